Background: an optimization exercise with open tools, aiming at a short achievable clock period and few clock cycles per item. Do not read the settings as production practice.
Where RTL was checked, it was by simulation tests only, not by an equivalence proof against the original.
Order is by start time. A run may have started before the one above it ended, and the first run may already hold edits.
Not every run is shown, and edits may drop behaviour that the tests do not exercise.
Only the layout flow was run in runs 7, 9, 10, 13 and 14; the RTL was not checked for function there.
No driver is modelled on the clock port, so clocking that relies on it looks cheaper here than on a real chip.
Power and IR drop assume default switching activity.

## flow/config.mk

```make
export PLATFORM = sky130hd
export DESIGN_NAME = edge_notify_backoff_logger
export DESIGN_NICKNAME = edge_notify_backoff_logger
export VERILOG_FILES = /design/flow/design.v
export SDC_FILE = /design/flow/constraint.sdc
export NUM_CORES = 4
export LEC_CHECK = 0
export CAP_MARGIN = 20
export CORE_MARGIN = 2
export CORE_UTILIZATION = 40
export PLACE_DENSITY = 0.6
export SLEW_MARGIN = 20
```

## flow/constraint.sdc

```tcl
create_clock -name core_clock -period 8.0 [get_ports {clk}]
set_input_delay 1.6000 -clock core_clock [delete_from_list [all_inputs] [get_ports {clk}]]
set_output_delay 1.6000 -clock core_clock [all_outputs]
set_load 0.01 [all_outputs]
```

## flow/design.v

```verilog
package enbl_pkg;
	localparam int TIME_W      = 32;
	localparam int CNT_W       = 16;
	localparam int SECS_W      = 16;
	localparam int CFG_IDX_W   = 2;
	localparam int CFG_DATA_W  = 16;
	localparam int DRAIN_W     = 3;
	localparam int LOG_DEPTH_DEF = 8;
	localparam logic [SECS_W-1:0]  MIN_BACKOFF_S = 16'd30;
	localparam logic [TIME_W-1:0]  MS_PER_S      = 32'd1000;
	localparam logic [TIME_W-1:0]  DEBOUNCE_MS   = 32'd1000;
	localparam logic [TIME_W-1:0]  WRAP_LIMIT    = 32'd65536000;
	localparam logic [DRAIN_W-1:0] MAX_DRAIN     = 3'd7;
	localparam logic [CNT_W-1:0]   CNT_MAX       = 16'hFFFF;
	localparam logic [CFG_IDX_W-1:0] CFG_ENABLED         = 2'd0;
	localparam logic [CFG_IDX_W-1:0] CFG_RISING_EDGE     = 2'd1;
	localparam logic [CFG_IDX_W-1:0] CFG_BACKOFF_SECONDS = 2'd2;
	localparam logic RPT_STATUS = 1'b0;
	localparam logic RPT_ENTRY  = 1'b1;
	localparam logic [3:0] S_IDLE = 4'b0001;
	localparam logic [3:0] S_EVAL = 4'b0010;
	localparam logic [3:0] S_READ = 4'b0100;
	localparam logic [3:0] S_WAIT = 4'b1000;
endpackage
import enbl_pkg::*;
module edge_notify_backoff_logger #(
	parameter int LOG_DEPTH = LOG_DEPTH_DEF
) (
	input  logic                  clk,
	input  logic                  arst_n,
	input  logic                  tick_valid,
	output logic                  tick_ready,
	input  logic [TIME_W-1:0]     tick_time_ms,
	input  logic                  tick_pin_level,
	output logic                  report_valid,
	input  logic                  report_ready,
	output logic                  report_type,
	output logic                  report_push_request,
	output logic                  report_led_state,
	output logic                  report_backoff_ended,
	output logic [CNT_W-1:0]      report_suppressed_count,
	output logic [CNT_W-1:0]      report_overrun_total,
	output logic [TIME_W-1:0]     report_log_time,
	output logic                  report_last,
	input  logic                  cfg_we,
	input  logic [CFG_IDX_W-1:0]  cfg_index,
	input  logic [CFG_DATA_W-1:0] cfg_data
);
	localparam int IW = 3;
	localparam int BW = 1 + 1 + 1 + 1 + CNT_W + CNT_W + TIME_W + 1;
	function automatic logic [TIME_W-1:0] window_ms(input logic [SECS_W-1:0] secs);
		window_ms = TIME_W'((secs < MIN_BACKOFF_S) ? MIN_BACKOFF_S : secs) * MS_PER_S;
	endfunction
	function automatic logic [CNT_W-1:0] sat_inc(input logic [CNT_W-1:0] v);
		sat_inc = (v == CNT_MAX) ? v : v + 1'b1;
	endfunction
	logic              en_q;
	logic              rise_q;
	logic [TIME_W-1:0] win_q;
	logic              prev_q, primed_q, active_q, wp_q, wet_gt_q;
	logic [TIME_W-1:0] wet_q, deb_lim_q;
	logic [CNT_W-1:0]  supp_q, ovr_q;
	logic [IW-1:0]     wr_q, rd_q, cnt_q;
	logic [TIME_W-1:0] ring_q [8];
	logic              drain_q;
	logic [IW-1:0]     dptr_q, left_q;
	logic [CNT_W-1:0]  dovr_q;
	logic              rdy_q;
	logic [1:0]        fcnt_q;
	logic              fwp_q, frp_q;
	logic [TIME_W-1:0] ft_q [2];
	logic              fp_q [2];
	logic              acc, pop;
	logic [TIME_W-1:0] h_t;
	logic              h_p;
	assign tick_ready = rdy_q;
	assign acc = tick_valid && rdy_q;
	assign h_t = ft_q[frp_q];
	assign h_p = fp_q[frp_q];
	always_ff @(posedge clk) begin
		if (rdy_q) begin
			ft_q[fwp_q] <= tick_time_ms;
			fp_q[fwp_q] <= tick_pin_level;
		end
	end
	logic [1:0] fcnt_n;
	always_comb begin
		fcnt_n = fcnt_q + {1'b0, acc} - {1'b0, pop};
	end
	always_ff @(posedge clk or negedge arst_n) begin
		if (!arst_n) begin
			rdy_q  <= 1'b1;
			fcnt_q <= '0;
			fwp_q  <= 1'b0;
			frp_q  <= 1'b0;
		end else begin
			fcnt_q <= fcnt_n;
			rdy_q  <= (fcnt_n != 2'd2);
			if (acc) fwp_q <= !fwp_q;
			if (pop) frp_q <= !frp_q;
		end
	end
	logic              r_v;
	logic [TIME_W-1:0] r_t, r_sum, r_tp1k;
	logic              r_p, r_carry, r_le_win, r_lt_win, r_gt_deb, r_ge_wet;
	logic              e_go, produce, r_load;
	logic              hit, open_win, supp_hit, wrap_fix, log_we, full;
	logic              wp1, wp2, act_or, ge_end, ended, act_n, more;
	logic [CNT_W-1:0]  supp_n, ovr1;
	logic [IW-1:0]     cnt1, rd1;
	logic              o_v, s_v, o_load;
	logic [BW-1:0]     o_d, s_d, b_d;
	assign produce = (drain_q || r_v) && !s_v;
	assign e_go    = r_v && !drain_q && !s_v;
	assign r_load  = !r_v || e_go;
	assign pop     = (fcnt_q != 2'd0) && r_load;
	always_comb begin
		hit      = en_q && primed_q &&
			(rise_q ? (r_p && !prev_q) : (!r_p && prev_q));
		open_win = hit && !active_q;
		supp_hit = hit && active_q && r_gt_deb;
		wrap_fix = en_q && primed_q && !hit && r_lt_win && wet_gt_q;
		log_we   = open_win || supp_hit;
		wp1    = wp_q || (open_win && r_carry);
		wp2    = wp1 && !r_le_win;
		ge_end = open_win ? r_carry : (wrap_fix ? 1'b1 : r_ge_wet);
		act_or = active_q || open_win;
		ended  = act_or && !wp2 && ge_end;
		act_n  = act_or && !ended;
		if (open_win) begin
			supp_n = '0;
		end else if (supp_hit) begin
			supp_n = sat_inc(supp_q);
		end else begin
			supp_n = supp_q;
		end
		full = log_we && (cnt_q == 3'd7);
		cnt1 = (log_we && !full) ? cnt_q + 1'b1 : cnt_q;
		rd1  = full ? rd_q + 1'b1 : rd_q;
		ovr1 = full ? sat_inc(ovr_q) : ovr_q;
		more = ended && (cnt1 != '0);
	end
	logic [TIME_W:0] p_sum;
	logic            c_deb_old, c_deb_fwd, c_wet_old, c_wet_fwd;
	always_comb begin
		p_sum     = {1'b0, h_t} + {1'b0, win_q};
		c_deb_old = h_t > deb_lim_q;
		c_deb_fwd = h_t > r_tp1k;
		c_wet_old = h_t >= wet_q;
		c_wet_fwd = h_t >= r_sum;
	end
	always_ff @(posedge clk or negedge arst_n) begin
		if (!arst_n) begin
			r_v <= 1'b0;
		end else if (r_load) begin
			r_v <= (fcnt_q != 2'd0);
		end
	end
	always_ff @(posedge clk) begin
		if (r_load) begin
			r_t      <= h_t;
			r_p      <= h_p;
			r_sum    <= p_sum[TIME_W-1:0];
			r_carry  <= p_sum[TIME_W];
			r_tp1k   <= h_t + DEBOUNCE_MS;
			r_le_win <= h_t <= win_q;
			r_lt_win <= h_t < win_q;
			if (e_go) begin
				r_gt_deb <= hit ? c_deb_fwd : c_deb_old;
				r_ge_wet <= open_win ? c_wet_fwd : (wrap_fix ? 1'b1 : c_wet_old);
			end else begin
				r_gt_deb <= c_deb_old;
				r_ge_wet <= c_wet_old;
			end
		end
	end
	always_ff @(posedge clk or negedge arst_n) begin
		if (!arst_n) begin
			en_q      <= 1'b0;
			rise_q    <= 1'b1;
			win_q     <= window_ms(MIN_BACKOFF_S);
			prev_q    <= 1'b0;
			primed_q  <= 1'b0;
			active_q  <= 1'b0;
			wp_q      <= 1'b0;
			wet_q     <= '0;
			wet_gt_q  <= 1'b0;
			deb_lim_q <= DEBOUNCE_MS;
			supp_q    <= '0;
			ovr_q     <= '0;
			wr_q      <= '0;
			rd_q      <= '0;
			cnt_q     <= '0;
			drain_q   <= 1'b0;
			dptr_q    <= '0;
			left_q    <= '0;
			dovr_q    <= '0;
		end else begin
			if (e_go) begin
				if (en_q) begin
					primed_q <= 1'b1;
					prev_q   <= r_p;
				end
				if (hit) begin
					deb_lim_q <= r_tp1k;
				end
				if (open_win) begin
					wet_q    <= r_sum;
					wet_gt_q <= r_sum > WRAP_LIMIT;
				end else if (wrap_fix) begin
					wet_q    <= '0;
					wet_gt_q <= 1'b0;
				end
				wp_q     <= wp2;
				active_q <= act_n;
				supp_q   <= supp_n;
				if (ended) begin
					wr_q  <= '0;
					rd_q  <= '0;
					cnt_q <= '0;
					ovr_q <= '0;
				end else begin
					wr_q  <= log_we ? wr_q + 1'b1 : wr_q;
					rd_q  <= rd1;
					cnt_q <= cnt1;
					ovr_q <= ovr1;
				end
				if (more) begin
					drain_q <= 1'b1;
					dptr_q  <= rd1;
					left_q  <= cnt1;
					dovr_q  <= ovr1;
				end
			end else if (drain_q && !s_v) begin
				dptr_q <= dptr_q + 1'b1;
				left_q <= left_q - 1'b1;
				if (left_q == 3'd1) begin
					drain_q <= 1'b0;
				end
			end
			if (cfg_we) begin
				case (cfg_index)
					CFG_ENABLED: begin
						en_q     <= cfg_data[0];
						active_q <= 1'b0;
						wp_q     <= 1'b0;
						primed_q <= 1'b0;
					end
					CFG_RISING_EDGE: begin
						rise_q <= cfg_data[0];
					end
					CFG_BACKOFF_SECONDS: begin
						win_q <= window_ms(SECS_W'(cfg_data));
					end
					default: begin
					end
				endcase
			end
		end
	end
	always_ff @(posedge clk) begin
		for (int k = 0; k < 8; k++) begin
			if (e_go && log_we && (wr_q == IW'(k))) begin
				ring_q[k] <= r_t;
			end
		end
	end
	always_comb begin
		if (drain_q) begin
			b_d = {RPT_ENTRY, 1'b0, 1'b0, 1'b1, supp_q, dovr_q, ring_q[dptr_q], (left_q == 3'd1)};
		end else begin
			b_d = {RPT_STATUS, open_win, act_n, ended, supp_n, ovr1, {TIME_W{1'b0}}, !more};
		end
	end
	assign o_load = !o_v || report_ready;
	always_ff @(posedge clk or negedge arst_n) begin
		if (!arst_n) begin
			o_v <= 1'b0;
			s_v <= 1'b0;
		end else begin
			if (o_load) begin
				o_v <= s_v || produce;
			end
			if (s_v) begin
				s_v <= !o_load;
			end else begin
				s_v <= produce && !o_load;
			end
		end
	end
	always_ff @(posedge clk) begin
		if (!s_v) begin
			s_d <= b_d;
		end
		if (o_load) begin
			o_d <= s_v ? s_d : b_d;
		end
	end
	assign report_valid = o_v;
	assign {report_type, report_push_request, report_led_state, report_backoff_ended,
		report_suppressed_count, report_overrun_total, report_log_time, report_last} = o_d;
endmodule
```

## flow/run.sh

```bash
#!/bin/bash
# synth_recipe.tcl (not shown) runs the flow's synth.tcl, then flattens the netlist and writes it again
# the make line also repeats each setting of config.mk as NAME=value (left out here)
make -C /OpenROAD-flow-scripts/flow DESIGN_CONFIG=/design/flow/config.mk WORK_HOME=/design/flow/orfs CLKGATE_MAP_FILE= SYNTH_SCRIPT=/design/flow/synth_recipe.tcl finish
```

==> results of run 1 <==
[report_power, final]
part	leakage, uW	switching (uW)	internal, uW	total [uW]
clock network	0.00122	1440	2090	3530
registers	0.00729	619	5350	5970
logic	0.00739	3730	2450	6180
[worst max-delay path: stages]
cell,delay [ns]
clkdlybuf4s50_1,0.48
inv_1,0.12
ha_1,0.17
nor4b_1,0.31
nand4_1,0.38
and2_1,0.37
fa_1,0.56
fa_1,0.53
inv_1,0.05
fa_1,0.47
fa_1,0.51
inv_1,0.04
ha_1,0.22
a2111oi_0,0.31
o21ai_0,0.18
a41oi_1,0.35
o22ai_1,0.18
or3_1,0.38
a21oi_1,0.19
nor2_1,0.06
a211o_1,0.27
[routing by layer]
layer  part of all wire [%]  up-vias  global-route usage, %
met4                    2.3        2                   5.44
met5                  0.014        -                      0
li1                       -    10600                      -
met1                     43    10900                   22.5
met2                     50      523                   31.3
met3                    4.4      123                   2.30
[synth_stat cells, drive strengths merged, types with 26 or more instances]
library cell	count
nand3	43
mux2i	27
o21ai	176
a221oi	38
a21oi	105
nand2	251
dfrtp	151
fa	54
ha	258
a22o	42
a222oi	34
xor2	26
nor2	133
dfxtp	69
a21o	56
a22oi	27
mux2	66
clkbuf	86
inv	289
edfxtp	487
xnor2	62
nand4	39
[cell families after synthesis]
group	after synthesis	share of synthesized area [%]
buffers and inverters	391	4.26
multiplexers	93	2.91
AND/OR/NAND/NOR	617	8.23
adder cells (fa/ha/maj)	312	12.4
AO/OA/AOI/OAI	619	12.0
XOR/XNOR	88	2.21
flip-flops	722	58.0
[area by class of cell]
class,instances,share of cell area (%)
inverter,290,2.72
sequential,722,50.5
antenna,2,0.0125
timing repair buffer,159,3.83
clock inverter,37,0.904
multi-input combinational,1729,33.0
clock buffer,107,5.41
tap,1155,3.61
[metrics by stage]
step	hold WS, ns	worst slack (ns)
floorplan	0.412	1.15
global placement	0.436	0.153
detailed placement	0.438	0.0587
CTS	0.453	0.720
global route	0.478	0.291
finish	0.446	0.769
[registers in the layout, summed over array words and instances (netlist names), 23 cells and up]
name / flops
ring_q: 256
o_d: 69
s_d: 69
ft_q: 64
deb_lim_q: 32
r_tp1k: 32
wet_q: 32
r_sum: 29
r_t: 29
win_q: 23
[worst max path at each step]
stage,end,slack (ns),cells past startpoint
2_1_floorplan,win_q[25]$_DFFE_PN0P_,1.15,20
3_3_place_gp,win_q[25]$_DFFE_PN0P_,0.15,21
3_5_place_dp,win_q[25]$_DFFE_PN0P_,0.06,21
4_1_cts,win_q[23]$_DFFE_PN0P_,0.72,21
5_1_grt,win_q[25]$_DFFE_PN0P_,0.29,21
6_report,win_q[25]$_DFFE_PN0P_,0.77,21
==> flow_summary.json, run 1 <==
{
  "critPathMaxFanout": 7,
  "p_per_area_mw_per_mm2": 392,
  "fin_cells": 4201,
  "finalHoldViolCount": 0,
  "clock.fmax_mhz": 138,
  "cts_root_buffer": "clkbuf_16",
  "synth_nets": 3210,
  "drc": 0,
  "cts_hold_buf": 0,
  "clock_path_buffers": 3,
  "drv_cap": 0,
  "drt_iter0_markers": 1616,
  "yosysTopAreaCellShare_pct": 42.0,
  "setup_tns_ns": 0,
  "yosysSeqAreaShare_pct": 58.0,
  "gp_congestion": 0.907,
  "synth_edf_count": 487,
  "multiInputGateArea_mm2": 0.0132,
  "leakage_uw": 0.0159,
  "ys.flop_type": "edfxtp_1",
  "start_kind": "input pin",
  "grt.overflow.total": 0,
  "ant_nets": 0,
  "rows": 108,
  "synth_cell_type_count": 75,
  "ioPinCount": 127,
  "synth.area.top_cells": "edfxtp_1 42%, dfrtp_1 11%, ha_1 9.3%",
  "cts_htree_levels": 3,
  "setup_violations": 0,
  "holdCritPathClass": "flop to flop",
  "syn_area_mm2": 0.0348,
  "hold_depth": 2,
  "grt_pass1_vias": 22900,
  "async_flop_share_pct": 23.0,
  "grtUsageTotal_pct": 17.7,
  "yosys_warnings": 2,
  "dieArea_mm2": 0.0894,
  "layout.area.seq_mm2": 0.0202,
  "drt-total-wl_um": 79100,
  "ys_ff_latch": 722,
  "wl_per_cell_um": 18.8,
  "final_util_pct": 46.2,
  "clk_pin_slew_ns": 0.05,
  "antenna_found_initial": 3,
  "grt_max_degree": 75,
  "min_from": "s_d[0]$_DFF_P_",
  "r2r_start": "frp_q$_DFFE_PN0P_",
  "die_x_um": 299,
  "core_area_mm2": 0.0865,
  "maxSlewHeadroom_pct": 28.6,
  "period_needed_ns": 7.23,
  "cts-buffers-inserted": 78,
  "whs_endpoint": "s_d[0]$_DFF_P_",
  "vias": 22200,
  "drive_above_1_share_pct": 8.48,
  "fin_total_pwr_uw": 15700,
  "cp.arrival_ns": 7.72,
  "rsz0062_at_grt": "false",
  "cp.required_ns": 8.49,
  "end_kind": "flop",
  "vdd_drop_max_v": 0.000187,
  "synthToLayoutAreaGrowth_pct": 14.9,
  "fin_area_mm2": 0.0400,
  "fillerInstances": 7792,
  "final_max_slew_viol_count": 0,
  "layout_common_cells": "487 x edfxtp_1, 289 x inv_1, 256 x ha_1, 250 x nand2_1, 171 x o21ai_0",
  "first_pass_iters": 6,
  "yosysTopAreaCell": "edfxtp_1",
  "dpl.cell_count": 4055,
  "fp.dieH_um": 299,
  "insertion_delay_ns": 0.61,
  "synthesis.instances": 2842,
  "status": "finished clean",
  "postCtsResizedCells": 0,
  "r2r.worst_path.cells": 12,
  "dp_hpwl_um": 54300,
  "placed_area_mm2": 0.0374,
  "layout_worst_path_cycle_share_pct": 90.4,
  "initial_core_util_pct": 40.2,
  "cts_tree": "built",
  "timing.rr.end": "r_sum[28]$_DFFE_PN_",
  "grt_pass1_wl_um": 126000,
  "via_per_inst": 5.27,
  "io_buffers": 126,
  "final_common_cell": "edfxtp_1",
  "tightest_slew_ns": 1.07,
  "post-cts-setup-buffers": 0,
  "syn_avg_cell_area_um2": 12.2,
  "fin_skew_ns": 0.0190,
  "reg2reg_setup_slack_ns": 3.20,
  "fin_nets": 3348,
  "critPathLaunch": "cfg_data[14]",
  "worstSetupPathType": "input pin to flop",
  "cts_sinks": 722
}
Testbench counts, summed over its fixed seeds: cycles 5,983, ticks 4,800.
==> run 2, diff against run 1 <==
--- a/flow/design.v
+++ b/flow/design.v
@@ -58,4 +58,8 @@
 	logic              rise_q;
 	logic [TIME_W-1:0] win_q;
+	logic [SECS_W-1:0] secs_q;
+	logic                  cw_q;
+	logic [CFG_IDX_W-1:0]  ci_q;
+	logic [CFG_DATA_W-1:0] cd_q;
 	logic              prev_q, primed_q, active_q, wp_q, wet_gt_q;
 	logic [TIME_W-1:0] wet_q, deb_lim_q;
@@ -66,42 +70,44 @@
 	logic [IW-1:0]     dptr_q, left_q;
 	logic [CNT_W-1:0]  dovr_q;
-	logic              rdy_q;
-	logic [1:0]        fcnt_q;
-	logic              fwp_q, frp_q;
-	logic [TIME_W-1:0] ft_q [2];
-	logic              fp_q [2];
+	logic              rdy_q, hv_q, sv_q;
+	logic [TIME_W-1:0] h_t, s2_t;
+	logic              h_p, s2_p;
 	logic              acc, pop;
-	logic [TIME_W-1:0] h_t;
-	logic              h_p;
 	assign tick_ready = rdy_q;
 	assign acc = tick_valid && rdy_q;
-	assign h_t = ft_q[frp_q];
-	assign h_p = fp_q[frp_q];
 	always_ff @(posedge clk) begin
-		if (rdy_q) begin
-			ft_q[fwp_q] <= tick_time_ms;
-			fp_q[fwp_q] <= tick_pin_level;
+		if (!sv_q) begin
+			s2_t <= tick_time_ms;
+			s2_p <= tick_pin_level;
+		end
+		if (!hv_q || pop) begin
+			h_t <= sv_q ? s2_t : tick_time_ms;
+			h_p <= sv_q ? s2_p : tick_pin_level;
 		end
 	end
-	logic [1:0] fcnt_n;
+	logic sv_n;
 	always_comb begin
-		fcnt_n = fcnt_q + {1'b0, acc} - {1'b0, pop};
+		if (sv_q) begin
+			sv_n = !pop;
+		end else begin
+			sv_n = acc && hv_q && !pop;
+		end
 	end
 	always_ff @(posedge clk or negedge arst_n) begin
 		if (!arst_n) begin
-			rdy_q  <= 1'b1;
-			fcnt_q <= '0;
-			fwp_q  <= 1'b0;
-			frp_q  <= 1'b0;
+			rdy_q <= 1'b1;
+			hv_q  <= 1'b0;
+			sv_q  <= 1'b0;
 		end else begin
-			fcnt_q <= fcnt_n;
-			rdy_q  <= (fcnt_n != 2'd2);
-			if (acc) fwp_q <= !fwp_q;
-			if (pop) frp_q <= !frp_q;
+			sv_q  <= sv_n;
+			rdy_q <= !sv_n;
+			if (!hv_q || pop) begin
+				hv_q <= sv_q || acc;
+			end
 		end
 	end
 	logic              r_v;
 	logic [TIME_W-1:0] r_t, r_sum, r_tp1k;
-	logic              r_p, r_carry, r_le_win, r_lt_win, r_gt_deb, r_ge_wet;
+	logic              r_hit, r_p, r_carry, r_le_win, r_lt_win, r_gt_deb, r_ge_wet;
 	logic              e_go, produce, r_load;
 	logic              hit, open_win, supp_hit, wrap_fix, log_we, full;
@@ -114,8 +120,7 @@
 	assign e_go    = r_v && !drain_q && !s_v;
 	assign r_load  = !r_v || e_go;
-	assign pop     = (fcnt_q != 2'd0) && r_load;
+	assign pop     = hv_q && r_load;
 	always_comb begin
-		hit      = en_q && primed_q &&
-			(rise_q ? (r_p && !prev_q) : (!r_p && prev_q));
+		hit      = r_hit;
 		open_win = hit && !active_q;
 		supp_hit = hit && active_q && r_gt_deb;
@@ -143,5 +148,8 @@
 	logic [TIME_W:0] p_sum;
 	logic            c_deb_old, c_deb_fwd, c_wet_old, c_wet_fwd;
+	logic            f_prev, f_primed;
 	always_comb begin
+		f_prev    = (e_go && en_q) ? r_p : prev_q;
+		f_primed  = (e_go && en_q) ? 1'b1 : primed_q;
 		p_sum     = {1'b0, h_t} + {1'b0, win_q};
 		c_deb_old = h_t > deb_lim_q;
@@ -154,5 +162,5 @@
 			r_v <= 1'b0;
 		end else if (r_load) begin
-			r_v <= (fcnt_q != 2'd0);
+			r_v <= hv_q;
 		end
 	end
@@ -161,4 +169,6 @@
 			r_t      <= h_t;
 			r_p      <= h_p;
+			r_hit    <= en_q && f_primed &&
+				(rise_q ? (h_p && !f_prev) : (!h_p && f_prev));
 			r_sum    <= p_sum[TIME_W-1:0];
 			r_carry  <= p_sum[TIME_W];
@@ -180,4 +190,5 @@
 			rise_q    <= 1'b1;
 			win_q     <= window_ms(MIN_BACKOFF_S);
+			secs_q    <= MIN_BACKOFF_S;
 			prev_q    <= 1'b0;
 			primed_q  <= 1'b0;
@@ -239,8 +250,9 @@
 				end
 			end
-			if (cfg_we) begin
-				case (cfg_index)
+			win_q <= TIME_W'(secs_q) * MS_PER_S;
+			if (cw_q) begin
+				case (ci_q)
 					CFG_ENABLED: begin
-						en_q     <= cfg_data[0];
+						en_q     <= cd_q[0];
 						active_q <= 1'b0;
 						wp_q     <= 1'b0;
@@ -248,8 +260,8 @@
 					end
 					CFG_RISING_EDGE: begin
-						rise_q <= cfg_data[0];
+						rise_q <= cd_q[0];
 					end
 					CFG_BACKOFF_SECONDS: begin
-						win_q <= window_ms(SECS_W'(cfg_data));
+						secs_q <= (cd_q < MIN_BACKOFF_S) ? MIN_BACKOFF_S : cd_q;
 					end
 					default: begin
@@ -259,4 +271,15 @@
 		end
 	end
+	always_ff @(posedge clk or negedge arst_n) begin
+		if (!arst_n) begin
+			cw_q <= 1'b0;
+		end else begin
+			cw_q <= cfg_we;
+		end
+	end
+	always_ff @(posedge clk) begin
+		ci_q <= cfg_index;
+		cd_q <= cfg_data;
+	end
 	always_ff @(posedge clk) begin
 		for (int k = 0; k < 8; k++) begin
--- a/flow/config.mk
+++ b/flow/config.mk
@@ -6,7 +6,9 @@
 export NUM_CORES = 4
 export LEC_CHECK = 0
+export ABC_CLOCK_PERIOD_IN_PS = 2500
 export CAP_MARGIN = 20
 export CORE_MARGIN = 2
 export CORE_UTILIZATION = 40
 export PLACE_DENSITY = 0.6
+export SETUP_SLACK_MARGIN = 5
 export SLEW_MARGIN = 20
==> run 2 against run 1 <==
  * Clock-buffer cell count up 7
  * Via count up 0.89%
  * Sequential power up 8.9%
  * Register-to-register slack better by 0.21 ns
  * Worst setup slack better by 2.6 ns
  * Cell count up 0.36%
  * Critical path type is now flop to flop
==> flow_summary.json, run 2 <==
{
  "status": "finished clean",
  "cts_root_buffer": "clkbuf_16",
  "p_sw_share_pct": 38.3,
  "fp.dieH_um": 299,
  "cts_htree_levels": 3,
  "yosysTopAreaCellShare_pct": 39.2,
  "num_antenna_cells": 0,
  "switchingPower_uw": 7480,
  "clk_pin_slew_ns": 0.05,
  "synth_edf_count": 455,
  "fin_area_mm2": 0.0413,
  "fin_nets": 3344,
  "final_max_slew_viol_count": 0,
  "cts_tree": "built",
  "synth_nets": 3147,
  "worstSetupPathType": "flop to flop",
  "wl_per_cell_um": 19.0,
  "endpoint": "win_q[24]$_DFF_PN0_",
  "r2r_start": "secs_q[2]$_DFFE_PN1P_",
  "grt_max_degree": 93,
  "cts_sinks": 756,
  "cts_hold_buf": 0,
  "cp.required_ns": 8.55,
  "reg_top3": "ring_q (256), o_d (69), s_d (69)",
  "syn_area_mm2": 0.0348,
  "fin_skew_ns": 0.0486,
  "timing.rr.end": "win_q[24]$_DFF_PN0_",
  "cts-buffers-inserted": 84,
  "ys.flop_type": "edfxtp_1",
  "rows": 108,
  "gp_congestion": 0.849,
  "fillerInstances": 7585,
  "largest_register_ffs": 256,
  "maxSlewHeadroom_pct": 31.9,
  "critPathMaxFanout": 3,
  "final_common_cell": "edfxtp_1",
  "power.share.clock_pct": 20.6,
  "layout_worst_path_cycle_share_pct": 57.3,
  "vias": 22400,
  "grtUsageTotal_pct": 17.9,
  "drc": 0,
  "via_per_inst": 5.30,
  "drt_iter0_markers": 1630,
  "tightest_slew_ns": 1.02,
  "reg2reg_setup_slack_ns": 3.41,
  "ant_nets": 0,
  "layout_common_cells": "455 x edfxtp_1, 245 x inv_1, 232 x nand2_1, 228 x ha_1, 156 x dfrtp_1",
  "rsz0062_at_grt": "true",
  "clock.fmax_mhz": 218,
  "cp.arrival_ns": 5.13,
  "setup_tns_ns": 0,
  "finalHoldViolCount": 0,
  "insertion_delay_ns": 0.65,
  "dieArea_mm2": 0.0894,
  "p_per_area_mw_per_mm2": 473,
  "synthToLayoutAreaGrowth_pct": 18.7,
  "yosys_warnings": 2,
  "drv_cap": 0,
  "p_comb_share_pct": 46.2,
  "grt.overflow.total": 0,
  "antenna_found_initial": 1,
  "io_buffers": 126,
  "clock_path_buffers": 3,
  "r2r.worst_path.cells": 16,
  "synth.area.top_cells": "edfxtp_1 39%, dfrtp_1 12%, ha_1 8.8%",
  "initial_core_util_pct": 40.3,
  "async_flop_share_pct": 23.9,
  "start_kind": "flop",
  "drive_above_1_share_pct": 13.7,
  "ioPinCount": 127,
  "die_x_um": 299,
  "yosysTopAreaCell": "edfxtp_1",
  "grt_pass1_wl_um": 128000,
  "power.internal_uw": 12100,
  "grt_pass1_vias": 23700,
  "synth_cell_type_count": 86,
  "period_needed_ns": 4.59,
  "yosysSeqAreaShare_pct": 59.2,
  "holdCritPathClass": "flop to flop",
  "placed_area_mm2": 0.0374,
  "synth_most_common_cell": "edfxtp_1",
  "dp_hpwl_um": 51900,
  "syn_avg_cell_area_um2": 12.5,
  "synthesis.instances": 2792,
  "first_pass_iters": 5,
  "end_kind": "flop",
  "core_area_mm2": 0.0865,
  "largest-register": "ring_q",
  "critPathLaunch": "secs_q[2]$_DFFE_PN1P_",
  "drt-total-wl_um": 80100,
  "setup_violations": 0,
  "ys_ff_latch": 756,
  "vdd_drop_max_v": 0.000373,
  "seqPwrFrac_pct": 33.3,
  "leakage_uw": 0.0165,
  "yosys-top-cells-count": "455 x edfxtp_1, 260 x inv_1, 244 x ha_1, 236 x nand2_1, 162 x dfrtp_1"
}
run 2: per-stage QoR:
stage	power [uW]	instances	hold slack, ns	setup slack (ns)	utilization (%)
global placement	13800	3992	0.398	3.36	43.3
CTS	19000	4190	0.447	3.42	47.3
detailed placement	14100	3992	0.402	3.27	43.3
finish	19500	4216	0.444	3.41	47.8
global route	21000	4216	0.469	3.22	47.8
floorplan	11900	2792	0.387	3.60	-
run 2: what timing repair did:
| item | CTS | global route |
|---|---|---|
| cloned | 1 | 1 |
| setup buffers | 39 | 25 |
| pin swaps | 30 | 46 |
| resized for setup | 139 | 44 |
| endpoints found under the setup margin | 461 | 338 |
| endpoints found under the hold margin | 0 | 0 |
run 2: final cells by class:
cell class	count	area, um2	share of cell area (%)
Clock buffer	114	2310	5.58
Multi-Input combinational cell	1668	13300	32.3
Sequential cell	756	20600	49.9
Inverter	264	1000	2.42
Timing Repair Buffer	215	1960	4.74
Tap cell	1155	1450	3.50
Clock inverter	44	649	1.57
run 2: per-layer routing:
| metal | GRT usage, % | part of all wire [%] |
|---|---|---|
| met5 | 0 | 0 |
| met4 | 5.68 | 2.4 |
| met3 | 2.91 | 4.5 |
| met2 | 31.4 | 50 |
| met1 | 22.5 | 43 |
run 2: power by group through the flow:
stage / logic [uW] / registers [uW] / clock network, uW
detailed placement: 7390 / 6710 / 0
floorplan: 5640 / 6260 / 0
finish: 9020 / 6500 / 4020
global route: 10100 / 6640 / 4290
global placement: 7110 / 6660 / 0
CTS: 8370 / 6550 / 4130
run 2: worst min-delay path by stage:
| stage | start | slack, ns | end | depth (start not counted) |
|---|---|---|---|---|
| 4_1_cts | cd_q[12]$_DFF_P_ | 0.45 | secs_q[12]$_DFFE_PN0P_ | 2 |
| 2_1_floorplan | secs_q[1]$_DFFE_PN1P_ | 0.39 | win_q[4]$_DFF_PN1_ | 0 |
| 6_report | cd_q[12]$_DFF_P_ | 0.44 | secs_q[12]$_DFFE_PN0P_ | 2 |
| 5_1_grt | cd_q[12]$_DFF_P_ | 0.47 | secs_q[12]$_DFFE_PN0P_ | 2 |
| 3_5_place_dp | secs_q[1]$_DFFE_PN1P_ | 0.40 | win_q[4]$_DFF_PN1_ | 0 |
| 3_3_place_gp | secs_q[1]$_DFFE_PN1P_ | 0.40 | win_q[4]$_DFF_PN1_ | 0 |
run 2: cells by family after synthesis:
family | Yosys count | share of synthesized area, %
fa+ha+maj | 299 | 11.9
flops | 756 | 59.2
mux | 69 | 2.17
xor+xnor | 85 | 2.16
simple gates | 559 | 7.72
compound gates | 654 | 12.8
buf+inv | 370 | 4.01
run 2: worst max-delay path, cell delays in order, from the launching register on:
cell and delay, ns:
dfstp_2 0.57, inv_2 0.05, fa_1 0.55, fa_1 0.42, fa_1 0.46, fa_1 0.50, inv_2 0.05, ha_4 0.21
a21o_1 0.20, a31oi_4 0.21, o31ai_4 0.10, a21oi_2 0.16, o211ai_1 0.14, a221o_1 0.40, a41o_1 0.21, a21oi_2 0.14
xnor2_1 0.14
Testbench counts for the RTL of run 2, summed over its fixed seeds: cycles 5,983, ticks 4,800.
==> run 3, diff against run 2 <==
--- a/flow/config.mk
+++ b/flow/config.mk
@@ -6,5 +6,4 @@
 export NUM_CORES = 4
 export LEC_CHECK = 0
-export ABC_CLOCK_PERIOD_IN_PS = 2500
 export CAP_MARGIN = 20
 export CORE_MARGIN = 2
==> run 3 against run 2 <==
  * Combinational power barely moved
  * Register-to-register slack barely moved
  * Largest power group unchanged
  * Still clean on timing, DRC and antenna
  * Clock-buffer cell count did not move
  * Wire length did not move
==> flow_summary.json, run 3 <==
{
  "yosys_warnings": 2,
  "drt-total-wl_um": 80100,
  "die_x_um": 299,
  "yosysTopAreaCellShare_pct": 39.2,
  "cts_hold_buf": 0,
  "cts_root_buffer": "clkbuf_16",
  "cp.required_ns": 8.55,
  "synth.area.top_cells": "edfxtp_1 39%, dfrtp_1 12%, ha_1 8.8%",
  "fin_skew_ns": 0.0486,
  "tightest_slew_ns": 1.02,
  "io_buffers": 126,
  "synthesis.instances": 2792,
  "period_needed_ns": 4.59,
  "ioPinCount": 127,
  "synth_most_common_cell": "edfxtp_1",
  "fp.dieH_um": 299,
  "rows": 108,
  "status": "finished clean",
  "seqPwrFrac_pct": 33.3,
  "cts_htree_levels": 3,
  "critPathLaunch": "secs_q[2]$_DFFE_PN1P_",
  "via_per_inst": 5.30,
  "syn_area_mm2": 0.0348,
  "min_from": "cd_q[12]$_DFF_P_",
  "synth_nets": 3147,
  "synth_edf_count": 455,
  "holdCritPathClass": "flop to flop",
  "power.share.clock_pct": 20.6,
  "leakage_uw": 0.0165,
  "clock.fmax_mhz": 218,
  "clock_path_buffers": 3,
  "cts-buffers-inserted": 84,
  "vdd_drop_max_v": 0.000373,
  "p_per_area_mw_per_mm2": 473,
  "syn_avg_cell_area_um2": 12.5,
  "p_sw_share_pct": 38.3,
  "initial_core_util_pct": 40.3,
  "core_area_mm2": 0.0865,
  "start_kind": "flop",
  "r2r_start": "secs_q[2]$_DFFE_PN1P_",
  "critPathMaxFanout": 3,
  "ant_nets": 0,
  "grt_max_degree": 93,
  "rsz0062_at_grt": "true",
  "first_pass_iters": 5,
  "drv_cap": 0,
  "gp_congestion": 0.849,
  "switchingPower_uw": 7480,
  "vias": 22400,
  "cts_tree": "built",
  "grt_pass1_wl_um": 128000,
  "synthToLayoutAreaGrowth_pct": 18.7,
  "final_common_cell": "edfxtp_1",
  "wl_per_cell_um": 19.0,
  "largest-register": "ring_q",
  "power.internal_uw": 12100,
  "insertion_delay_ns": 0.65,
  "final_util_pct": 47.8,
  "grtUsageTotal_pct": 17.9,
  "worstSetupPathType": "flop to flop",
  "clk_pin_slew_ns": 0.05,
  "ys.flop_type": "edfxtp_1",
  "async_flop_share_pct": 23.9,
  "ys_ff_latch": 756,
  "hold_depth": 2,
  "final_max_slew_viol_count": 0,
  "end_kind": "flop",
  "antenna_found_initial": 1,
  "cp.arrival_ns": 5.13,
  "yosys-top-cells-count": "455 x edfxtp_1, 260 x inv_1, 244 x ha_1, 236 x nand2_1, 162 x dfrtp_1",
  "finalHoldViolCount": 0,
  "maxSlewHeadroom_pct": 31.9,
  "layout_common_cells": "455 x edfxtp_1, 245 x inv_1, 232 x nand2_1, 228 x ha_1, 156 x dfrtp_1",
  "dieArea_mm2": 0.0894,
  "r2r.worst_path.cells": 16,
  "num_antenna_cells": 0,
  "grt.overflow.total": 0,
  "p_comb_share_pct": 46.2,
  "fin_nets": 3344,
  "grt_pass1_vias": 23700,
  "drive_above_1_share_pct": 13.7,
  "yosysSeqAreaShare_pct": 59.2,
  "cts_sinks": 756,
  "drt_iter0_markers": 1630,
  "setup_tns_ns": 0,
  "reg_top3": "ring_q (256), o_d (69), s_d (69)",
  "synth_cell_type_count": 86,
  "yosysTopAreaCell": "edfxtp_1",
  "dp_hpwl_um": 51900,
  "layout_worst_path_cycle_share_pct": 57.3,
  "setup_violations": 0,
  "largest_register_ffs": 256,
  "drc": 0
}
## run 3: cell counts after synthesis
Identical to the previous run, type by type.
## run 3: repair_timing
item                       in CTS  in global routing
gates resized for setup       139                 44
pin swaps                      30                 46
gates cloned                    1                  1
setup buffers                  39                 25
setup endpoints to repair     461                338
## run 3: path summary, 6_finish.rpt
kind                                     endpoint  slack [ns]
setup / recovery              win_q[24]$_DFF_PN0_        3.41
hold / removal             secs_q[12]$_DFFE_PN0P_        0.44
setup reg to reg              win_q[24]$_DFF_PN0_        3.41
hold reg to reg            secs_q[12]$_DFFE_PN0P_        0.44
max in group asynchronous    wet_q[1]$_DFFE_PN0P_        5.65
min in group asynchronous   supp_q[4]$_DFFE_PN0P_        1.00
## run 3: cell type report
class	count	area, um2
fillers	7585	45100
flip-flops and latches	756	20600
multi-input cells	1668	13300
clock buffers	114	2310
repair buffers	215	1960
well taps	1155	1450
inverters	264	1000
clock inverters	44	649
## run 3: critical path, stage by stage, from the launching register on
cell and delay (ns):
dfstp_2 0.57, inv_2 0.05, fa_1 0.55, fa_1 0.42, fa_1 0.46, fa_1 0.50, inv_2 0.05, ha_4 0.21
a21o_1 0.20, a31oi_4 0.21, o31ai_4 0.10, a21oi_2 0.16, o211ai_1 0.14, a221o_1 0.40, a41o_1 0.21, a21oi_2 0.14
xnor2_1 0.14
## run 3: power by group through the flow
stage          combinational [uW]  sequential, uW  clock, uW
5_1_grt                     10100            6640       4290
4_1_cts                      8370            6550       4130
3_3_place_gp                 7110            6660          0
2_1_floorplan                5640            6260          0
3_5_place_dp                 7390            6710          0
6_report                     9020            6500       4020
## run 3: cells by family (layout without fill, tap and decap cells)
group,Yosys count,after routing,share of synthesized area (%)
AOI/OAI and AO/OA,654,654,12.8
xor gates and xnor gates,85,85,2.16
adders and majority gates,299,299,11.9
buffers and inverters,370,637,4.01
DFF,756,756,59.2
muxes,69,69,2.17
and+or+nand+nor,559,561,7.72
## run 3: routing by layer
metal	GRT usage, %	share of wire (%)	up-vias
li1	-	-	10600
met5	0	0	-
met1	22.5	43	11100
met2	31.4	50	538
met3	2.91	4.5	122
met4	5.68	2.4	0
## run 3: stage by stage
step           total power (uW)  setup WS (ns)  instance area, um2  cells  hold WS, ns
6_report                  19500           3.41               41300   4216        0.444
5_1_grt                   21000           3.22               41300   4216        0.469
4_1_cts                   19000           3.42               40900   4190        0.447
3_5_place_dp              14100           3.27               37400   3992        0.402
3_3_place_gp              13800           3.36               37400   3992        0.398
2_1_floorplan             11900           3.60               34900   2792        0.387
==> run 4, diff against run 3 <==
--- a/flow/design.v
+++ b/flow/design.v
@@ -48,8 +48,6 @@
 );
 	localparam int IW = 3;
+	localparam int WW = 26;    
 	localparam int BW = 1 + 1 + 1 + 1 + CNT_W + CNT_W + TIME_W + 1;
-	function automatic logic [TIME_W-1:0] window_ms(input logic [SECS_W-1:0] secs);
-		window_ms = TIME_W'((secs < MIN_BACKOFF_S) ? MIN_BACKOFF_S : secs) * MS_PER_S;
-	endfunction
 	function automatic logic [CNT_W-1:0] sat_inc(input logic [CNT_W-1:0] v);
 		sat_inc = (v == CNT_MAX) ? v : v + 1'b1;
@@ -57,9 +55,7 @@
 	logic              en_q;
 	logic              rise_q;
-	logic [TIME_W-1:0] win_q;
 	logic [SECS_W-1:0] secs_q;
-	logic                  cw_q;
-	logic [CFG_IDX_W-1:0]  ci_q;
-	logic [CFG_DATA_W-1:0] cd_q;
+	logic [SECS_W+1:0] m3_q;
+	logic [WW-1:0]     win_q;
 	logic              prev_q, primed_q, active_q, wp_q, wet_gt_q;
 	logic [TIME_W-1:0] wet_q, deb_lim_q;
@@ -73,5 +69,5 @@
 	logic [TIME_W-1:0] h_t, s2_t;
 	logic              h_p, s2_p;
-	logic              acc, pop;
+	logic              acc, pop, sv_n;
 	assign tick_ready = rdy_q;
 	assign acc = tick_valid && rdy_q;
@@ -86,5 +82,4 @@
 		end
 	end
-	logic sv_n;
 	always_comb begin
 		if (sv_q) begin
@@ -107,8 +102,26 @@
 		end
 	end
-	logic              r_v;
+	logic              p_v, p_load;
+	logic [TIME_W-1:0] p_t, p_sum, p_tp1k;
+	logic              p_p, p_carry;
+	always_ff @(posedge clk or negedge arst_n) begin
+		if (!arst_n) begin
+			p_v <= 1'b0;
+		end else if (p_load) begin
+			p_v <= hv_q;
+		end
+	end
+	always_ff @(posedge clk) begin
+		if (p_load) begin
+			p_t                <= h_t;
+			p_p                <= h_p;
+			{p_carry, p_sum}   <= {1'b0, h_t} + {7'b0, win_q};
+			p_tp1k             <= h_t + DEBOUNCE_MS;
+		end
+	end
+	logic              r_v, r_load;
 	logic [TIME_W-1:0] r_t, r_sum, r_tp1k;
-	logic              r_hit, r_p, r_carry, r_le_win, r_lt_win, r_gt_deb, r_ge_wet;
-	logic              e_go, produce, r_load;
+	logic              r_hit, r_p, r_carry, r_le_win, r_wfb, r_gt_deb, r_ge_wet;
+	logic              e_go, produce;
 	logic              hit, open_win, supp_hit, wrap_fix, log_we, full;
 	logic              wp1, wp2, act_or, ge_end, ended, act_n, more;
@@ -120,14 +133,53 @@
 	assign e_go    = r_v && !drain_q && !s_v;
 	assign r_load  = !r_v || e_go;
-	assign pop     = hv_q && r_load;
+	assign p_load  = !p_v || r_load;
+	assign pop     = hv_q && p_load;
+	logic c_deb_old, c_deb_fwd, c_wet_old, c_wet_fwd;
+	logic f_prev, f_primed, f_hit, f_lt_win;
+	always_comb begin
+		f_prev    = (e_go && en_q) ? r_p : prev_q;
+		f_primed  = (e_go && en_q) ? 1'b1 : primed_q;
+		f_hit     = en_q && f_primed && (rise_q ? (p_p && !f_prev) : (!p_p && f_prev));
+		f_lt_win  = p_t < {6'b0, win_q};
+		c_deb_old = p_t > deb_lim_q;
+		c_deb_fwd = p_t > r_tp1k;
+		c_wet_old = p_t >= wet_q;
+		c_wet_fwd = p_t >= r_sum;
+	end
+	always_ff @(posedge clk or negedge arst_n) begin
+		if (!arst_n) begin
+			r_v <= 1'b0;
+		end else if (r_load) begin
+			r_v <= p_v;
+		end
+	end
+	always_ff @(posedge clk) begin
+		if (r_load) begin
+			r_t      <= p_t;
+			r_p      <= p_p;
+			r_sum    <= p_sum;
+			r_carry  <= p_carry;
+			r_tp1k   <= p_tp1k;
+			r_hit    <= f_hit;
+			r_le_win <= p_t <= {6'b0, win_q};
+			r_wfb    <= en_q && f_primed && !f_hit && f_lt_win;
+			if (e_go) begin
+				r_gt_deb <= hit ? c_deb_fwd : c_deb_old;
+				r_ge_wet <= open_win ? c_wet_fwd : (wrap_fix || c_wet_old);
+			end else begin
+				r_gt_deb <= c_deb_old;
+				r_ge_wet <= c_wet_old;
+			end
+		end
+	end
 	always_comb begin
 		hit      = r_hit;
 		open_win = hit && !active_q;
 		supp_hit = hit && active_q && r_gt_deb;
-		wrap_fix = en_q && primed_q && !hit && r_lt_win && wet_gt_q;
+		wrap_fix = r_wfb && wet_gt_q;
 		log_we   = open_win || supp_hit;
 		wp1    = wp_q || (open_win && r_carry);
 		wp2    = wp1 && !r_le_win;
-		ge_end = open_win ? r_carry : (wrap_fix ? 1'b1 : r_ge_wet);
+		ge_end = open_win ? r_carry : (wrap_fix || r_ge_wet);
 		act_or = active_q || open_win;
 		ended  = act_or && !wp2 && ge_end;
@@ -144,51 +196,15 @@
 		rd1  = full ? rd_q + 1'b1 : rd_q;
 		ovr1 = full ? sat_inc(ovr_q) : ovr_q;
-		more = ended && (cnt1 != '0);
-	end
-	logic [TIME_W:0] p_sum;
-	logic            c_deb_old, c_deb_fwd, c_wet_old, c_wet_fwd;
-	logic            f_prev, f_primed;
-	always_comb begin
-		f_prev    = (e_go && en_q) ? r_p : prev_q;
-		f_primed  = (e_go && en_q) ? 1'b1 : primed_q;
-		p_sum     = {1'b0, h_t} + {1'b0, win_q};
-		c_deb_old = h_t > deb_lim_q;
-		c_deb_fwd = h_t > r_tp1k;
-		c_wet_old = h_t >= wet_q;
-		c_wet_fwd = h_t >= r_sum;
-	end
-	always_ff @(posedge clk or negedge arst_n) begin
-		if (!arst_n) begin
-			r_v <= 1'b0;
-		end else if (r_load) begin
-			r_v <= hv_q;
-		end
-	end
-	always_ff @(posedge clk) begin
-		if (r_load) begin
-			r_t      <= h_t;
-			r_p      <= h_p;
-			r_hit    <= en_q && f_primed &&
-				(rise_q ? (h_p && !f_prev) : (!h_p && f_prev));
-			r_sum    <= p_sum[TIME_W-1:0];
-			r_carry  <= p_sum[TIME_W];
-			r_tp1k   <= h_t + DEBOUNCE_MS;
-			r_le_win <= h_t <= win_q;
-			r_lt_win <= h_t < win_q;
-			if (e_go) begin
-				r_gt_deb <= hit ? c_deb_fwd : c_deb_old;
-				r_ge_wet <= open_win ? c_wet_fwd : (wrap_fix ? 1'b1 : c_wet_old);
-			end else begin
-				r_gt_deb <= c_deb_old;
-				r_ge_wet <= c_wet_old;
-			end
-		end
+		more = ended && (log_we || (cnt_q != '0));
 	end
+	logic cfg_en_w;
+	assign cfg_en_w = cfg_we && (cfg_index == CFG_ENABLED);
 	always_ff @(posedge clk or negedge arst_n) begin
 		if (!arst_n) begin
 			en_q      <= 1'b0;
 			rise_q    <= 1'b1;
-			win_q     <= window_ms(MIN_BACKOFF_S);
 			secs_q    <= MIN_BACKOFF_S;
+			m3_q      <= 18'(3 * MIN_BACKOFF_S);
+			win_q     <= WW'(MIN_BACKOFF_S * MS_PER_S);
 			prev_q    <= 1'b0;
 			primed_q  <= 1'b0;
@@ -209,8 +225,4 @@
 		end else begin
 			if (e_go) begin
-				if (en_q) begin
-					primed_q <= 1'b1;
-					prev_q   <= r_p;
-				end
 				if (hit) begin
 					deb_lim_q <= r_tp1k;
@@ -223,6 +235,4 @@
 					wet_gt_q <= 1'b0;
 				end
-				wp_q     <= wp2;
-				active_q <= act_n;
 				supp_q   <= supp_n;
 				if (ended) begin
@@ -250,36 +260,27 @@
 				end
 			end
-			win_q <= TIME_W'(secs_q) * MS_PER_S;
-			if (cw_q) begin
-				case (ci_q)
-					CFG_ENABLED: begin
-						en_q     <= cd_q[0];
-						active_q <= 1'b0;
-						wp_q     <= 1'b0;
-						primed_q <= 1'b0;
-					end
-					CFG_RISING_EDGE: begin
-						rise_q <= cd_q[0];
-					end
-					CFG_BACKOFF_SECONDS: begin
-						secs_q <= (cd_q < MIN_BACKOFF_S) ? MIN_BACKOFF_S : cd_q;
-					end
-					default: begin
-					end
-				endcase
+			if (cfg_en_w) begin
+				en_q     <= cfg_data[0];
+				active_q <= 1'b0;
+				wp_q     <= 1'b0;
+				primed_q <= 1'b0;
+			end else if (e_go) begin
+				active_q <= act_n;
+				wp_q     <= wp2;
+				if (en_q) begin
+					primed_q <= 1'b1;
+					prev_q   <= r_p;
+				end
 			end
+			if (cfg_we && (cfg_index == CFG_RISING_EDGE)) begin
+				rise_q <= cfg_data[0];
+			end
+			if (cfg_we && (cfg_index == CFG_BACKOFF_SECONDS)) begin
+				secs_q <= (cfg_data < MIN_BACKOFF_S) ? MIN_BACKOFF_S : cfg_data;
+			end
+			m3_q  <= {2'b0, secs_q} + {1'b0, secs_q, 1'b0};
+			win_q <= {secs_q, 10'b0} - {5'b0, m3_q, 3'b0};
 		end
 	end
-	always_ff @(posedge clk or negedge arst_n) begin
-		if (!arst_n) begin
-			cw_q <= 1'b0;
-		end else begin
-			cw_q <= cfg_we;
-		end
-	end
-	always_ff @(posedge clk) begin
-		ci_q <= cfg_index;
-		cd_q <= cfg_data;
-	end
 	always_ff @(posedge clk) begin
 		for (int k = 0; k < 8; k++) begin
--- a/flow/config.mk
+++ b/flow/config.mk
@@ -6,4 +6,5 @@
 export NUM_CORES = 4
 export LEC_CHECK = 0
+export ABC_CLOCK_PERIOD_IN_PS = 2500
 export CAP_MARGIN = 20
 export CORE_MARGIN = 2
==> run 4 against run 3 <==
  * Still clean
  * Sequential power is 19% higher
  * Combinational power is 37% lower
  * Sequential cell count is 92 higher
  * Design area is 2.0% higher
  * Clock-buffer cell count is 13 higher
  * First-iteration DRC count is 12% higher
  * Synthesized cell count is 2.0% higher
  * Clock skew is 0.0016 ns higher
  * Utilization is 1.0 points lower
  * Global-route usage is 0.073 points lower
  * Cell count is 1.2% higher
  * Non-clock buffer count is 49 lower
==> flow_summary.json, run 4 <==
{
  "status": "finished clean",
  "dp_hpwl_um": 56200,
  "worstSetupPathType": "flop to primary output",
  "cp.arrival_ns": 1.34,
  "p_per_area_mw_per_mm2": 415,
  "synth_nets": 3130,
  "synthesis.instances": 2848,
  "final_max_slew_viol_count": 0,
  "via_per_inst": 5.38,
  "largest_register_ffs": 256,
  "cts_root_buffer": "clkbuf_16",
  "fin_skew_ns": 0.0502,
  "antenna_found_initial": 0,
  "ys.flop_type": "edfxtp_1",
  "cp.required_ns": 6.40,
  "layout_worst_path_cycle_share_pct": 36.8,
  "ys_ff_latch": 848,
  "synthToLayoutAreaGrowth_pct": 15.7,
  "end_kind": "primary output",
  "clock_path_buffers": 3,
  "holdCritPathClass": "flop to flop",
  "wl_per_cell_um": 19.5,
  "grt_pass1_vias": 23500,
  "cpMaxStageDelayCell": "edfxtp_1",
  "dieArea_mm2": 0.0935,
  "drc": 0,
  "yosysTopAreaCellShare_pct": 45.1,
  "num_antenna_cells": 0,
  "critPathMaxFanout": 1,
  "fin_cells": 4266,
  "finalHoldViolCount": 0,
  "grt_pass1_wl_um": 131000,
  "dpl.cell_count": 4087,
  "cts_tree": "built",
  "layout_common_cells": "547 x edfxtp_1, 275 x nand2_1, 224 x ha_1, 199 x inv_1, 184 x o21ai_0",
  "die_x_um": 306,
  "synth_cell_type_count": 76,
  "insertion_delay_ns": 0.67,
  "largest-register": "ring_q",
  "yosys_warnings": 2,
  "syn_avg_cell_area_um2": 12.8,
  "setup_violations": 0,
  "async_flop_share_pct": 23.5,
  "cts_htree_levels": 3,
  "drt-total-wl_um": 83200,
  "maxSlewHeadroom_pct": 30.2,
  "synth.area.top_cells": "edfxtp_1 45%, dfrtp_1 12%, ha_1 7.7%",
  "clk_pin_slew_ns": 0.06,
  "setup_tns_ns": 0,
  "io_buffers": 126,
  "worstPathCellList": "clkdlybuf4s15_1",
  "grt_max_degree": 156,
  "core_area_mm2": 0.0901,
  "cts_sinks": 848,
  "fin_total_pwr_uw": 17500,
  "crit_buf_inv": 1,
  "syn_area_mm2": 0.0364,
  "period_needed_ns": 2.94,
  "yosysSeqAreaShare_pct": 64.4,
  "rows": 110,
  "vias": 23000,
  "vdd_drop_max_v": 0.000176,
  "ant_nets": 0,
  "cts-buffers-inserted": 89,
  "start_kind": "flop",
  "yosysTopAreaCell": "edfxtp_1",
  "grtUsageTotal_pct": 17.8,
  "fp.dieH_um": 306,
  "yosys-top-cells-count": "547 x edfxtp_1, 277 x nand2_1, 224 x ha_1, 199 x inv_1, 187 x o21ai_0",
  "drv_cap": 0,
  "first_pass_iters": 7,
  "reg_top3": "ring_q (256), o_d (69), s_d (69)",
  "drive_above_1_share_pct": 9.39,
  "fin_nets": 3295,
  "drt_iter0_markers": 1822,
  "initial_core_util_pct": 40.4,
  "rsz0062_at_grt": "false",
  "clock.fmax_mhz": 340,
  "final_util_pct": 46.8,
  "cpPeakStageDelay_ns": 0.40,
  "grt.overflow.total": 0,
  "tightest_slew_ns": 1.05,
  "gp_congestion": 0.865,
  "synth_edf_count": 547,
  "hold_ws_ns": 0.399,
  "ioPinCount": 127,
  "synth_most_common_cell": "edfxtp_1",
  "crit_family": "flip-flops",
  "leakage_uw": 0.0167,
  "final_common_cell": "edfxtp_1"
}
==> run 4: layout make-up <==
| type | count | area, um2 |
|---|---|---|
| multi-input cells | 1708 | 12000 |
| fillers | 7871 | 48000 |
| clock inverters | 41 | 442 |
| repair buffers | 166 | 1590 |
| flip-flops and latches | 848 | 23500 |
| well taps | 1176 | 1470 |
| clock buffers | 127 | 2470 |
| inverters | 200 | 752 |
==> run 4: kinds of logic after synthesis <==
kind of cell	synth area share [%]
fa+ha+maj	7.80
xor+xnor	2.38
simple gates	8.30
buf+inv	3.04
mux	1.91
flops	64.4
compound gates	12.1
==> run 4: path summary, 6_finish.rpt <==
kind | from | endpoint | slack [ns] | cells after the start
min reg2reg | p_tp1k[26]$_DFFE_PN_ | r_tp1k[26]$_DFFE_PP_ | 0.40 | 0
max in group asynchronous | arst_n | m3_q[0]$_DFF_PN0_ | 5.82 | 2
max reg2reg | h_t[7]$_DFFE_PP_ | p_sum[24]$_DFFE_PN_ | 5.09 | 8
min in group asynchronous | arst_n | dovr_q[1]$_DFFE_PN0P_ | 0.88 | 1
min | p_tp1k[26]$_DFFE_PN_ | r_tp1k[26]$_DFFE_PP_ | 0.40 | 0
max | o_d[42]$_DFFE_PN_ | report_overrun_total[9] | 5.06 | 1
==> run 4: timing repair <==
item,CTS,global route
cloned,1,0
setup buffers,5,4
gates resized for setup,118,17
hold buffers,0,0
endpoints found under the setup margin,404,275
pin swaps,2,1
==> run 4: where the power goes <==
part / switching, uW / leakage (uW) / internal, uW
logic: 3390 / 0.00677 / 2300
clock network: 1700 / 0.00142 / 2370
registers: 1100 / 0.00853 / 6620
==> run 4: stage by stage <==
stage          instance area, um2  setup slack, ns
2_1_floorplan               36500             5.03
3_3_place_gp                39100             4.63
3_5_place_dp                39100             4.52
4_1_cts                     42100             5.00
5_1_grt                     42200             4.96
6_report                    42200             5.06
==> run 4: routing by layer <==
| metal | vias to the layer above | track usage, % | part of all wire [%] |
|---|---|---|---|
| li1 | 10900 | - | - |
| met1 | 11300 | 23.2 | 43 |
| met2 | 596 | 31.0 | 50 |
| met3 | 129 | 2.41 | 4.6 |
| met4 | 0 | 5.10 | 2.3 |
| met5 | - | 0 | 0 |
Testbench counts for the RTL of run 4, summed over its fixed seeds: cycles 5,991, ticks 4,800.
==> run 5, diff against run 4 <==
--- a/flow/config.mk
+++ b/flow/config.mk
@@ -9,6 +9,8 @@
 export CAP_MARGIN = 20
 export CORE_MARGIN = 2
-export CORE_UTILIZATION = 40
-export PLACE_DENSITY = 0.6
+export CORE_UTILIZATION = 55
+export CTS_CLUSTER_DIAMETER = 60
+export CTS_CLUSTER_SIZE = 40
+export PLACE_DENSITY = 0.7
 export SETUP_SLACK_MARGIN = 5
 export SLEW_MARGIN = 20
==> run 5 against run 4 <==
  * Worst setup slack worse by 0.0075 ns
  * Via count down 0.84%
  * Design area down 3.3%
  * Clock skew down 0.016 ns
  * Synthesized area unchanged
  * Die area down 27%
  * Worst hold slack better by 0.020 ns
  * Total power down 6.6%
  * Register-to-register slack worse by 0.02 ns
  * Maximum frequency down 0.25%
  * Critical path type unchanged
  * Largest power group unchanged
  * Highest routed layer unchanged
==> flow_summary.json, run 5 <==
{
  "yosysTopAreaCellShare_pct": 45.1,
  "io_buffers": 126,
  "fp.dieH_um": 261,
  "ys.flop_type": "edfxtp_1",
  "cp.arrival_ns": 1.35,
  "cts_hold_buf": 0,
  "tightest_slew_ns": 1.05,
  "largest_register_ffs": 256,
  "wl_per_cell_um": 20.2,
  "ioPinCount": 127,
  "drt-total-wl_um": 78600,
  "synthesis.instances": 2848,
  "grtUsageTotal_pct": 23.3,
  "cpMaxStageDelayCell": "edfxtp_1",
  "reg2reg_setup_slack_ns": 5.07,
  "power.internal_uw": 10300,
  "worstSetupPathType": "flop to primary output",
  "cts_tree": "built",
  "dieArea_mm2": 0.0683,
  "r2r_start": "cnt_q[0]$_DFFE_PN0P_",
  "synth_most_common_cell": "edfxtp_1",
  "clock.fmax_mhz": 339,
  "synth_cell_type_count": 76,
  "num_antenna_cells": 0,
  "die_x_um": 261,
  "status": "finished clean",
  "antenna_found_initial": 0,
  "ant_nets": 0,
  "switchingPower_uw": 6050,
  "vdd_drop_max_v": 0.000292,
  "place_ws_ns": 4.14,
  "fin_skew_ns": 0.0344,
  "period_needed_ns": 2.95,
  "finalHoldViolCount": 0,
  "synth.area.top_cells": "edfxtp_1 45%, dfrtp_1 12%, ha_1 7.7%",
  "dp_hpwl_um": 53400,
  "reg_top3": "ring_q (256), o_d (69), s_d (69)",
  "cts_sinks": 848,
  "end_kind": "primary output",
  "largest-register": "ring_q",
  "drv_cap": 0,
  "hold_depth": 0,
  "start_kind": "flop",
  "grt_pass1_wl_um": 124000,
  "critPathLaunch": "o_d[19]$_DFFE_PN_",
  "final_max_slew_viol_count": 0,
  "worstPathCellList": "dlygate4sd2_1",
  "initial_core_util_pct": 55.5,
  "rows": 94,
  "holdCritPathClass": "flop to flop",
  "r2r.worst_path.cells": 8,
  "leakage_uw": 0.0162,
  "drc": 0,
  "cts-buffers-inserted": 53,
  "grt_max_degree": 79,
  "synth_nets": 3130,
  "cp.required_ns": 6.40,
  "whs_endpoint": "r_tp1k[9]$_DFFE_PP_",
  "min_from": "p_tp1k[9]$_DFFE_PN_",
  "grt.overflow.total": 0,
  "synth_edf_count": 547,
  "cts_htree_levels": 2,
  "fin_nets": 3258,
  "drive_above_1_share_pct": 8.57,
  "via_per_inst": 5.86,
  "first_pass_iters": 7,
  "timing.rr.end": "o_d[47]$_DFFE_PN_",
  "fillerInstances": 4927,
  "insertion_delay_ns": 0.65,
  "yosys_warnings": 2,
  "final_common_cell": "edfxtp_1",
  "power.share.clock_pct": 18.1,
  "vias": 22800,
  "crit_family": "flip-flops",
  "syn_avg_cell_area_um2": 12.8,
  "maxSlewHeadroom_pct": 29.7,
  "async_flop_share_pct": 23.5,
  "cpPeakStageDelay_ns": 0.42,
  "clk_pin_slew_ns": 0.09,
  "setup_tns_ns": 0,
  "p_per_area_mw_per_mm2": 400,
  "syn_area_mm2": 0.0364,
  "crit_buf_inv": 1,
  "yosys-top-cells-count": "547 x edfxtp_1, 277 x nand2_1, 224 x ha_1, 199 x inv_1, 187 x o21ai_0",
  "cts_root_buffer": "clkbuf_16",
  "yosysTopAreaCell": "edfxtp_1",
  "yosysSeqAreaShare_pct": 64.4,
  "setup_violations": 0,
  "synthToLayoutAreaGrowth_pct": 11.9,
  "gp_congestion": 0.896,
  "grt_pass1_vias": 22900,
  "p_sw_share_pct": 37.0,
  "seqPwrFrac_pct": 47.1,
  "core_area_mm2": 0.0656,
  "ys_ff_latch": 848,
  "layout_worst_path_cycle_share_pct": 36.9,
  "layout_setup_ws_ns": 5.05,
  "drt_iter0_markers": 1997,
  "critPathMaxFanout": 1,
  "layout_common_cells": "547 x edfxtp_1, 272 x nand2_1, 224 x ha_1, 199 x inv_1, 184 x o21ai_0",
  "clock_path_buffers": 3,
  "p_comb_share_pct": 34.9,
  "rsz0062_at_grt": "true"
}
[run 5: cell counts after synthesis]
No cell type changed its count.
[run 5: cells by family (layout without fill, tap and decap cells)]
logic type	after synthesis	after routing	share of synthesized area, %
xor+xnor	99	99	2.38
mux	63	63	1.91
flops	848	848	64.4
compound gates	668	668	12.1
buf+inv	293	465	3.04
fa+ha+maj	226	226	7.80
simple gates	651	652	8.30
[run 5: final cells by class]
cell class                      instances  area (um2)  area share, %
Sequential cell                       848       23500           57.6
Clock inverter                         43         470           1.15
Timing Repair Buffer                  165        1610           3.95
Clock buffer                           57        1360           3.34
Tap cell                              864        1080           2.65
Multi-Input combinational cell       1708       12000           29.5
Inverter                              200         753           1.85
[run 5: what timing repair did]
| action | in CTS | in global routing |
|---|---|---|
| cloned | 1 | 0 |
| endpoints found under the hold margin | 0 | 0 |
| setup endpoints to repair | 695 | 462 |
| pin swaps | 2 | 0 |
| resized for setup | 117 | 31 |
| setup buffers | 5 | 4 |
[run 5: how the worst max path moves through the flow]
| stage | to | slack (ns) | cells past startpoint |
|---|---|---|---|
| 2_1_floorplan | p_carry$_DFFE_PN_ | 5.03 | 4 |
| 3_3_place_gp | p_t[6]$_DFFE_PN_ | 4.28 | 5 |
| 3_5_place_dp | p_t[1]$_DFFE_PN_ | 4.14 | 5 |
| 4_1_cts | left_q[0]$_DFFE_PN0P_ | 5.00 | 7 |
| 5_1_grt | left_q[0]$_DFFE_PN0P_ | 4.96 | 7 |
| 6_report | report_log_time[18] | 5.05 | 1 |
[run 5: per-stage QoR]
step	hold WS, ns	util (%)	area (um2)	cells	power [uW]
2_1_floorplan	0.390	-	36500	2848	11300
3_3_place_gp	0.402	58.9	38700	3773	13000
3_5_place_dp	0.405	58.9	38700	3773	13300
4_1_cts	0.421	61.9	40600	3879	16300
5_1_grt	0.432	62.1	40800	3885	17400
6_report	0.419	62.1	40800	3885	16300
[run 5: per-layer routing]
metal | share of wire, % | wire [um] | track usage [%]
met1 | 42 | 33300 | 30.6
met3 | 4.9 | 3820 | 2.87
met2 | 50 | 39600 | 40.9
met5 | 0 | 0 | 0
met4 | 2.4 | 1890 | 6.49
[run 5: power by group through the flow]
stage / clock network, uW / logic (uW) / registers, uW
after floorplan: 0 / 3960 / 7330
after global placement: 0 / 5270 / 7730
after detailed placement: 0 / 5510 / 7780
after CTS: 3010 / 5620 / 7680
after global routing: 3160 / 6410 / 7850
final: 2950 / 5690 / 7680
==> run 6, diff against run 5 <==
==> flow/flow/run.sh (new file) <==
#!/bin/bash
set -euo pipefail
bash standard.sh SETUP_SLACK_MARGIN=5.6 finish > standard_finish.log 2>&1
==> flow/standard.sh (new file) <==
#!/bin/bash
# synth_recipe.tcl (not shown) runs the flow's synth.tcl, then flattens the netlist and writes it again
# the make line also repeats each setting of config.mk as NAME=value (left out here)
make -C /OpenROAD-flow-scripts/flow DESIGN_CONFIG=/design/flow/config.mk WORK_HOME=/design/flow/orfs CLKGATE_MAP_FILE= SYNTH_SCRIPT=/design/flow/synth_recipe.tcl "${@:-finish}"
--- a/flow/config.mk
+++ b/flow/config.mk
@@ -9,8 +9,6 @@
 export CAP_MARGIN = 20
 export CORE_MARGIN = 2
-export CORE_UTILIZATION = 55
-export CTS_CLUSTER_DIAMETER = 60
-export CTS_CLUSTER_SIZE = 40
-export PLACE_DENSITY = 0.7
+export CORE_UTILIZATION = 40
+export PLACE_DENSITY = 0.6
 export SETUP_SLACK_MARGIN = 5
 export SLEW_MARGIN = 20
removed: flow/run.sh
==> run 6 against run 5 <==
  * Utilization shrank 12 points
  * Worst hold slack lost 0.0021 ns
  * Synthesized area is the same
  * Sequential cell count is the same
  * Clock skew shrank 0.014 ns
  * Clock power grew 48%
  * Total power grew 17%
  * Die area grew 37%
  * Critical path type unchanged
  * Largest power group unchanged
  * Highest routed layer unchanged
==> flow_summary.json, run 6 <==
{
  "synth_nets": 3130,
  "yosysTopAreaCell": "edfxtp_1",
  "cpPeakStageDelay_ns": 0.48,
  "synth_most_common_cell": "edfxtp_1",
  "gp_congestion": 0.900,
  "drc": 0,
  "clock.fmax_mhz": 346,
  "cts_tree": "built",
  "vdd_drop_max_v": 0.000205,
  "final_util_pct": 49.7,
  "maxSlewHeadroom_pct": 40.0,
  "layout_worst_path_cycle_share_pct": 36.1,
  "antenna_found_initial": 0,
  "period_needed_ns": 2.89,
  "final_max_slew_viol_count": 0,
  "largest_register_ffs": 256,
  "die_x_um": 306,
  "yosys-top-cells-count": "547 x edfxtp_1, 277 x nand2_1, 224 x ha_1, 199 x inv_1, 187 x o21ai_0",
  "synthesis.instances": 2848,
  "dp_hpwl_um": 56700,
  "grt.overflow.total": 0,
  "fin_area_mm2": 0.0448,
  "layout_common_cells": "547 x edfxtp_1, 267 x nand2_1, 194 x ha_1, 192 x inv_1, 168 x dfrtp_1",
  "end_kind": "primary output",
  "yosys_warnings": 2,
  "drv_cap": 0,
  "clk_pin_slew_ns": 0.06,
  "drt_iter0_markers": 2051,
  "grtUsageMet2_pct": 32.5,
  "grt_pass1_vias": 24300,
  "cts_sinks": 848,
  "synth_cell_type_count": 76,
  "yosysSeqAreaShare_pct": 64.4,
  "via_per_inst": 5.41,
  "layout.area.seq_mm2": 0.0235,
  "grtUsageTotal_pct": 18.9,
  "crit_family": "flip-flops",
  "ys_ff_latch": 848,
  "first_pass_iters": 8,
  "worstSetupPathType": "flop to primary output",
  "wl_per_cell_um": 20.6,
  "hold_ws_ns": 0.417,
  "initial_core_util_pct": 40.4,
  "start_kind": "flop",
  "fillerInstances": 7602,
  "io_buffers": 126,
  "cts_htree_levels": 3,
  "cts-buffers-inserted": 89,
  "cts_hold_buf": 0,
  "drive_above_1_share_pct": 20.9,
  "cpMaxStageDelayCell": "edfxtp_1",
  "final_common_cell": "edfxtp_1",
  "synth.area.top_cells": "edfxtp_1 45%, dfrtp_1 12%, ha_1 7.7%",
  "fin_total_pwr_uw": 19100,
  "finalHoldViolCount": 0,
  "crit_buf_inv": 1,
  "multiInputGateArea_mm2": 0.0132,
  "synth_edf_count": 547,
  "met1_usage_pct": 24.1,
  "ant_nets": 0,
  "rows": 110,
  "ioPinCount": 127,
  "status": "finished clean",
  "dieArea_mm2": 0.0935,
  "insertion_delay_ns": 0.64,
  "use_met3_pct": 3.40,
  "placed_area_mm2": 0.0391,
  "grt-busiest-layer": "met2",
  "grt_pass1_wl_um": 138000,
  "reg_top3": "ring_q (256), o_d (69), s_d (69)",
  "syn_area_mm2": 0.0364,
  "rsz0062_at_grt": "true",
  "grt_max_degree": 104,
  "fin_skew_ns": 0.0202,
  "setup_violations": 0,
  "ys.flop_type": "edfxtp_1",
  "fin_nets": 3441,
  "cp.arrival_ns": 1.29,
  "tightest_slew_ns": 0.900,
  "syn_avg_cell_area_um2": 12.8,
  "vias": 23900,
  "clock_path_buffers": 3,
  "leakage_uw": 0.0178,
  "p_per_area_mw_per_mm2": 427,
  "holdCritPathClass": "flop to flop",
  "synthToLayoutAreaGrowth_pct": 22.9,
  "largest-register": "ring_q",
  "num_antenna_cells": 0,
  "drt-total-wl_um": 91000,
  "async_flop_share_pct": 23.5,
  "critPathMaxFanout": 1,
  "setup_tns_ns": 0,
  "cts_root_buffer": "clkbuf_16",
  "worstPathCellList": "buf_6",
  "core_area_mm2": 0.0901,
  "yosysTopAreaCellShare_pct": 45.1,
  "fp.dieH_um": 306,
  "cp.required_ns": 6.40
}
==> run 6: cell families after synthesis <==
family                   after synthesis  share of synthesized area, %
adder cells (fa/ha/maj)              226                          7.80
AND/OR/NAND/NOR                      651                          8.30
multiplexers                          63                          1.91
buffers and inverters                293                          3.04
XOR/XNOR                              99                          2.38
flip-flops                           848                          64.4
AO/OA/AOI/OAI                        668                          12.1
==> run 6: path summary, 6_finish.rpt <==
path                                startpoint  slack [ns]  depth (start not counted)                        to
max                          o_d[19]$_DFFE_PN_        5.11                          1       report_log_time[18]
min                        p_tp1k[7]$_DFFE_PN_        0.42                          0       r_tp1k[7]$_DFFE_PP_
max in group asynchronous               arst_n        5.83                          2  deb_lim_q[6]$_DFFE_PN1P_
min reg2reg                p_tp1k[7]$_DFFE_PN_        0.42                          0       r_tp1k[7]$_DFFE_PP_
min in group asynchronous               arst_n        0.97                          1     supp_q[4]$_DFFE_PN0P_
max reg2reg                   h_t[7]$_DFFE_PP_        5.37                          9       p_sum[31]$_DFFE_PN_
==> run 6: metal layers <==
layer	share of wire (%)	wire length [um]
met2	49	44900
met1	42	38200
met3	5.5	4980
met5	0	0
met4	3.3	3000
==> run 6: where the power goes <==
group | internal [uW] | switching (uW)
clock | 2670 | 1700
combinational | 3050 | 4120
sequential | 6610 | 968
total | 12300 | 6790
==> run 6: final cells by class <==
type                    instances  share of cell area (%)
well taps                    1176                    3.28
flip-flops and latches        848                    52.4
multi-input cells            1719                    29.4
inverters                     200                    1.68
clock inverters                46                    1.36
clock buffers                 121                    5.71
repair buffers                301                    6.08
==> run 6: worst reg2reg max path, delay by kind of cell (launching register included) <==
kind	cells	cell delay (ns)
compound gates	6	1.40
xor+xnor	1	0.16
fa+ha+maj	1	0.22
buf+inv	1	0.15
flops	1	0.44
==> run 6: stage by stage <==
stage	cells	setup slack (ns)
after global placement	4082	4.51
after global routing	4411	5.08
after detailed placement	4082	4.43
final	4411	5.11
after floorplan	2848	5.46
after CTS	4344	5.08
==> run 6: timing repair <==
item,in CTS,in global routing
resized for setup,506,113
setup buffers,84,62
gates cloned,11,5
pin swaps,69,51
endpoints found under the setup margin,804,728
==> run 7, diff against run 6 <==
--- a/flow/design.v
+++ b/flow/design.v
@@ -103,6 +103,7 @@
 	end
 	logic              p_v, p_load;
-	logic [TIME_W-1:0] p_t, p_sum, p_tp1k;
-	logic              p_p, p_carry;
+	logic [TIME_W-1:0] p_t;
+	logic [16:0]       p_lo, p_tlo;
+	logic              p_p, p_le_win, p_lt_win;
 	always_ff @(posedge clk or negedge arst_n) begin
 		if (!arst_n) begin
@@ -114,10 +115,17 @@
 	always_ff @(posedge clk) begin
 		if (p_load) begin
-			p_t                <= h_t;
-			p_p                <= h_p;
-			{p_carry, p_sum}   <= {1'b0, h_t} + {7'b0, win_q};
-			p_tp1k             <= h_t + DEBOUNCE_MS;
+			p_t      <= h_t;
+			p_p      <= h_p;
+			p_lo     <= {1'b0, h_t[15:0]} + {1'b0, win_q[15:0]};
+			p_tlo    <= {1'b0, h_t[15:0]} + 17'(DEBOUNCE_MS);
+			p_le_win <= h_t <= {6'b0, win_q};
+			p_lt_win <= h_t < {6'b0, win_q};
 		end
 	end
+	logic [16:0] p_hi, p_thi;
+	always_comb begin
+		p_hi  = {1'b0, p_t[31:16]} + {7'b0, win_q[WW-1:16]} + {16'b0, p_lo[16]};
+		p_thi = {1'b0, p_t[31:16]} + {16'b0, p_tlo[16]};
+	end
 	logic              r_v, r_load;
 	logic [TIME_W-1:0] r_t, r_sum, r_tp1k;
@@ -141,5 +149,5 @@
 		f_primed  = (e_go && en_q) ? 1'b1 : primed_q;
 		f_hit     = en_q && f_primed && (rise_q ? (p_p && !f_prev) : (!p_p && f_prev));
-		f_lt_win  = p_t < {6'b0, win_q};
+		f_lt_win  = p_lt_win;
 		c_deb_old = p_t > deb_lim_q;
 		c_deb_fwd = p_t > r_tp1k;
@@ -158,9 +166,9 @@
 			r_t      <= p_t;
 			r_p      <= p_p;
-			r_sum    <= p_sum;
-			r_carry  <= p_carry;
-			r_tp1k   <= p_tp1k;
+			r_sum    <= {p_hi[15:0], p_lo[15:0]};
+			r_carry  <= p_hi[16];
+			r_tp1k   <= {p_thi[15:0], p_tlo[15:0]};
 			r_hit    <= f_hit;
-			r_le_win <= p_t <= {6'b0, win_q};
+			r_le_win <= p_le_win;
 			r_wfb    <= en_q && f_primed && !f_hit && f_lt_win;
 			if (e_go) begin
==> flow/flow/run.sh (replaced) <==
#!/bin/bash
set -euo pipefail
bash standard.sh SETUP_SLACK_MARGIN=5.8 finish > standard_finish.log 2>&1
==> run 7 against run 6 <==
  * Still clean
  * Maximum frequency increased by 0.48%
  * Clock power decreased by 4%
  * Combinational power increased by 4.3%
  * Clock-buffer cell count increased by 2
  * Total power decreased by 1.5%
  * Sequential cell count decreased by 29
  * Worst setup slack improved by 0.014 ns
  * Worst hold slack got worse by 0.0027 ns
  * Synthesized area decreased by 2.4%
  * Largest cell class unchanged
  * Largest power group is now combinational cells
==> flow_summary.json, run 7 <==
{
  "fin_skew_ns": 0.0267,
  "io_buffers": 126,
  "yosysTopAreaCell": "edfxtp_1",
  "crit_family": "flip-flops",
  "cpMaxStageDelayCell": "edfxtp_1",
  "largest_register_ffs": 256,
  "synth_cell_type_count": 85,
  "grt_max_degree": 77,
  "gp_congestion": 0.856,
  "drv_cap": 0,
  "synth_edf_count": 518,
  "yosys_warnings": 2,
  "hold_depth": 0,
  "synthToLayoutAreaGrowth_pct": 28.1,
  "ys_ff_latch": 819,
  "r2r_start": "secs_q[1]$_DFFE_PN1P_",
  "dieArea_mm2": 0.0913,
  "cts_root_buffer": "clkbuf_16",
  "fillerInstances": 7363,
  "grt_pass1_vias": 24700,
  "setup_violations": 0,
  "cp.depth": 1,
  "vias": 23900,
  "rsz0062_at_grt": "true",
  "synthAdderAreaFrac_pct": 8.14,
  "maxSlewHeadroom_pct": 43.0,
  "dp_hpwl_um": 52500,
  "ioPinCount": 127,
  "crit_buf_inv": 1,
  "async_flop_share_pct": 24.3,
  "period_needed_ns": 2.87,
  "num_antenna_cells": 0,
  "initial_core_util_pct": 40.3,
  "clock_path_buffers": 3,
  "first_pass_iters": 7,
  "synthXorXnorAreaFrac_pct": 2.36,
  "drive_above_1_share_pct": 28.0,
  "grt.overflow.total": 0,
  "worstSetupPathType": "flop to primary output",
  "final_max_slew_viol_count": 0,
  "clock.fmax_mhz": 348,
  "reg2reg_setup_slack_ns": 5.36,
  "fp.dieH_um": 302,
  "via_per_inst": 5.39,
  "yosysTopAreaCellShare_pct": 43.7,
  "insertion_delay_ns": 0.65,
  "drt-total-wl_um": 91800,
  "min_from": "h_p$_DFFE_PP_",
  "core_area_mm2": 0.0882,
  "cts-buffers-inserted": 87,
  "final_common_cell": "edfxtp_1",
  "drt_iter0_markers": 1912,
  "end_kind": "primary output",
  "cp.arrival_ns": 1.27,
  "grtUsageTotal_pct": 19.5,
  "wl_per_cell_um": 20.7,
  "p_per_area_mw_per_mm2": 413,
  "synth_most_common_cell": "edfxtp_1",
  "finalHoldViolCount": 0,
  "antenna_found_initial": 1,
  "synth.area.top_cells": "edfxtp_1 44%, dfrtp_1 12%, ha_1 7.9%",
  "vdd_drop_max_v": 0.000198,
  "timing.rr.end": "win_q[24]$_DFF_PN0_",
  "cts_htree_levels": 3,
  "holdCritPathClass": "flop to flop",
  "r2r.worst_path.cells": 8,
  "yosys-top-cells-count": "518 x edfxtp_1, 269 x nand2_1, 225 x ha_1, 218 x inv_1, 176 x dfrtp_1",
  "fin_nets": 3480,
  "tightest_slew_ns": 0.854,
  "layout_setup_ws_ns": 5.13,
  "worstPathCellList": "buf_2",
  "synth_simple_gate_area_share_pct": 7.90,
  "synth_nets": 3074,
  "synth_compound_area_share_pct": 11.9,
  "critPathLaunch": "o_d[32]$_DFFE_PN_",
  "setup_tns_ns": 0,
  "hold_ws_ns": 0.414,
  "cts_tree": "built",
  "critPathMaxFanout": 1,
  "syn_area_mm2": 0.0356,
  "rows": 109,
  "cts_sinks": 819,
  "drc": 0,
  "layout_worst_path_cycle_share_pct": 35.9,
  "status": "finished clean",
  "endpoint": "report_log_time[31]",
  "largest-register": "ring_q",
  "cp.required_ns": 6.40,
  "start_kind": "flop",
  "cpPeakStageDelay_ns": 0.44,
  "reg_top3": "ring_q (256), o_d (69), s_d (69)",
  "yosysSeqAreaShare_pct": 63.6,
  "fin_total_pwr_uw": 18800,
  "synth_mux_area_share_pct": 2.74,
  "clk_pin_slew_ns": 0.06,
  "ys.flop_type": "edfxtp_1",
  "syn_avg_cell_area_um2": 12.8,
  "synthesis.instances": 2789,
  "leakage_uw": 0.0180,
  "layout_common_cells": "518 x edfxtp_1, 260 x nand2_1, 206 x inv_1, 198 x ha_1, 191 x buf_4",
  "grt_pass1_wl_um": 139000,
  "place_ws_ns": 3.57,
  "ant_nets": 0,
  "synth_comb_area_leader": "compound AO/OA/AOI/OAI gates",
  "die_x_um": 302
}
-- run 7: cell count changes after synthesis, moves of 21 or more --
| cell | previous run | this run |
|---|---|---|
| a21o_1 | 74 | 50 |
| a22oi_1 | 52 | 27 |
| nand3_1 | 76 | 55 |
| edfxtp_1 | 547 | 518 |
| a21oi_1 | 130 | 105 |
| o21ai_1 | 0 | 105 |
| mux2_2 | 53 | 76 |
| o21ai_0 | 187 | 97 |
-- run 7: power by group --
group / leakage (uW) / switching, uW / internal (uW) / total (uW)
combinational: 0.00835 / 4160 / 3320 / 7480
sequential: 0.00823 / 884 / 6280 / 7160
clock: 0.00148 / 1690 / 2500 / 4190
total: 0.0180 / 6740 / 12100 / 18800
-- run 7: cells by family after synthesis --
group,after synthesis
adder cells (fa/ha/maj),229
flip-flops,819
AO/OA/AOI/OAI,636
buffers and inverters,317
XOR/XNOR,96
multiplexers,88
AND/OR/NAND/NOR,604
-- run 7: worst min-delay path by stage --
stage	end
floorplan	win_q[3]$_DFF_PN0_
global placement	r_sum[3]$_DFFE_PP_
detailed placement	r_sum[6]$_DFFE_PP_
CTS	r_sum[13]$_DFFE_PP_
global route	r_sum[13]$_DFFE_PP_
finish	p_p$_DFFE_PN_
-- run 7: final cells by class --
cell class	instances	area [um2]	share of cell area, %
sequential	819	22600	49.7
multi-input combinational	1669	14000	30.7
timing repair buffer	396	3590	7.89
clock buffer	123	2540	5.57
tap	1165	1460	3.20
inverter	222	856	1.88
clock inverter	41	490	1.08
-- run 7: what timing repair did --
| item | in CTS | in global routing |
|---|---|---|
| setup buffers | 168 | 78 |
| gates resized for setup | 565 | 186 |
| hold buffers | 0 | 0 |
| endpoints found under the setup margin | 886 | 478 |
| cloned | 17 | 7 |
| pin swaps | 134 | 136 |
-- run 7: per-stage QoR --
stage / instances / area (um2) / utilization, %
final: 4435 / 45600 / 51.6
after global routing: 4435 / 45600 / 51.6
after CTS: 4350 / 43900 / 49.7
after detailed placement: 4001 / 38300 / 43.4
after global placement: 4000 / 38300 / 43.4
after floorplan: 2789 / 35900 / -
-- run 7: routing by layer --
layer / global-route usage [%] / share of wire [%] / vias up
met3: 2.73 / 5.4 / 124
met2: 34.4 / 50 / 675
li1: - / - / 11200
met4: 5.28 / 2.4 / 0
met5: 0 / 0 / -
met1: 25.2 / 42 / 11900
==> run 8, diff against run 7 <==
--- a/flow/design.v
+++ b/flow/design.v
@@ -91,5 +91,5 @@
 	always_ff @(posedge clk or negedge arst_n) begin
 		if (!arst_n) begin
-			rdy_q <= 1'b1;
+			rdy_q <= 1'b0;
 			hv_q  <= 1'b0;
 			sv_q  <= 1'b0;
--- a/flow/config.mk
+++ b/flow/config.mk
@@ -9,6 +9,6 @@
 export CAP_MARGIN = 20
 export CORE_MARGIN = 2
-export CORE_UTILIZATION = 40
-export PLACE_DENSITY = 0.6
+export CORE_UTILIZATION = 52
+export PLACE_DENSITY = 0.7
 export SETUP_SLACK_MARGIN = 5
 export SLEW_MARGIN = 20
==> run 8 against run 7 <==
  * Total power is 0.73% lower
  * Largest power group unchanged
  * Sequential share of layout area is 0.61 points higher
  * Clock skew is 0.0073 ns lower
  * Sequential power hardly changed
  * Register-to-register slack worse by 0.04 ns
  * Clock power is 4% lower
  * Combinational power is 0.7% higher
  * Global-route usage is 5.1 points higher
  * Die area is 23% lower
  * Still clean
  * First-iteration DRC count is 18% higher
==> flow_summary.json, run 8 <==
{
  "ys.flop_type": "edfxtp_1",
  "leakage_uw": 0.0180,
  "p_comb_share_pct": 40.3,
  "async_flop_share_pct": 24.3,
  "synthToLayoutAreaGrowth_pct": 26.6,
  "p_per_area_mw_per_mm2": 415,
  "final_util_pct": 66.8,
  "drive_above_1_share_pct": 27.5,
  "r2r.worst_path.cells": 8,
  "cts-buffers-inserted": 85,
  "first_pass_iters": 8,
  "cts_root_buffer": "clkbuf_16",
  "end_kind": "primary output",
  "synth_cell_type_count": 85,
  "fillerInstances": 4533,
  "maxSlewHeadroom_pct": 47.3,
  "ys_ff_latch": 819,
  "grt.overflow.total": 0,
  "cts_tree": "built",
  "crit_buf_inv": 1,
  "cts_hold_buf": 0,
  "synth.area.top_cells": "edfxtp_1 44%, dfrtp_1 12%, ha_1 7.9%",
  "setup_violations": 0,
  "cp.required_ns": 6.40,
  "wl_per_cell_um": 22.1,
  "ioPinCount": 127,
  "power.share.clock_pct": 21.6,
  "largest-register": "ring_q",
  "crit_family": "flip-flops",
  "synthesis.instances": 2789,
  "cpPeakStageDelay_ns": 0.45,
  "drc": 0,
  "largest_register_ffs": 256,
  "io_buffers": 126,
  "reg_top3": "ring_q (256), o_d (69), s_d (69)",
  "dp_hpwl_um": 50700,
  "core_area_mm2": 0.0674,
  "grt_pass1_wl_um": 136000,
  "drv_cap": 0,
  "vdd_drop_max_v": 0.000209,
  "timing.rr.end": "win_q[24]$_DFF_PN0_",
  "synth_nets": 3074,
  "yosysTopAreaCell": "edfxtp_1",
  "via_per_inst": 5.90,
  "rsz0062_at_grt": "true",
  "grtUsageTotal_pct": 24.7,
  "seqPwrFrac_pct": 38.1,
  "grt_max_degree": 92,
  "gp_congestion": 0.870,
  "yosys-top-cells-count": "518 x edfxtp_1, 269 x nand2_1, 225 x ha_1, 218 x inv_1, 177 x dfrtp_1",
  "vias": 24400,
  "ant_nets": 0,
  "status": "finished clean",
  "rows": 95,
  "initial_core_util_pct": 52.8,
  "drt-total-wl_um": 91400,
  "clk_pin_slew_ns": 0.06,
  "dieArea_mm2": 0.0705,
  "final_common_cell": "edfxtp_1",
  "endpoint": "report_log_time[17]",
  "worstPathCellList": "buf_2",
  "fin_skew_ns": 0.0194,
  "power.internal_uw": 12000,
  "yosysSeqAreaShare_pct": 63.6,
  "num_antenna_cells": 0,
  "syn_avg_cell_area_um2": 12.8,
  "cts_htree_levels": 3,
  "yosysTopAreaCellShare_pct": 43.7,
  "synth_edf_count": 518,
  "start_kind": "flop",
  "die_x_um": 266,
  "clock.fmax_mhz": 350,
  "reg2reg_setup_slack_ns": 5.32,
  "yosys_warnings": 2,
  "switchingPower_uw": 6720,
  "syn_area_mm2": 0.0356,
  "grt_pass1_vias": 24300,
  "r2r_start": "secs_q[1]$_DFFE_PN1P_",
  "synth_most_common_cell": "edfxtp_1",
  "tightest_slew_ns": 0.791,
  "drt_iter0_markers": 2250,
  "fin_total_pwr_uw": 18700,
  "critPathLaunch": "o_d[18]$_DFFE_PN_",
  "layout_common_cells": "518 x edfxtp_1, 262 x nand2_1, 207 x inv_1, 202 x ha_1, 173 x buf_4",
  "cp.depth": 1,
  "clock_path_buffers": 3,
  "cts_sinks": 819,
  "critPathMaxFanout": 1,
  "layout_worst_path_cycle_share_pct": 35.7,
  "cp.arrival_ns": 1.26,
  "cpMaxStageDelayCell": "edfxtp_1",
  "holdCritPathClass": "flop to flop",
  "fin_nets": 3477,
  "finalHoldViolCount": 0,
  "setup_tns_ns": 0,
  "fp.dieH_um": 266,
  "insertion_delay_ns": 0.64,
  "antenna_found_initial": 0,
  "p_sw_share_pct": 36.0,
  "period_needed_ns": 2.86,
  "final_max_slew_viol_count": 0,
  "worstSetupPathType": "flop to primary output"
}
==> run 8: cell type report <==
type | instances | area [um2] | area share (%)
tap | 873 | 1090 | 2.43
sequential | 819 | 22600 | 50.3
clock inverter | 46 | 478 | 1.06
multi-input combinational | 1671 | 13900 | 30.8
clock buffer | 111 | 2370 | 5.26
timing repair buffer | 393 | 3730 | 8.28
inverter | 222 | 848 | 1.88
==> run 8: metal layers <==
layer  part of all wire [%]  GRT usage [%]
met5                      0              0
met4                    3.9           9.38
met3                    6.0           3.32
met2                     51           43.7
met1                     39           30.8
==> run 8: stage by stage <==
| stage | instances | hold slack, ns | cell area (um2) | worst slack, ns |
|---|---|---|---|---|
| global placement | 3711 | 0.403 | 38000 | 4.62 |
| floorplan | 2789 | 0.396 | 35900 | 5.46 |
| CTS | 4029 | 0.416 | 43200 | 5.13 |
| global route | 4135 | 0.423 | 45000 | 5.13 |
| finish | 4135 | 0.411 | 45000 | 5.14 |
| detailed placement | 3712 | 0.405 | 38000 | 4.49 |
==> run 8: kinds of logic (layout without fill, tap and decap cells) <==
| kind of cell | Yosys count | count (layout) | synth area share, % |
|---|---|---|---|
| xor+xnor | 96 | 96 | 2.36 |
| simple gates | 604 | 621 | 7.90 |
| buf+inv | 317 | 772 | 3.36 |
| flops | 819 | 819 | 63.6 |
| fa+ha+maj | 229 | 229 | 8.14 |
| mux | 88 | 88 | 2.74 |
| compound gates | 636 | 637 | 11.9 |
==> run 8: power by group through the flow <==
stage                     clock network (uW)  registers [uW]  logic [uW]
after detailed placement                   0            7360        5330
after global placement                     0            7300        5060
after CTS                               4060            7130        6770
after floorplan                            0            6960        3910
final                                   4030            7130        7530
after global routing                    4240            7250        8210
==> run 8: how the worst min path moves through the flow <==
stage          slack (ns)  cells after the start                    to                 from
4_1_cts              0.42                      0    r_sum[6]$_DFFE_PP_    p_lo[6]$_DFFE_PN_
5_1_grt              0.42                      0    r_sum[8]$_DFFE_PP_    p_lo[8]$_DFFE_PN_
3_3_place_gp         0.40                      0  r_tp1k[10]$_DFFE_PP_  p_tlo[10]$_DFFE_PN_
3_5_place_dp         0.40                      0   r_sum[15]$_DFFE_PP_   p_lo[15]$_DFFE_PN_
2_1_floorplan        0.40                      0    win_q[3]$_DFF_PN0_    m3_q[0]$_DFF_PN0_
6_report             0.41                      0   r_sum[15]$_DFFE_PP_   p_lo[15]$_DFFE_PN_
==> run 8: repair_timing <==
item,in CTS,in global routing
setup endpoints to repair,934,741
pin swaps,123,122
gates resized for setup,562,175
gates cloned,22,7
setup buffers,138,99
Testbench counts for the RTL of run 8, summed over its fixed seeds: cycles 5,991, ticks 4,800.
==> run 9, diff against run 8 <==
--- a/flow/design.v
+++ b/flow/design.v
@@ -56,4 +56,5 @@
 	logic              rise_q;
 	logic [SECS_W-1:0] secs_q;
+	logic [SECS_W-1:0] sh_q;
 	logic [SECS_W+1:0] m3_q;
 	logic [WW-1:0]     win_q;
@@ -104,5 +105,6 @@
 	logic              p_v, p_load;
 	logic [TIME_W-1:0] p_t;
-	logic [16:0]       p_lo, p_tlo;
+	logic [16:0]       p_lo, p_tlo, p_hi0, p_hi1;
+	logic [15:0]       p_thi1;
 	logic              p_p, p_le_win, p_lt_win;
 	always_ff @(posedge clk or negedge arst_n) begin
@@ -119,12 +121,16 @@
 			p_lo     <= {1'b0, h_t[15:0]} + {1'b0, win_q[15:0]};
 			p_tlo    <= {1'b0, h_t[15:0]} + 17'(DEBOUNCE_MS);
+			p_hi0    <= {1'b0, h_t[31:16]} + {7'b0, win_q[WW-1:16]};
+			p_hi1    <= {1'b0, h_t[31:16]} + {7'b0, win_q[WW-1:16]} + 17'd1;
+			p_thi1   <= h_t[31:16] + 16'd1;
 			p_le_win <= h_t <= {6'b0, win_q};
 			p_lt_win <= h_t < {6'b0, win_q};
 		end
 	end
-	logic [16:0] p_hi, p_thi;
+	logic [16:0] p_hi;
+	logic [15:0] p_thi;
 	always_comb begin
-		p_hi  = {1'b0, p_t[31:16]} + {7'b0, win_q[WW-1:16]} + {16'b0, p_lo[16]};
-		p_thi = {1'b0, p_t[31:16]} + {16'b0, p_tlo[16]};
+		p_hi  = p_lo[16] ? p_hi1 : p_hi0;
+		p_thi = p_tlo[16] ? p_thi1 : p_t[31:16];
 	end
 	logic              r_v, r_load;
@@ -213,6 +219,4 @@
 			rise_q    <= 1'b1;
 			secs_q    <= MIN_BACKOFF_S;
-			m3_q      <= 18'(3 * MIN_BACKOFF_S);
-			win_q     <= WW'(MIN_BACKOFF_S * MS_PER_S);
 			prev_q    <= 1'b0;
 			primed_q  <= 1'b0;
@@ -287,9 +291,12 @@
 				secs_q <= (cfg_data < MIN_BACKOFF_S) ? MIN_BACKOFF_S : cfg_data;
 			end
-			m3_q  <= {2'b0, secs_q} + {1'b0, secs_q, 1'b0};
-			win_q <= {secs_q, 10'b0} - {5'b0, m3_q, 3'b0};
 		end
 	end
 	always_ff @(posedge clk) begin
+		sh_q  <= secs_q;
+		m3_q  <= {2'b0, secs_q} + {1'b0, secs_q, 1'b0};
+		win_q <= {sh_q, 10'b0} - {5'b0, m3_q, 3'b0};
+	end
+	always_ff @(posedge clk) begin
 		for (int k = 0; k < 8; k++) begin
 			if (e_go && log_we && (wr_q == IW'(k))) begin
==> flow/flow/run.sh (replaced) <==
#!/bin/bash
set -euo pipefail
here=$(pwd)
bash standard.sh SETUP_SLACK_MARGIN=5.8 PRE_CTS_TCL="$here/flow/pre_cts.tcl" finish > standard_finish.log 2>&1
==> flow/flow/pre_cts.tcl (new file) <==
# Move each flip-flop that drives an output port's buffer next to that
# buffer, then legalize the placement.
set block [ord::get_db_block]
set core [$block getCoreArea]
set cx [expr {([$core xMin] + [$core xMax]) / 2}]
set cy [expr {([$core yMin] + [$core yMax]) / 2}]
set moved 0
foreach bt [$block getBTerms] {
  if {[$bt getIoType] ne "OUTPUT"} { continue }
  set net [$bt getNet]
  if {$net eq "NULL"} { continue }
  set drv "NULL"
  foreach it [$net getITerms] {
    if {[$it isOutputSignal]} { set drv $it }
  }
  if {$drv eq "NULL"} { continue }
  set buf [$drv getInst]
  set in "NULL"
  foreach it [$buf getITerms] {
    if {[$it isInputSignal] && [$it getNet] ne "NULL"} { set in [$it getNet] }
  }
  if {$in eq "NULL"} { continue }
  set fdrv "NULL"
  foreach it [$in getITerms] {
    if {[$it isOutputSignal]} { set fdrv $it }
  }
  if {$fdrv eq "NULL"} { continue }
  set ff [$fdrv getInst]
  if {![[$ff getMaster] isSequential]} { continue }
  # only move a flop whose output feeds just this buffer and little else
  if {[llength [$in getITerms]] > 3} { continue }
  set bb [$buf getBBox]
  set bx [$bb xMin]
  set by [$bb yMin]
  # step from the buffer toward the core centre
  set dx [expr {$cx > $bx ? 1 : -1}]
  set dy [expr {$cy > $by ? 1 : -1}]
  set w [[$ff getMaster] getWidth]
  if {abs($cx - $bx) > abs($cy - $by)} {
    set nx [expr {$bx + $dx * ($w + 1000)}]
    set ny $by
  } else {
    set nx $bx
    set ny [expr {$by + $dy * 5440}]
  }
  $ff setLocation $nx $ny
  incr moved
}
puts "pre_cts: moved $moved output flip-flops next to their port buffers"
detailed_placement
==> run 9 against run 8 <==
  * Still clean
  * Critical path depth is 8 higher
  * Design area is 7.4% higher
  * Global-route usage is 0.055 points higher
  * Synthesized area is 7.2% higher
  * Via count is 5.8% higher
  * Total power is 6.6% higher
  * Worst hold slack worse by 0.0043 ns
  * Wire length is 5.8% higher
==> flow_summary.json, run 9 <==
{
  "status": "finished clean",
  "leakage_uw": 0.0192,
  "final_util_pct": 66.4,
  "via_per_inst": 5.86,
  "ys.flop_type": "edfxtp_1",
  "end_kind": "flop",
  "yosysTopAreaCell": "edfxtp_1",
  "largest-register": "ring_q",
  "syn_avg_cell_area_um2": 12.8,
  "placed_area_mm2": 0.0408,
  "clock.fmax_mhz": 346,
  "synth.area.top_cells": "edfxtp_1 45%, dfrtp_1 9.6%, dfxtp_1 8.3%",
  "dieArea_mm2": 0.0755,
  "cts_sinks": 884,
  "rsz0062_at_grt": "true",
  "grtUsageTotal_pct": 24.7,
  "cts-buffers-inserted": 90,
  "maxSlewHeadroom_pct": 39.7,
  "largest_register_ffs": 256,
  "yosys-top-cells-count": "568 x edfxtp_1, 300 x nand2_1, 225 x inv_1, 223 x ha_1, 187 x o21ai_0",
  "core_area_mm2": 0.0728,
  "syn_area_mm2": 0.0381,
  "die_x_um": 275,
  "setup_violations": 0,
  "synth_most_common_cell": "edfxtp_1",
  "drv_cap": 0,
  "gp_congestion": 0.855,
  "p_per_area_mw_per_mm2": 412,
  "fin_nets": 3655,
  "ys_ff_latch": 884,
  "yosysSeqAreaShare_pct": 63.4,
  "vias": 25800,
  "critPathMaxFanout": 4,
  "start_kind": "flop",
  "dp_hpwl_um": 52600,
  "finalHoldViolCount": 0,
  "layout_common_cells": "568 x edfxtp_1, 280 x nand2_1, 215 x inv_1, 186 x buf_4, 175 x ha_1",
  "rows": 99,
  "grt.overflow.total": 0,
  "insertion_delay_ns": 0.66,
  "drt-total-wl_um": 96700,
  "synth_nets": 3257,
  "synthesis.instances": 2975,
  "fin_area_mm2": 0.0483,
  "layout.area.seq_mm2": 0.0242,
  "ioPinCount": 127,
  "synthAdderAreaFrac_pct": 7.47,
  "clk_pin_slew_ns": 0.06,
  "synth_cell_type_count": 89,
  "fin_skew_ns": 0.0234,
  "vdd_drop_max_v": 0.000393,
  "tightest_slew_ns": 0.905,
  "drt_iter0_markers": 2464,
  "grt_pass1_vias": 25900,
  "multiInputGateArea_mm2": 0.0153,
  "worstSetupPathType": "flop to flop",
  "ant_nets": 0,
  "layout_worst_path_cycle_share_pct": 36.1,
  "num_antenna_cells": 0,
  "cts_tree": "built",
  "synth_simple_gate_area_share_pct": 8.47,
  "cp.arrival_ns": 3.28,
  "grt_pass1_wl_um": 145000,
  "final_common_cell": "edfxtp_1",
  "io_buffers": 126,
  "cts_hold_buf": 0,
  "antenna_found_initial": 0,
  "synthXorXnorAreaFrac_pct": 2.29,
  "cp.required_ns": 8.39,
  "synth_mux_area_share_pct": 4.41,
  "yosysTopAreaCellShare_pct": 44.7,
  "async_flop_share_pct": 17.9,
  "synth_comb_area_leader": "compound AO/OA/AOI/OAI gates",
  "setup_tns_ns": 0,
  "synth_edf_count": 568,
  "holdCritPathClass": "flop to flop",
  "reg_top3": "ring_q (256), o_d (69), s_d (69)",
  "fillerInstances": 4973,
  "final_max_slew_viol_count": 0,
  "drc": 0,
  "drive_above_1_share_pct": 29.7,
  "fp.dieH_um": 275,
  "grt_max_degree": 91,
  "initial_core_util_pct": 52.4,
  "wl_per_cell_um": 21.9,
  "yosys_warnings": 2,
  "period_needed_ns": 2.89,
  "first_pass_iters": 8,
  "synth_compound_area_share_pct": 10.7,
  "synthToLayoutAreaGrowth_pct": 26.8
}
[run 9: cell types whose count changed after synthesis, moves of 26 or more]
cell	before	now
dfxtp_1	102	158
nand2_1	269	300
o21ai_0	97	187
mux2_2	76	137
dfrtp_1	177	147
o21ai_1	105	12
edfxtp_1	518	568
a22oi_1	27	1
[run 9: cell families (layout without fill, tap and decap cells)]
kind of cell / count (synthesis) / after routing
buffers and inverters: 330 / 794
multiplexers: 151 / 151
flip-flops: 884 / 884
XOR/XNOR: 99 / 99
AND/OR/NAND/NOR: 682 / 693
adder cells (fa/ha/maj): 226 / 226
AO/OA/AOI/OAI: 603 / 604
[run 9: path summary, 6_finish.rpt]
check / to / cells past startpoint / start / slack (ns)
worst max register to register: p_hi1[15]$_DFFE_PN_ / 9 / h_t[17]$_DFFE_PP_ / 5.11
worst max-delay path: p_hi1[15]$_DFFE_PN_ / 9 / h_t[17]$_DFFE_PP_ / 5.11
max in group asynchronous: drain_q$_DFFE_PN0P_ / 2 / arst_n / 5.99
worst min-delay path: win_q[3]$_DFF_P_ / 0 / m3_q[0]$_DFF_P_ / 0.41
worst min register to register: win_q[3]$_DFF_P_ / 0 / m3_q[0]$_DFF_P_ / 0.41
min in group asynchronous: secs_q[15]$_DFFE_PN0P_ / 1 / arst_n / 1.00
[run 9: report_power, final]
part | internal (uW) | switching, uW | total [uW]
combinational | 3690 | 4360 | 8050
clock | 2450 | 1770 | 4220
sequential | 6690 | 959 | 7650
total | 12800 | 7090 | 19900
[run 9: cell type report]
class / instances / area share [%]
Sequential cell: 884 / 50.1
Multi-Input combinational cell: 1773 / 31.7
Timing Repair Buffer: 398 / 7.79
Clock buffer: 130 / 5.42
Tap cell: 959 / 2.48
Inverter: 226 / 1.75
Clock inverter: 40 / 0.743
[run 9: stage by stage]
step / power [uW] / hold slack (ns) / setup slack (ns) / cells
finish: 19900 / 0.407 / 5.11 / 4410
global route: 21000 / 0.418 / 5.03 / 4410
CTS: 19200 / 0.409 / 5.09 / 4335
detailed placement: 13500 / 0.405 / 4.12 / 3978
global placement: 13200 / 0.403 / 4.24 / 3978
floorplan: 11800 / 0.373 / 1.33 / 2975
[run 9: repair_timing]
action                                  in CTS  in global routing
gates resized for setup                    663                195
cloned                                      21                  4
pin swaps                                  146                130
hold endpoints to repair                     0                  0
setup buffers                              166                 71
endpoints found under the setup margin     909                395
[run 9: layer usage]
layer | vias up | global-route usage (%) | part of all wire, %
li1 | 11800 | - | -
met1 | 12800 | 31.2 | 39
met2 | 1027 | 43.5 | 51
met3 | 233 | 3.43 | 6.0
met4 | 0 | 9.03 | 4.2
met5 | - | 0 | 0
[run 9: critical path, cell delays in order, from the launching register on]
cell	delay, ns
edfxtp_1	0.50
ha_4	0.27
nand2b_4	0.15
a211o_4	0.36
a211oi_4	0.36
o311ai_4	0.17
nor4b_4	0.32
and2_4	0.23
nand3b_1	0.12
xor2_1	0.17
==> run 10, diff against run 9 <==
--- a/flow/design.v
+++ b/flow/design.v
@@ -122,5 +122,5 @@
 			p_tlo    <= {1'b0, h_t[15:0]} + 17'(DEBOUNCE_MS);
 			p_hi0    <= {1'b0, h_t[31:16]} + {7'b0, win_q[WW-1:16]};
-			p_hi1    <= {1'b0, h_t[31:16]} + {7'b0, win_q[WW-1:16]} + 17'd1;
+			p_hi1    <= {1'b0, h_t[31:16]} - ~{7'b0, win_q[WW-1:16]};
 			p_thi1   <= h_t[31:16] + 16'd1;
 			p_le_win <= h_t <= {6'b0, win_q};
==> run 10 against run 9 <==
  * Still clean on timing, DRC and antenna
  * Clock skew increased by 0.0093 ns
  * Worst hold slack gained 0.0056 ns
  * Sequential cell count unchanged
  * Clock power grew 3%
  * Synthesized cell count increased by 1.1%
  * Register-to-register slack better by 0.43 ns
  * Sequential power rose by 2%
  * Design area rose by 2.1%
  * Total power grew 6.3%
  * Cell count up 2.0%
  * Sequential share of layout area decreased by 1.0 points
  * Maximum frequency increased by 2.7%
  * Largest cell class unchanged
  * Largest power group unchanged
  * Highest routed layer is now met5
==> flow_summary.json, run 10 <==
{
  "wl_met2_um": 51000,
  "top_layer": "met5",
  "ant_nets": 0,
  "async_flop_share_pct": 17.9,
  "synth.area.top_cells": "edfxtp_1 44%, dfrtp_1 9.6%, dfxtp_1 8.2%",
  "cts-buffers-inserted": 91,
  "finalHoldViolCount": 0,
  "synthesis.instances": 3009,
  "largest-register": "ring_q",
  "largest_register_ffs": 256,
  "io_buffers": 126,
  "dieArea_mm2": 0.0760,
  "ioPinCount": 127,
  "period_needed_ns": 2.81,
  "layout_common_cells": "568 x edfxtp_1, 293 x nand2_1, 234 x buf_4, 216 x inv_1, 169 x ha_1",
  "place_ws_ns": 4.33,
  "yosysSeqAreaShare_pct": 63.1,
  "hold_ws_ns": 0.413,
  "dr_wl_met3_um": 6520,
  "first_pass_iters": 6,
  "synth_most_common_cell": "edfxtp_1",
  "reg_top3": "ring_q (256), o_d (69), s_d (69)",
  "gp_congestion": 0.872,
  "grt_pass1_vias": 26600,
  "num_antenna_cells": 0,
  "start_kind": "flop",
  "final_max_slew_viol_count": 0,
  "p_per_area_mw_per_mm2": 429,
  "die_x_um": 276,
  "cts_hold_buf": 0,
  "worstPathCellList": "buf_2",
  "synth_edf_count": 568,
  "rsz0062_at_grt": "true",
  "dp_hpwl_um": 55800,
  "syn_avg_cell_area_um2": 12.7,
  "status": "finished clean",
  "drv_cap": 0,
  "yosysTopAreaCellShare_pct": 44.5,
  "grt_max_degree": 96,
  "clock.fmax_mhz": 356,
  "grt.overflow.total": 0,
  "maxSlewHeadroom_pct": 34.5,
  "critPathMaxFanout": 1,
  "core_area_mm2": 0.0730,
  "initial_core_util_pct": 52.6,
  "cp.required_ns": 6.40,
  "ys_ff_latch": 884,
  "leakage_uw": 0.0194,
  "dpl.cell_count": 4004,
  "insertion_delay_ns": 0.65,
  "yosys_warnings": 2,
  "synth_cell_type_count": 89,
  "end_kind": "primary output",
  "setup_tns_ns": 0,
  "grtUsageTotal_pct": 25.3,
  "final_util_pct": 67.7,
  "holdCritPathClass": "flop to flop",
  "fp.dieH_um": 276,
  "layout_worst_path_cycle_share_pct": 35.1,
  "cpMaxStageDelayCell": "edfxtp_1",
  "syn_area_mm2": 0.0384,
  "synth_nets": 3292,
  "wl_met1_um": 39800,
  "cts_sinks": 884,
  "wl_per_cell_um": 22.5,
  "rows": 99,
  "setup_violations": 0,
  "cts_tree": "built",
  "synthToLayoutAreaGrowth_pct": 28.7,
  "tightest_slew_ns": 0.983,
  "antenna_found_initial": 1,
  "cpPeakStageDelay_ns": 0.40,
  "fin_cells": 4497,
  "vias": 26700,
  "fillerInstances": 4849,
  "via_per_inst": 5.95,
  "ys.flop_type": "edfxtp_1",
  "final_common_cell": "edfxtp_1",
  "drt-total-wl_um": 101000,
  "drive_above_1_share_pct": 30.7,
  "drt_iter0_markers": 2651,
  "crit_buf_inv": 1,
  "vdd_drop_max_v": 0.000270,
  "worstSetupPathType": "flop to primary output",
  "fin_skew_ns": 0.0327,
  "layout_setup_ws_ns": 5.19,
  "yosys-top-cells-count": "568 x edfxtp_1, 304 x nand2_1, 229 x inv_1, 223 x ha_1, 178 x o21ai_0",
  "crit_family": "flip-flops",
  "grt_pass1_wl_um": 149000,
  "clk_pin_slew_ns": 0.06,
  "cp.arrival_ns": 1.21,
  "fin_nets": 3743,
  "yosysTopAreaCell": "edfxtp_1",
  "drc": 0
}
==> run 10: changes by cell type in the layout (fill, tap and decap cells not counted), moves of 14 or more <==
cell and change:
and3_4 +15, o21ai_2 -18, a21oi_1 +14, nor2_1 +23, a21o_1 -27, buf_4 +48
==> run 10: metal layers <==
metal	up-vias	global-route usage, %
met3	252	3.10
met2	1082	44.3
met4	2	9.72
met1	13300	32.2
met5	-	0
li1	12100	-
==> run 10: final timing paths <==
path                                       start                        to  slack, ns  depth (start not counted)
setup / recovery               o_d[45]$_DFFE_PN_  report_overrun_total[12]       5.19                          1
hold / removal                   m3_q[0]$_DFF_P_          win_q[3]$_DFF_P_       0.41                          0
setup reg to reg           dptr_q[0]$_DFFE_PN0P_          o_d[2]$_DFFE_PN_       5.54                          9
hold reg to reg                  m3_q[0]$_DFF_P_          win_q[3]$_DFF_P_       0.41                          0
max in group asynchronous                 arst_n      ovr_q[3]$_DFFE_PN0P_       6.10                          2
min in group asynchronous                 arst_n           rdy_q$_DFF_PN0_       0.89                          1
==> run 10: final cells by class <==
class                   count  area, um2  area share, %
clock buffers             127       2630           5.32
well taps                 959       1200           2.43
flip-flops and latches    884      24200           49.1
repair buffers            452       4290           8.69
inverters                 231        898           1.82
multi-input cells        1800      15600           31.7
clock inverters            44        468          0.948
==> run 10: stage by stage <==
step           area [um2]  power [uW]
3_3_place_gp        40700       13500
2_1_floorplan       38600       11900
6_report            49400       21200
5_1_grt             49400       22200
3_5_place_dp        40700       13800
4_1_cts             46800       19600
==> run 10: repair_timing <==
| action | 4_1_cts | 5_1_grt |
|---|---|---|
| gates resized for setup | 587 | 310 |
| setup buffers | 169 | 123 |
| endpoints found under the setup margin | 1005 | 418 |
| cloned | 25 | 5 |
| pin swaps | 103 | 167 |
==> run 10: kinds of logic (layout without fill, tap and decap cells) <==
group / Yosys count / count (layout) / share of synthesized area [%]
flops: 884 / 884 / 63.1
simple gates: 675 / 689 / 8.29
compound gates: 631 / 633 / 11.1
buf+inv: 341 / 854 / 3.40
fa+ha+maj: 227 / 227 / 7.48
mux: 147 / 147 / 4.28
xor+xnor: 104 / 104 / 2.37
==> run 10: report_power, final <==
group	total, uW	internal [uW]	switching (uW)	leakage [uW]
combinational	9050	4110	4940	0.00919
sequential	7770	6800	966	0.00867
clock	4350	2560	1790	0.00152
total	21200	13500	7700	0.0194
==> run 11, diff against run 10 <==
--- a/flow/design.v
+++ b/flow/design.v
@@ -56,5 +56,4 @@
 	logic              rise_q;
 	logic [SECS_W-1:0] secs_q;
-	logic [SECS_W-1:0] sh_q;
 	logic [SECS_W+1:0] m3_q;
 	logic [WW-1:0]     win_q;
@@ -105,6 +104,5 @@
 	logic              p_v, p_load;
 	logic [TIME_W-1:0] p_t;
-	logic [16:0]       p_lo, p_tlo, p_hi0, p_hi1;
-	logic [15:0]       p_thi1;
+	logic [16:0]       p_lo, p_tlo;
 	logic              p_p, p_le_win, p_lt_win;
 	always_ff @(posedge clk or negedge arst_n) begin
@@ -121,16 +119,12 @@
 			p_lo     <= {1'b0, h_t[15:0]} + {1'b0, win_q[15:0]};
 			p_tlo    <= {1'b0, h_t[15:0]} + 17'(DEBOUNCE_MS);
-			p_hi0    <= {1'b0, h_t[31:16]} + {7'b0, win_q[WW-1:16]};
-			p_hi1    <= {1'b0, h_t[31:16]} - ~{7'b0, win_q[WW-1:16]};
-			p_thi1   <= h_t[31:16] + 16'd1;
 			p_le_win <= h_t <= {6'b0, win_q};
 			p_lt_win <= h_t < {6'b0, win_q};
 		end
 	end
-	logic [16:0] p_hi;
-	logic [15:0] p_thi;
+	logic [16:0] p_hi, p_thi;
 	always_comb begin
-		p_hi  = p_lo[16] ? p_hi1 : p_hi0;
-		p_thi = p_tlo[16] ? p_thi1 : p_t[31:16];
+		p_hi  = {1'b0, p_t[31:16]} + {7'b0, win_q[WW-1:16]} + {16'b0, p_lo[16]};
+		p_thi = {1'b0, p_t[31:16]} + {16'b0, p_tlo[16]};
 	end
 	logic              r_v, r_load;
@@ -219,4 +213,6 @@
 			rise_q    <= 1'b1;
 			secs_q    <= MIN_BACKOFF_S;
+			m3_q      <= 18'(3 * MIN_BACKOFF_S);
+			win_q     <= WW'(MIN_BACKOFF_S * MS_PER_S);
 			prev_q    <= 1'b0;
 			primed_q  <= 1'b0;
@@ -291,12 +287,9 @@
 				secs_q <= (cfg_data < MIN_BACKOFF_S) ? MIN_BACKOFF_S : cfg_data;
 			end
+			m3_q  <= {2'b0, secs_q} + {1'b0, secs_q, 1'b0};
+			win_q <= {secs_q, 10'b0} - {5'b0, m3_q, 3'b0};
 		end
 	end
 	always_ff @(posedge clk) begin
-		sh_q  <= secs_q;
-		m3_q  <= {2'b0, secs_q} + {1'b0, secs_q, 1'b0};
-		win_q <= {sh_q, 10'b0} - {5'b0, m3_q, 3'b0};
-	end
-	always_ff @(posedge clk) begin
 		for (int k = 0; k < 8; k++) begin
 			if (e_go && log_we && (wr_q == IW'(k))) begin
==> run 11 against run 10 <==
  * Wire length decreased by 8.9%
  * Clock-buffer cell count is 13 lower
  * Largest cell class unchanged
  * Synthesized cell count shrank 7.3%
  * Cell count shrank 7.7%
  * Design area fell by 7.9%
  * Non-clock buffer count decreased by 45
  * Largest power group unchanged
  * Still clean on timing, DRC and antenna
  * Maximum frequency increased by 0.91%
  * Highest routed layer is now met4
  * Combinational power decreased by 17%
==> flow_summary.json, run 11 <==
{
  "first_pass_iters": 7,
  "reg_top3": "ring_q (256), o_d (69), s_d (69)",
  "num_antenna_cells": 0,
  "drive_above_1_share_pct": 28.7,
  "grtUsageMet2_pct": 44.3,
  "fin_total_pwr_uw": 18800,
  "drt-total-wl_um": 92200,
  "holdCritPathClass": "flop to flop",
  "synth.area.top_cells": "edfxtp_1 44%, dfrtp_1 12%, ha_1 7.9%",
  "yosysSeqAreaShare_pct": 63.6,
  "via_per_inst": 5.93,
  "gp_congestion": 0.870,
  "grt_pass1_vias": 24600,
  "initial_core_util_pct": 52.8,
  "fin_cells": 4152,
  "maxSlewHeadroom_pct": 45.4,
  "io_buffers": 126,
  "synth_most_common_cell": "edfxtp_1",
  "critPathMaxFanout": 1,
  "cp.arrival_ns": 1.19,
  "placed_area_mm2": 0.0380,
  "cts-buffers-inserted": 86,
  "clk_pin_slew_ns": 0.06,
  "grt_max_degree": 92,
  "cts_tree": "built",
  "fin_skew_ns": 0.0198,
  "dpl.cell_count": 3712,
  "period_needed_ns": 2.79,
  "syn_area_mm2": 0.0356,
  "vias": 24600,
  "wl_per_cell_um": 22.2,
  "vdd_drop_max_v": 0.000213,
  "grtUsageTotal_pct": 25.1,
  "synthToLayoutAreaGrowth_pct": 27.8,
  "p_per_area_mw_per_mm2": 413,
  "yosysTopAreaCellShare_pct": 43.7,
  "yosys-top-cells-count": "518 x edfxtp_1, 269 x nand2_1, 225 x ha_1, 218 x inv_1, 177 x dfrtp_1",
  "synth_edf_count": 518,
  "ant_nets": 0,
  "met1_usage_pct": 31.9,
  "layout_common_cells": "518 x edfxtp_1, 260 x nand2_1, 205 x inv_1, 200 x ha_1, 186 x buf_4",
  "largest_register_ffs": 256,
  "dp_hpwl_um": 50700,
  "status": "finished clean",
  "worstSetupPathType": "flop to primary output",
  "yosysTopAreaCell": "edfxtp_1",
  "core_area_mm2": 0.0674,
  "largest-register": "ring_q",
  "layout_worst_path_cycle_share_pct": 34.8,
  "fin_nets": 3491,
  "end_kind": "primary output",
  "setup_tns_ns": 0,
  "grt_pass1_wl_um": 138000,
  "rows": 95,
  "ys_ff_latch": 819,
  "yosys_warnings": 2,
  "async_flop_share_pct": 24.3,
  "cts_sinks": 819,
  "cpPeakStageDelay_ns": 0.41,
  "cpMaxStageDelayCell": "edfxtp_1",
  "rsz0062_at_grt": "true",
  "fin_area_mm2": 0.0454,
  "synthesis.instances": 2789,
  "worstPathCellList": "buf_6",
  "ioPinCount": 127,
  "cp.required_ns": 6.40,
  "setup_violations": 0,
  "fp.dieH_um": 266,
  "crit_family": "flip-flops",
  "dieArea_mm2": 0.0705,
  "tightest_slew_ns": 0.819,
  "ys.flop_type": "edfxtp_1",
  "final_common_cell": "edfxtp_1",
  "synth_nets": 3074,
  "insertion_delay_ns": 0.64,
  "clock.fmax_mhz": 359,
  "drc": 0,
  "syn_avg_cell_area_um2": 12.8,
  "drt_iter0_markers": 2510,
  "antenna_found_initial": 0,
  "crit_buf_inv": 1,
  "finalHoldViolCount": 0,
  "grt.overflow.total": 0,
  "grt-busiest-layer": "met2",
  "final_max_slew_viol_count": 0,
  "drv_cap": 0,
  "start_kind": "flop",
  "synth_cell_type_count": 85,
  "use_met3_pct": 3.38,
  "die_x_um": 266,
  "leakage_uw": 0.0182
}
## run 11: changes by cell type after synthesis, moves of 15 or more
cell	delta
o21ai_1	+96
nand2_1	-35
a21o_1	+28
o21ai_0	-81
a221oi_1	-15
mux2_2	-61
edfxtp_1	-50
dfrtp_1	+30
a22oi_1	+22
dfxtp_1	-56
## run 11: layout make-up
cell class	count	area (um2)
inverters	222	853
multi-input cells	1670	14100
flip-flops and latches	819	22600
clock inverters	47	542
fillers	4498	22000
repair buffers	407	3870
well taps	873	1090
clock buffers	114	2380
## run 11: what timing repair did
| action | in CTS | in global routing |
|---|---|---|
| pin swaps | 159 | 162 |
| setup buffers | 174 | 79 |
| gates cloned | 20 | 6 |
| hold buffers | 0 | 0 |
| setup endpoints to repair | 932 | 684 |
| resized for setup | 573 | 212 |
## run 11: per-stage QoR
step	setup slack [ns]	hold slack, ns	utilization (%)
finish	5.21	0.409	67.4
global route	5.17	0.424	67.4
CTS	5.18	0.415	64.9
detailed placement	4.49	0.405	56.4
global placement	4.62	0.403	56.3
floorplan	5.46	0.396	-
## run 11: where the power goes
group	internal [uW]	switching (uW)
logic	3340	4210
clock network	2410	1680
registers	6270	878
total	12000	6770
## run 11: kinds of logic (layout without fill, tap and decap cells)
family | count (synthesis) | count (layout) | share of synthesized area (%)
flip-flops | 819 | 819 | 63.6
AO/OA/AOI/OAI | 636 | 638 | 11.9
XOR/XNOR | 96 | 96 | 2.36
adder cells (fa/ha/maj) | 229 | 229 | 8.14
multiplexers | 88 | 88 | 2.74
AND/OR/NAND/NOR | 604 | 619 | 7.90
buffers and inverters | 317 | 790 | 3.36
## run 11: worst register-to-register path: cells and delay by family (launching register included)
| family | cells | cell delay, ns |
|---|---|---|
| adders and majority gates | 2 | 0.47 |
| xor gates and xnor gates | 1 | 0.15 |
| buffers and inverters | 4 | 0.33 |
| and+or+nand+nor | 1 | 0.12 |
| AOI/OAI and AO/OA | 5 | 0.92 |
| DFF | 1 | 0.57 |
## run 11: worst paths after layout
path                                       start  cells after the start                        to  slack, ns
max                            o_d[42]$_DFFE_PN_                      1   report_overrun_total[9]       5.21
min                          p_tlo[14]$_DFFE_PN_                      0      r_tp1k[14]$_DFFE_PP_       0.41
max reg2reg                secs_q[1]$_DFFE_PN1P_                     13        m3_q[15]$_DFF_PN0_       5.35
min reg2reg                  p_tlo[14]$_DFFE_PN_                      0      r_tp1k[14]$_DFFE_PP_       0.41
max in group asynchronous                 arst_n                      2  deb_lim_q[5]$_DFFE_PN1P_       5.98
min in group asynchronous                 arst_n                      1     dovr_q[3]$_DFFE_PN0P_       0.99
## run 11: metal layers
layer	vias up	wire length [um]
met5	-	0
met1	12300	36900
met4	0	2890
met2	918	47000
met3	203	5460
li1	11200	-
Testbench counts for the RTL of run 11, summed over its fixed seeds: cycles 5,991, ticks 4,800.
==> run 12, diff against run 11 <==
--- a/flow/design.v
+++ b/flow/design.v
@@ -56,4 +56,5 @@
 	logic              rise_q;
 	logic [SECS_W-1:0] secs_q;
+	logic [SECS_W-1:0] sh_q;
 	logic [SECS_W+1:0] m3_q;
 	logic [WW-1:0]     win_q;
@@ -104,5 +105,6 @@
 	logic              p_v, p_load;
 	logic [TIME_W-1:0] p_t;
-	logic [16:0]       p_lo, p_tlo;
+	logic [16:0]       p_lo, p_tlo, p_hi0, p_hi1;
+	logic [15:0]       p_thi1;
 	logic              p_p, p_le_win, p_lt_win;
 	always_ff @(posedge clk or negedge arst_n) begin
@@ -119,12 +121,16 @@
 			p_lo     <= {1'b0, h_t[15:0]} + {1'b0, win_q[15:0]};
 			p_tlo    <= {1'b0, h_t[15:0]} + 17'(DEBOUNCE_MS);
+			p_hi0    <= {1'b0, h_t[31:16]} + {7'b0, win_q[WW-1:16]};
+			p_hi1    <= {1'b0, h_t[31:16]} - ~{7'b0, win_q[WW-1:16]};
+			p_thi1   <= h_t[31:16] + 16'd1;
 			p_le_win <= h_t <= {6'b0, win_q};
 			p_lt_win <= h_t < {6'b0, win_q};
 		end
 	end
-	logic [16:0] p_hi, p_thi;
+	logic [16:0] p_hi;
+	logic [15:0] p_thi;
 	always_comb begin
-		p_hi  = {1'b0, p_t[31:16]} + {7'b0, win_q[WW-1:16]} + {16'b0, p_lo[16]};
-		p_thi = {1'b0, p_t[31:16]} + {16'b0, p_tlo[16]};
+		p_hi  = p_lo[16] ? p_hi1 : p_hi0;
+		p_thi = p_tlo[16] ? p_thi1 : p_t[31:16];
 	end
 	logic              r_v, r_load;
@@ -213,6 +219,4 @@
 			rise_q    <= 1'b1;
 			secs_q    <= MIN_BACKOFF_S;
-			m3_q      <= 18'(3 * MIN_BACKOFF_S);
-			win_q     <= WW'(MIN_BACKOFF_S * MS_PER_S);
 			prev_q    <= 1'b0;
 			primed_q  <= 1'b0;
@@ -287,9 +291,12 @@
 				secs_q <= (cfg_data < MIN_BACKOFF_S) ? MIN_BACKOFF_S : cfg_data;
 			end
-			m3_q  <= {2'b0, secs_q} + {1'b0, secs_q, 1'b0};
-			win_q <= {secs_q, 10'b0} - {5'b0, m3_q, 3'b0};
 		end
 	end
 	always_ff @(posedge clk) begin
+		sh_q  <= secs_q;
+		m3_q  <= {2'b0, secs_q} + {1'b0, secs_q, 1'b0};
+		win_q <= {sh_q, 10'b0} - {5'b0, m3_q, 3'b0};
+	end
+	always_ff @(posedge clk) begin
 		for (int k = 0; k < 8; k++) begin
 			if (e_go && log_we && (wr_q == IW'(k))) begin
@@ -321,10 +328,16 @@
 		end
 	end
+	logic [BW-1:0] c_d;
 	always_ff @(posedge clk) begin
 		if (!s_v) begin
 			s_d <= b_d;
 		end
-		if (o_load) begin
-			o_d <= s_v ? s_d : b_d;
+		o_d <= o_load ? (s_v ? s_d : b_d) : c_d;
+	end
+	always_ff @(posedge clk or negedge arst_n) begin
+		if (!arst_n) begin
+			c_d <= '0;
+		end else if (o_load) begin
+			c_d <= s_v ? s_d : b_d;
 		end
 	end
==> flow/flow/run.sh (replaced) <==
#!/bin/bash
set -euo pipefail
here=$(pwd)
bash standard.sh SETUP_SLACK_MARGIN=5.3 PRE_CTS_TCL="$here/flow/pre_cts.tcl" finish > standard_finish.log 2>&1
==> run 12 against run 11 <==
  * Design area rose by 1.9%
  * Worst hold slack improved by 0.011 ns
  * Worst setup slack better by 0.0064 ns
  * Synthesized area increased by 13%
  * Utilization is 6.7 points lower
  * Total power rose by 5.0%
  * Global-route usage decreased by 3.0 points
  * Critical endpoint is now report_valid
  * Largest cell class unchanged
  * Highest routed layer unchanged
==> flow_summary.json, run 12 <==
{
  "status": "finished clean",
  "start_kind": "flop",
  "final_util_pct": 60.8,
  "dp_hpwl_um": 57700,
  "insertion_delay_ns": 0.65,
  "p_per_area_mw_per_mm2": 426,
  "cts_sinks": 953,
  "drv_cap": 0,
  "layout_common_cells": "499 x edfxtp_1, 315 x nand2_1, 221 x inv_1, 215 x ha_1, 214 x dfrtp_1",
  "die_x_um": 282,
  "final_max_slew_viol_count": 0,
  "largest-register": "ring_q",
  "holdCritPathClass": "flop to flop",
  "worstPathCellList": "buf_2",
  "synth_most_common_cell": "edfxtp_1",
  "yosysSeqAreaShare_pct": 62.8,
  "leakage_uw": 0.0188,
  "layout_setup_ws_ns": 5.22,
  "crit_buf_inv": 1,
  "ys.flop_type": "edfxtp_1",
  "antenna_found_initial": 0,
  "setup_tns_ns": 0,
  "ys_ff_latch": 953,
  "vdd_drop_max_v": 0.000259,
  "yosysTopAreaCellShare_pct": 37.3,
  "syn_avg_cell_area_um2": 12.7,
  "setup_violations": 0,
  "grtUsageTotal_pct": 22.1,
  "end_kind": "primary output",
  "cpPeakStageDelay_ns": 0.38,
  "cpMaxStageDelayCell": "dfrtp_1",
  "dpl.cell_count": 4229,
  "crit_family": "flip-flops",
  "layout_worst_path_cycle_share_pct": 34.7,
  "drive_above_1_share_pct": 16.6,
  "initial_core_util_pct": 52.7,
  "drc": 0,
  "io_buffers": 126,
  "yosys_warnings": 2,
  "cts-buffers-inserted": 97,
  "grt.overflow.total": 0,
  "clk_pin_slew_ns": 0.06,
  "num_antenna_cells": 0,
  "grt_pass1_vias": 25400,
  "drt_iter0_markers": 2131,
  "power.internal_uw": 12900,
  "wl_per_cell_um": 19.7,
  "yosys-top-cells-count": "499 x edfxtp_1, 319 x nand2_1, 227 x dfxtp_1, 223 x ha_1, 221 x inv_1",
  "cp.arrival_ns": 1.18,
  "rows": 101,
  "syn_area_mm2": 0.0401,
  "via_per_inst": 5.71,
  "core_area_mm2": 0.0762,
  "place_ws_ns": 4.06,
  "cp.required_ns": 6.40,
  "fin_nets": 3612,
  "fin_cells": 4442,
  "synthesis.instances": 3161,
  "fin_skew_ns": 0.0218,
  "hold_depth": 0,
  "synth_nets": 3444,
  "largest_register_ffs": 256,
  "p_comb_share_pct": 32.9,
  "vias": 25300,
  "seqPwrFrac_pct": 43.3,
  "tightest_slew_ns": 0.937,
  "fp.dieH_um": 282,
  "drt-total-wl_um": 87700,
  "grt_max_degree": 163,
  "synthToLayoutAreaGrowth_pct": 15.3,
  "maxSlewHeadroom_pct": 37.5,
  "first_pass_iters": 7,
  "synth.area.top_cells": "edfxtp_1 37%, dfrtp_1 13%, dfxtp_1 11%",
  "critPathMaxFanout": 2,
  "clock.fmax_mhz": 360,
  "async_flop_share_pct": 23.8,
  "rsz0062_at_grt": "true",
  "final_common_cell": "edfxtp_1",
  "period_needed_ns": 2.78,
  "power.share.clock_pct": 23.7,
  "finalHoldViolCount": 0,
  "grt_pass1_wl_um": 139000,
  "synth_edf_count": 499,
  "cts_tree": "built",
  "worstSetupPathType": "flop to primary output",
  "ant_nets": 0,
  "dieArea_mm2": 0.0794,
  "yosysTopAreaCell": "edfxtp_1",
  "ioPinCount": 127,
  "cp.depth": 1,
  "synth_cell_type_count": 98,
  "p_sw_share_pct": 34.5,
  "switchingPower_uw": 6810,
  "r2r.worst_path.cells": 7,
  "gp_congestion": 0.919
}
run 12: cell count changes after synthesis, moves of 21 or more:
cell     previous run  this run
mux2_2             76       166
o21ai_0            97       170
o21ai_1           105        22
dfrtp_1           177       216
a21oi_1           105       126
nand2_1           269       319
nor2_1            103       126
dfxtp_1           102       227
run 12: path summary, 6_finish.rpt:
path	start	end	slack, ns
min reg2reg	p_tlo[12]$_DFFE_PN_	r_tp1k[12]$_DFFE_PP_	0.42
min	p_tlo[12]$_DFFE_PN_	r_tp1k[12]$_DFFE_PP_	0.42
max reg2reg	p_t[27]$_DFFE_PN_	r_gt_deb$_DFFE_PP_	5.32
min in group asynchronous	arst_n	rdy_q$_DFF_PN0_	0.93
max in group asynchronous	arst_n	dptr_q[2]$_DFFE_PN0P_	5.67
max	o_v$_DFFE_PN0N_	report_valid	5.22
run 12: stage by stage:
stage | total power, uW | area (um2) | hold slack [ns]
after floorplan | 12600 | 40200 | 0.373
after global placement | 14500 | 42400 | 0.405
after detailed placement | 14800 | 42400 | 0.408
after CTS | 19600 | 45800 | 0.423
after global routing | 21000 | 46300 | 0.425
final | 19700 | 46300 | 0.419
run 12: layout make-up:
class                      count  area, um2
sequential                   953      25300
clock buffer                 130       2710
fill                        5772      29900
timing repair buffer         183       1740
multi-input combinational   1870      13800
clock inverter                52        641
inverter                     224        846
tap                         1030       1290
run 12: power by group through the flow:
stage / sequential, uW / clock (uW) / combinational, uW
final: 8540 / 4680 / 6500
after global routing: 8720 / 4970 / 7280
after CTS: 8540 / 4760 / 6260
after detailed placement: 8640 / 0 / 6160
after global placement: 8560 / 0 / 5890
after floorplan: 8080 / 0 / 4510
run 12: kinds of logic after synthesis:
kind of cell | Yosys count | synth area share (%)
AOI/OAI and AO/OA | 663 | 11.2
xor gates and xnor gates | 97 | 2.12
adders and majority gates | 227 | 7.15
buffers and inverters | 339 | 3.37
DFF | 953 | 62.8
muxes | 177 | 4.93
and+or+nand+nor | 705 | 8.36
run 12: timing repair:
| action | CTS | global route |
|---|---|---|
| resized for setup | 347 | 79 |
| pin swaps | 3 | 9 |
| setup buffers | 5 | 21 |
| endpoints found under the setup margin | 502 | 130 |
| cloned | 2 | 3 |
| hold buffers | 0 | 0 |
run 12: metal layers:
metal | up-vias | global-route usage [%] | routed length [um]
met1 | 12600 | 30.4 | 38500
li1 | 11900 | - | -
met3 | 141 | 3.03 | 4680
met4 | 0 | 6.87 | 2200
met2 | 727 | 36.6 | 42300
met5 | - | 0 | 0
Testbench counts for the RTL of run 12, summed over its fixed seeds: cycles 5,991, ticks 4,800.
==> run 13, diff against run 12 <==
--- a/flow/design.v
+++ b/flow/design.v
@@ -312,12 +312,15 @@
 		end
 	end
-	assign o_load = !o_v || report_ready;
+	logic ov_c;
+	assign o_load = !ov_c || report_ready;
 	always_ff @(posedge clk or negedge arst_n) begin
 		if (!arst_n) begin
-			o_v <= 1'b0;
-			s_v <= 1'b0;
+			o_v  <= 1'b0;
+			ov_c <= 1'b0;
+			s_v  <= 1'b0;
 		end else begin
+			o_v <= o_load ? (s_v || produce) : ov_c;
 			if (o_load) begin
-				o_v <= s_v || produce;
+				ov_c <= s_v || produce;
 			end
 			if (s_v) begin
==> run 13 against run 12 <==
  * Global-route usage rose by 0.39 points
  * Largest cell class unchanged
  * Largest power group unchanged
  * Sequential cell count did not move
  * Clock skew rose by 0.0050 ns
  * Sequential share of layout area rose by 0.43 points
  * Design area fell by 0.72%
  * Critical path type unchanged
==> flow_summary.json, run 13 <==
{
  "crit_family": "flip-flops",
  "ioPinCount": 127,
  "cts_tree": "built",
  "setup_tns_ns": 0,
  "die_x_um": 281,
  "cts-buffers-inserted": 96,
  "syn_area_mm2": 0.0399,
  "drive_above_1_share_pct": 16.1,
  "ant_nets": 0,
  "synth_compound_area_share_pct": 11.0,
  "start_kind": "flop",
  "end_kind": "primary output",
  "layout_worst_path_cycle_share_pct": 35.0,
  "synth_mux_area_share_pct": 4.83,
  "dieArea_mm2": 0.0789,
  "io_buffers": 126,
  "dp_hpwl_um": 57900,
  "cts_sinks": 953,
  "fin_skew_ns": 0.0267,
  "cpMaxStageDelayCell": "dfrtp_1",
  "ys.flop_type": "edfxtp_1",
  "yosysSeqAreaShare_pct": 63.2,
  "synthesis.instances": 3148,
  "vdd_drop_max_v": 0.000231,
  "synth_nets": 3431,
  "drt-total-wl_um": 89000,
  "synth_comb_area_leader": "compound AO/OA/AOI/OAI gates",
  "fillerInstances": 5761,
  "fin_area_mm2": 0.0460,
  "layout_common_cells": "499 x edfxtp_1, 279 x nand2_1, 218 x ha_1, 215 x inv_1, 213 x dfrtp_1",
  "critPathMaxFanout": 2,
  "drv_cap": 0,
  "worstSetupPathType": "flop to primary output",
  "fin_nets": 3586,
  "leakage_uw": 0.0184,
  "gp_congestion": 0.883,
  "synthAdderAreaFrac_pct": 7.20,
  "synth_edf_count": 499,
  "placed_area_mm2": 0.0422,
  "period_needed_ns": 2.80,
  "synth_simple_gate_area_share_pct": 8.32,
  "vias": 25200,
  "drt_iter0_markers": 1935,
  "fin_total_pwr_uw": 19400,
  "synthXorXnorAreaFrac_pct": 2.17,
  "cp.required_ns": 6.40,
  "final_common_cell": "edfxtp_1",
  "synth_most_common_cell": "edfxtp_1",
  "grt_pass1_wl_um": 140000,
  "grtUsageTotal_pct": 22.5,
  "finalHoldViolCount": 0,
  "core_area_mm2": 0.0759,
  "via_per_inst": 5.71,
  "clock.fmax_mhz": 357,
  "synthToLayoutAreaGrowth_pct": 15.2,
  "largest-register": "ring_q",
  "syn_avg_cell_area_um2": 12.7,
  "rsz0062_at_grt": "true",
  "yosys-top-cells-count": "499 x edfxtp_1, 282 x nand2_1, 227 x dfxtp_1, 223 x ha_1",
  "holdCritPathClass": "flop to flop",
  "cpPeakStageDelay_ns": 0.41,
  "yosysTopAreaCell": "edfxtp_1",
  "antenna_found_initial": 3,
  "maxSlewHeadroom_pct": 47.5,
  "insertion_delay_ns": 0.65,
  "yosysTopAreaCellShare_pct": 37.6,
  "fp.dieH_um": 281,
  "first_pass_iters": 7,
  "status": "finished clean",
  "clk_pin_slew_ns": 0.06,
  "crit_buf_inv": 1,
  "grt_max_degree": 110,
  "largest_register_ffs": 256,
  "p_per_area_mw_per_mm2": 423,
  "grt.overflow.total": 0,
  "final_max_slew_viol_count": 0,
  "drc": 0,
  "cts_hold_buf": 0,
  "rows": 101,
  "ys_ff_latch": 953,
  "setup_violations": 0,
  "synth.area.top_cells": "edfxtp_1 38%, dfrtp_1 14%, dfxtp_1 11%",
  "synth_cell_type_count": 86,
  "tightest_slew_ns": 0.787,
  "async_flop_share_pct": 23.8,
  "worstPathCellList": "buf_2",
  "grt_pass1_vias": 25400,
  "wl_per_cell_um": 20.1,
  "initial_core_util_pct": 52.5,
  "cp.arrival_ns": 1.20,
  "yosys_warnings": 2
}
run 13: metrics by stage:
stage | utilization (%) | hold slack, ns | std cells | worst slack (ns)
final | 60.5 | 0.404 | 4418 | 5.20
after global routing | 60.5 | 0.410 | 4418 | 5.12
after CTS | 60.0 | 0.401 | 4404 | 5.13
after detailed placement | 55.6 | 0.394 | 4212 | 4.08
after global placement | 55.6 | 0.400 | 4212 | 4.22
after floorplan | - | 0.368 | 3148 | 5.32
run 13: where the power goes:
part | switching [uW] | leakage [uW] | internal, uW
combinational | 3710 | 0.00730 | 2630
sequential | 1210 | 0.00953 | 7330
clock | 1860 | 0.00160 | 2680
run 13: repair_timing:
item                       CTS  global route
setup buffers                7            11
cloned                       3             2
pin swaps                    3             7
resized for setup          373            77
setup endpoints to repair  537           324
run 13: final timing paths:
kind,from,endpoint,slack [ns],depth (start not counted)
min reg2reg,m3_q[0]$_DFF_P_,win_q[3]$_DFF_P_,0.40,0
max,ov_c$_DFFE_PN0N_,report_valid,5.20,1
max in group asynchronous,arst_n,s_v$_DFF_PN0_,5.86,2
min,m3_q[0]$_DFF_P_,win_q[3]$_DFF_P_,0.40,0
max reg2reg,drain_q$_DFFE_PN0P_,r_ge_wet$_DFFE_PP_,5.28,10
min in group asynchronous,arst_n,c_d[13]$_DFF_PN0_,0.93,1
run 13: cells by family (layout without fill, tap and decap cells):
kind of cell	after synthesis	count (layout)
adders and majority gates	227	227
AOI/OAI and AO/OA	659	659
buffers and inverters	340	575
muxes	172	172
and+or+nand+nor	698	702
xor gates and xnor gates	99	99
other	0	1
DFF	953	953
run 13: routing by layer:
metal	vias to the layer above	track usage, %	share of wire, %	routed length [um]
met1	12400	29.8	43	37900
met2	782	38.5	50	44200
met5	-	0	0.036	32
met3	160	3.22	5.1	4560
met4	4	6.72	2.6	2290
li1	11800	-	-	-
run 13: layout make-up:
cell class                 instances  area, um2  area share [%]
antenna                            1       2.50         0.00544
timing repair buffer             173       1670            3.63
clock inverter                    43        449           0.977
inverter                         220        835            1.82
multi-input combinational       1859      13600            29.6
sequential                       953      25300            55.0
clock buffer                     139       2810            6.12
tap                             1030       1290            2.80
==> run 14, diff against run 13 <==
--- a/flow/config.mk
+++ b/flow/config.mk
@@ -10,4 +10,6 @@
 export CORE_MARGIN = 2
 export CORE_UTILIZATION = 52
+export CTS_CLUSTER_DIAMETER = 100
+export CTS_CLUSTER_SIZE = 30
 export PLACE_DENSITY = 0.7
 export SETUP_SLACK_MARGIN = 5
==> run 14 against run 13 <==
  * Still clean
  * Worst hold slack gained 0.0065 ns
  * Non-clock buffer count grew 13
  * Via count shrank 1.5%
  * Highest routed layer is now met4
  * Synthesized area is the same
  * Utilization shrank 2.7 points
  * Critical endpoint unchanged
  * Clock-buffer cell count shrank 73
==> flow_summary.json, run 14 <==
{
  "synthToLayoutAreaGrowth_pct": 10.0,
  "critPathMaxFanout": 2,
  "synthesis.instances": 3148,
  "gp_congestion": 0.883,
  "end_kind": "primary output",
  "largest-register": "ring_q",
  "fin_cells": 4321,
  "grt_pass1_wl_um": 137000,
  "ys_ff_latch": 953,
  "antenna_found_initial": 1,
  "synth.area.top_cells": "edfxtp_1 38%, dfrtp_1 14%, dfxtp_1 11%",
  "vias": 24900,
  "fin_nets": 3543,
  "ioPinCount": 127,
  "synth_cell_type_count": 86,
  "setup_tns_ns": 0,
  "cts_sinks": 953,
  "synth_nets": 3431,
  "drt_iter0_markers": 2157,
  "yosysTopAreaCell": "edfxtp_1",
  "p_per_area_mw_per_mm2": 394,
  "cpMaxStageDelayCell": "dfrtp_1",
  "cts_hold_buf": 0,
  "drv_cap": 0,
  "worstPathCellList": "buf_2",
  "core_area_mm2": 0.0759,
  "insertion_delay_ns": 0.61,
  "setup_violations": 0,
  "die_x_um": 281,
  "leakage_uw": 0.0175,
  "yosysSeqAreaShare_pct": 63.2,
  "io_buffers": 126,
  "final_util_pct": 57.8,
  "grt.overflow.total": 0,
  "fp.dieH_um": 281,
  "grt_max_degree": 110,
  "first_pass_iters": 6,
  "vdd_drop_max_v": 0.000188,
  "drc": 0,
  "wl_per_cell_um": 20.3,
  "dp_hpwl_um": 57900,
  "cts-buffers-inserted": 38,
  "fin_skew_ns": 0.0365,
  "ant_nets": 0,
  "via_per_inst": 5.75,
  "yosysTopAreaCellShare_pct": 37.6,
  "cpPeakStageDelay_ns": 0.42,
  "final_max_slew_viol_count": 0,
  "ys.flop_type": "edfxtp_1",
  "drt-total-wl_um": 87700,
  "cts_tree": "built",
  "period_needed_ns": 2.78,
  "clock.fmax_mhz": 359,
  "cp.arrival_ns": 1.18,
  "largest_register_ffs": 256,
  "async_flop_share_pct": 23.8,
  "status": "finished clean",
  "synth_most_common_cell": "edfxtp_1",
  "worstSetupPathType": "flop to primary output",
  "crit_buf_inv": 1,
  "placed_area_mm2": 0.0422,
  "cp.required_ns": 6.40,
  "grt_pass1_vias": 24600,
  "rows": 101,
  "layout_worst_path_cycle_share_pct": 34.8,
  "holdCritPathClass": "flop to flop",
  "drive_above_1_share_pct": 13.5,
  "yosys_warnings": 2,
  "grtUsageTotal_pct": 22.1,
  "layout_common_cells": "499 x edfxtp_1, 280 x nand2_1, 217 x ha_1, 215 x inv_1, 213 x dfrtp_1",
  "syn_area_mm2": 0.0399,
  "start_kind": "flop",
  "maxSlewHeadroom_pct": 46.3,
  "final_common_cell": "edfxtp_1",
  "clk_pin_slew_ns": 0.11,
  "crit_family": "flip-flops",
  "tightest_slew_ns": 0.800,
  "rsz0062_at_grt": "true",
  "finalHoldViolCount": 0,
  "dieArea_mm2": 0.0789,
  "dpl.cell_count": 4212,
  "synth_edf_count": 499,
  "initial_core_util_pct": 52.5,
  "syn_avg_cell_area_um2": 12.7,
  "fin_area_mm2": 0.0439,
  "yosys-top-cells-count": "499 x edfxtp_1, 282 x nand2_1, 227 x dfxtp_1, 223 x ha_1"
}
==> run 14: cell counts after synthesis <==
No cell type changed its count.
==> run 14: cell families (layout without fill, tap and decap cells) <==
group	count (synthesis)	in the layout	share of synthesized area, %
fa+ha+maj	227	227	7.20
compound gates	659	659	11.0
other cells	0	1	0
flops	953	953	63.2
simple gates	698	704	8.32
buf+inv	340	476	3.27
xor+xnor	99	99	2.17
mux	172	172	4.83
==> run 14: metal layers <==
metal / up-vias / track usage (%) / wire length, um
met5: - / 0 / 0
met4: 0 / 4.73 / 1610
met3: 103 / 2.19 / 4070
met2: 714 / 38.2 / 43500
met1: 12300 / 30.2 / 38600
li1: 11700 / - / -
==> run 14: worst paths after layout <==
kind | startpoint | endpoint | slack [ns] | cells past startpoint
min in group asynchronous | arst_n | c_d[13]$_DFF_PN0_ | 0.97 | 1
max in group asynchronous | arst_n | wet_q[0]$_DFFE_PN0P_ | 5.86 | 2
min reg2reg | m3_q[0]$_DFF_P_ | win_q[3]$_DFF_P_ | 0.41 | 0
max reg2reg | drain_q$_DFFE_PN0P_ | r_ge_wet$_DFFE_PP_ | 5.27 | 10
max | ov_c$_DFFE_PN0N_ | report_valid | 5.22 | 1
min | m3_q[0]$_DFF_P_ | win_q[3]$_DFF_P_ | 0.41 | 0
==> run 14: area by class of cell <==
cell class / count / area (um2)
Antenna cell: 1 / 2.50
Clock buffer: 66 / 1120
Clock inverter: 4 / 48.8
Fill cell: 5984 / 32100
Inverter: 220 / 835
Multi-Input combinational cell: 1861 / 13600
Sequential cell: 953 / 25300
Tap cell: 1030 / 1290
Timing Repair Buffer: 186 / 1670
==> run 14: through the flow <==
stage / power, uW / setup WS (ns) / hold slack (ns)
floorplan: 12500 / 5.32 / 0.368
global placement: 14200 / 4.22 / 0.400
detailed placement: 14600 / 4.08 / 0.394
CTS: 17100 / 5.16 / 0.408
global route: 18400 / 5.10 / 0.418
finish: 17300 / 5.22 / 0.410
==> run 14: report_power, final <==
part | switching, uW | internal (uW)
combinational | 3720 | 2640
sequential | 1180 | 7310
clock | 1450 | 985
total | 6350 | 10900
==> run 14: repair_timing <==
item,CTS,global route
cloned,6,2
endpoints found under the setup margin,538,278
setup buffers,11,19
pin swaps,3,6
resized for setup,357,51
==> run 15, diff against run 14 <==
--- a/flow/design.v
+++ b/flow/design.v
@@ -312,15 +312,12 @@
 		end
 	end
-	logic ov_c;
-	assign o_load = !ov_c || report_ready;
+	assign o_load = !o_v || report_ready;
 	always_ff @(posedge clk or negedge arst_n) begin
 		if (!arst_n) begin
-			o_v  <= 1'b0;
-			ov_c <= 1'b0;
-			s_v  <= 1'b0;
+			o_v <= 1'b0;
+			s_v <= 1'b0;
 		end else begin
-			o_v <= o_load ? (s_v || produce) : ov_c;
 			if (o_load) begin
-				ov_c <= s_v || produce;
+				o_v <= s_v || produce;
 			end
 			if (s_v) begin
--- a/flow/config.mk
+++ b/flow/config.mk
@@ -9,8 +9,6 @@
 export CAP_MARGIN = 20
 export CORE_MARGIN = 2
-export CORE_UTILIZATION = 52
-export CTS_CLUSTER_DIAMETER = 100
-export CTS_CLUSTER_SIZE = 30
-export PLACE_DENSITY = 0.7
+export CORE_UTILIZATION = 58
+export PLACE_DENSITY = 0.75
 export SETUP_SLACK_MARGIN = 5
 export SLEW_MARGIN = 20
==> run 15 against run 14 <==
  * Total power up 14%
  * Die area shrank 9.6%
  * Worst hold slack worse by 0.0017 ns
  * Sequential share of layout area shrank 2.8 points
  * Worst setup slack worse by 0.012 ns
  * Clock-buffer cell count rose by 66
  * Non-clock buffer count is 3 lower
  * Clock power increased by 87%
  * Sequential power rose by 0.9%
  * Wire length is 0.18% higher
  * Maximum frequency shrank 0.44%
  * Critical endpoint unchanged
  * Largest cell class unchanged
==> flow_summary.json, run 15 <==
{
  "worstPathCellList": "buf_2",
  "grtUsageTotal_pct": 24.9,
  "p_per_area_mw_per_mm2": 427,
  "setup_tns_ns": 0,
  "antenna_found_initial": 0,
  "crit_family": "flip-flops",
  "yosysTopAreaCellShare_pct": 37.3,
  "p_sw_share_pct": 34.9,
  "p_comb_share_pct": 33.4,
  "ant_nets": 0,
  "insertion_delay_ns": 0.65,
  "finalHoldViolCount": 0,
  "start_kind": "flop",
  "initial_core_util_pct": 58.5,
  "seqPwrFrac_pct": 43.5,
  "ys.flop_type": "edfxtp_1",
  "setup_violations": 0,
  "synth_cell_type_count": 98,
  "syn_area_mm2": 0.0401,
  "switchingPower_uw": 6870,
  "reg2reg_setup_slack_ns": 5.35,
  "fin_skew_ns": 0.0186,
  "synthToLayoutAreaGrowth_pct": 14.9,
  "drv_cap": 0,
  "final_common_cell": "edfxtp_1",
  "synth.area.top_cells": "edfxtp_1 37%, dfrtp_1 13%, dfxtp_1 11%",
  "cts-buffers-inserted": 95,
  "clock.fmax_mhz": 358,
  "largest-register": "ring_q",
  "crit_buf_inv": 1,
  "critPathLaunch": "o_v$_DFFE_PN0N_",
  "synthesis.instances": 3161,
  "placed_area_mm2": 0.0423,
  "status": "finished clean",
  "fin_nets": 3610,
  "synth_nets": 3444,
  "fin_cells": 4340,
  "layout_setup_ws_ns": 5.21,
  "layout_common_cells": "499 x edfxtp_1, 315 x nand2_1, 221 x inv_1, 217 x ha_1, 213 x dfrtp_1",
  "yosysTopAreaCell": "edfxtp_1",
  "dpl.cell_count": 4133,
  "leakage_uw": 0.0188,
  "r2r_start": "r_tp1k[0]$_DFFE_PP_",
  "place_ws_ns": 4.34,
  "fillerInstances": 4775,
  "yosys-top-cells-count": "499 x edfxtp_1, 319 x nand2_1, 227 x dfxtp_1, 223 x ha_1, 221 x inv_1",
  "end_kind": "primary output",
  "dp_hpwl_um": 57600,
  "synth_edf_count": 499,
  "timing.rr.end": "r_ge_wet$_DFFE_PP_",
  "grt_pass1_wl_um": 140000,
  "core_area_mm2": 0.0686,
  "grt.overflow.total": 0,
  "cp.arrival_ns": 1.19,
  "cts_sinks": 953,
  "num_antenna_cells": 0,
  "ioPinCount": 127,
  "worstSetupPathType": "flop to primary output",
  "fp.dieH_um": 267,
  "final_util_pct": 67.3,
  "cp.required_ns": 6.40,
  "drive_above_1_share_pct": 17.0,
  "drt-total-wl_um": 87900,
  "yosys_warnings": 2,
  "rows": 96,
  "fin_area_mm2": 0.0461,
  "dieArea_mm2": 0.0713,
  "min_from": "p_lo[11]$_DFFE_PN_",
  "clk_pin_slew_ns": 0.06,
  "grt_pass1_vias": 25900,
  "io_buffers": 126,
  "via_per_inst": 5.87,
  "power.share.clock_pct": 23.1,
  "vias": 25500,
  "die_x_um": 267,
  "largest_register_ffs": 256,
  "cts_tree": "built",
  "drt_iter0_markers": 2081,
  "synth_most_common_cell": "edfxtp_1",
  "yosysSeqAreaShare_pct": 62.8,
  "layout_worst_path_cycle_share_pct": 34.9,
  "rsz0062_at_grt": "true",
  "power.internal_uw": 12800,
  "cts_hold_buf": 0,
  "r2r.worst_path.cells": 8,
  "grt_max_degree": 124,
  "cpMaxStageDelayCell": "dfrtp_1",
  "holdCritPathClass": "flop to flop",
  "final_max_slew_viol_count": 0,
  "ys_ff_latch": 953,
  "syn_avg_cell_area_um2": 12.7,
  "period_needed_ns": 2.79,
  "drc": 0,
  "maxSlewHeadroom_pct": 48.0,
  "gp_congestion": 0.868,
  "async_flop_share_pct": 23.8,
  "tightest_slew_ns": 0.777,
  "critPathMaxFanout": 2,
  "first_pass_iters": 10,
  "hold_depth": 0,
  "wl_per_cell_um": 20.3,
  "whs_endpoint": "r_sum[11]$_DFFE_PP_",
  "vdd_drop_max_v": 0.000273,
  "cpPeakStageDelay_ns": 0.40
}
## run 15: cell types whose count changed after synthesis, sizes merged, moves of 11 or more
cell	delta
a221o	+11
a221oi	+14
a222oi	-12
a31oi	-11
nand2	+38
nand3	-26
## run 15: kinds of logic after synthesis
group           after synthesis  share of synthesized area [%]
fa+ha+maj                   227                           7.15
mux                         177                           4.93
compound gates              663                           11.2
simple gates                705                           8.36
xor+xnor                     97                           2.12
buf+inv                     339                           3.37
flops                       953                           62.8
## run 15: how the worst max path moves through the flow
stage	end	slack (ns)	depth (start not counted)
after detailed placement	r_ge_wet$_DFFE_PP_	4.34	7
after global placement	c_d[19]$_DFF_PN0_	4.47	4
after CTS	report_valid	5.17	1
after global routing	report_valid	5.18	1
after floorplan	c_d[33]$_DFF_PN0_	5.25	4
final	report_valid	5.21	1
## run 15: per-layer routing
metal	GRT usage, %	up-vias	routed length, um	share of wire (%)
li1	-	11900	-	-
met1	33.5	12600	37600	43
met2	42.3	818	43300	49
met3	3.07	150	4790	5.4
met4	8.00	0	2200	2.5
met5	0	-	0	0
## run 15: power groups by stage
stage          Sequential, uW  Clock [uW]  Combinational, uW
2_1_floorplan            8080           0               4510
3_3_place_gp             8550           0               5890
3_5_place_dp             8640           0               6180
4_1_cts                  8530        4630               6390
5_1_grt                  8730        4820               7290
6_report                 8560        4560               6570
## run 15: timing repair
| item | 4_1_cts | 5_1_grt |
|---|---|---|
| cloned | 2 | 2 |
| pin swaps | 2 | 7 |
| setup buffers | 9 | 14 |
| gates resized for setup | 361 | 74 |
| endpoints found under the setup margin | 602 | 284 |
## run 15: stage by stage
step           hold WS [ns]  total power (uW)
2_1_floorplan         0.373             12600
3_3_place_gp          0.406             14400
3_5_place_dp          0.405             14800
4_1_cts               0.418             19500
5_1_grt               0.419             20800
6_report              0.408             19700
## run 15: layout make-up
| type | instances | area [um2] | area share, % |
|---|---|---|---|
| clock buffers | 132 | 2720 | 5.90 |
| clock inverters | 47 | 531 | 1.15 |
| inverters | 224 | 842 | 1.83 |
| multi-input cells | 1870 | 13800 | 30.0 |
| flip-flops and latches | 953 | 25300 | 54.8 |
| well taps | 931 | 1160 | 2.53 |
| repair buffers | 183 | 1760 | 3.82 |
Testbench counts for the RTL of run 15, summed over its fixed seeds: cycles 5,991, ticks 4,800.
==> run 16, diff against run 15 <==
--- a/flow/config.mk
+++ b/flow/config.mk
@@ -9,6 +9,6 @@
 export CAP_MARGIN = 20
 export CORE_MARGIN = 2
-export CORE_UTILIZATION = 58
-export PLACE_DENSITY = 0.75
+export CORE_UTILIZATION = 46
+export PLACE_DENSITY = 0.65
 export SETUP_SLACK_MARGIN = 5
 export SLEW_MARGIN = 20
==> run 16 against run 15 <==
  * Still clean
  * Register-to-register slack is essentially flat
  * Sequential cell count is the same
  * Utilization shrank 13 points
  * Cell count grew 5.3%
  * Maximum frequency grew 0.21%
  * Worst setup slack gained 0.0059 ns
  * Worst hold slack gained 0.0060 ns
  * Sequential share of layout area shrank 0.62 points
  * Clock power is essentially flat
  * Global-route usage shrank 5.7 points
  * Critical path type unchanged
  * Largest cell class unchanged
  * Highest routed layer unchanged
==> flow_summary.json, run 16 <==
{
  "synth_compound_area_share_pct": 11.2,
  "io_buffers": 126,
  "synthAdderAreaFrac_pct": 7.15,
  "critPathLaunch": "o_v$_DFFE_PN0N_",
  "cts_hold_buf": 0,
  "clk_pin_slew_ns": 0.06,
  "tightest_slew_ns": 1.02,
  "power.share.clock_pct": 23.3,
  "ys.flop_type": "edfxtp_1",
  "maxSlewHeadroom_pct": 31.7,
  "synthToLayoutAreaGrowth_pct": 16.3,
  "finalHoldViolCount": 0,
  "p_per_area_mw_per_mm2": 420,
  "grt_max_degree": 162,
  "drc": 0,
  "yosysTopAreaCell": "edfxtp_1",
  "cp.required_ns": 6.40,
  "whs_endpoint": "r_sum[14]$_DFFE_PP_",
  "setup_tns_ns": 0,
  "switchingPower_uw": 6770,
  "fin_nets": 3615,
  "ioPinCount": 127,
  "synth.area.top_cells": "edfxtp_1 37%, dfrtp_1 13%, dfxtp_1 11%",
  "layout_common_cells": "499 x edfxtp_1, 316 x nand2_1, 221 x inv_1, 217 x ha_1, 213 x dfrtp_1",
  "hold_depth": 0,
  "seqPwrFrac_pct": 43.5,
  "num_antenna_cells": 0,
  "wl_per_cell_um": 18.9,
  "grt_pass1_wl_um": 136000,
  "synth_nets": 3444,
  "cp.arrival_ns": 1.19,
  "rsz0062_at_grt": "true",
  "drv_cap": 0,
  "end_kind": "primary output",
  "fin_total_pwr_uw": 19600,
  "ys_ff_latch": 953,
  "async_flop_share_pct": 23.8,
  "rows": 108,
  "p_comb_share_pct": 33.2,
  "largest_register_ffs": 256,
  "power.internal_uw": 12900,
  "worstSetupPathType": "flop to primary output",
  "setup_violations": 0,
  "period_needed_ns": 2.79,
  "insertion_delay_ns": 0.66,
  "largest-register": "ring_q",
  "ant_nets": 0,
  "synthesis.instances": 3161,
  "synthXorXnorAreaFrac_pct": 2.12,
  "yosys_warnings": 2,
  "synth_mux_area_share_pct": 4.93,
  "min_from": "p_lo[14]$_DFFE_PN_",
  "dp_hpwl_um": 55800,
  "cts-buffers-inserted": 97,
  "status": "finished clean",
  "synth_most_common_cell": "edfxtp_1",
  "final_common_cell": "edfxtp_1",
  "layout_worst_path_cycle_share_pct": 34.9,
  "initial_core_util_pct": 46.3,
  "timing.rr.end": "r_ge_wet$_DFFE_PP_",
  "cpMaxStageDelayCell": "dfrtp_1",
  "first_pass_iters": 6,
  "antenna_found_initial": 0,
  "syn_area_mm2": 0.0401,
  "worstPathCellList": "buf_2",
  "gp_congestion": 0.846,
  "yosysSeqAreaShare_pct": 62.8,
  "cts_sinks": 953,
  "crit_family": "flip-flops",
  "via_per_inst": 5.38,
  "synth_comb_area_leader": "compound AO/OA/AOI/OAI gates",
  "grt_pass1_vias": 24500,
  "clock.fmax_mhz": 359,
  "yosys-top-cells-count": "499 x edfxtp_1, 319 x nand2_1, 227 x dfxtp_1, 223 x ha_1, 221 x inv_1",
  "dieArea_mm2": 0.0896,
  "holdCritPathClass": "flop to flop",
  "fp.dieH_um": 299,
  "drt_iter0_markers": 1647,
  "die_x_um": 299,
  "drive_above_1_share_pct": 17.2,
  "leakage_uw": 0.0189,
  "crit_buf_inv": 1,
  "r2r.worst_path.cells": 8,
  "core_area_mm2": 0.0866,
  "synth_simple_gate_area_share_pct": 8.36,
  "final_max_slew_viol_count": 0,
  "yosysTopAreaCellShare_pct": 37.3,
  "vdd_drop_max_v": 0.000242,
  "grtUsageTotal_pct": 19.1,
  "grt.overflow.total": 0,
  "drt-total-wl_um": 86400,
  "vias": 24600,
  "p_sw_share_pct": 34.5,
  "synth_cell_type_count": 98,
  "synth_edf_count": 499,
  "r2r_start": "s_v$_DFF_PN0_",
  "critPathMaxFanout": 2,
  "syn_avg_cell_area_um2": 12.7,
  "start_kind": "flop",
  "cts_tree": "built",
  "fin_skew_ns": 0.0220,
  "cpPeakStageDelay_ns": 0.39,
  "reg2reg_setup_slack_ns": 5.35
}
## run 16: cell counts after synthesis
No cell type changed its count.
## run 16: layout make-up
| class | instances | area, um2 |
|---|---|---|
| tap | 1155 | 1450 |
| timing repair buffer | 181 | 1900 |
| sequential | 953 | 25300 |
| multi-input combinational | 1875 | 13900 |
| fill | 7238 | 39900 |
| clock buffer | 145 | 2920 |
| clock inverter | 39 | 372 |
| inverter | 224 | 841 |
## run 16: worst max-delay path by stage
stage | endpoint | slack (ns) | depth (start not counted)
2_1_floorplan | c_d[33]$_DFF_PN0_ | 5.25 | 4
3_3_place_gp | r_ge_wet$_DFFE_PP_ | 4.30 | 8
3_5_place_dp | r_ge_wet$_DFFE_PP_ | 4.19 | 8
4_1_cts | r_ge_wet$_DFFE_PP_ | 5.13 | 8
5_1_grt | report_valid | 5.15 | 1
6_report | report_valid | 5.21 | 1
## run 16: power groups by stage
stage          combinational (uW)  clock, uW  sequential [uW]
2_1_floorplan                4510          0             8080
3_3_place_gp                 6010          0             8590
3_5_place_dp                 6130          0             8620
4_1_cts                      6310       4680             8530
5_1_grt                      7350       4880             8730
6_report                     6520       4570             8530
## run 16: per-layer routing
metal	up-vias	wire [um]	track usage [%]
li1	11900	-	-
met1	12000	39500	26.5
met2	532	40900	31.6
met3	121	4230	3.15
met4	0	1810	4.89
met5	-	0	0
## run 16: through the flow
| stage | instance area, um2 | worst slack [ns] | hold WS, ns | utilization [%] | cells |
|---|---|---|---|---|---|
| after CTS | 46000 | 5.13 | 0.415 | 53.2 | 4554 |
| after detailed placement | 42600 | 4.19 | 0.405 | 49.2 | 4359 |
| after floorplan | 40200 | 5.25 | 0.373 | - | 3161 |
| final | 46700 | 5.21 | 0.414 | 53.9 | 4572 |
| after global placement | 42600 | 4.30 | 0.403 | 49.2 | 4359 |
| after global routing | 46700 | 5.15 | 0.424 | 53.9 | 4572 |
## run 16: cell families (layout without fill, tap and decap cells)
logic type / Yosys count / after routing
flops: 953 / 953
simple gates: 705 / 711
compound gates: 663 / 663
buf+inv: 339 / 589
fa+ha+maj: 227 / 227
mux: 177 / 177
xor+xnor: 97 / 97
## run 16: repair_timing
action / 4_1_cts / 5_1_grt
setup buffers: 7 / 10
endpoints found under the setup margin: 653 / 476
cloned: 4 / 8
pin swaps: 3 / 10
resized for setup: 379 / 99
hold endpoints to repair: 0 / 0

==> port drivers added, routing unchanged <==
The results above use ideal ports. As a check the final layouts listed here were re-extracted and re-timed, cells and wires unchanged.
Step 1, drivers: a clkbuf_16 drives clk and a buf_2 each remaining input, both assumed.
Step 2 adds t to the input delays and takes it off the output delays; t is the mean of the earliest and latest rising clock arrival at the registers after step 1. Input paths then give back, and output paths get back, about the clock's delay inside the block.
Three values: ideal, step 1, step 2; two values: the first two.
| run | t, ns | setup slack, ns | worst hold slack (ns) | worst setup path at the end | cell pins on the clock port's net |
|---|---|---|---|---|---|
| run 1 | 0.671 | 0.769 / 0.819 / 0.148 | 0.446 / 0.446 / 0.446 | input to register | 1 |
| run 2 | 0.690 | 3.413 / 3.413 / 3.413 | 0.444 / 0.444 / 0.444 | register to register | 1 |
| run 3 | 0.690 | 3.413 / 3.413 / 3.413 | 0.444 / 0.444 / 0.444 | register to register | 1 |
| run 4 | 0.720 | 5.056 / 4.985 / 4.570 | 0.399 / 0.399 / 0.399 | input to register | 1 |
| run 5 | 0.701 | 5.048 / 4.981 / 4.481 | 0.419 / 0.419 / 0.419 | input to register | 1 |
| run 6 | 0.703 | 5.112 / 5.043 / 4.993 | 0.417 / 0.417 / 0.417 | input to register | 1 |
| run 7 | 0.702 | 5.126 / 5.064 / 5.116 | 0.414 / 0.414 / 0.414 | input to register | 1 |
| run 8 | 0.692 | 5.141 / 5.074 / 5.064 | 0.411 / 0.411 / 0.411 | input to register | 1 |
| run 9 | 0.709 | 5.112 / 5.112 / 5.112 | 0.407 / 0.407 / 0.407 | register to register | 1 |
| run 10 | 0.703 | 5.189 / 5.125 / 5.210 | 0.413 / 0.413 / 0.413 | input to register | 1 |
| run 11 | 0.697 | 5.215 / 5.152 / 5.172 | 0.409 / 0.409 / 0.409 | input to register | 1 |
| run 12 | 0.706 | 5.221 / 5.152 / 4.694 | 0.419 / 0.419 / 0.419 | input to register | 1 |
| run 13 | 0.703 | 5.201 / 5.136 / 4.600 | 0.404 / 0.404 / 0.404 | input to register | 1 |
| run 14 | 0.656 | 5.218 / 5.154 / 4.869 | 0.410 / 0.410 / 0.410 | input to register | 1 |
| run 15 | 0.708 | 5.205 / 5.139 / 4.747 | 0.408 / 0.408 / 0.408 | input to register | 1 |
| run 16 | 0.713 | 5.211 / 5.149 / 4.791 | 0.414 / 0.414 / 0.414 | input to register | 1 |
After both steps every run listed still meets setup and hold. For run 1, which loses most, drivers alone change the setup slack by +0.050 ns; drivers and shift together by -0.621 ns.
